Source: an optimization exercise on an open RTL-to-GDS flow (aim: small area). Production flows keep margins and buffers that such runs may drop. RTL that was checked went through simulation tests only; none was proved equivalent to the original. The runs stand in the order in which they began. Some may have run side by side, so a run need not build on the results above it, and the first need not be the original design. Not every run is shown, and edits may drop behaviour that the tests do not exercise. Function not checked in runs 3 to 6: the RTL went through the layout flow alone. Power figures rest on the tool's default switching activity, not on a simulated workload. The flow treats the clock pin as an ideal source, which a real chip does not have.

File: design.v
`default_nettype none
module h3_hash (
    input  wire [8-1:0]    key_i,
    input  wire [(8 * 3)-1:0] matrix_i,
    output reg  [3-1:0]    adr_o
);
    integer b;
    always @(*) begin
        adr_o = {3{1'b0}};
        for (b = 0; b < 8; b = b + 1) begin
            if (key_i[b]) begin
                adr_o = adr_o ^ matrix_i[b*3 +: 3];
            end
        end
    end
endmodule
`default_nettype wire
`default_nettype none
module table_bank #(
    parameter [((4 > 1) ? $clog2(4) : 1)-1:0] TABLE_IDX = 0
) (
    input  wire                       clk,
    input  wire                       rst_n_i,
    input  wire                       en_i,
    input  wire [3-1:0]   rd_adr_i,
    input  wire [(1 + ((4 > 1) ? $clog2(4) : 1) + 3 + (1 + 8 + 16))-1:0]    wr_i,
    output wire [(1 + 8 + 16)-1:0] entry_o
);
    localparam SLOTS = 2 ** 3;
    reg  [8-1:0]   key_mem  [0:SLOTS-1];
    reg  [16-1:0]  data_mem [0:SLOTS-1];
    reg  [SLOTS-1:0]           valid_q;
    reg  [8-1:0]   rd_key_q;
    reg  [16-1:0]  rd_data_q;
    reg                        rd_valid_q;
    wire                       wr_en    = wr_i[(1 + ((4 > 1) ? $clog2(4) : 1) + 3 + (1 + 8 + 16))-1];
    wire [((4 > 1) ? $clog2(4) : 1)-1:0]   wr_idx   = wr_i[3 + (1 + 8 + 16) +: ((4 > 1) ? $clog2(4) : 1)];
    wire [3-1:0]   wr_adr   = wr_i[(1 + 8 + 16) +: 3];
    wire                       wr_valid = wr_i[((1 + 8 + 16) - 1)];
    wire [8-1:0]   wr_key   = wr_i[16 +: 8];
    wire [16-1:0]  wr_data  = wr_i[0 +: 16];
    wire                       wr_hit   = wr_en && (wr_idx == TABLE_IDX);
    always @(posedge clk) begin
        if (en_i) begin
            if (wr_hit) begin
                key_mem[wr_adr]  <= wr_key;
                data_mem[wr_adr] <= wr_data;
            end
            rd_key_q  <= key_mem[rd_adr_i];
            rd_data_q <= data_mem[rd_adr_i];
        end
    end
    always @(posedge clk or negedge rst_n_i) begin
        if (!rst_n_i) begin
            valid_q    <= {SLOTS{1'b0}};
            rd_valid_q <= 1'b0;
        end else if (en_i) begin
            if (wr_hit) begin
                valid_q[wr_adr] <= wr_valid;
            end
            rd_valid_q <= valid_q[rd_adr_i];
        end
    end
    assign entry_o = {rd_valid_q, rd_key_q, rd_data_q};
endmodule
`default_nettype wire
`default_nettype none
module forward_unit (
    input  wire                                      clk,
    input  wire                                      rst_n_i,
    input  wire                                      en_i,
    input  wire [(1 + ((4 > 1) ? $clog2(4) : 1) + 3 + (1 + 8 + 16))-1:0]                   wr_i,
    input  wire [4*3-1:0]   adr_i,
    input  wire [4*(1 + 8 + 16)-1:0] entries_i,
    output reg  [4*(1 + 8 + 16)-1:0] entries_o
);
    reg                        fwd_en_q;
    reg [((4 > 1) ? $clog2(4) : 1)-1:0]    fwd_idx_q;
    reg [3-1:0]    fwd_adr_q;
    reg [(1 + 8 + 16)-1:0]  fwd_entry_q;
    integer t;
    always @(posedge clk or negedge rst_n_i) begin
        if (!rst_n_i) begin
            fwd_en_q <= 1'b0;
        end else if (en_i) begin
            fwd_en_q <= wr_i[(1 + ((4 > 1) ? $clog2(4) : 1) + 3 + (1 + 8 + 16))-1];
        end
    end
    always @(posedge clk) begin
        if (en_i) begin
            fwd_idx_q   <= wr_i[3 + (1 + 8 + 16) +: ((4 > 1) ? $clog2(4) : 1)];
            fwd_adr_q   <= wr_i[(1 + 8 + 16) +: 3];
            fwd_entry_q <= wr_i[0 +: (1 + 8 + 16)];
        end
    end
    always @(*) begin
        for (t = 0; t < 4; t = t + 1) begin
            if (fwd_en_q && fwd_idx_q == t && adr_i[t*3 +: 3] == fwd_adr_q) begin
                entries_o[t*(1 + 8 + 16) +: (1 + 8 + 16)] = fwd_entry_q;
            end else begin
                entries_o[t*(1 + 8 + 16) +: (1 + 8 + 16)] = entries_i[t*(1 + 8 + 16) +: (1 + 8 + 16)];
            end
        end
    end
endmodule
`default_nettype wire
`default_nettype none
module ht_controller (
    input  wire                                      clk,
    input  wire                                      rst_n_i,
    input  wire                                      en_i,
    input  wire [(1 + 2 + 8 + 16)-1:0]                  req_i,
    input  wire [4*3-1:0]   adr_i,
    input  wire [4*(1 + 8 + 16)-1:0] entries_i,
    output reg  [(1 + ((4 > 1) ? $clog2(4) : 1) + 3 + (1 + 8 + 16))-1:0]                   wr_o,
    output reg  [(1 + 2 + 16 + 4)-1:0]                 resp_o
);
    wire                       req_valid = req_i[((1 + 2 + 8 + 16) - 1)];
    wire [2-1:0]    req_op    = req_i[(8 + 16) +: 2];
    wire [8-1:0]   req_key   = req_i[(16) +: 8];
    wire [16-1:0]  req_data  = req_i[0 +: 16];
    reg                        hit;
    reg [((4 > 1) ? $clog2(4) : 1)-1:0]    hit_idx;
    reg                        free;
    reg [((4 > 1) ? $clog2(4) : 1)-1:0]    free_idx;
    reg [(1 + 8 + 16)-1:0]  hit_entry;
    reg [(1 + 8 + 16)-1:0]  wr_entry;
    reg [4-1:0] status_d;
    reg [16-1:0]   rd_data_d;
    reg                        wr_en;
    reg [((4 > 1) ? $clog2(4) : 1)-1:0]    wr_idx;
    integer t;
    always @(*) begin
        hit      = 1'b0;
        hit_idx  = {((4 > 1) ? $clog2(4) : 1){1'b0}};
        free     = 1'b0;
        free_idx = {((4 > 1) ? $clog2(4) : 1){1'b0}};
        for (t = 4 - 1; t >= 0; t = t - 1) begin
            if (entries_i[t*(1 + 8 + 16) + ((1 + 8 + 16) - 1)] &&
                entries_i[t*(1 + 8 + 16) + 16 +: 8] == req_key) begin
                hit     = 1'b1;
                hit_idx = t;
            end
            if (!entries_i[t*(1 + 8 + 16) + ((1 + 8 + 16) - 1)]) begin
                free     = 1'b1;
                free_idx = t;
            end
        end
    end
    always @(*) begin
        status_d  = {4{1'b0}};
        rd_data_d = {16{1'b0}};
        hit_entry = entries_i[hit_idx*(1 + 8 + 16) +: (1 + 8 + 16)];
        wr_entry  = hit_entry;
        wr_en     = 1'b0;
        wr_idx    = hit_idx;
        case (req_op)
            2'd1: begin
                if (hit) begin
                    rd_data_d = hit_entry[0 +: 16];
                end else begin
                    status_d[3] = 1'b1;
                end
            end
            2'd2: begin
                wr_entry = {1'b1, req_key, req_data};
                wr_idx   = free_idx;
                if (hit) begin
                    status_d[2] = 1'b1;
                end else if (!free) begin
                    status_d[1] = 1'b1;
                end else begin
                    wr_en = req_valid;
                end
            end
            2'd3: begin
                wr_entry[((1 + 8 + 16) - 1)] = 1'b0;   
                if (hit) begin
                    wr_en = req_valid;
                end else begin
                    status_d[0] = 1'b1;
                end
            end
            default: begin
            end
        endcase
        wr_o = {wr_en, wr_idx, adr_i[wr_idx*3 +: 3], wr_entry};
    end
    always @(posedge clk or negedge rst_n_i) begin
        if (!rst_n_i) begin
            resp_o <= {(1 + 2 + 16 + 4){1'b0}};
        end else if (en_i) begin
            resp_o <= {req_valid, req_op, rd_data_d,
                       req_valid ? status_d : {4{1'b0}}};
        end
    end
endmodule
`default_nettype wire
`default_nettype none
module hash_table (
    input  wire                       clk,
    input  wire                       rst_n_i,
    input  wire                       ready_i,
    input  wire [(1 + 2 + 8 + 16)-1:0]   req_i,
    input  wire [(4 * (8 * 3))-1:0]    h3_matrix_i,
    output wire [(1 + 2 + 16 + 4)-1:0]  resp_o
);
    wire [4*3-1:0]   rd_adr;
    reg  [4*3-1:0]   s1_adr_q;
    reg  [(1 + 2 + 8 + 16)-1:0]                  s1_req_q;
    wire [4*(1 + 8 + 16)-1:0] bank_entries;
    wire [4*(1 + 8 + 16)-1:0] fwd_entries;
    wire [(1 + ((4 > 1) ? $clog2(4) : 1) + 3 + (1 + 8 + 16))-1:0]                   tbl_wr;
    genvar t;
    generate
        for (t = 0; t < 4; t = t + 1) begin : g_table
            h3_hash hash_0 (
                .key_i    (req_i[(16) +: 8]),
                .matrix_i (h3_matrix_i[t*(8 * 3) +: (8 * 3)]),
                .adr_o    (rd_adr[t*3 +: 3])
            );
            table_bank #(
                .TABLE_IDX (t)
            ) block_ram (
                .clk      (clk),
                .rst_n_i  (rst_n_i),
                .en_i     (ready_i),
                .rd_adr_i (rd_adr[t*3 +: 3]),
                .wr_i     (tbl_wr),
                .entry_o  (bank_entries[t*(1 + 8 + 16) +: (1 + 8 + 16)])
            );
        end
    endgenerate
    always @(posedge clk or negedge rst_n_i) begin
        if (!rst_n_i) begin
            s1_req_q <= {(1 + 2 + 8 + 16){1'b0}};
        end else if (ready_i) begin
            s1_req_q <= req_i;
        end
    end
    always @(posedge clk) begin
        if (ready_i) begin
            s1_adr_q <= rd_adr;
        end
    end
    forward_unit forward_updater (
        .clk       (clk),
        .rst_n_i   (rst_n_i),
        .en_i      (ready_i),
        .wr_i      (tbl_wr),
        .adr_i     (s1_adr_q),
        .entries_i (bank_entries),
        .entries_o (fwd_entries)
    );
    ht_controller controller (
        .clk       (clk),
        .rst_n_i   (rst_n_i),
        .en_i      (ready_i),
        .req_i     (s1_req_q),
        .adr_i     (s1_adr_q),
        .entries_i (fwd_entries),
        .wr_o      (tbl_wr),
        .resp_o    (resp_o)
    );
endmodule
`default_nettype wire
File: run.sh
#!/bin/bash
# synth_recipe.tcl (not shown) runs the flow's synth.tcl, then flattens the netlist and writes it again
# the make line also repeats each setting of config.mk as NAME=value (left out here)
make -C /OpenROAD-flow-scripts/flow DESIGN_CONFIG=/design/flow/config.mk WORK_HOME=/design/flow/orfs CLKGATE_MAP_FILE= SYNTH_SCRIPT=/design/flow/synth_recipe.tcl finish
File: config.mk
export PLATFORM = sky130hd
export DESIGN_NAME = hash_table
export DESIGN_NICKNAME = hash_table
export VERILOG_FILES = /design/flow/design.v
export SDC_FILE = /design/flow/constraint.sdc
export NUM_CORES = 4
export LEC_CHECK = 0
export CAP_MARGIN = 20
export CORE_MARGIN = 2
export CORE_UTILIZATION = 40
export SLEW_MARGIN = 20
File: constraint.sdc
create_clock -name core_clock -period 6.0 [get_ports {clk}]
set_input_delay 1.2000 -clock core_clock [delete_from_list [all_inputs] [get_ports {clk}]]
set_output_delay 1.2000 -clock core_clock [all_outputs]
set_load 0.01 [all_outputs]
==> results.cfg, run 1 <==
[worst_setup_path]
slowest_stage = xnor2_2
required_ns = 6.54
crit_path_end_kind = flop
worstPathCellList = nor2b_1 -> a2111oi_2 -> and4bb_2 -> a21oi_1 -> nor4_1 -> a21oi_1 -> o31ai_2 -> mux4_2 -> inv_1 -> ha_1 -> xnor2_2 -> nand3_1 -> mux2_2
cp_common_cell = a21oi_1
arrival_ns = 5.71
start_kind = flop
critical_path_class = reg -> reg
crit_path_max_fanout = 18
slowest_delay_ns = 0.77

[logic_synthesis]
synth_seq_cells = 993
synth.cell_area_sq_um = 41500
synth_edf_count = 906
syn-num-nets = 3565
ys_warn_count = 8
syn_area_per_cell_sq_um = 12.1
synth_seq_area_share_pct = 70.8
synthDistinctLibCells = 67
synthCells = 3436
synth_flop_cell = edfxtp_1
async_flop_share_pct = 8.76

[final_layout]
layout-drive-gt1-share_pct = 11.3
final_cell_mix = nand2_1 (1034), edfxtp_1 (906), nand3_1 (401), o21ai_0 (222), clkdlybuf4s50_1 (146)
antenna_cells = 0
area_growth_pct = 16.7
layout_commonest_cell = nand2_1
finalNetCount = 3726

[route]
ant_nets = 0
firstDrtPassIters = 5
via_per_inst = 5.37
drtIter0Drc = 2899
drt_wl_total_um = 114000
vias = 27200
drc_errors = 0
wl_per_cell_um = 22.6

[floorplanning]
ios = 149
fp.dieW_um = 326
placementRows = 118
dieArea_sq_um = 106000
core_area_sq_um = 103000
die_y_um = 326
start_util_pct = 40.2

[clock_network]
cts_sinks = 993
h-tree-depth = 3
hold_buffers = 0
cts_tree = built
clkLatencyLatePin_ns = 0.67
post_cts_buffers = 0
cts.repair.resized = 0
clk_pin_slew_ns = 0.06
cts_max_path_buffers = 3
ctsRootBufferMaster = clkbuf_16
cts_buffers = 99

[status]
status = finished clean

[sta]
clock.fmax_mhz = 193
final_hold_viol_count = 0
timing.final.ws_setup_ns = 0.828
max_slew_margin_pct = 34.2
tightest_slew_ns = 0.984
rsz0062_at_grt = false
min_period_over_period_pct = 86.2
fin_skew_ns = 0.0292
setup_viol = 0
period_minus_slack_ns = 5.17
maxSlewViolCount = 0
fin_tns_setup_ns = 0

[hold_path]
hold_class = reg -> reg

[placement]
place.gp.congestion = 0.884
dpl.hpwl_um = 67700
place_ws_ns = 0.873
port_buffers = 148

[power_and_ir_drop]
powerDensity_nw_per_um2 = 450
power.leakage_nw = 17.2
ir_worst_vdd_v = 0.000286

[global_route]
grt_start_max_net_pins = 101
gr-usage-all-layers_pct = 21.2
grt_pass1_vias = 26100
antenna_found_initial = 3
globalRouteOverflowTotal = 0
grt_pass1_wl_um = 170000

[flow_run]
maxCapViolCount = 0
## critical path, delay by kind of cell (launching register included)
kind / cells / cell delay [ns]
AOI/OAI and AO/OA: 4 / 1.38
and+or+nand+nor: 4 / 1.15
muxes: 2 / 0.83
xor gates and xnor gates: 1 / 0.77
DFF: 1 / 0.55
adders and majority gates: 1 / 0.27
buffers and inverters: 1 / 0.10
## path summary, 6_finish.rpt
kind / from / to / slack [ns] / cells after the start
worst min-delay path: g_table[2].block_ram.valid_q[0] / g_table[2].block_ram.valid_q[0] / 0.49 / 1
max in group asynchronous: rst_n_i / g_table[1].block_ram.valid_q[1] / 4.31 / 2
worst max register to register: s1_req_q[20] / g_table[0].block_ram.valid_q[2] / 0.83 / 13
worst max-delay path: s1_req_q[20] / g_table[0].block_ram.valid_q[2] / 0.83 / 13
worst min register to register: g_table[2].block_ram.valid_q[0] / g_table[2].block_ram.valid_q[0] / 0.49 / 1
min in group asynchronous: rst_n_i / s1_req_q[6] / 0.50 / 1
## cell usage after synthesis (19+ instances only)
cell type	instances	area, sq um
a21oi_1	19	95.1
clkbuf_1	185	694
dfrtp_1	87	2180
edfxtp_1	906	27200
inv_1	55	206
mux2_2	40	450
nand2_1	1034	3880
nand3_1	401	2010
nor2_1	63	236
o21ai_0	236	1180
o22ai_1	37	231
o32ai_1	19	166
xnor2_1	85	744
xor2_1	38	333
## area by class of cell
type	instances	area [sq um]
Clock buffer	126	2620
Clock inverter	58	601
Fill cell	9226	54800
Inverter	61	230
Multi-Input combinational cell	2170	11300
Sequential cell	993	29400
Tap cell	1380	1730
Timing Repair Buffer	272	2530
## per-layer routing
metal / GRT usage (%) / vias to the layer above / routed length [um]
met2: 33.6 / 928 / 53100
met4: 7.50 / 0 / 3760
li1: - / 12600 / -
met3: 2.75 / 141 / 7120
met1: 30.1 / 13500 / 50300
met5: 0 / - / 0
## power by group
group | leakage, nW | internal, W | switching [W]
Sequential | 9.42 | 0.00896 | 0.000466
Clock | 1.57 | 0.00357 | 0.00261
Combinational | 6.17 | 0.00170 | 0.00446
## state kept, by name, indices dropped and copies added (netlist names), 23 cells and up
| register | count |
|---|---|
| s1_req_q | 27 |
| g_table.block_ram.rd_data_q | 64 |
| controller.resp_o | 23 |
| g_table.block_ram.valid_q | 32 |
| g_table.block_ram.rd_key_q | 32 |
| g_table.block_ram.data_mem | 512 |
| g_table.block_ram.key_mem | 256 |
| forward_updater.fwd_entry_q | 25 |
## through the flow
step / util (%) / hold slack (ns) / instances / power, W / instance area [sq um]
after global routing: 46.9 / 0.516 / 5060 / 0.0227 / 48400
after detailed placement: 43.8 / 0.475 / 4876 / 0.0157 / 45200
after floorplan: - / 0.456 / 3436 / 0.0129 / 41500
final: 46.9 / 0.488 / 5060 / 0.0218 / 48400
after CTS: 46.9 / 0.479 / 5060 / 0.0219 / 48400
after global placement: 43.8 / 0.473 / 4876 / 0.0156 / 45200
## cells by family (layout without fill, tap and decap cells)
kind of cell               count (synthesis)  after routing  share of synthesized area [%]
AOI/OAI and AO/OA                        417            417                           6.29
xor gates and xnor gates                 124            124                           2.64
adders and majority gates                  3              3                         0.0905
buffers and inverters                    273            517                           2.52
DFF                                      993            993                           70.8
muxes                                     61             61                           1.70
and+or+nand+nor                         1565           1565                           15.9
==> run 2, diff against run 1 <==
==> design.v (replaced) <==
`default_nettype none
module h3_hash (
    input  wire [8-1:0]    key_i,
    input  wire [(8 * 3)-1:0] matrix_i,
    output reg  [3-1:0]    adr_o
);
    integer b;
    always @(*) begin
        adr_o = {3{1'b0}};
        for (b = 0; b < 8; b = b + 1) begin
            if (key_i[b]) begin
                adr_o = adr_o ^ matrix_i[b*3 +: 3];
            end
        end
    end
endmodule
`default_nettype wire
`default_nettype none
module hash_table (
    input  wire                       clk,
    input  wire                       rst_n_i,
    input  wire                       ready_i,
    input  wire [(1 + 2 + 8 + 16)-1:0]   req_i,
    input  wire [(4 * (8 * 3))-1:0]    h3_matrix_i,
    output wire [(1 + 2 + 16 + 4)-1:0]  resp_o
);
    localparam NT    = 4;
    localparam AW    = 3;
    localparam SLOTS = 2 ** 3;
    localparam NE    = NT * SLOTS;
    localparam KW    = 8;
    localparam DW    = 16;
    localparam IW    = ((4 > 1) ? $clog2(4) : 1);
    localparam PW    = IW + AW;
    wire            req_valid = req_i[((1 + 2 + 8 + 16) - 1)];
    wire [1:0]      req_op    = req_i[(8 + 16) +: 2];
    wire [KW-1:0]   req_key   = req_i[(16) +: KW];
    wire [DW-1:0]   req_data  = req_i[0 +: DW];
    reg  [NE-1:0]     valid_q;
    reg  [NE*KW-1:0]  key_q;
    reg  [NE*DW-1:0]  data_q;
    wire [NT*AW-1:0]  adr;
    reg  [NE-1:0]     sel;
    reg  [NT-1:0]     ent_valid;
    reg  [NT*KW-1:0]  ent_key;
    reg  [NT-1:0]     hit_t;
    reg  [NT-1:0]     free_t;
    genvar g;
    generate
        for (g = 0; g < NT; g = g + 1) begin : g_hash
            h3_hash hash_0 (
                .key_i    (req_key),
                .matrix_i (h3_matrix_i[g*(8 * 3) +: (8 * 3)]),
                .adr_o    (adr[g*AW +: AW])
            );
        end
    endgenerate
    integer t, s;
    always @(*) begin
        for (t = 0; t < NT; t = t + 1) begin
            ent_valid[t]          = 1'b0;
            ent_key[t*KW +: KW]   = {KW{1'b0}};
            for (s = 0; s < SLOTS; s = s + 1) begin
                sel[t*SLOTS + s] = (adr[t*AW +: AW] == s);
                if (sel[t*SLOTS + s]) begin
                    ent_valid[t]        = ent_valid[t] | valid_q[t*SLOTS + s];
                    ent_key[t*KW +: KW] = ent_key[t*KW +: KW] | key_q[(t*SLOTS + s)*KW +: KW];
                end
            end
            hit_t[t]  = ent_valid[t] && (ent_key[t*KW +: KW] == req_key);
            free_t[t] = !ent_valid[t];
        end
    end
    reg           hit;
    reg           any_free;
    reg [NT-1:0]  first_free;
    reg [IW-1:0]  hit_idx;
    reg [AW-1:0]  hit_adr;
    always @(*) begin
        hit        = |hit_t;
        any_free   = |free_t;
        first_free = {NT{1'b0}};
        hit_idx    = {IW{1'b0}};
        hit_adr    = {AW{1'b0}};
        for (t = NT - 1; t >= 0; t = t - 1) begin
            if (free_t[t]) first_free = {NT{1'b0}} | ({{(NT-1){1'b0}}, 1'b1} << t);
        end
        for (t = 0; t < NT; t = t + 1) begin
            if (hit_t[t]) begin
                hit_idx = hit_idx | t;
                hit_adr = hit_adr | adr[t*AW +: AW];
            end
        end
    end
    wire en     = ready_i;
    wire is_rd  = (req_op == 2'd1);
    wire is_wr  = (req_op == 2'd2);
    wire is_del = (req_op == 2'd3);
    wire do_wr  = en && req_valid && is_wr && !hit && any_free;
    wire do_del = en && req_valid && is_del && hit;
    integer e;
    always @(posedge clk) begin
        for (e = 0; e < NE; e = e + 1) begin
            if (do_wr && first_free[e / SLOTS] && sel[e]) begin
                key_q[e*KW +: KW]  <= req_key;
                data_q[e*DW +: DW] <= req_data;
            end
        end
    end
    always @(posedge clk or negedge rst_n_i) begin
        if (!rst_n_i) begin
            valid_q <= {NE{1'b0}};
        end else begin
            for (e = 0; e < NE; e = e + 1) begin
                if (do_wr && first_free[e / SLOTS] && sel[e]) begin
                    valid_q[e] <= 1'b1;
                end else if (do_del && hit_t[e / SLOTS] && sel[e]) begin
                    valid_q[e] <= 1'b0;
                end
            end
        end
    end
    wire          fail = is_wr ? (hit || !any_free) : (is_rd || is_del) ? !hit : 1'b0;
    reg           r1_valid, r2_valid;
    reg  [1:0]    r1_op, r2_op;
    reg           r1_fail, r2_fail;
    reg           r1_hit, r2_hit;
    reg  [PW-1:0] r1_ptr, r2_ptr;
    always @(posedge clk or negedge rst_n_i) begin
        if (!rst_n_i) begin
            r1_valid <= 1'b0;
            r2_valid <= 1'b0;
        end else if (en) begin
            r1_valid <= req_valid;
            r2_valid <= r1_valid;
        end
    end
    always @(posedge clk) begin
        if (en) begin
            r1_op   <= req_op;
            r1_fail <= fail;
            r1_hit  <= hit;
            r1_ptr  <= {hit_idx, hit_adr};
            r2_op   <= r1_op;
            r2_fail <= r1_fail;
            r2_hit  <= r1_hit;
            r2_ptr  <= r1_ptr;
        end
    end
    wire          rd_hit = (r2_op == 2'd1) && !r2_fail;
    reg  [DW-1:0] rd_data;
    always @(*) begin
        rd_data = {DW{1'b0}};
        for (e = 0; e < NE; e = e + 1) begin
            if (rd_hit && r2_ptr == e) rd_data = rd_data | data_q[e*DW +: DW];
        end
    end
    wire [4-1:0] status;
    assign status[3]    = r2_fail && (r2_op == 2'd1);
    assign status[2] = r2_fail && (r2_op == 2'd2) && r2_hit;
    assign status[1]      = r2_fail && (r2_op == 2'd2) && !r2_hit;
    assign status[0]  = r2_fail && (r2_op == 2'd3);
    assign resp_o = {r2_valid, r2_op, rd_data, status};
endmodule
`default_nettype wire
==> run 2 against run 1 <==
Against the previous run: sequential power down 32%; sequential cell count down 173; via count down 26%; final area down 18%; area after synthesis down 22%; routed wire length down 13%; count of clock-buffer cells in the layout down 22; critical path type is now reg -> out; largest cell class unchanged.
==> results.cfg, run 2 <==
[status]
status = finished clean

[worst_setup_path]
critical_path_buf_inv_count = 2
arrival_ns = 4.51
path_delay_family = simple AND/OR/NAND/NOR gates
critical_path_class = reg -> out
slowest_delay_ns = 0.87
required_ns = 4.80
crit_path_end_kind = primary output
crit_path_max_fanout = 9
start_kind = flop
worstPathCellList = nor4b_1 -> nand3b_1 -> nor2_2 -> buf_4 -> a22oi_1 -> nand3_1 -> or4_1 -> clkdlybuf4s50_1
slowest_stage = nor2_2

[final_layout]
finalNetCount = 2372
layout_commonest_cell = edfxtp_1
top_register = data_q
fin_util_pct = 49.4
layout-drive-gt1-share_pct = 19.6
antenna_cells = 0
area_growth_pct = 22.6
largest_reg_flops = 512
fillerInstances = 6538
final_cell_mix = edfxtp_1 (786), a22oi_1 (164), buf_4 (153), nand2_1 (144), clkdlybuf4s50_1 (134)
top_regs = data_q x512, key_q x256, valid_q x32

[global_route]
met3_usage_pct = 4.12
gr-usage-all-layers_pct = 23.9
antenna_found_initial = 3
grt_busiest_layer = met2
grt_start_max_net_pins = 38
grt_pass1_vias = 20000
globalRouteOverflowTotal = 0
grt_pass1_wl_um = 142000
gr-usage-met1_pct = 32.7
use_met2_pct = 39.3

[sta]
min_period_over_period_pct = 95.2
tightest_slew_ns = 1.17
max_slew_margin_pct = 21.8
timing.final.ws_setup_ns = 0.287
hold_slack_ns = 0.411
fin_skew_ns = 0.0579
final_hold_viol_count = 0
maxSlewViolCount = 0
setup_viol = 0
period_minus_slack_ns = 5.71
clock.fmax_mhz = 175
rsz0062_at_grt = false

[logic_synthesis]
ys_warn_count = 2
synth_seq_cells = 820
syn-num-nets = 2034
yosysMostFrequentCell = edfxtp_1
syn_area_per_cell_sq_um = 17.0
synth_flop_cell = edfxtp_1
synth_seq_area_share_pct = 75.6
synth_edf_count = 786
ys_top_cells_by_count = edfxtp_1 (786), a22oi_1 (164), nand2_1 (144)
synthCells = 1908
async_flop_share_pct = 4.15
synthTopCellsByArea = edfxtp_1 (73%), a22oi_1 (3.8%), dfrtp_1 (2.6%), mux4_2 (2.5%), xnor2_1 (2.0%)
yosys.area.top_type = edfxtp_1
synth_top_area_share_pct = 72.9
synthDistinctLibCells = 61
synth.cell_area_sq_um = 32400

[route]
drc_errors = 0
via_per_inst = 5.94
vias = 20000
drt_wl_total_um = 99500
wl_per_cell_um = 29.5
firstDrtPassIters = 5
ant_nets = 0
drtIter0Drc = 2719

[clock_network]
hold_buffers = 0
ctsRootBufferMaster = clkbuf_16
cts_sinks = 820
clk_pin_slew_ns = 0.06
clkLatencyLatePin_ns = 0.66
h-tree-depth = 3
cts_buffers = 85
post_cts_buffers = 0
cts_max_path_buffers = 3
cts.repair.resized = 0
cts_tree = built

[floorplanning]
dieArea_sq_um = 83200
core_area_sq_um = 80300
fp.dieW_um = 288
ios = 149
die_y_um = 288
start_util_pct = 40.3
placementRows = 104

[placement]
place.gp.congestion = 0.856
place_ws_ns = -0.178
dpl.hpwl_um = 61500
port_buffers = 148

[power_and_ir_drop]
powerDensity_nw_per_um2 = 345
ir_worst_vdd_v = 0.000221
power.leakage_nw = 13.0

[flow_run]
maxCapViolCount = 0

[hold_path]
hold_class = reg -> reg
[run 2: changes by cell type in the layout (fill, tap and decap cells not counted), moves of 28 or more]
| cell | change |
|---|---|
| a22o_1 | +54 |
| dfrtp_1 | -53 |
| inv_1 | -49 |
| buf_4 | +38 |
| a22oi_1 | +162 |
| nand4_1 | +32 |
| nand2_1 | -890 |
| buf_12 | +28 |
| nand3_1 | -358 |
| o22ai_1 | -29 |
| o21ai_0 | -194 |
| a221oi_1 | +69 |
| mux4_2 | +33 |
| edfxtp_1 | -120 |
[run 2: layout make-up]
type	count	area (sq um)	area share, %
flip-flops and latches	820	24500	61.6
clock buffers	104	2240	5.64
repair buffers	339	3330	8.39
inverters	2	7.51	0.0189
multi-input cells	998	7870	19.8
clock inverters	51	460	1.16
well taps	1060	1330	3.34
[run 2: layer usage]
layer,up-vias,wire length [um]
li1,8395,-
met1,10400,39900
met2,1069,47900
met3,177,8730
met4,0,2910
met5,-,0
[run 2: path summary, 6_finish.rpt]
path / start / endpoint / slack, ns / depth (start not counted)
worst min register to register: r1_op[0] / r2_op[0] / 0.41 / 0
worst max-delay path: r2_op[1] / resp_o[12] / 0.29 / 8
worst min-delay path: r1_op[0] / r2_op[0] / 0.41 / 0
min in group asynchronous: rst_n_i / valid_q[16] / 0.66 / 1
max in group asynchronous: rst_n_i / valid_q[9] / 4.81 / 1
worst max register to register: key_q[39] / data_q[108] / 2.50 / 12
[run 2: power by group]
group          internal [W]  leakage [nW]  switching [W]  total, W
logic              0.000957          4.19        0.00123   0.00218
registers           0.00637          7.54      0.0000434   0.00641
clock network       0.00285          1.30        0.00224   0.00509
total                0.0102          13.0        0.00351    0.0137
[run 2: cell families after synthesis]
family                 count (synthesis)  synth area share [%]
AND/OR/NAND/NOR                      397                  5.96
buffers and inverters                 90                  1.34
XOR/XNOR                             124                  3.67
AO/OA/AOI/OAI                        386                  9.07
multiplexers                          91                  4.39
flip-flops                           820                  75.6
[run 2: metrics by stage]
step	area, sq um	power [W]	cells	TNS, ns
floorplan	32400	0.00783	1908	-111.84
global placement	37000	0.00869	3217	-1.98
detailed placement	37000	0.00871	3219	-4.56
CTS	39700	0.0137	3374	0
global route	39700	0.0141	3374	0
finish	39700	0.0137	3374	0
==> run 3, diff against run 2 <==
--- a/design.v
+++ b/design.v
@@ -126,3 +126,2 @@
     reg           r1_fail, r2_fail;
-    reg           r1_hit, r2_hit;
     reg  [PW-1:0] r1_ptr, r2_ptr;
@@ -141,7 +140,5 @@
             r1_fail <= fail;
-            r1_hit  <= hit;
-            r1_ptr  <= {hit_idx, hit_adr};
+            r1_ptr  <= {hit_idx, hit_adr[AW-1:1], is_wr ? hit : hit_adr[0]};
             r2_op   <= r1_op;
             r2_fail <= r1_fail;
-            r2_hit  <= r1_hit;
             r2_ptr  <= r1_ptr;
@@ -159,4 +156,4 @@
     assign status[3]    = r2_fail && (r2_op == 2'd1);
-    assign status[2] = r2_fail && (r2_op == 2'd2) && r2_hit;
-    assign status[1]      = r2_fail && (r2_op == 2'd2) && !r2_hit;
+    assign status[2] = r2_fail && (r2_op == 2'd2) && r2_ptr[0];
+    assign status[1]      = r2_fail && (r2_op == 2'd2) && !r2_ptr[0];
     assign status[0]  = r2_fail && (r2_op == 2'd3);
--- a/config.mk
+++ b/config.mk
@@ -7,5 +7,6 @@
 export LEC_CHECK = 0
-export CAP_MARGIN = 20
+export CAP_MARGIN = 0
 export CORE_MARGIN = 2
 export CORE_UTILIZATION = 40
-export SLEW_MARGIN = 20
+export CTS_BUF_LIST = sky130_fd_sc_hd__clkbuf_4
+export SLEW_MARGIN = 0
==> run 3 against run 2 <==
Against the previous run: still clean; clock skew increased by 0.041 ns; sequential share of layout area rose by 1.0 points; non-clock buffer count down 56; area after synthesis is 0.17% lower; synthesized cell count decreased by 0.21%; critical path depth is 1 higher; fmax up 0.90%; die area fell by 0.16%; worst hold slack better by 0.0077 ns; sequential power about the same; global-route usage rose by 0.24 points; register-to-register slack got worse by 0.05 ns; highest routed layer is now met5.
==> results.cfg, run 3 <==
[status]
status = finished clean

[sta]
clock.fmax_mhz = 177
fin_tns_setup_ns = 0
tightest_slew_ns = 1.25
rsz0062_at_grt = false
max_slew_margin_pct = 16.1
period_minus_slack_ns = 5.66
setup_viol = 0
min_period_over_period_pct = 94.4
maxSlewViolCount = 0
final_hold_viol_count = 0
fin_skew_ns = 0.0986

[worst_setup_path]
start_kind = flop
crit_path_end_kind = primary output
required_ns = 4.80
critical_path_class = reg -> out
crit_path_max_fanout = 13
r2r_slack_ns = 2.45
arrival_ns = 4.46

[placement]
port_buffers = 148
dpl.hpwl_um = 59700
dpl-instance-area_sq_um = 36500
dp_cells = 3148
place.gp.congestion = 0.845

[logic_synthesis]
synth_seq_cells = 818
yosys.area.top_type = edfxtp_1
synthTopCellsByArea = edfxtp_1 (73%), a22oi_1 (3.7%), mux4_2 (3.1%), dfrtp_1 (2.6%), xnor2_1 (2.3%)
synth.cell_area_sq_um = 32300
async_flop_share_pct = 4.16
synth_seq_area_share_pct = 75.5
synth_top_area_share_pct = 72.9
syn-num-nets = 2030
synthDistinctLibCells = 59
synthCells = 1904
syn_area_per_cell_sq_um = 17.0
synth_flop_cell = edfxtp_1
synth_edf_count = 784
ys_warn_count = 2
yosysMostFrequentCell = edfxtp_1
ys_top_cells_by_count = edfxtp_1 (784), a22oi_1 (159), nand2_1 (131)

[route]
ant_nets = 0
drc_errors = 0
firstDrtPassIters = 6
drtIter0Drc = 2661
drt_wl_total_um = 99300
via_per_inst = 5.96
vias = 20800
wl_per_cell_um = 28.5

[flow_run]
maxCapViolCount = 0

[power_and_ir_drop]
p_total_w = 0.0130
powerDensity_nw_per_um2 = 335
power.leakage_nw = 12.8
ir_worst_vdd_v = 0.000174

[global_route]
grt_pass1_wl_um = 144000
gr-usage-all-layers_pct = 24.1
globalRouteOverflowTotal = 0
antenna_found_initial = 5
grt_pass1_vias = 20900
grt_start_max_net_pins = 48

[floorplanning]
placementRows = 104
core_area_sq_um = 80300
die_y_um = 288
ios = 149
fp.dieW_um = 288
dieArea_sq_um = 83000
start_util_pct = 40.2

[final_layout]
top_regs = data_q x512, key_q x256, valid_q x32
area_growth_pct = 20.6
finalNetCount = 2415
layout_commonest_cell = edfxtp_1
top_register = data_q
final_cell_mix = edfxtp_1 (784), clkbuf_4 (277), a22oi_1 (159), clkdlybuf4s50_1 (140), nand2_1 (131)
largest_reg_flops = 512
fillerInstances = 6724
fin_area_sq_um = 38900
instances_no_fill = 3487
layout-drive-gt1-share_pct = 23.9

[clock_network]
cts_buffers = 199
post_cts_buffers = 0
cts_max_path_buffers = 3
ctsRootBufferMaster = clkbuf_4
cts_tree = built
clk_pin_slew_ns = 0.07
cts_sinks = 818
clkLatencyLatePin_ns = 1.11
hold_buffers = 0
cts.repair.resized = 0
h-tree-depth = 4

[hold_path]
hold_class = reg -> reg
-- run 3: cell types whose count changed in the layout (fill, tap and decap cells not counted), moves of 11 or more --
cell and delta:
buf_4 -49, nor2_4 +11, o31ai_1 -17, clkbuf_1 -15, clkbuf_4 +277, a221oi_1 -11
mux2i_1 +14, clkbuf_16 -85, nor2_2 +20, nand2_1 -13, nor2_1 -18, clkinv_1 +16
o41ai_1 +32
-- run 3: worst paths after layout --
check                               to  startpoint  cells past startpoint
max in group asynchronous   valid_q[4]     rst_n_i                      2
min                          r2_ptr[0]   r1_ptr[0]                      0
min in group asynchronous  valid_q[23]     rst_n_i                      2
max reg2reg                  key_q[75]   key_q[34]                      8
max                         resp_o[16]    r2_op[1]                      9
min reg2reg                  r2_ptr[0]   r1_ptr[0]                      0
-- run 3: kinds of logic after synthesis --
family	synth area share, %
and+or+nand+nor	5.83
DFF	75.5
xor gates and xnor gates	3.23
buffers and inverters	1.46
AOI/OAI and AO/OA	8.99
muxes	4.98
-- run 3: metal layers --
layer	track usage (%)	up-vias	routed length, um
li1	-	8644	-
met1	32.8	10500	39300
met2	38.0	1388	46500
met3	5.88	213	10800
met4	8.70	2	2820
met5	0	-	13
-- run 3: cell type report --
cell class | count | area, sq um | share of cell area [%]
flip-flops and latches | 818 | 24400 | 62.6
multi-input cells | 983 | 7890 | 20.3
repair buffers | 283 | 2840 | 7.30
clock buffers | 277 | 2080 | 5.34
well taps | 1060 | 1330 | 3.41
clock inverters | 57 | 387 | 0.993
inverters | 4 | 15.0 | 0.0386
diodes | 5 | 12.5 | 0.0321
-- run 3: per-stage QoR --
stage / util [%] / hold slack, ns / setup WS, ns
2_1_floorplan: - / 0.400 / -0.0275
3_3_place_gp: 45.4 / 0.407 / -0.0575
3_5_place_dp: 45.4 / 0.405 / -0.181
4_1_cts: 48.5 / 0.421 / 0.271
5_1_grt: 48.5 / 0.423 / 0.146
6_report: 48.5 / 0.419 / 0.338
-- run 3: critical path, cell delays in order (launching register included) --
cell and delay [ns]:
edfxtp_1 0.45, nor4b_1 0.36, buf_4 0.24, nand3_1 0.23, nor2_2 0.82, buf_4 0.28
a22oi_1 0.10, nand4_1 0.19, or4_1 0.20, clkdlybuf4s50_1 0.55
-- run 3: report_power, final --
part,switching [W],internal (W)
sequential,0.0000399,0.00635
clock,0.00224,0.00227
combinational,0.00121,0.000936
==> run 4, diff against run 3 <==
--- a/config.mk
+++ b/config.mk
@@ -7,6 +7,6 @@
 export LEC_CHECK = 0
-export CAP_MARGIN = 0
+export CAP_MARGIN = 20
 export CORE_MARGIN = 2
 export CORE_UTILIZATION = 40
-export CTS_BUF_LIST = sky130_fd_sc_hd__clkbuf_4
-export SLEW_MARGIN = 0
+export CTS_BUF_LIST = sky130_fd_sc_hd__clkbuf_4 sky130_fd_sc_hd__clkbuf_8
+export SLEW_MARGIN = 20
==> run 4 against run 3 <==
Against the previous run: still clean; final area increased by 0.19%; count of clock-buffer cells in the layout decreased by 96; setup slack improved by 0.26 ns; combinational power about the same; synthesized cell count unchanged; total power increased by 1.5%; critical path depth unchanged; via count decreased by 2.5%; sequential cell count unchanged; fmax increased by 4.7%; global-route usage decreased by 0.097 points; largest power group unchanged; highest routed layer unchanged.
==> results.cfg, run 4 <==
[route]
wl_per_cell_um = 29.3
firstDrtPassIters = 6
via_per_inst = 5.98
ant_nets = 0
drtIter0Drc = 2818
drt_wl_total_um = 99300
drc_errors = 0
vias = 20300

[sta]
clock.fmax_mhz = 185
tightest_slew_ns = 1.14
timing.final.ws_setup_ns = 0.594
min_period_over_period_pct = 90.1
maxSlewViolCount = 0
setup_viol = 0
final_hold_viol_count = 0
max_slew_margin_pct = 24.0
period_minus_slack_ns = 5.41
fin_skew_ns = 0.0457
fin_tns_setup_ns = 0
rsz0062_at_grt = false

[worst_setup_path]
start_kind = flop
arrival_ns = 4.21
path_delay_family = simple AND/OR/NAND/NOR gates
slowest_stage = nor2_2
crit_path_max_fanout = 13
slowest_delay_ns = 0.81
cp_common_cell = buf_4
critical_path_class = reg -> out
required_ns = 4.80
critical_path_buf_inv_count = 3
worstPathCellList = nor4b_1 -> buf_4 -> nand3_1 -> nor2_2 -> buf_4 -> a22oi_1 -> nand4_1 -> or4_1 -> clkdlybuf4s50_1
crit_path_end_kind = primary output

[clock_network]
clkLatencyLatePin_ns = 0.79
hold_buffers = 0
cts_max_path_buffers = 3
ctsRootBufferMaster = clkbuf_8
cts_sinks = 818
cts.repair.resized = 0
cts_tree = built
post_cts_buffers = 0
cts_buffers = 134
h-tree-depth = 4
clk_pin_slew_ns = 0.06

[logic_synthesis]
syn-num-nets = 2030
synthTopCellsByArea = edfxtp_1 (73%), a22oi_1 (3.7%), mux4_2 (3.1%), dfrtp_1 (2.6%), xnor2_1 (2.3%)
ys_top_cells_by_count = edfxtp_1 (784), a22oi_1 (159), nand2_1 (131)
synth_top_area_share_pct = 72.9
syn_area_per_cell_sq_um = 17.0
synth_seq_cells = 818
synth_flop_cell = edfxtp_1
synthDistinctLibCells = 59
synth-adder-area-share_pct = 0
synth_edf_count = 784
synth_xor_area_share_pct = 3.23
synth_mux_area_share_pct = 4.98
synth.cell_area_sq_um = 32300
synth_comb_area_leader = compound AO/OA/AOI/OAI gates
synthCells = 1904
yosys.area.top_type = edfxtp_1
synth-simple-area-share_pct = 5.83
async_flop_share_pct = 4.16
yosysMostFrequentCell = edfxtp_1
ys_warn_count = 2
synth_compound_area_share_pct = 8.99
synth_seq_area_share_pct = 75.5

[power_and_ir_drop]
powerDensity_nw_per_um2 = 339
p_clk_share_pct = 35.6
p_int_w = 0.00975
switchingPower_w = 0.00349
p_total_w = 0.0132
ir_worst_vdd_v = 0.000178
sw_frac_of_total_pct = 26.4
pwr-share-seq_pct = 48.3
power.leakage_nw = 12.8
p_comb_share_pct = 16.1

[placement]
dpl.hpwl_um = 59900
place.gp.congestion = 0.845
port_buffers = 148
place_ws_ns = -0.0856

[floorplanning]
core_area_sq_um = 80300
dieArea_sq_um = 83000
ios = 149
placementRows = 104
fp.dieW_um = 288
start_util_pct = 40.2
die_y_um = 288

[flow_run]
maxCapViolCount = 0

[final_layout]
layout_commonest_cell = edfxtp_1
fillerInstances = 6714
top_register = data_q
largest_reg_flops = 512
fin_util_pct = 48.6
final_cell_mix = edfxtp_1 (784), a22oi_1 (159), clkbuf_8 (137), nand2_1 (131), clkdlybuf4s50_1 (126)
layout-drive-gt1-share_pct = 21.9
multi_input_area_sq_um = 7890
area_growth_pct = 20.8
top_regs = data_q x512, key_q x256, valid_q x32
finalNetCount = 2352
regArea_sq_um = 24400

[status]
status = finished clean

[global_route]
grt_start_max_net_pins = 48
grt_pass1_wl_um = 143000
globalRouteOverflowTotal = 0
antenna_found_initial = 3
grt_pass1_vias = 20400
gr-usage-all-layers_pct = 24.0

[hold_path]
hold_class = reg -> reg
==> run 4: cell counts after synthesis <==
No cell type changed its count.
==> run 4: final cells by class <==
cell class | instances | share of cell area (%)
Antenna cell | 1 | 0.00641
Clock buffer | 181 | 5.68
Clock inverter | 58 | 0.914
Inverter | 4 | 0.0385
Multi-Input combinational cell | 983 | 20.2
Sequential cell | 818 | 62.5
Tap cell | 1060 | 3.40
Timing Repair Buffer | 285 | 7.23
==> run 4: power groups by stage <==
| stage | registers, W | logic [W] | clock network [W] |
|---|---|---|---|
| after detailed placement | 0.00651 | 0.00214 | 0 |
| after floorplan | 0.00650 | 0.00132 | 0 |
| after CTS | 0.00639 | 0.00215 | 0.00477 |
| final | 0.00639 | 0.00214 | 0.00471 |
| after global routing | 0.00640 | 0.00230 | 0.00502 |
| after global placement | 0.00651 | 0.00211 | 0 |
==> run 4: path summary, 6_finish.rpt <==
path / startpoint / endpoint / slack [ns] / depth (start not counted)
max in group asynchronous: rst_n_i / valid_q[6] / 4.79 / 2
max reg2reg: valid_q[16] / data_q[454] / 2.51 / 6
min: r1_op[0] / r2_op[0] / 0.41 / 0
min in group asynchronous: rst_n_i / r2_valid / 0.85 / 2
min reg2reg: r1_op[0] / r2_op[0] / 0.41 / 0
max: r2_op[1] / resp_o[16] / 0.59 / 9
==> run 4: kinds of logic after synthesis <==
family / after synthesis
flip-flops: 818
AND/OR/NAND/NOR: 384
AO/OA/AOI/OAI: 377
XOR/XNOR: 119
multiplexers: 103
buffers and inverters: 103
==> run 4: metal layers <==
layer | track usage (%) | vias to the layer above | wire [um]
met5 | 0 | - | 13
met4 | 7.93 | 2 | 2780
met3 | 5.21 | 199 | 10300
met2 | 38.1 | 1280 | 47000
met1 | 33.1 | 10400 | 39200
li1 | - | 8415 | -
==> run 4: per-stage QoR <==
step / instance area (sq um) / hold WS [ns] / cells
after floorplan: 32300 / 0.400 / 1904
after global placement: 36500 / 0.407 / 3148
after detailed placement: 36500 / 0.405 / 3149
after CTS: 39100 / 0.413 / 3388
after global routing: 39000 / 0.419 / 3390
final: 39000 / 0.412 / 3390
==> run 5, diff against run 4 <==
==> flow/run.sh (new file) <==
#!/bin/bash
# The standard ORFS layout (standard.sh) with these layout choices changed:
#  - synthesis maps the logic with an area-oriented abc script (flow/synth.tcl, flow/abc_area.script);
#    everything else in it is synth_recipe.tcl, and the registers are the standard synthesis's
#  - port buffers are buf_1 cells (every port still gets its own buffer)
#  - CTS clusters up to 30 sinks (diameter 100 um) per leaf buffer and inserts no dummy loads
# The full make output goes to flow_make.log; ORFS keeps each step's log under orfs/logs/.
set -euo pipefail
cd "$(dirname "$0")/.."
export MY_ABC_SCRIPT=$PWD/flow/abc_area.script
bash standard.sh \
  "SYNTH_SCRIPT=$PWD/flow/synth.tcl" \
  "BUFFER_PORTS_ARGS=-buffer_cell sky130_fd_sc_hd__buf_1" \
  "CTS_ARGS=-sink_clustering_enable -repair_clock_nets -dont_use_dummy_load -sink_clustering_size 30 -sink_clustering_max_diameter 100" \
  finish > flow_make.log 2>&1
==> flow/abc_area.script (new file) <==
&get -n
&st
&syn3
&dch
&nf -R 1000
&put
==> flow/synth.tcl (new file) <==
proc synth {args} { yosys synth -nofsm -noshare {*}$args }
# synth_recipe.tcl with the abc call given an area-oriented mapping script (flow/abc_area.script).
# Registers are mapped (dfflibmap) before abc, so they are the same as in the standard synthesis.
proc abc {args} {
  set i [lsearch -exact $args -script]
  if { $i >= 0 && [info exists ::env(MY_ABC_SCRIPT)] } { lset args [expr {$i + 1}] $::env(MY_ABC_SCRIPT) }
  yosys abc {*}$args
}
source $::env(SCRIPTS_DIR)/synth.tcl
# left out here: clear keep_hierarchy, flatten, clean up, hide names made inside functions, write 1_2_yosys.v
==> standard.sh (new file) <==
#!/bin/bash
# synth_recipe.tcl (not shown) runs the flow's synth.tcl, then flattens the netlist and writes it again
# the make line also repeats each setting of config.mk as NAME=value (left out here)
make -C /OpenROAD-flow-scripts/flow DESIGN_CONFIG=/design/flow/config.mk WORK_HOME=/design/flow/orfs CLKGATE_MAP_FILE= SYNTH_SCRIPT=/design/flow/synth_recipe.tcl "${@:-finish}"
--- a/config.mk
+++ b/config.mk
@@ -10,3 +10,2 @@
 export CORE_UTILIZATION = 40
-export CTS_BUF_LIST = sky130_fd_sc_hd__clkbuf_4 sky130_fd_sc_hd__clkbuf_8
 export SLEW_MARGIN = 20
removed: run.sh
==> run 5 against run 4 <==
Against the previous run: still clean on timing, DRC and antenna; core utilization shrank 2.3 points; area after synthesis shrank 4.9%; global-route usage shrank 3.8 points; routed wire length shrank 18%; first-iteration DRC count shrank 7.8%; register-to-register slack lost 0.13 ns; sequential share of layout area grew 6.8 points; critical path depth grew 12; synthesized cell count shrank 5.7%; count of clock-buffer cells in the layout shrank 147; sequential cell count is the same; largest cell class unchanged; largest power group unchanged; highest routed layer is now met4.
==> results.cfg, run 5 <==
[logic_synthesis]
synth_compound_area_share_pct = 10.5
synth_xor_area_share_pct = 3.36
synth-adder-area-share_pct = 0
synthTopCellsByArea = edfxtp_1 (77%), a222oi_1 (4.0%), a22oi_1 (3.6%), dfrtp_1 (2.8%), xnor2_1 (2.4%)
synth_seq_cells = 818
synth.cell_area_sq_um = 30700
synth_seq_area_share_pct = 79.4
synth_mux_area_share_pct = 0
synth-simple-area-share_pct = 6.32
yosys.area.top_type = edfxtp_1
synth_flop_cell = edfxtp_1
async_flop_share_pct = 4.16
yosysMostFrequentCell = edfxtp_1
ys_top_cells_by_count = edfxtp_1 (784), nand2_1 (168), a22oi_1 (146)
ys_warn_count = 2
synthDistinctLibCells = 40
synth_top_area_share_pct = 76.6
syn_area_per_cell_sq_um = 17.1
syn-num-nets = 1922
synth_edf_count = 784
synthCells = 1796
synth_comb_area_leader = compound AO/OA/AOI/OAI gates

[hold_path]
hold_class = reg -> reg
hp-start = r1_ptr[4]

[global_route]
globalRouteOverflowTotal = 0
grt_pass1_vias = 18000
grt_start_max_net_pins = 37
grt_pass1_wl_um = 119000
gr-usage-all-layers_pct = 20.3
antenna_found_initial = 0

[route]
drc_errors = 0
drt_wl_total_um = 80900
firstDrtPassIters = 7
wl_met2_um = 40100
topRoutingLayerUsed = met4
wl_per_cell_um = 25.5
via_per_inst = 5.79
vias = 18400
ant_nets = 0
drtIter0Drc = 2598
wl_met3_um = 5740
met1_length_um = 33900

[final_layout]
fin_area_sq_um = 35200
instances_no_fill = 3172
area_growth_pct = 14.5
regArea_sq_um = 24400
final_cell_mix = edfxtp_1 (784), nand2_1 (168), a22oi_1 (146), buf_1 (139), buf_4 (131)
layout-drive-gt1-share_pct = 11.5
finalNetCount = 2270
top_register = data_q
layout_commonest_cell = edfxtp_1
fillerInstances = 6534
largest_reg_flops = 512
top_regs = data_q x512, key_q x256, valid_q x32
antenna_cells = 0
fin_util_pct = 46.3
multi_input_area_sq_um = 6300

[worst_setup_path]
critical_path_class = in -> reg
slowest_stage = nor2_1
crit_path_max_fanout = 22
r2r_slack_ns = 2.38
timing.rr.start = key_q[236]
start_kind = primary input
r2r_end = data_q[422]
worstPathCellList = clkbuf_2 -> nand2_1 -> xnor2_1 -> xnor2_1 -> xnor2_1 -> or2_0 -> nor2_1 -> a22oi_1 -> nand4_1 -> xor2_1 -> nor3_1 -> nand3_1 -> clkinv_1 -> nor2_1 -> nand3_1 -> nor4_1 -> buf_4 -> nand4b_1 -> buf_4 -> nor2_2 -> buf_12
path_delay_family = simple AND/OR/NAND/NOR gates
cp.depth = 21
required_ns = 6.26
crit_path_end_kind = flop
critPathLaunch = req_i[22]
ff2ff_path_depth = 14
arrival_ns = 5.86
slowest_delay_ns = 0.60
cp_common_cell = xnor2_1
cp-endpoint = data_q[422]
critical_path_buf_inv_count = 5

[floorplanning]
ios = 149
core_area_sq_um = 75900
die_y_um = 281
placementRows = 101
fp.dieW_um = 281
start_util_pct = 40.5
dieArea_sq_um = 79000

[sta]
period_minus_slack_ns = 5.60
maxSlewViolCount = 0
min_period_over_period_pct = 93.3
rsz0062_at_grt = false
fin_tns_setup_ns = 0
max_slew_margin_pct = 34.6
final_hold_viol_count = 0
tightest_slew_ns = 0.981
clock.fmax_mhz = 179
fin_skew_ns = 0.113
setup_viol = 0

[clock_network]
ctsRootBufferMaster = clkbuf_16
h-tree-depth = 2
cts_sinks = 818
post_cts_buffers = 0
hold_buffers = 0
cts_max_path_buffers = 3
cts_buffers = 34
clkLatencyLatePin_ns = 0.62
cts_tree = built
clk_pin_slew_ns = 0.11

[power_and_ir_drop]
ir_worst_vdd_v = 0.000163
powerDensity_nw_per_um2 = 301
power.leakage_nw = 10.9

[placement]
place.gp.congestion = 0.875
dp_cells = 3138
dpl.hpwl_um = 53600
dpl-instance-area_sq_um = 34300
port_buffers = 148

[flow_run]
maxCapViolCount = 0

[status]
status = finished clean
[run 5: cell types whose count changed after synthesis, sizes merged, moves of 25 or more]
cell    previous run  this run
a222oi             0       122
clkbuf            55         0
mux2i             47         0
mux4              45         0
buf               44         1
nand2            132       168
a22o              51        16
clkinv             0        32
o41ai             32         0
o21ai             39        68
a221oi            58        33
[run 5: worst min path at each step]
stage,end,depth (start not counted)
after floorplan,r2_fail,0
after global placement,r2_op[0],0
after detailed placement,r2_op[0],0
after CTS,r2_ptr[4],0
after global routing,r2_ptr[4],0
final,r2_ptr[4],0
[run 5: final cells by class]
type | count | share of cell area, %
Sequential cell | 818 | 69.3
Multi-Input combinational cell | 945 | 17.9
Timing Repair Buffer | 313 | 6.34
Tap cell | 1030 | 3.66
Clock buffer | 34 | 2.42
Inverter | 32 | 0.341
[run 5: cell families after synthesis]
kind of cell	count (synthesis)
compound gates	409
xor+xnor	118
buf+inv	33
flops	818
simple gates	418
[run 5: worst register-to-register path, delay by kind of cell (launching register included)]
kind / cells / cell delay [ns]
flops: 1 / 0.40
simple gates: 8 / 1.51
compound gates: 1 / 0.43
buf+inv: 4 / 0.76
xor+xnor: 1 / 0.16
[run 5: per-stage QoR]
stage,worst slack (ns),total power (W),hold slack [ns]
finish,0.402,0.0106,0.392
global route,0.00116,0.0110,0.404
CTS,0.216,0.0106,0.396
detailed placement,-0.386,0.00808,0.406
global placement,-0.163,0.00806,0.402
floorplan,-0.0250,0.00737,0.400
[run 5: timing repair]
item / 4_1_cts / 5_1_grt
resized for setup: 0 / 6
endpoints found under the hold margin: 0 / 0
setup endpoints to repair: 0 / 750
[run 5: power breakdown]
group	internal, W	total, W	switching [W]
clock network	0.00103	0.00263	0.00160
registers	0.00633	0.00638	0.0000418
logic	0.000585	0.00158	0.000994
total	0.00795	0.0106	0.00264
[run 5: routing by layer]
layer	global-route usage, %	vias up
met5	0	-
met4	3.66	0
met3	2.63	73
met2	34.1	785
met1	28.5	9424
li1	-	8089
==> run 6, diff against run 5 <==
--- a/flow/run.sh
+++ b/flow/run.sh
@@ -5,3 +5,3 @@
 #  - port buffers are buf_1 cells (every port still gets its own buffer)
-#  - CTS clusters up to 30 sinks (diameter 100 um) per leaf buffer and inserts no dummy loads
+#  - CTS clusters up to 24 sinks (diameter 80 um) per leaf buffer and inserts no dummy loads
 # The full make output goes to flow_make.log; ORFS keeps each step's log under orfs/logs/.
@@ -13,3 +13,3 @@
   "BUFFER_PORTS_ARGS=-buffer_cell sky130_fd_sc_hd__buf_1" \
-  "CTS_ARGS=-sink_clustering_enable -repair_clock_nets -dont_use_dummy_load -sink_clustering_size 30 -sink_clustering_max_diameter 100" \
+  "CTS_ARGS=-sink_clustering_enable -repair_clock_nets -dont_use_dummy_load -sink_clustering_size 24 -sink_clustering_max_diameter 80" \
   finish > flow_make.log 2>&1
==> run 6 against run 5 <==
Against the previous run: still clean; critical path depth is the same; global-route usage is essentially flat; non-clock buffer count is the same; count of clock-buffer cells in the layout grew 8; final area grew 0.56%; final cell count grew 0.25%; combinational power is essentially flat; register-to-register slack lost 0.02 ns; via count grew 0.33%; die area is the same; critical path type unchanged; critical endpoint is now key_q[245].
==> results.cfg, run 6 <==
[final_layout]
fillerInstances = 6514
multi_input_area_sq_um = 6300
regArea_sq_um = 24400
antenna_cells = 0
finalNetCount = 2278
top_regs = data_q x512, key_q x256, valid_q x32
top_register = data_q
largest_reg_flops = 512
layout_commonest_cell = edfxtp_1
layout-drive-gt1-share_pct = 11.8
area_growth_pct = 15.2
final_cell_mix = edfxtp_1 (784), nand2_1 (168), a22oi_1 (146), buf_1 (139), buf_4 (131)
fin_area_sq_um = 35400

[logic_synthesis]
synth_seq_area_share_pct = 79.4
syn-num-nets = 1922
async_flop_share_pct = 4.16
yosysMostFrequentCell = edfxtp_1
syn_area_per_cell_sq_um = 17.1
ys_top_cells_by_count = edfxtp_1 (784), nand2_1 (168), a22oi_1 (146)
synth_top_area_share_pct = 76.6
yosys.area.top_type = edfxtp_1
synthTopCellsByArea = edfxtp_1 (77%), a222oi_1 (4.0%), a22oi_1 (3.6%), dfrtp_1 (2.8%), xnor2_1 (2.4%)
synthDistinctLibCells = 40
synth_flop_cell = edfxtp_1
synthCells = 1796
synth_seq_cells = 818
ys_warn_count = 2
synth.cell_area_sq_um = 30700
synth_edf_count = 784

[sta]
timing.final.ws_setup_ns = 0.381
clock.fmax_mhz = 178
maxSlewViolCount = 0
fin_tns_setup_ns = 0
period_minus_slack_ns = 5.62
setup_viol = 0
max_slew_margin_pct = 34.6
final_hold_viol_count = 0
fin_skew_ns = 0.0891
min_period_over_period_pct = 93.6
tightest_slew_ns = 0.981

[global_route]
antenna_found_initial = 0
globalRouteOverflowTotal = 0
grt_pass1_wl_um = 119000
grt_pass1_vias = 18100
gr-usage-all-layers_pct = 20.3
grt_start_max_net_pins = 37

[power_and_ir_drop]
power.leakage_nw = 11.0
p_total_w = 0.0109
ir_worst_vdd_v = 0.000199
powerDensity_nw_per_um2 = 307

[worst_setup_path]
arrival_ns = 5.85
r2r_slack_ns = 2.36
start_kind = primary input
required_ns = 6.23
critical_path_class = in -> reg
crit_path_end_kind = flop
r2r_end = key_q[245]
ff2ff_path_depth = 14
timing.rr.start = key_q[236]
crit_path_max_fanout = 24

[clock_network]
cts_sinks = 818
clkLatencyLatePin_ns = 0.62
clk_pin_slew_ns = 0.09
cts_buffers = 42
ctsRootBufferMaster = clkbuf_16
cts_tree = built
cts_max_path_buffers = 3
h-tree-depth = 2
hold_buffers = 0

[route]
drtIter0Drc = 2535
firstDrtPassIters = 10
drt_wl_total_um = 81000
drc_errors = 0
vias = 18400
via_per_inst = 5.80
wl_per_cell_um = 25.5
ant_nets = 0

[floorplanning]
placementRows = 101
die_y_um = 281
core_area_sq_um = 75900
dieArea_sq_um = 79000
fp.dieW_um = 281
start_util_pct = 40.5
ios = 149

[hold_path]
hold_depth = 0
worstHoldEndpoint = r2_ptr[4]
hp-start = r1_ptr[4]
hold_class = reg -> reg

[placement]
place.gp.congestion = 0.875
port_buffers = 148
place_ws_ns = -0.386
dpl-instance-area_sq_um = 34300
dpl.hpwl_um = 53600

[flow_run]
maxCapViolCount = 0

[status]
status = finished clean
-- run 6: kinds of logic (layout without fill, tap and decap cells) --
logic type | count (synthesis) | in the layout | share of synthesized area (%)
flops | 818 | 818 | 79.4
simple gates | 418 | 418 | 6.32
compound gates | 409 | 409 | 10.5
xor+xnor | 118 | 118 | 3.36
buf+inv | 33 | 387 | 0.415
-- run 6: routing by layer --
layer	share of wire, %	wire [um]	track usage (%)
met3	6.9	5580	2.30
met5	0	0	0
met2	49	39900	34.1
met1	42	34100	28.6
met4	1.7	1420	4.06
-- run 6: worst max-delay path: stages --
cell	delay [ns]
clkbuf_2	0.27
nand2_1	0.13
xnor2_1	0.16
xnor2_1	0.22
xnor2_1	0.23
or2_0	0.29
nor2_1	0.61
a222oi_1	0.30
nand4_1	0.16
xor2_1	0.15
nor4_1	0.09
nand3_1	0.24
clkinv_1	0.16
nor2_1	0.23
nand3_1	0.14
nor4_1	0.37
buf_4	0.19
nand4b_1	0.12
buf_4	0.20
nor2_2	0.14
buf_12	0.21
-- run 6: area by class of cell --
class	instances	area share (%)
Sequential cell	818	68.9
Multi-Input combinational cell	945	17.8
Timing Repair Buffer	313	6.31
Tap cell	1030	3.64
Inverter	32	0.339
Clock buffer	42	2.97
-- run 6: stage by stage --
| stage | utilization, % | hold WS (ns) | std cells |
|---|---|---|---|
| 6_report | 46.6 | 0.420 | 3180 |
| 5_1_grt | 46.6 | 0.424 | 3180 |
| 4_1_cts | 46.6 | 0.419 | 3180 |
| 3_5_place_dp | 45.2 | 0.406 | 3138 |
| 3_3_place_gp | 45.2 | 0.402 | 3138 |
| 2_1_floorplan | - | 0.400 | 1796 |
-- run 6: power breakdown --
group,switching (W),internal [W],total [W],leakage (nW)
Sequential,0.0000412,0.00633,0.00638,7.52
Combinational,0.000992,0.000585,0.00158,2.98
Clock,0.00166,0.00125,0.00292,0.518
Total,0.00270,0.00817,0.0109,11.0
-- run 6: how the worst max path moves through the flow --
stage               slack [ns]      startpoint          end  cells after the start
floorplan                -0.02  h3_matrix_i[3]  data_q[384]                     14
CTS                       0.20       req_i[22]   key_q[245]                     21
global placement         -0.16       req_i[20]  data_q[425]                     21
global route             -0.01       req_i[20]   key_q[245]                     21
detailed placement       -0.39       req_i[20]  data_q[304]                     21
finish                    0.38       req_i[22]   key_q[245]                     21
-- run 6: timing repair --
action / in CTS / in global routing
endpoints found under the hold margin: 0 / 0
setup endpoints to repair: 0 / 768
setup buffers: 0 / 0
resized for setup: 0 / 5
==> run 7, diff against run 6 <==
--- a/design.v
+++ b/design.v
@@ -103,3 +103,3 @@
         for (e = 0; e < NE; e = e + 1) begin
-            if (do_wr && first_free[e / SLOTS] && sel[e]) begin
+            if (en && !valid_q[e]) begin
                 key_q[e*KW +: KW]  <= req_key;
--- a/flow/run.sh
+++ b/flow/run.sh
@@ -5,3 +5,3 @@
 #  - port buffers are buf_1 cells (every port still gets its own buffer)
-#  - CTS clusters up to 24 sinks (diameter 80 um) per leaf buffer and inserts no dummy loads
+#  - CTS clusters up to 30 sinks (diameter 100 um) per leaf buffer and inserts no dummy loads
 # The full make output goes to flow_make.log; ORFS keeps each step's log under orfs/logs/.
@@ -13,3 +13,3 @@
   "BUFFER_PORTS_ARGS=-buffer_cell sky130_fd_sc_hd__buf_1" \
-  "CTS_ARGS=-sink_clustering_enable -repair_clock_nets -dont_use_dummy_load -sink_clustering_size 24 -sink_clustering_max_diameter 80" \
+  "CTS_ARGS=-sink_clustering_enable -repair_clock_nets -dont_use_dummy_load -sink_clustering_size 30 -sink_clustering_max_diameter 100" \
   finish > flow_make.log 2>&1
==> run 7 against run 6 <==
Against the previous run: register-to-register slack improved by 0.23 ns; via count up 0.34%; clock power is 14% lower; total power up 10%; routed wire length increased by 0.45%; critical path depth is 1 lower; final cell count fell by 0.13%; fmax increased by 1.3%; setup slack better by 0.070 ns; clock skew shrank 0.038 ns; sequential cell count stayed put; still clean.
==> results.cfg, run 7 <==
[worst_setup_path]
crit_path_max_fanout = 14
ff2ff_path_depth = 13
required_ns = 6.54
critical_path_buf_inv_count = 3
arrival_ns = 6.09
path_delay_family = simple AND/OR/NAND/NOR gates
cp_common_cell = xnor2_1
cp.depth = 20
start_kind = primary input
critical_path_class = in -> reg
slowest_stage = nor2_1
slowest_delay_ns = 0.74
crit_path_end_kind = flop
worstPathCellList = clkbuf_2 -> nand2_1 -> xnor2_1 -> xnor2_1 -> xnor2_1 -> nand2b_1 -> nor2_1 -> a22oi_1 -> nand3_1 -> a21oi_1 -> xor2_1 -> nand3_1 -> nor4_1 -> buf_4 -> or2_0 -> or3_1 -> buf_4 -> nor4_2 -> nand4b_1 -> o21ai_0

[power_and_ir_drop]
power.leakage_nw = 11.4
switchingPower_w = 0.00326
p_comb_share_pct = 18.1
p_int_w = 0.00871
ir_worst_vdd_v = 0.000225
powerDensity_nw_per_um2 = 344
p_clk_share_pct = 21.1
p_total_w = 0.0120
pwr-share-seq_pct = 60.9
sw_frac_of_total_pct = 27.3

[sta]
clock.fmax_mhz = 180
maxSlewViolCount = 0
fin_skew_ns = 0.0510
final_hold_viol_count = 0
max_slew_margin_pct = 33.9
min_period_over_period_pct = 92.5
tightest_slew_ns = 0.990
setup_viol = 0
rsz0062_at_grt = false
period_minus_slack_ns = 5.55

[final_layout]
layout_commonest_cell = edfxtp_1
layout-drive-gt1-share_pct = 10.4
fin_util_pct = 45.6
fin_area_sq_um = 34800
top_register = data_q
final_cell_mix = edfxtp_1 (784), nand2_1 (207), buf_4 (148), a22oi_1 (142), buf_1 (138)
finalNetCount = 2274
largest_reg_flops = 512
area_growth_pct = 12.4
antenna_cells = 0
top_regs = data_q x512, key_q x256, valid_q x32

[floorplanning]
fp.dieW_um = 282
die_y_um = 282
placementRows = 101
core_area_sq_um = 76200
dieArea_sq_um = 79600
ios = 149
start_util_pct = 40.6

[placement]
dpl.hpwl_um = 50500
dpl-instance-area_sq_um = 34000
port_buffers = 148
place.gp.congestion = 0.870

[logic_synthesis]
yosysMostFrequentCell = edfxtp_1
synth_flop_cell = edfxtp_1
synth_seq_cells = 818
async_flop_share_pct = 4.16
yosys.area.top_type = edfxtp_1
syn_area_per_cell_sq_um = 17.0
syn-num-nets = 1946
synth-adder-area-share_pct = 0
synth_top_area_share_pct = 76.1
synth_xor_area_share_pct = 3.37
synth_mux_area_share_pct = 0
synthDistinctLibCells = 37
synth_compound_area_share_pct = 10.3
synth-simple-area-share_pct = 7.17
synth_edf_count = 784
synthCells = 1820
synth_seq_area_share_pct = 78.9
ys_warn_count = 2
synthTopCellsByArea = edfxtp_1 (76%), a222oi_1 (3.9%), a22oi_1 (3.4%), dfrtp_1 (2.8%), nand2_1 (2.5%)
ys_top_cells_by_count = edfxtp_1 (784), nand2_1 (207), a22oi_1 (142)
synth.cell_area_sq_um = 30900
synth_comb_area_leader = compound AO/OA/AOI/OAI gates

[global_route]
antenna_found_initial = 0
grt_start_max_net_pins = 53
grt_pass1_wl_um = 118000
gr-usage-all-layers_pct = 20.1
globalRouteOverflowTotal = 0
grt_pass1_vias = 18300

[clock_network]
hold_buffers = 0
clkLatencyLatePin_ns = 0.63
cts_max_path_buffers = 3
ctsRootBufferMaster = clkbuf_16
cts_tree = built
cts_buffers = 31
clk_pin_slew_ns = 0.11
post_cts_buffers = 0
h-tree-depth = 1
cts.repair.resized = 0
cts_sinks = 818

[route]
drtIter0Drc = 2550
firstDrtPassIters = 6
drc_errors = 0
vias = 18500
via_per_inst = 5.82
wl_per_cell_um = 25.6
ant_nets = 0
drt_wl_total_um = 81400

[hold_path]
hold_class = reg -> reg
hold_depth = 0

[flow_run]
maxCapViolCount = 0

[status]
status = finished clean
run 7: cell count changes after synthesis, moves of 4 or more:
cell      delta
a22o_1       +4
a22oi_1      -4
a32o_1       +6
and2_0       -5
and3_1       +5
and4_1       +5
clkinv_1    -10
nand2_1     +39
nand4_1      -7
nor2_1      -21
nor2b_1     +31
o21ai_0     -30
o31ai_1      +6
run 7: final timing paths:
| path | from | end | slack (ns) |
|---|---|---|---|
| worst max-delay path | req_i[20] | valid_q[24] | 0.45 |
| min in group asynchronous | rst_n_i | r2_valid | 0.69 |
| max in group asynchronous | rst_n_i | valid_q[8] | 4.71 |
| worst min register to register | r1_ptr[2] | r2_ptr[2] | 0.43 |
| worst min-delay path | r1_ptr[2] | r2_ptr[2] | 0.43 |
| worst max register to register | key_q[225] | valid_q[24] | 2.59 |
run 7: cell families after synthesis:
| family | after synthesis |
|---|---|
| AND/OR/NAND/NOR | 467 |
| XOR/XNOR | 119 |
| AO/OA/AOI/OAI | 393 |
| flip-flops | 818 |
| buffers and inverters | 23 |
run 7: metal layers:
metal / routed length (um) / global-route usage (%)
met4: 1880 / 4.69
met3: 5910 / 2.63
met2: 39600 / 34.3
met5: 0 / 0
met1: 34000 / 27.4
run 7: power groups by stage:
stage	registers, W	logic (W)	clock network, W
6_report	0.00728	0.00216	0.00252
5_1_grt	0.00734	0.00234	0.00274
4_1_cts	0.00729	0.00217	0.00257
3_5_place_dp	0.00742	0.00217	0
3_3_place_gp	0.00738	0.00214	0
2_1_floorplan	0.00736	0.00120	0
run 7: layout make-up:
cell class,count,area (sq um)
fill,6666,41400
sequential,818,24400
multi-input combinational,979,6560
timing repair buffer,296,1680
tap,1030,1290
clock buffer,31,776
inverter,22,82.6
run 7: stage by stage:
step | setup slack (ns) | std cells | hold slack (ns) | TNS, ns
global placement | -0.0307 | 3145 | 0.403 | -0.265
CTS | 0.454 | 3176 | 0.433 | 0
floorplan | 0.682 | 1820 | 0.400 | 0
detailed placement | -0.248 | 3145 | 0.405 | -3.88
global route | 0.0594 | 3176 | 0.439 | 0
finish | 0.451 | 3176 | 0.432 | 0
==> run 8, diff against run 7 <==
--- a/config.mk
+++ b/config.mk
@@ -10,2 +10,3 @@
 export CORE_UTILIZATION = 40
+export GPL_TIMING_DRIVEN = 0
 export SLEW_MARGIN = 20
==> run 8 against run 7 <==
Against the previous run: setup slack worse by 0.11 ns; global-route usage is 0.44 points lower; final cell count is 2.1% lower; clock skew is 0.0072 ns lower; register-to-register slack worse by 0.23 ns; die area stayed put; critical path type unchanged.
==> results.cfg, run 8 <==
[route]
wl_per_cell_um = 25.5
drc_errors = 0
drt_wl_total_um = 79200
ant_nets = 0
drtIter0Drc = 2471
vias = 18200
via_per_inst = 5.86
firstDrtPassIters = 8

[final_layout]
layout-drive-gt1-share_pct = 11.9
final_cell_mix = edfxtp_1 (784), nand2_1 (207), a22oi_1 (142), buf_1 (124), a222oi_1 (120)
area_growth_pct = 15.2
fillerInstances = 6456
fin_util_pct = 46.8
top_regs = data_q x512, key_q x256, valid_q x32
fin_area_sq_um = 35600
finalNetCount = 2206
instances_no_fill = 3109
top_register = data_q
layout_commonest_cell = edfxtp_1
largest_reg_flops = 512

[sta]
tightest_slew_ns = 0.968
period_minus_slack_ns = 5.66
min_period_over_period_pct = 94.4
maxSlewViolCount = 0
fin_skew_ns = 0.0439
max_slew_margin_pct = 35.4
clock.fmax_mhz = 177
setup_viol = 0
final_hold_viol_count = 0

[worst_setup_path]
slowest_stage = nor4_2
critical_path_buf_inv_count = 4
crit_path_max_fanout = 27
start_kind = primary input
r2r_end = valid_q[2]
timing.rr.start = key_q[160]
r2r_slack_ns = 2.36
path_delay_family = simple AND/OR/NAND/NOR gates
ff2ff_path_depth = 11
required_ns = 6.54
arrival_ns = 6.20
critical_path_class = in -> reg
slowest_delay_ns = 0.43
crit_path_end_kind = flop
worstPathCellList = buf_2 -> buf_12 -> nand2_1 -> xor2_1 -> xnor2_2 -> xor2_4 -> nor2_2 -> a22o_1 -> a221oi_1 -> nand3_1 -> xor2_1 -> nor4_4 -> buf_4 -> or2_0 -> or3_1 -> nor4_2 -> buf_4 -> nand3b_1 -> o21ai_0

[global_route]
grt_pass1_wl_um = 116000
grt_pass1_vias = 18100
gr-usage-all-layers_pct = 19.6
globalRouteOverflowTotal = 0
antenna_found_initial = 1
grt_start_max_net_pins = 40

[logic_synthesis]
syn-num-nets = 1946
synth_seq_cells = 818
synth_seq_area_share_pct = 78.9
synthDistinctLibCells = 37
ys_top_cells_by_count = edfxtp_1 (784), nand2_1 (207), a22oi_1 (142)
synthCells = 1820
synthTopCellsByArea = edfxtp_1 (76%), a222oi_1 (3.9%), a22oi_1 (3.4%), dfrtp_1 (2.8%), nand2_1 (2.5%)
yosys.area.top_type = edfxtp_1
synth_top_area_share_pct = 76.1
ys_warn_count = 2
yosysMostFrequentCell = edfxtp_1
synth_edf_count = 784
async_flop_share_pct = 4.16
synth_flop_cell = edfxtp_1
synth.cell_area_sq_um = 30900
syn_area_per_cell_sq_um = 17.0

[placement]
dpl.hpwl_um = 51600
dp_cells = 3069
dpl-instance-area_sq_um = 34500
place.gp.congestion = 0.850
port_buffers = 148

[power_and_ir_drop]
sw_frac_of_total_pct = 27.5
switchingPower_w = 0.00332
p_comb_share_pct = 19.1
p_int_w = 0.00878
powerDensity_nw_per_um2 = 340
power.leakage_nw = 11.6
ir_worst_vdd_v = 0.000211
pwr-share-seq_pct = 60.2
p_clk_share_pct = 20.7

[clock_network]
cts_tree = built
cts_buffers = 31
cts_max_path_buffers = 3
clkLatencyLatePin_ns = 0.62
h-tree-depth = 1
hold_buffers = 0
ctsRootBufferMaster = clkbuf_16
clk_pin_slew_ns = 0.11
cts_sinks = 818

[floorplanning]
dieArea_sq_um = 79600
start_util_pct = 40.6
placementRows = 101
fp.dieW_um = 282
ios = 149
core_area_sq_um = 76200
die_y_um = 282

[hold_path]
hold_class = in -> async

[flow_run]
maxCapViolCount = 0

[status]
status = finished clean
-- run 8: cell counts after synthesis --
Identical to the previous run, type by type.
-- run 8: stage by stage --
step | total power, W | setup TNS, ns | setup WS [ns] | hold WS (ns)
floorplan | 0.00856 | 0 | 0.682 | 0.400
global placement | 0.00933 | -113.24 | -3.25 | 0.401
detailed placement | 0.00960 | -57.56 | -1.82 | 0.406
CTS | 0.0121 | 0 | 0.00565 | 0.347
global route | 0.0126 | -0.0141 | -0.0141 | 0.348
finish | 0.0121 | 0 | 0.337 | 0.365
-- run 8: logic make-up (layout without fill, tap and decap cells) --
kind of cell    after synthesis  in the layout  share of synthesized area [%]
xor+xnor                    119            119                           3.37
compound gates              393            393                           10.3
other cells                   0              1                              0
buf+inv                      23            281                          0.291
flops                       818            818                           78.9
simple gates                467            467                           7.17
-- run 8: timing repair --
item / in CTS / in global routing
setup buffers: 0 / 8
endpoints found under the setup margin: 32 / 32
pin swaps: 0 / 4
gates resized for setup: 23 / 36
cloned: 0 / 0
endpoints found under the hold margin: 0 / 0
-- run 8: power groups by stage --
stage / clock (W) / sequential (W) / combinational [W]
global route: 0.00271 / 0.00735 / 0.00249
floorplan: 0 / 0.00736 / 0.00120
finish: 0.00250 / 0.00729 / 0.00231
detailed placement: 0 / 0.00742 / 0.00218
CTS: 0.00254 / 0.00729 / 0.00223
global placement: 0 / 0.00742 / 0.00191
-- run 8: worst max-delay path by stage --
stage                                from     endpoint  cells after the start
after floorplan           h3_matrix_i[53]  valid_q[16]                     17
after CTS                       req_i[20]   valid_q[4]                     18
after detailed placement        req_i[17]   valid_q[2]                     20
after global placement          req_i[23]   valid_q[5]                     18
final                           req_i[20]  valid_q[13]                     19
after global routing            req_i[20]   valid_q[8]                     19
-- run 8: worst register-to-register path, delay by kind of cell, from the launching register on --
family | cells | cell delay [ns]
AND/OR/NAND/NOR | 8 | 2.19
XOR/XNOR | 1 | 0.25
AO/OA/AOI/OAI | 2 | 0.73
flip-flops | 1 | 0.39
-- run 8: final cells by class --
class,instances,area (sq um),share of cell area (%)
tap,1030,1290,3.62
antenna,1,2.50,0.00702
multi-input combinational,979,7070,19.8
sequential,818,24400,68.4
buffer,1,7.51,0.0211
clock buffer,31,776,2.18
timing repair buffer,227,2020,5.67
inverter,22,82.6,0.232
-- run 8: routing by layer --
layer | global-route usage [%] | vias up | wire length [um]
met5 | 0 | - | 0
met4 | 4.20 | 0 | 1640
met3 | 2.28 | 91 | 5650
met2 | 33.2 | 770 | 38900
met1 | 27.4 | 9346 | 33000
li1 | - | 8000 | -
==> run 9, diff against run 8 <==
--- a/config.mk
+++ b/config.mk
@@ -9,4 +9,4 @@
 export CORE_MARGIN = 2
-export CORE_UTILIZATION = 40
-export GPL_TIMING_DRIVEN = 0
+export CORE_UTILIZATION = 70
+export PLACE_DENSITY = 0.8
 export SLEW_MARGIN = 20
==> run 9 against run 8 <==
Against the previous run: core utilization is 31 points higher; die area is 42% lower; final cell count fell by 13%; count of clock-buffer cells in the layout unchanged; total power fell by 2.0%; area after synthesis unchanged; routed wire length is 4.9% lower; sequential power barely moved; fmax rose by 1.3%; worst hold slack gained 0.066 ns; largest cell class unchanged.
==> results.cfg, run 9 <==
[logic_synthesis]
synthDistinctLibCells = 37
synth_seq_cells = 818
ys_top_cells_by_count = edfxtp_1 (784), nand2_1 (207), a22oi_1 (142)
ys_warn_count = 2
yosys.area.top_type = edfxtp_1
synth_top_area_share_pct = 76.1
synthTopCellsByArea = edfxtp_1 (76%), a222oi_1 (3.9%), a22oi_1 (3.4%), dfrtp_1 (2.8%), nand2_1 (2.5%)
synth_seq_area_share_pct = 78.9
synth.cell_area_sq_um = 30900
syn_area_per_cell_sq_um = 17.0
synthCells = 1820
synth_edf_count = 784
async_flop_share_pct = 4.16
synth_flop_cell = edfxtp_1
yosysMostFrequentCell = edfxtp_1
syn-num-nets = 1946

[clock_network]
clkLatencyLatePin_ns = 0.63
post_cts_buffers = 0
clk_pin_slew_ns = 0.11
cts.repair.resized = 0
cts_sinks = 818
hold_buffers = 0
h-tree-depth = 1
cts_tree = built
cts_buffers = 31
cts_max_path_buffers = 3
ctsRootBufferMaster = clkbuf_16

[final_layout]
final_cell_mix = edfxtp_1 (784), nand2_1 (207), a22oi_1 (142), buf_1 (132), buf_4 (127)
fin_area_sq_um = 34100
fillerInstances = 2501
top_register = data_q
multi_input_area_sq_um = 6600
layout_commonest_cell = edfxtp_1
regArea_sq_um = 24400
antenna_cells = 0
layout-drive-gt1-share_pct = 9.84
largest_reg_flops = 512
area_growth_pct = 10.3
finalNetCount = 2253
top_regs = data_q x512, key_q x256, valid_q x32

[route]
ant_nets = 0
drt_wl_total_um = 75300
drc_errors = 0
vias = 18900
wl_per_cell_um = 27.7
via_per_inst = 6.94
firstDrtPassIters = 10
drtIter0Drc = 3206

[sta]
tightest_slew_ns = 1.09
rsz0062_at_grt = false
final_hold_viol_count = 0
setup_viol = 0
min_period_over_period_pct = 93.2
period_minus_slack_ns = 5.59
clock.fmax_mhz = 179
fin_skew_ns = 0.0467
max_slew_margin_pct = 27.2
maxSlewViolCount = 0

[floorplanning]
fp.dieW_um = 214
placementRows = 77
dieArea_sq_um = 45900
start_util_pct = 70.4
ios = 149
core_area_sq_um = 43900
die_y_um = 214

[hold_path]
hp-start = r1_ptr[0]
hold_depth = 0
hold_class = reg -> reg

[worst_setup_path]
r2r_slack_ns = 2.61
critical_path_class = in -> reg
timing.rr.start = key_q[155]
crit_path_max_fanout = 18
r2r_end = valid_q[24]
cp-endpoint = valid_q[24]
ff2ff_path_depth = 11
critPathLaunch = req_i[22]
required_ns = 6.53
arrival_ns = 6.12
crit_path_end_kind = flop
start_kind = primary input

[global_route]
gr-usage-all-layers_pct = 32.8
grt_pass1_wl_um = 112000
grt_start_max_net_pins = 53
grt_pass1_vias = 18500
antenna_found_initial = 0
globalRouteOverflowTotal = 0

[placement]
dpl.hpwl_um = 47000
dpl-instance-area_sq_um = 33300
port_buffers = 148
place.gp.congestion = 0.951

[power_and_ir_drop]
p_total_w = 0.0119
power.leakage_nw = 11.4
powerDensity_nw_per_um2 = 348
ir_worst_vdd_v = 0.000253

[status]
status = finished clean

[flow_run]
maxCapViolCount = 0
[run 9: cell counts after synthesis]
No cell type changed its count.
[run 9: worst max-delay path, cell delays in order]
cell      delay, ns
clkbuf_2       0.15
buf_4          0.26
buf_4          0.22
nand2_1        0.08
xnor2_1        0.14
xnor2_1        0.14
xnor2_1        0.70
and3_1         0.63
a22oi_1        0.14
nand4_1        0.13
xor2_1         0.23
nor2_1         0.08
nand4_1        0.11
nor4_1         0.06
buf_4          0.17
or3_1          0.45
nor4_2         0.52
nand4b_1       0.40
o21ai_0        0.30
[run 9: per-stage QoR]
stage	setup slack [ns]	hold slack (ns)	instances	setup TNS [ns]	util, %
global placement	-0.0128	0.404	2686	-0.0215	75.9
global route	0.118	0.442	2717	0	77.7
CTS	0.493	0.424	2717	0	77.6
floorplan	0.682	0.400	1820	0	-
finish	0.408	0.431	2717	0	77.7
detailed placement	-0.112	0.405	2686	-2.18	75.9
[run 9: metal layers]
layer,vias to the layer above,share of wire (%),track usage [%]
li1,8072,-,-
met1,9300,36,45.6
met2,1327,49,54.8
met3,163,11,4.18
met4,0,3.6,12.0
met5,-,0,0
[run 9: worst min path at each step]
stage                endpoint  slack (ns)
floorplan             r2_fail        0.40
global placement     r2_op[1]        0.40
detailed placement    r2_fail        0.40
CTS                 r2_ptr[1]        0.42
global route          r2_fail        0.44
finish              r2_ptr[0]        0.43
[run 9: where the power goes]
group,switching (W),internal [W],total [W]
Combinational,0.00143,0.000684,0.00211
Clock,0.00151,0.000927,0.00244
Sequential,0.000233,0.00708,0.00732
[run 9: final cells by class]
type | count | share of cell area, %
clock buffer | 31 | 2.27
sequential | 818 | 71.5
inverter | 22 | 0.242
multi-input combinational | 979 | 19.3
tap | 592 | 2.17
timing repair buffer | 275 | 4.48
[run 9: cell families (layout without fill, tap and decap cells)]
family	Yosys count	in the layout	synth area share, %
compound gates	393	393	10.3
flops	818	818	78.9
simple gates	467	467	7.17
xor+xnor	119	119	3.37
buf+inv	23	328	0.291
==> run 10, diff against run 9 <==
--- a/config.mk
+++ b/config.mk
@@ -9,4 +9,4 @@
 export CORE_MARGIN = 2
-export CORE_UTILIZATION = 70
-export PLACE_DENSITY = 0.8
+export CORE_UTILIZATION = 60
+export PLACE_DENSITY = 0.7
 export SLEW_MARGIN = 20
==> run 10 against run 9 <==
Against the previous run: final area rose by 0.46%; worst hold slack improved by 0.00065 ns; setup slack improved by 0.11 ns; non-clock buffer count rose by 7; area after synthesis did not move; critical path type unchanged; largest power group unchanged; highest routed layer unchanged.
==> results.cfg, run 10 <==
[final_layout]
top_register = data_q
antenna_cells = 0
area_growth_pct = 10.8
layout-drive-gt1-share_pct = 10.3
finalNetCount = 2260
fillerInstances = 3491
instances_no_fill = 2812
layout_commonest_cell = edfxtp_1
top_regs = data_q x512, key_q x256, valid_q x32
final_cell_mix = edfxtp_1 (784), nand2_1 (207), a22oi_1 (142), buf_1 (136), buf_4 (134)
largest_reg_flops = 512

[logic_synthesis]
synth_comb_area_leader = compound AO/OA/AOI/OAI gates
synth_edf_count = 784
ys_warn_count = 2
synth_seq_area_share_pct = 78.9
async_flop_share_pct = 4.16
synth_top_area_share_pct = 76.1
synthDistinctLibCells = 37
yosys.area.top_type = edfxtp_1
synth_compound_area_share_pct = 10.3
synthCells = 1820
synth-simple-area-share_pct = 7.17
synthTopCellsByArea = edfxtp_1 (76%), a222oi_1 (3.9%), a22oi_1 (3.4%), dfrtp_1 (2.8%), nand2_1 (2.5%)
syn_area_per_cell_sq_um = 17.0
synth.cell_area_sq_um = 30900
synth_mux_area_share_pct = 0
synth-adder-area-share_pct = 0
yosysMostFrequentCell = edfxtp_1
ys_top_cells_by_count = edfxtp_1 (784), nand2_1 (207), a22oi_1 (142)
synth_flop_cell = edfxtp_1
synth_xor_area_share_pct = 3.37
syn-num-nets = 1946
synth_seq_cells = 818

[clock_network]
ctsRootBufferMaster = clkbuf_16
cts_buffers = 31
cts.repair.resized = 0
cts_sinks = 818
hold_buffers = 0
clk_pin_slew_ns = 0.10
cts_tree = built
h-tree-depth = 1
clkLatencyLatePin_ns = 0.64
cts_max_path_buffers = 3
post_cts_buffers = 0

[floorplanning]
fp.dieW_um = 231
dieArea_sq_um = 53400
placementRows = 83
die_y_um = 231
start_util_pct = 60.5
ios = 149
core_area_sq_um = 51100

[placement]
place.gp.congestion = 0.890
dpl.hpwl_um = 47800
port_buffers = 148
place_ws_ns = -0.106
dp_cells = 2781

[sta]
min_period_over_period_pct = 91.3
max_slew_margin_pct = 29.2
period_minus_slack_ns = 5.48
timing.final.ws_setup_ns = 0.523
final_hold_viol_count = 0
maxSlewViolCount = 0
hold_slack_ns = 0.432
clock.fmax_mhz = 183
tightest_slew_ns = 1.06
setup_viol = 0
fin_skew_ns = 0.0483
rsz0062_at_grt = false

[power_and_ir_drop]
p_total_w = 0.0119
power.leakage_nw = 11.4
powerDensity_nw_per_um2 = 348
ir_worst_vdd_v = 0.000252

[global_route]
globalRouteOverflowTotal = 0
grt_pass1_vias = 18400
grt_pass1_wl_um = 114000
gr-usage-all-layers_pct = 28.9
grt_start_max_net_pins = 52
antenna_found_initial = 1

[worst_setup_path]
critical_path_buf_inv_count = 4
required_ns = 6.50
crit_path_max_fanout = 26
slowest_delay_ns = 0.52
path_delay_family = simple AND/OR/NAND/NOR gates
worstPathCellList = clkbuf_2 -> buf_4 -> nand2_1 -> xnor2_1 -> xnor2_1 -> xnor2_1 -> nand2_1 -> nor2_1 -> buf_4 -> a22oi_1 -> and3_1 -> xnor2_1 -> nor2_1 -> nand4b_1 -> nor4_1 -> or3_1 -> nor3b_1 -> buf_4 -> and3_1 -> nand2_1 -> nand2_1 -> o21ai_0
start_kind = primary input
arrival_ns = 5.98
crit_path_end_kind = flop
slowest_stage = xnor2_1
critical_path_class = in -> reg

[hold_path]
hold_class = reg -> reg

[route]
firstDrtPassIters = 7
via_per_inst = 6.57
drc_errors = 0
ant_nets = 0
drtIter0Drc = 2573
wl_per_cell_um = 27.2
drt_wl_total_um = 76400
vias = 18500

[status]
status = finished clean

[flow_run]
maxCapViolCount = 0
## run 10: cell counts after synthesis
Identical to the previous run, type by type.
## run 10: stage by stage
step | cell area [sq um] | utilization [%] | setup TNS (ns)
floorplan | 30900 | - | 0
global placement | 33500 | 65.6 | 0
detailed placement | 33500 | 65.6 | -0.811
CTS | 34300 | 67.1 | 0
global route | 34300 | 67.1 | 0
finish | 34300 | 67.1 | 0
## run 10: cell families after synthesis
group	after synthesis
buffers and inverters	23
xor gates and xnor gates	119
AOI/OAI and AO/OA	393
DFF	818
and+or+nand+nor	467
## run 10: path summary, 6_finish.rpt
kind | from | endpoint | slack, ns | cells past startpoint
max | req_i[16] | valid_q[22] | 0.52 | 22
min | r1_ptr[0] | r2_ptr[0] | 0.43 | 0
max reg2reg | key_q[173] | valid_q[22] | 2.45 | 13
min reg2reg | r1_ptr[0] | r2_ptr[0] | 0.43 | 0
max in group asynchronous | rst_n_i | valid_q[10] | 4.71 | 1
min in group asynchronous | rst_n_i | valid_q[26] | 0.68 | 1
## run 10: per-layer routing
layer / wire [um] / vias up / track usage (%)
met5: 0 / - / 0
met4: 1860 / 0 / 7.90
met3: 6360 / 93 / 2.97
met2: 38500 / 966 / 49.4
met1: 29600 / 9311 / 40.3
li1: - / 8097 / -
## run 10: worst reg2reg max path, cell delays in order, from the launching register on
cell and delay (ns):
edfxtp_1 0.39, a22o_1 0.21, a221oi_1 0.38, nand3_1 0.15, xor2_1 0.19, nor4_1 0.61, or2_0 0.25, or3_1 0.22
nor3b_1 0.21, buf_4 0.17, and3_1 0.38, nand2_1 0.13, nand2_1 0.08, o21ai_0 0.08
## run 10: layout make-up
type	instances	area [sq um]	share of cell area, %
Sequential cell	818	24400	71.2
Multi-Input combinational cell	979	6600	19.2
Timing Repair Buffer	282	1580	4.60
Tap cell	680	851	2.48
Clock buffer	31	776	2.26
Inverter	22	82.6	0.241
## run 10: power by group
group          total [W]  switching (W)  internal [W]
Combinational    0.00215        0.00144      0.000709
Sequential       0.00729       0.000212       0.00708
Clock            0.00249        0.00156      0.000927
==> run 11, diff against run 10 <==
--- a/design.v
+++ b/design.v
@@ -34,2 +34,3 @@
     localparam PW    = IW + AW;
+    localparam CW    = KW - 1;
     wire            req_valid = req_i[((1 + 2 + 8 + 16) - 1)];
@@ -39,3 +40,4 @@
     reg  [NE-1:0]     valid_q;
-    reg  [NE*KW-1:0]  key_q;
+    reg  [NE*CW-1:0]  key_q;     
+    reg  [NT-1:0]     aux_q;     
     reg  [NE*DW-1:0]  data_q;
@@ -44,3 +46,6 @@
     reg  [NT-1:0]     ent_valid;
-    reg  [NT*KW-1:0]  ent_key;
+    reg  [NT*CW-1:0]  ent_key;
+    reg  [NT*CW-1:0]  ckey;
+    reg  [NT-1:0]     hzero;
+    reg               nz;
     reg  [NT-1:0]     hit_t;
@@ -57,3 +62,13 @@
     endgenerate
-    integer t, s;
+    integer t, s, j;
+    always @(*) begin
+        for (t = 0; t < NT; t = t + 1) begin
+            nz = 1'b0;
+            for (j = 0; j < CW; j = j + 1) begin
+                nz = nz | (|h3_matrix_i[t*(8 * 3) + j*AW +: AW]);
+                ckey[t*CW + j] = nz ? req_key[j+1] : req_key[j];
+            end
+            hzero[t] = !(nz | (|h3_matrix_i[t*(8 * 3) + CW*AW +: AW]));
+        end
+    end
     always @(*) begin
@@ -61,3 +76,3 @@
             ent_valid[t]          = 1'b0;
-            ent_key[t*KW +: KW]   = {KW{1'b0}};
+            ent_key[t*CW +: CW]   = {CW{1'b0}};
             for (s = 0; s < SLOTS; s = s + 1) begin
@@ -66,6 +81,7 @@
                     ent_valid[t]        = ent_valid[t] | valid_q[t*SLOTS + s];
-                    ent_key[t*KW +: KW] = ent_key[t*KW +: KW] | key_q[(t*SLOTS + s)*KW +: KW];
+                    ent_key[t*CW +: CW] = ent_key[t*CW +: CW] | key_q[(t*SLOTS + s)*CW +: CW];
                 end
             end
-            hit_t[t]  = ent_valid[t] && (ent_key[t*KW +: KW] == req_key);
+            hit_t[t]  = ent_valid[t] && (ent_key[t*CW +: CW] == ckey[t*CW +: CW]) &&
+                        (!hzero[t] || aux_q[t] == req_key[KW-1]);
             free_t[t] = !ent_valid[t];
@@ -104,4 +120,9 @@
             if (en && !valid_q[e]) begin
-                key_q[e*KW +: KW]  <= req_key;
+                key_q[e*CW +: CW]  <= ckey[(e / SLOTS)*CW +: CW];
                 data_q[e*DW +: DW] <= req_data;
+            end
+        end
+        for (t = 0; t < NT; t = t + 1) begin
+            if (en && !valid_q[t*SLOTS]) begin
+                aux_q[t] <= req_key[KW-1];
             end
==> run 11 against run 10 <==
Against the previous run: still clean; final area down 2.0%; register-to-register slack better by 0.34 ns; first-iteration DRC count is 1.8% lower; via count up 0.26%; synthesized cell count is 1.3% higher; count of clock-buffer cells in the layout decreased by 1; sequential power shrank 3.3%; clock skew is 0.013 ns lower; die area fell by 1.4%; sequential cell count is 28 lower; global-route usage fell by 0.60 points; critical endpoint is now valid_q[31]; largest cell class unchanged.
==> results.cfg, run 11 <==
[logic_synthesis]
synth.cell_area_sq_um = 30500
yosysMostFrequentCell = edfxtp_1
async_flop_share_pct = 4.30
synth_mux_area_share_pct = 1.02
synthTopCellsByArea = edfxtp_1 (74%), a22oi_1 (4.0%), a222oi_1 (3.4%), xnor2_1 (2.9%), dfrtp_1 (2.8%)
ys_top_cells_by_count = edfxtp_1 (756), nand2_1 (170), a22oi_1 (161)
synth-adder-area-share_pct = 0
yosys.area.top_type = edfxtp_1
synth_seq_cells = 790
synth_edf_count = 756
synth_top_area_share_pct = 74.5
synth_xor_area_share_pct = 3.39
synth_seq_area_share_pct = 77.3
syn-num-nets = 1970
synth-simple-area-share_pct = 7.32
synthCells = 1844
synth_comb_area_leader = compound AO/OA/AOI/OAI gates
synth_flop_cell = edfxtp_1
syn_area_per_cell_sq_um = 16.5
ys_warn_count = 2
synthDistinctLibCells = 40
synth_compound_area_share_pct = 10.4

[clock_network]
post_cts_buffers = 0
h-tree-depth = 1
cts_max_path_buffers = 3
cts_buffers = 30
cts_tree = built
clk_pin_slew_ns = 0.11
hold_buffers = 0
ctsRootBufferMaster = clkbuf_16
cts.repair.resized = 0
cts_sinks = 790
clkLatencyLatePin_ns = 0.63

[global_route]
gr-usage-all-layers_pct = 28.3
antenna_found_initial = 1
grt_pass1_wl_um = 111000
grt_start_max_net_pins = 55
globalRouteOverflowTotal = 0
grt_pass1_vias = 18000

[route]
firstDrtPassIters = 9
wl_per_cell_um = 26.8
vias = 18500
drt_wl_total_um = 75100
ant_nets = 0
drc_errors = 0
via_per_inst = 6.60
drtIter0Drc = 2527

[worst_setup_path]
crit_path_max_fanout = 8
critical_path_class = in -> reg
arrival_ns = 6.13
crit_path_end_kind = flop
start_kind = primary input
required_ns = 6.53

[power_and_ir_drop]
power.leakage_nw = 11.1
ir_worst_vdd_v = 0.000230
powerDensity_nw_per_um2 = 339

[final_layout]
fin_area_sq_um = 33600
finalNetCount = 2258
largest_reg_flops = 512
top_regs = data_q x512, key_q x224, valid_q x32
top_register = data_q
area_growth_pct = 10.2
layout-drive-gt1-share_pct = 8.50
layout_commonest_cell = edfxtp_1
final_cell_mix = edfxtp_1 (756), nand2_1 (170), a22oi_1 (161), buf_1 (144), buf_4 (108)

[sta]
tightest_slew_ns = 1.08
period_minus_slack_ns = 5.60
min_period_over_period_pct = 93.3
maxSlewViolCount = 0
fin_tns_setup_ns = 0
max_slew_margin_pct = 27.6
hold_slack_ns = 0.431
fin_skew_ns = 0.0353
clock.fmax_mhz = 179
final_hold_viol_count = 0
rsz0062_at_grt = false
setup_viol = 0
timing.final.ws_setup_ns = 0.404

[status]
status = finished clean

[placement]
place.gp.congestion = 0.904
port_buffers = 148
dpl-instance-area_sq_um = 32800
dpl.hpwl_um = 48100
place_ws_ns = -0.0465

[floorplanning]
placementRows = 82
core_area_sq_um = 50200
dieArea_sq_um = 52600
start_util_pct = 60.8
die_y_um = 229
fp.dieW_um = 229
ios = 149

[flow_run]
maxCapViolCount = 0

[hold_path]
hold_class = reg -> reg
==> run 11: critical path: stages <==
cell	delay, ns
buf_1	0.10
nor3_1	0.28
nand2_1	0.14
or4_1	0.46
or4_1	0.48
nor4_1	0.45
nand2_1	0.18
or4_1	0.50
mux2i_1	0.39
xor2_1	0.17
and4b_1	0.25
nand4_1	0.24
nand2_1	0.09
nor2_1	0.23
o21ai_0	0.17
nor2_1	0.13
buf_4	0.15
nand3_1	0.24
o21ai_0	0.28
==> run 11: area by class of cell <==
type	count	area (sq um)
flip-flops and latches	790	23600
fillers	3452	16600
multi-input cells	1008	6900
repair buffers	257	1380
well taps	672	841
clock buffers	30	751
inverters	45	169
diodes	2	5.00
==> run 11: power breakdown <==
part | total, W | internal (W) | switching [W]
sequential | 0.00705 | 0.00684 | 0.000216
clock | 0.00241 | 0.000899 | 0.00151
combinational | 0.00194 | 0.000623 | 0.00131
total | 0.0114 | 0.00836 | 0.00304
==> run 11: final timing paths <==
| path | cells past startpoint | slack [ns] | endpoint | from |
|---|---|---|---|---|
| max reg2reg | 12 | 2.79 | valid_q[31] | key_q[9] |
| min reg2reg | 0 | 0.43 | r2_op[1] | r1_op[1] |
| min | 0 | 0.43 | r2_op[1] | r1_op[1] |
| max in group asynchronous | 1 | 4.77 | valid_q[25] | rst_n_i |
| max | 19 | 0.40 | valid_q[31] | h3_matrix_i[1] |
| min in group asynchronous | 1 | 0.65 | r1_valid | rst_n_i |
==> run 11: stage by stage <==
| stage | util, % | cells | total power [W] |
|---|---|---|---|
| floorplan | - | 1844 | 0.00823 |
| global placement | 65.4 | 2771 | 0.00902 |
| detailed placement | 65.5 | 2772 | 0.00909 |
| CTS | 67.0 | 2802 | 0.0114 |
| global route | 67.0 | 2802 | 0.0118 |
| finish | 67.0 | 2804 | 0.0114 |
==> run 11: cell families (layout without fill, tap and decap cells) <==
logic type	Yosys count	count (layout)
buffers and inverters	46	332
AO/OA/AOI/OAI	410	410
multiplexers	29	29
XOR/XNOR	118	118
flip-flops	790	790
other	0	2
AND/OR/NAND/NOR	451	451
==> run 11: layer usage <==
metal	wire length, um	up-vias	GRT usage (%)	share of wire, %
met5	0	-	0	0
met1	29600	9340	39.8	39
met4	2360	0	8.56	3.1
met2	37100	937	47.6	49
met3	6050	121	2.75	8.1
li1	-	8117	-	-
==> run 12, diff against run 11 <==
--- a/config.mk
+++ b/config.mk
@@ -7,3 +7,3 @@
 export LEC_CHECK = 0
-export CAP_MARGIN = 20
+export CAP_MARGIN = 0
 export CORE_MARGIN = 2
@@ -11,2 +11,2 @@
 export PLACE_DENSITY = 0.7
-export SLEW_MARGIN = 20
+export SLEW_MARGIN = 0
==> run 12 against run 11 <==
Against the previous run: via count shrank 0.78%; setup slack lost 0.077 ns; critical path type unchanged; clock skew grew 0.0063 ns; routed wire length shrank 0.46%; count of clock-buffer cells in the layout is the same; total power is essentially flat; sequential power is essentially flat; core utilization is essentially flat.
==> results.cfg, run 12 <==
[logic_synthesis]
syn_area_per_cell_sq_um = 16.5
synthTopCellsByArea = edfxtp_1 (74%), a22oi_1 (4.0%), a222oi_1 (3.4%), xnor2_1 (2.9%), dfrtp_1 (2.8%)
yosysMostFrequentCell = edfxtp_1
synth_seq_area_share_pct = 77.3
synth_flop_cell = edfxtp_1
async_flop_share_pct = 4.30
syn-num-nets = 1970
ys_warn_count = 2
synthCells = 1844
synth.cell_area_sq_um = 30500
synthDistinctLibCells = 40
yosys.area.top_type = edfxtp_1
ys_top_cells_by_count = edfxtp_1 (756), nand2_1 (170), a22oi_1 (161)
synth_edf_count = 756
synth_top_area_share_pct = 74.5
synth_seq_cells = 790

[route]
wl_met2_um = 36900
wl_met3_um = 6430
ant_nets = 0
met1_length_um = 29300
drt_wl_total_um = 74700
wl_per_cell_um = 26.7
drc_errors = 0
drtIter0Drc = 2481
firstDrtPassIters = 6
topRoutingLayerUsed = met5
vias = 18400
via_per_inst = 6.56

[floorplanning]
ios = 149
start_util_pct = 60.8
fp.dieW_um = 229
die_y_um = 229
dieArea_sq_um = 52600
core_area_sq_um = 50200
placementRows = 82

[clock_network]
cts_buffers = 30
cts_sinks = 790
clk_pin_slew_ns = 0.11
post_cts_buffers = 0
cts_max_path_buffers = 3
cts.repair.resized = 0
h-tree-depth = 1
cts_tree = built
clkLatencyLatePin_ns = 0.63
hold_buffers = 0
ctsRootBufferMaster = clkbuf_16

[placement]
dpl.hpwl_um = 48100
dp_cells = 2771
place.gp.congestion = 0.904
port_buffers = 148
place_ws_ns = -0.0348

[worst_setup_path]
timing.rr.start = key_q[9]
critical_path_class = in -> reg
r2r_slack_ns = 2.68
required_ns = 6.53
start_kind = primary input
arrival_ns = 6.21
ff2ff_path_depth = 12
crit_path_max_fanout = 8
crit_path_end_kind = flop
r2r_end = valid_q[27]

[final_layout]
final_cell_mix = edfxtp_1 (756), nand2_1 (170), a22oi_1 (161), buf_1 (146), buf_4 (108)
instances_no_fill = 2801
finalNetCount = 2257
antenna_cells = 0
top_regs = data_q x512, key_q x224, valid_q x32
largest_reg_flops = 512
top_register = data_q
layout-drive-gt1-share_pct = 8.36
area_growth_pct = 10.1
layout_commonest_cell = edfxtp_1

[status]
status = finished clean

[sta]
tightest_slew_ns = 1.37
final_hold_viol_count = 0
setup_viol = 0
fin_tns_setup_ns = 0
rsz0062_at_grt = false
maxSlewViolCount = 0
min_period_over_period_pct = 94.6
hold_slack_ns = 0.428
max_slew_margin_pct = 8.44
timing.final.ws_setup_ns = 0.327
clock.fmax_mhz = 176
period_minus_slack_ns = 5.67
fin_skew_ns = 0.0416

[global_route]
grt_start_max_net_pins = 55
grt_pass1_vias = 17900
gr-usage-all-layers_pct = 28.3
globalRouteOverflowTotal = 0
grt_pass1_wl_um = 111000
antenna_found_initial = 1

[hold_path]
hold_depth = 0
worstHoldEndpoint = r2_op[1]
hold_class = reg -> reg
hp-start = r1_op[1]

[power_and_ir_drop]
powerDensity_nw_per_um2 = 339
power.leakage_nw = 11.0
ir_worst_vdd_v = 0.000218

[flow_run]
maxCapViolCount = 0
[run 12: cells by family after synthesis]
kind of cell | Yosys count | synth area share (%)
compound gates | 410 | 10.4
xor+xnor | 118 | 3.39
buf+inv | 46 | 0.579
flops | 790 | 77.3
mux | 29 | 1.02
simple gates | 451 | 7.32
[run 12: worst max-delay path by stage]
stage | startpoint | to | slack [ns] | depth (start not counted)
2_1_floorplan | h3_matrix_i[49] | valid_q[10] | 0.64 | 16
3_3_place_gp | h3_matrix_i[1] | valid_q[9] | 0.07 | 19
3_5_place_dp | h3_matrix_i[1] | valid_q[31] | -0.03 | 19
4_1_cts | h3_matrix_i[1] | valid_q[31] | 0.52 | 19
5_1_grt | h3_matrix_i[1] | valid_q[25] | 0.06 | 19
6_report | h3_matrix_i[1] | valid_q[27] | 0.33 | 19
[run 12: through the flow]
step                      power, W  util (%)  instance area, sq um
after global placement     0.00902      65.4                 32800
after detailed placement   0.00909      65.4                 32800
final                       0.0114      66.9                 33600
after global routing        0.0118      66.9                 33600
after CTS                   0.0114      66.9                 33600
after floorplan            0.00823         -                 30500
[run 12: where the power goes]
group          leakage [nW]  switching (W)  internal, W  total, W
clock network         0.370        0.00151     0.000899   0.00241
logic                  2.86        0.00131     0.000622   0.00193
registers              7.81       0.000215      0.00684   0.00705
total                  11.0        0.00303      0.00836    0.0114
[run 12: metal layers]
| metal | vias to the layer above | GRT usage, % |
|---|---|---|
| met3 | 114 | 2.81 |
| li1 | 8112 | - |
| met1 | 9192 | 39.8 |
| met4 | 2 | 7.87 |
| met5 | - | 0 |
| met2 | 951 | 47.7 |
[run 12: final cells by class]
type	instances	area, sq um
Fill cell	3407	16600
Inverter	45	169
Tap cell	672	841
Multi-Input combinational cell	1008	6900
Sequential cell	790	23600
Timing Repair Buffer	256	1370
Clock buffer	30	751
[run 12: critical path: stages]
cell and delay [ns]:
buf_1 0.10, nor3_1 0.28, nand2_1 0.13, or4_1 0.46, or4_1 0.48, nor4_1 0.44, nand2_1 0.18, or4_1 0.50
mux2i_1 0.42, xor2_1 0.17, and4b_1 0.23, nand4_1 0.22, nand2_1 0.10, nor2_1 0.27, o21ai_0 0.20, nor2_1 0.15
buf_4 0.16, nand3_1 0.24, o21ai_0 0.27
==> run 13, diff against run 12 <==
--- a/flow/run.sh
+++ b/flow/run.sh
@@ -5,3 +5,3 @@
 #  - port buffers are buf_1 cells (every port still gets its own buffer)
-#  - CTS clusters up to 30 sinks (diameter 100 um) per leaf buffer and inserts no dummy loads
+#  - CTS clusters up to 18 sinks (diameter 70 um) per leaf buffer and inserts no dummy loads
 # The full make output goes to flow_make.log; ORFS keeps each step's log under orfs/logs/.
@@ -13,3 +13,3 @@
   "BUFFER_PORTS_ARGS=-buffer_cell sky130_fd_sc_hd__buf_1" \
-  "CTS_ARGS=-sink_clustering_enable -repair_clock_nets -dont_use_dummy_load -sink_clustering_size 30 -sink_clustering_max_diameter 100" \
+  "CTS_ARGS=-sink_clustering_enable -repair_clock_nets -dont_use_dummy_load -sink_clustering_size 18 -sink_clustering_max_diameter 70 -buf_list {sky130_fd_sc_hd__clkbuf_8 sky130_fd_sc_hd__clkbuf_16}" \
   finish > flow_make.log 2>&1
==> run 13 against run 12 <==
Against the previous run: still clean; final area grew 1.5%; die area did not move; combinational power about the same; fmax up 0.59%; sequential cell count unchanged; critical path type unchanged; largest cell class unchanged.
==> results.cfg, run 13 <==
[status]
status = finished clean

[logic_synthesis]
yosysMostFrequentCell = edfxtp_1
synth_edf_count = 756
ys_top_cells_by_count = edfxtp_1 (756), nand2_1 (170), a22oi_1 (161)
synthCells = 1844
synth_seq_cells = 790
yosys.area.top_type = edfxtp_1
ys_warn_count = 2
synthDistinctLibCells = 40
synth.cell_area_sq_um = 30500
synth_flop_cell = edfxtp_1
synthTopCellsByArea = edfxtp_1 (74%), a22oi_1 (4.0%), a222oi_1 (3.4%), xnor2_1 (2.9%), dfrtp_1 (2.8%)
synth_seq_area_share_pct = 77.3
syn_area_per_cell_sq_um = 16.5
async_flop_share_pct = 4.30
synth_top_area_share_pct = 74.5
syn-num-nets = 1970

[sta]
period_minus_slack_ns = 5.64
max_slew_margin_pct = 8.54
fin_tns_setup_ns = 0
setup_viol = 0
maxSlewViolCount = 0
rsz0062_at_grt = false
clock.fmax_mhz = 177
hold_slack_ns = 0.419
min_period_over_period_pct = 94.0
fin_skew_ns = 0.0288
tightest_slew_ns = 1.37
final_hold_viol_count = 0

[worst_setup_path]
ff2ff_path_depth = 12
start_kind = primary input
crit_path_max_fanout = 8
critical_path_class = in -> reg
required_ns = 6.50
arrival_ns = 6.14
crit_path_end_kind = flop

[clock_network]
cts_sinks = 790
h-tree-depth = 2
clkLatencyLatePin_ns = 0.60
clk_pin_slew_ns = 0.07
ctsRootBufferMaster = clkbuf_16
cts_max_path_buffers = 3
hold_buffers = 0
cts_tree = built
cts_buffers = 50
cts.repair.resized = 0
post_cts_buffers = 0

[power_and_ir_drop]
power.leakage_nw = 11.3
powerDensity_nw_per_um2 = 355
p_total_w = 0.0121
ir_worst_vdd_v = 0.000211

[final_layout]
fillerInstances = 3352
final_cell_mix = edfxtp_1 (756), nand2_1 (170), a22oi_1 (161), buf_1 (146), buf_4 (108)
multi_input_area_sq_um = 6900
layout_commonest_cell = edfxtp_1
top_register = data_q
largest_reg_flops = 512
antenna_cells = 0
finalNetCount = 2277
top_regs = data_q x512, key_q x224, valid_q x32
fin_util_pct = 67.9
regArea_sq_um = 23600
area_growth_pct = 11.8
layout-drive-gt1-share_pct = 9.21
instances_no_fill = 2821

[floorplanning]
fp.dieW_um = 229
dieArea_sq_um = 52600
ios = 149
placementRows = 82
die_y_um = 229
start_util_pct = 60.8
core_area_sq_um = 50200

[global_route]
antenna_found_initial = 1
gr-usage-all-layers_pct = 28.7
grt_pass1_vias = 18100
grt_start_max_net_pins = 55
grt_pass1_wl_um = 112000
globalRouteOverflowTotal = 0

[route]
vias = 18500
drt_wl_total_um = 75300
drtIter0Drc = 2427
ant_nets = 0
via_per_inst = 6.55
drc_errors = 0
firstDrtPassIters = 9
wl_per_cell_um = 26.7

[flow_run]
maxCapViolCount = 0

[hold_path]
hold_class = reg -> reg
hold_depth = 0

[placement]
port_buffers = 148
dpl.hpwl_um = 48100
place.gp.congestion = 0.904
dp_cells = 2771
run 13: cell count changes in the layout (fill, tap and decap cells not counted):
cell       previous run  this run
clkbuf_16            30        50
run 13: per-layer routing:
layer | vias up | GRT usage [%] | routed length, um
met5 | - | 0 | 10
met4 | 2 | 8.75 | 2170
met3 | 125 | 3.85 | 6580
met2 | 973 | 47.8 | 37200
met1 | 9223 | 40.0 | 29400
li1 | 8160 | - | -
run 13: report_power, final:
part           leakage (nW)  switching, W  internal, W
clock                 0.616       0.00165      0.00147
combinational          2.86       0.00131     0.000622
sequential             7.81      0.000214      0.00684
total                  11.3       0.00317      0.00894
run 13: cells by family (layout without fill, tap and decap cells):
group,Yosys count,count (layout),synth area share [%]
flip-flops,790,790,77.3
AND/OR/NAND/NOR,451,451,7.32
AO/OA/AOI/OAI,410,410,10.4
XOR/XNOR,118,118,3.39
buffers and inverters,46,351,0.579
multiplexers,29,29,1.02
run 13: through the flow:
stage / area, sq um / worst slack [ns]
floorplan: 30500 / 0.640
global route: 34100 / 0.0204
finish: 34100 / 0.360
global placement: 32800 / 0.0689
detailed placement: 32800 / -0.0348
CTS: 34100 / 0.520
run 13: layout make-up:
type | instances | area share, %
inverter | 45 | 0.496
clock buffer | 50 | 3.67
multi-input combinational | 1008 | 20.2
tap | 672 | 2.47
sequential | 790 | 69.1
timing repair buffer | 256 | 4.02
run 13: worst max-delay path, cell delays in order:
cell     delay, ns
buf_1         0.10
nor3_1        0.28
nand2_1       0.14
or4_1         0.46
or4_1         0.48
nor4_1        0.45
nand2_1       0.18
or4_1         0.50
mux2i_1       0.39
xor2_1        0.18
and4b_1       0.24
nand4_1       0.24
nand2_1       0.10
nor2_1        0.24
o21ai_0       0.17
nor2_1        0.13
buf_4         0.16
nand3_1       0.23
o21ai_0       0.27
run 13: worst paths after layout:
path / start / endpoint / slack [ns]
worst max-delay path: h3_matrix_i[1] / valid_q[31] / 0.36
worst min-delay path: r1_op[1] / r2_op[1] / 0.42
worst max register to register: key_q[9] / valid_q[31] / 2.78
worst min register to register: r1_op[1] / r2_op[1] / 0.42
max in group asynchronous: rst_n_i / valid_q[31] / 4.74
min in group asynchronous: rst_n_i / r2_valid / 0.70
==> run 14, diff against run 13 <==
--- a/flow/run.sh
+++ b/flow/run.sh
@@ -5,3 +5,3 @@
 #  - port buffers are buf_1 cells (every port still gets its own buffer)
-#  - CTS clusters up to 18 sinks (diameter 70 um) per leaf buffer and inserts no dummy loads
+#  - CTS clusters up to 30 sinks (diameter 100 um) per leaf buffer and inserts no dummy loads
 # The full make output goes to flow_make.log; ORFS keeps each step's log under orfs/logs/.
@@ -13,3 +13,3 @@
   "BUFFER_PORTS_ARGS=-buffer_cell sky130_fd_sc_hd__buf_1" \
-  "CTS_ARGS=-sink_clustering_enable -repair_clock_nets -dont_use_dummy_load -sink_clustering_size 18 -sink_clustering_max_diameter 70 -buf_list {sky130_fd_sc_hd__clkbuf_8 sky130_fd_sc_hd__clkbuf_16}" \
+  "CTS_ARGS=-sink_clustering_enable -repair_clock_nets -dont_use_dummy_load -sink_clustering_size 30 -sink_clustering_max_diameter 100" \
   finish > flow_make.log 2>&1
==> flow/abc_area.script (replaced) <==
&get -n
&st
&syn3
&dch
&nf -R 2000 -C 32
&put
--- a/config.mk
+++ b/config.mk
@@ -9,4 +9,4 @@
 export CORE_MARGIN = 2
-export CORE_UTILIZATION = 60
-export PLACE_DENSITY = 0.7
+export CORE_UTILIZATION = 70
+export PLACE_DENSITY = 0.8
 export SLEW_MARGIN = 0
==> run 14 against run 13 <==
Against the previous run: largest cell class unchanged; sequential cell count is the same; sequential power is essentially flat; setup slack lost 0.010 ns; final area shrank 2.0%; largest power group unchanged.
==> results.cfg, run 14 <==
[final_layout]
finalNetCount = 2221
top_register = data_q
top_regs = data_q x512, key_q x224, valid_q x32
layout_commonest_cell = edfxtp_1
area_growth_pct = 9.82
final_cell_mix = edfxtp_1 (756), nand2_1 (167), a22oi_1 (154), buf_1 (146), a222oi_1 (122)
fin_util_pct = 77.7
layout-drive-gt1-share_pct = 8.41
largest_reg_flops = 512
fillerInstances = 2471
antenna_cells = 0

[clock_network]
h-tree-depth = 1
clkLatencyLatePin_ns = 0.63
cts_buffers = 30
ctsRootBufferMaster = clkbuf_16
cts_sinks = 790
clk_pin_slew_ns = 0.11
cts_max_path_buffers = 3
cts_tree = built

[sta]
setup_viol = 0
maxSlewViolCount = 0
tightest_slew_ns = 1.37
max_slew_margin_pct = 8.65
hold_slack_ns = 0.418
rsz0062_at_grt = false
fin_tns_setup_ns = 0
timing.final.ws_setup_ns = 0.350
period_minus_slack_ns = 5.65
final_hold_viol_count = 0
min_period_over_period_pct = 94.2
fin_skew_ns = 0.0491
clock.fmax_mhz = 177

[power_and_ir_drop]
switchingPower_w = 0.00303
sw_frac_of_total_pct = 26.6
p_comb_share_pct = 17.0
p_clk_share_pct = 20.9
p_total_w = 0.0114
p_int_w = 0.00837
power.leakage_nw = 11.0
ir_worst_vdd_v = 0.000291
powerDensity_nw_per_um2 = 342
pwr-share-seq_pct = 62.1

[global_route]
grt_pass1_vias = 18600
globalRouteOverflowTotal = 0
antenna_found_initial = 0
gr-usage-all-layers_pct = 33.6
grt_pass1_wl_um = 111000
grt_start_max_net_pins = 52

[logic_synthesis]
yosysMostFrequentCell = edfxtp_1
synth_comb_area_leader = compound AO/OA/AOI/OAI gates
synth_seq_area_share_pct = 77.5
synth_edf_count = 756
syn_area_per_cell_sq_um = 16.7
ys_warn_count = 2
syn-num-nets = 1945
synthCells = 1819
ys_top_cells_by_count = edfxtp_1 (756), nand2_1 (167), a22oi_1 (154)
yosys.area.top_type = edfxtp_1
synth-adder-area-share_pct = 0
synth_top_area_share_pct = 74.7
synth.cell_area_sq_um = 30400
synth_flop_cell = edfxtp_1
synth_compound_area_share_pct = 10.3
synth-simple-area-share_pct = 7.48
synth_mux_area_share_pct = 1.01
synthTopCellsByArea = edfxtp_1 (75%), a222oi_1 (4.0%), a22oi_1 (3.8%), dfrtp_1 (2.8%), xnor2_1 (2.5%)
synthDistinctLibCells = 40
synth_seq_cells = 790
async_flop_share_pct = 4.30
synth_xor_area_share_pct = 3.28

[floorplanning]
ios = 149
die_y_um = 212
core_area_sq_um = 43000
dieArea_sq_um = 45100
start_util_pct = 70.7
fp.dieW_um = 212
placementRows = 76

[worst_setup_path]
slowest_delay_ns = 0.61
cp_common_cell = or4_1
crit_path_max_fanout = 8
critical_path_buf_inv_count = 1
start_kind = primary input
crit_path_end_kind = flop
required_ns = 6.52
slowest_stage = nor4_1
critical_path_class = in -> reg
arrival_ns = 6.17
path_delay_family = simple AND/OR/NAND/NOR gates
worstPathCellList = buf_1 -> nor3_1 -> nand2_1 -> or4_1 -> or4_1 -> nor4_1 -> nand2_1 -> nor4_1 -> mux2i_1 -> xnor2_1 -> nand4_1 -> or4_1 -> nand4_1 -> a2111oi_2 -> nand3_1 -> o21ai_0

[hold_path]
hold_class = reg -> reg

[placement]
port_buffers = 148
dpl.hpwl_um = 47500
place_ws_ns = -0.570
place.gp.congestion = 0.919

[route]
ant_nets = 0
wl_per_cell_um = 27.9
firstDrtPassIters = 10
drtIter0Drc = 2891
vias = 18800
drc_errors = 0
via_per_inst = 7.02
drt_wl_total_um = 74600

[status]
status = finished clean

[flow_run]
maxCapViolCount = 0
## run 14: cell types whose count changed after synthesis, sizes merged, moves of 8 or more
cell,change
clkinv,-10
nand4,+8
nor2,+15
xor2,+9
nand3,-9
a222oi,+17
o21ai,-19
a21oi,-12
xnor2,-13
## run 14: final cells by class
type | count | area (sq um) | area share, %
Sequential cell | 790 | 23600 | 70.6
Timing Repair Buffer | 245 | 1290 | 3.88
Tap cell | 585 | 732 | 2.19
Multi-Input combinational cell | 993 | 6920 | 20.7
Inverter | 35 | 131 | 0.394
Clock buffer | 30 | 751 | 2.25
## run 14: routing by layer
metal  wire length, um  vias up  GRT usage (%)
li1                  -     8059              -
met1             27000     9267           46.5
met2             36800     1289           55.9
met3              7980      178           4.02
met4              2780        0           12.4
met5                 0        -              0
## run 14: power groups by stage
stage | clock network, W | logic (W) | registers [W]
floorplan | 0 | 0.00109 | 0.00711
global placement | 0 | 0.00185 | 0.00715
detailed placement | 0 | 0.00191 | 0.00720
CTS | 0.00238 | 0.00192 | 0.00708
global route | 0.00255 | 0.00209 | 0.00714
finish | 0.00238 | 0.00194 | 0.00708
## run 14: worst paths after layout
| kind | end | slack, ns | depth (start not counted) | startpoint |
|---|---|---|---|---|
| max | valid_q[17] | 0.35 | 16 | h3_matrix_i[1] |
| min | r2_fail | 0.42 | 0 | r1_fail |
| max reg2reg | valid_q[17] | 2.85 | 10 | valid_q[23] |
| min reg2reg | r2_fail | 0.42 | 0 | r1_fail |
| max in group asynchronous | valid_q[20] | 4.69 | 1 | rst_n_i |
| min in group asynchronous | r1_valid | 0.69 | 1 | rst_n_i |
## run 14: logic make-up after synthesis
family,count (synthesis)
DFF,790
and+or+nand+nor,462
AOI/OAI and AO/OA,389
xor gates and xnor gates,114
buffers and inverters,36
muxes,28
## run 14: stage by stage
step                      instance area (sq um)  cells
after floorplan                           30400   1819
after global placement                    32600   2647
after detailed placement                  32600   2647
after CTS                                 33400   2677
after global routing                      33400   2678
final                                     33400   2678
## run 14: worst register-to-register path, stage by stage, from the launching register on
cell	delay (ns)
dfrtp_1	0.43
a22o_1	0.22
a221oi_1	0.20
and3_1	0.37
o21bai_1	0.20
a2111oi_0	0.11
nand3_1	0.21
nand4_1	0.20
a2111oi_2	0.47
nand3_1	0.35
o21ai_0	0.29
## run 14: repair_timing
action                                  CTS  global route
endpoints found under the setup margin    0            32
hold buffers                              0             0
setup buffers                             0             0
gates resized for setup                   0             2
==> run 15, diff against run 14 <==
--- a/flow/run.sh
+++ b/flow/run.sh
@@ -5,3 +5,3 @@
 #  - port buffers are buf_1 cells (every port still gets its own buffer)
-#  - CTS clusters up to 30 sinks (diameter 100 um) per leaf buffer and inserts no dummy loads
+#  - CTS clusters up to 20 sinks (diameter 70 um) per clkbuf_8 leaf buffer and inserts no dummy loads
 # The full make output goes to flow_make.log; ORFS keeps each step's log under orfs/logs/.
@@ -13,3 +13,3 @@
   "BUFFER_PORTS_ARGS=-buffer_cell sky130_fd_sc_hd__buf_1" \
-  "CTS_ARGS=-sink_clustering_enable -repair_clock_nets -dont_use_dummy_load -sink_clustering_size 30 -sink_clustering_max_diameter 100" \
+  "CTS_ARGS=-sink_clustering_enable -repair_clock_nets -dont_use_dummy_load -sink_clustering_size 20 -sink_clustering_max_diameter 70 -buf_list sky130_fd_sc_hd__clkbuf_8" \
   finish > flow_make.log 2>&1
==> flow/abc_area.script (replaced) <==
&get -n
&st
&syn3
&dch
&nf -R 1000
&put
--- a/config.mk
+++ b/config.mk
@@ -9,4 +9,4 @@
 export CORE_MARGIN = 2
-export CORE_UTILIZATION = 70
-export PLACE_DENSITY = 0.8
+export CORE_UTILIZATION = 60
+export PLACE_DENSITY = 0.7
 export SLEW_MARGIN = 0
==> run 15 against run 14 <==
Against the previous run: still clean on timing, DRC and antenna; final area grew 0.25%; fmax grew 2.0%; die area grew 17%; non-clock buffer count grew 11; area after synthesis grew 0.30%; global-route usage shrank 5.0 points; clock power shrank 7%; largest power group unchanged; highest routed layer is now met5.
==> results.cfg, run 15 <==
[status]
status = finished clean

[sta]
clock.fmax_mhz = 180
max_slew_margin_pct = 8.25
setup_viol = 0
fin_skew_ns = 0.0890
min_period_over_period_pct = 92.4
maxSlewViolCount = 0
period_minus_slack_ns = 5.54
timing.final.ws_setup_ns = 0.458
tightest_slew_ns = 1.38
final_hold_viol_count = 0
rsz0062_at_grt = false

[logic_synthesis]
synth_flop_cell = edfxtp_1
ys_warn_count = 2
syn-num-nets = 1970
ys_top_cells_by_count = edfxtp_1 (756), nand2_1 (170), a22oi_1 (161)
synth_edf_count = 756
syn_area_per_cell_sq_um = 16.5
async_flop_share_pct = 4.30
synth_seq_cells = 790
synth.cell_area_sq_um = 30500
yosys.area.top_type = edfxtp_1
synthDistinctLibCells = 40
synth_seq_area_share_pct = 77.3
synthCells = 1844
synth_top_area_share_pct = 74.5
synthTopCellsByArea = edfxtp_1 (74%), a22oi_1 (4.0%), a222oi_1 (3.4%), xnor2_1 (2.9%), dfrtp_1 (2.8%)
yosysMostFrequentCell = edfxtp_1

[hold_path]
worstHoldEndpoint = r2_ptr[2]
hold_depth = 0
hold_class = reg -> reg
hp-start = r1_ptr[2]

[worst_setup_path]
arrival_ns = 6.10
start_kind = primary input
ff2ff_path_depth = 12
r2r_end = valid_q[10]
required_ns = 6.56
r2r_slack_ns = 2.79
crit_path_max_fanout = 8
crit_path_end_kind = flop
timing.rr.start = key_q[9]
critical_path_class = in -> reg

[route]
ant_nets = 0
vias = 18400
via_per_inst = 6.54
wl_per_cell_um = 26.6
drt_wl_total_um = 74900
firstDrtPassIters = 10
drc_errors = 0
drtIter0Drc = 2556

[clock_network]
cts.repair.resized = 0
h-tree-depth = 2
cts_sinks = 790
cts_max_path_buffers = 3
clkLatencyLatePin_ns = 0.69
ctsRootBufferMaster = clkbuf_8
cts_buffers = 46
hold_buffers = 0
clk_pin_slew_ns = 0.12
post_cts_buffers = 0
cts_tree = built

[final_layout]
multi_input_area_sq_um = 6900
layout-drive-gt1-share_pct = 9.04
layout_commonest_cell = edfxtp_1
fin_area_sq_um = 33500
area_growth_pct = 9.77
largest_reg_flops = 512
top_register = data_q
finalNetCount = 2273
regArea_sq_um = 23600
fillerInstances = 3435
final_cell_mix = edfxtp_1 (756), nand2_1 (170), a22oi_1 (161), buf_1 (146), buf_4 (108)
top_regs = data_q x512, key_q x224, valid_q x32

[power_and_ir_drop]
sw_frac_of_total_pct = 27.2
ir_worst_vdd_v = 0.000179
p_comb_share_pct = 17.2
p_total_w = 0.0112
p_int_w = 0.00815
power.leakage_nw = 11.0
pwr-share-seq_pct = 63.0
switchingPower_w = 0.00304
powerDensity_nw_per_um2 = 335
p_clk_share_pct = 19.8

[global_route]
grt_pass1_wl_um = 112000
globalRouteOverflowTotal = 0
antenna_found_initial = 2
grt_start_max_net_pins = 55
gr-usage-all-layers_pct = 28.6
grt_pass1_vias = 18000

[floorplanning]
fp.dieW_um = 229
core_area_sq_um = 50200
start_util_pct = 60.8
die_y_um = 229
dieArea_sq_um = 52600
placementRows = 82
ios = 149

[placement]
place_ws_ns = -0.0348
port_buffers = 148
dpl-instance-area_sq_um = 32800
place.gp.congestion = 0.904
dpl.hpwl_um = 48100

[flow_run]
maxCapViolCount = 0
[run 15: changes by cell type in the layout (fill, tap and decap cells not counted), moves of 10 or more]
cell,delta
xnor2_1,+13
o21ai_0,+19
clkbuf_16,-30
a21oi_1,+12
clkbuf_8,+46
nor2b_4,-10
buf_4,+12
clkinv_1,+10
nor2b_2,+11
a222oi_1,-17
[run 15: worst max path at each step]
stage	start	to	cells past startpoint
2_1_floorplan	h3_matrix_i[49]	valid_q[10]	16
3_3_place_gp	h3_matrix_i[1]	valid_q[9]	19
3_5_place_dp	h3_matrix_i[1]	valid_q[31]	19
4_1_cts	h3_matrix_i[1]	valid_q[10]	19
5_1_grt	h3_matrix_i[1]	valid_q[31]	19
6_report	h3_matrix_i[1]	valid_q[10]	19
[run 15: area by class of cell]
| cell class | count | share of cell area (%) |
|---|---|---|
| Antenna cell | 1 | 0.00748 |
| Clock buffer | 46 | 1.89 |
| Inverter | 45 | 0.505 |
| Multi-Input combinational cell | 1008 | 20.6 |
| Sequential cell | 790 | 70.4 |
| Tap cell | 672 | 2.51 |
| Timing Repair Buffer | 256 | 4.09 |
[run 15: power groups by stage]
| stage | Clock, W | Sequential [W] | Combinational, W |
|---|---|---|---|
| 3_3_place_gp | 0 | 0.00714 | 0.00187 |
| 2_1_floorplan | 0 | 0.00711 | 0.00112 |
| 5_1_grt | 0.00242 | 0.00711 | 0.00209 |
| 4_1_cts | 0.00224 | 0.00705 | 0.00192 |
| 3_5_place_dp | 0 | 0.00718 | 0.00191 |
| 6_report | 0.00222 | 0.00705 | 0.00193 |
[run 15: worst max-delay path, cell delays in order]
cell	delay (ns)
buf_1	0.10
nor3_1	0.28
nand2_1	0.14
or4_1	0.46
or4_1	0.48
nor4_1	0.45
nand2_1	0.18
or4_1	0.50
mux2i_1	0.39
xor2_1	0.17
and4b_1	0.23
nand4_1	0.23
nand2_1	0.10
nor2_1	0.24
o21ai_0	0.17
nor2_1	0.14
buf_4	0.15
nand3b_1	0.22
o21ai_0	0.27
[run 15: metal layers]
metal	wire [um]	vias up	GRT usage, %
met3	5800	122	3.26
li1	-	8132	-
met1	30000	9269	39.8
met5	15	-	0
met4	2370	2	9.92
met2	36700	905	47.4
[run 15: cells by family after synthesis]
kind of cell	count (synthesis)	synth area share (%)
muxes	29	1.02
DFF	790	77.3
buffers and inverters	46	0.579
AOI/OAI and AO/OA	410	10.4
xor gates and xnor gates	118	3.39
and+or+nand+nor	451	7.32
[run 15: metrics by stage]
step	cells	hold slack, ns	TNS (ns)	utilization [%]
after floorplan	1844	0.400	0	-
after global placement	2771	0.402	0	65.4
after detailed placement	2771	0.405	-0.178	65.4
after CTS	2817	0.406	0	66.7
after global routing	2818	0.420	0	66.7
final	2818	0.399	0	66.7
==> run 16, diff against run 15 <==
--- a/flow/run.sh
+++ b/flow/run.sh
@@ -5,3 +5,3 @@
 #  - port buffers are buf_1 cells (every port still gets its own buffer)
-#  - CTS clusters up to 20 sinks (diameter 70 um) per clkbuf_8 leaf buffer and inserts no dummy loads
+#  - CTS clusters up to 30 sinks (diameter 100 um) per leaf buffer and inserts no dummy loads
 # The full make output goes to flow_make.log; ORFS keeps each step's log under orfs/logs/.
@@ -13,3 +13,3 @@
   "BUFFER_PORTS_ARGS=-buffer_cell sky130_fd_sc_hd__buf_1" \
-  "CTS_ARGS=-sink_clustering_enable -repair_clock_nets -dont_use_dummy_load -sink_clustering_size 20 -sink_clustering_max_diameter 70 -buf_list sky130_fd_sc_hd__clkbuf_8" \
+  "CTS_ARGS=-sink_clustering_enable -repair_clock_nets -dont_use_dummy_load -sink_clustering_size 30 -sink_clustering_max_diameter 100" \
   finish > flow_make.log 2>&1
==> flow/abc_area.script (replaced) <==
&get -n
&st
&syn3
&dch
&nf -R 1000
&put
topo
stime -c
upsize -c
dnsize -c
==> run 16 against run 15 <==
Against the previous run: fmax grew 6.4%; critical path depth fell by 10; area after synthesis rose by 0.55%; sequential cell count stayed put; sequential share of layout area decreased by 0.42 points; final cell count decreased by 1.1%; clock power is 8% higher; global-route usage is 0.37 points lower.
==> results.cfg, run 16 <==
[route]
drtIter0Drc = 2892
wl_per_cell_um = 26.9
via_per_inst = 6.61
drt_wl_total_um = 75000
firstDrtPassIters = 8
vias = 18400
drc_errors = 0
ant_nets = 0

[floorplanning]
fp.dieW_um = 230
start_util_pct = 61.0
placementRows = 82
core_area_sq_um = 50300
dieArea_sq_um = 52900
die_y_um = 230
ios = 149

[hold_path]
hold_class = reg -> reg
hold_depth = 0
worstHoldEndpoint = r2_ptr[2]
hp-start = r1_ptr[2]

[flow_run]
maxCapViolCount = 0

[logic_synthesis]
ys_warn_count = 2
async_flop_share_pct = 4.30
synthTopCellsByArea = edfxtp_1 (74%), a22oi_1 (3.9%), a222oi_1 (3.4%), xnor2_1 (2.8%), dfrtp_1 (2.8%)
synthCells = 1844
syn-num-nets = 1970
yosysMostFrequentCell = edfxtp_1
synth.cell_area_sq_um = 30700
ys_top_cells_by_count = edfxtp_1 (756), nand2_1 (167), a22oi_1 (161)
synth_seq_area_share_pct = 76.8
syn_area_per_cell_sq_um = 16.6
synthDistinctLibCells = 55
synth_seq_cells = 790
yosys.area.top_type = edfxtp_1
synth_edf_count = 756
synth_flop_cell = edfxtp_1
synth_top_area_share_pct = 74.1

[power_and_ir_drop]
p_int_w = 0.00835
powerDensity_nw_per_um2 = 339
p_comb_share_pct = 17.1
pwr-share-seq_pct = 61.9
switchingPower_w = 0.00305
p_total_w = 0.0114
p_clk_share_pct = 21.0
ir_worst_vdd_v = 0.000295
sw_frac_of_total_pct = 26.7
power.leakage_nw = 11.0

[clock_network]
cts_max_path_buffers = 3
cts_sinks = 790
post_cts_buffers = 0
h-tree-depth = 1
cts_buffers = 30
ctsRootBufferMaster = clkbuf_16
clk_pin_slew_ns = 0.12
cts.repair.resized = 0
hold_buffers = 0
cts_tree = built
clkLatencyLatePin_ns = 0.63

[worst_setup_path]
critPathLaunch = r2_op[1]
arrival_ns = 4.01
crit_path_end_kind = primary output
required_ns = 4.80
r2r_slack_ns = 3.04
r2r_end = valid_q[21]
start_kind = flop
ff2ff_path_depth = 11
timing.rr.start = key_q[9]
crit_path_max_fanout = 9
critical_path_class = reg -> out

[global_route]
gr-usage-all-layers_pct = 28.2
globalRouteOverflowTotal = 0
antenna_found_initial = 0
grt_pass1_wl_um = 111000
grt_pass1_vias = 17900
grt_start_max_net_pins = 35

[final_layout]
top_regs = data_q x512, key_q x224, valid_q x32
layout_commonest_cell = edfxtp_1
final_cell_mix = edfxtp_1 (756), nand2_1 (167), a22oi_1 (161), buf_1 (146), a222oi_1 (105)
top_register = data_q
layout-drive-gt1-share_pct = 9.08
area_growth_pct = 9.83
antenna_cells = 0
finalNetCount = 2243
fin_area_sq_um = 33700
largest_reg_flops = 512

[sta]
fin_tns_setup_ns = 0
maxSlewViolCount = 0
hold_slack_ns = 0.430
final_hold_viol_count = 0
max_slew_margin_pct = 14.0
setup_viol = 0
tightest_slew_ns = 1.29
min_period_over_period_pct = 86.8
period_minus_slack_ns = 5.21
clock.fmax_mhz = 192
fin_skew_ns = 0.0460
rsz0062_at_grt = false

[placement]
dpl-instance-area_sq_um = 32900
dpl.hpwl_um = 48100
port_buffers = 148
place.gp.congestion = 0.883

[status]
status = finished clean
## run 16: critical path, stage by stage, from the launching register on
cell      delay, ns
edfxtp_1       0.57
nor4b_1        0.81
nand2_1        0.24
nor2_1         0.75
buf_4          0.33
a222oi_1       0.12
nand4_1        0.18
nor2_1         0.10
nand4_1        0.10
buf_1          0.16
## run 16: metal layers
layer / up-vias / GRT usage, % / share of wire, %
met4: 0 / 8.51 / 3.0
met3: 108 / 2.99 / 9.5
met1: 9204 / 40.3 / 39
li1: 8088 / - / -
met5: - / 0 / 0
met2: 1033 / 46.5 / 48
## run 16: how the worst max path moves through the flow
stage	end
3_3_place_gp	valid_q[19]
3_5_place_dp	valid_q[18]
6_report	resp_o[5]
2_1_floorplan	valid_q[10]
5_1_grt	resp_o[19]
4_1_cts	resp_o[19]
## run 16: cell families (layout without fill, tap and decap cells)
| kind of cell | count (synthesis) | in the layout | synth area share [%] |
|---|---|---|---|
| AO/OA/AOI/OAI | 410 | 410 | 10.4 |
| buffers and inverters | 46 | 317 | 0.576 |
| flip-flops | 790 | 790 | 76.8 |
| multiplexers | 29 | 29 | 1.03 |
| AND/OR/NAND/NOR | 451 | 451 | 7.76 |
| XOR/XNOR | 118 | 118 | 3.42 |
## run 16: power by group through the flow
| stage | combinational (W) | sequential, W | clock [W] |
|---|---|---|---|
| global placement | 0.00189 | 0.00715 | 0 |
| CTS | 0.00194 | 0.00706 | 0.00241 |
| finish | 0.00195 | 0.00706 | 0.00239 |
| global route | 0.00210 | 0.00711 | 0.00259 |
| floorplan | 0.00116 | 0.00711 | 0 |
| detailed placement | 0.00194 | 0.00718 | 0 |
## run 16: per-stage QoR
step	cells	utilization [%]	setup slack, ns
final	2787	67.0	0.792
after global routing	2787	67.0	0.539
after CTS	2787	67.0	0.820
after detailed placement	2757	65.5	0.295
after global placement	2757	65.5	0.360
after floorplan	1844	-	1.13
## run 16: layout make-up
class                      count  area [sq um]
inverter                      45           169
tap                          672           841
clock buffer                  30           751
fill                        3497         16600
timing repair buffer         242          1280
multi-input combinational   1008          7080
sequential                   790         23600
==> run 17, diff against run 16 <==
--- a/flow/run.sh
+++ b/flow/run.sh
@@ -5,3 +5,3 @@
 #  - port buffers are buf_1 cells (every port still gets its own buffer)
-#  - CTS clusters up to 30 sinks (diameter 100 um) per leaf buffer and inserts no dummy loads
+#  - CTS clusters up to 18 sinks (diameter 60 um) per clkbuf_8 leaf buffer and inserts no dummy loads
 # The full make output goes to flow_make.log; ORFS keeps each step's log under orfs/logs/.
@@ -13,3 +13,3 @@
   "BUFFER_PORTS_ARGS=-buffer_cell sky130_fd_sc_hd__buf_1" \
-  "CTS_ARGS=-sink_clustering_enable -repair_clock_nets -dont_use_dummy_load -sink_clustering_size 30 -sink_clustering_max_diameter 100" \
+  "CTS_ARGS=-sink_clustering_enable -repair_clock_nets -dont_use_dummy_load -sink_clustering_size 18 -sink_clustering_max_diameter 60 -buf_list sky130_fd_sc_hd__clkbuf_8" \
   finish > flow_make.log 2>&1
==> flow/abc_area.script (replaced) <==
&get -n
&st
&syn3
&dch
&nf -R 2000 -C 32
&put
--- a/config.mk
+++ b/config.mk
@@ -9,4 +9,4 @@
 export CORE_MARGIN = 2
-export CORE_UTILIZATION = 60
-export PLACE_DENSITY = 0.7
+export CORE_UTILIZATION = 70
+export PLACE_DENSITY = 0.8
 export SLEW_MARGIN = 0
==> run 17 against run 16 <==
Against the previous run: still clean; final area is 1.0% lower; global-route usage is 5.7 points higher; worst hold slack worse by 0.0020 ns; sequential share of layout area is 0.73 points higher; sequential power hardly changed; non-clock buffer count is 2 higher; synthesized cell count is 1.4% lower; first-iteration DRC count is 8.1% higher; routed wire length hardly changed; total power is 0.77% lower; via count is 2.8% higher; sequential cell count stayed put; critical endpoint unchanged; largest cell class unchanged.
==> results.cfg, run 17 <==
[status]
status = finished clean

[power_and_ir_drop]
powerDensity_nw_per_um2 = 340
p_clk_share_pct = 20.2
switchingPower_w = 0.00308
p_comb_share_pct = 17.2
sw_frac_of_total_pct = 27.2
pwr-share-seq_pct = 62.6
ir_worst_vdd_v = 0.000270
power.leakage_nw = 11.0
p_int_w = 0.00824

[clock_network]
ctsRootBufferMaster = clkbuf_8
h-tree-depth = 2
hold_buffers = 0
cts_tree = built
cts_buffers = 51
cts_max_path_buffers = 3
clk_pin_slew_ns = 0.11
clkLatencyLatePin_ns = 0.68
cts_sinks = 790

[logic_synthesis]
synth_edf_count = 756
ys_warn_count = 2
synth.cell_area_sq_um = 30400
synth_seq_area_share_pct = 77.5
yosys.area.top_type = edfxtp_1
syn-num-nets = 1945
ys_top_cells_by_count = edfxtp_1 (756), nand2_1 (167), a22oi_1 (154)
synthCells = 1819
synth_seq_cells = 790
syn_area_per_cell_sq_um = 16.7
synth_top_area_share_pct = 74.7
synthTopCellsByArea = edfxtp_1 (75%), a222oi_1 (4.0%), a22oi_1 (3.8%), dfrtp_1 (2.8%), xnor2_1 (2.5%)
yosysMostFrequentCell = edfxtp_1
async_flop_share_pct = 4.30
synth_flop_cell = edfxtp_1
synthDistinctLibCells = 40

[sta]
setup_viol = 0
rsz0062_at_grt = false
fin_skew_ns = 0.0505
min_period_over_period_pct = 95.9
hold_slack_ns = 0.428
max_slew_margin_pct = 10.3
final_hold_viol_count = 0
maxSlewViolCount = 0
period_minus_slack_ns = 5.75
clock.fmax_mhz = 174
fin_tns_setup_ns = 0
tightest_slew_ns = 1.35

[placement]
dpl.hpwl_um = 47500
place.gp.congestion = 0.919
port_buffers = 148

[final_layout]
finalNetCount = 2241
layout-drive-gt1-share_pct = 9.28
multi_input_area_sq_um = 6920
antenna_cells = 0
largest_reg_flops = 512
fillerInstances = 2481
final_cell_mix = edfxtp_1 (756), nand2_1 (167), a22oi_1 (154), buf_1 (146), a222oi_1 (122)
area_growth_pct = 9.61
regArea_sq_um = 23600
layout_commonest_cell = edfxtp_1
top_regs = data_q x512, key_q x224, valid_q x32
top_register = data_q

[worst_setup_path]
crit_path_max_fanout = 16
r2r_slack_ns = 2.84
critical_path_class = reg -> out
arrival_ns = 4.55
start_kind = flop
required_ns = 4.80
worstPathCellList = nor4b_1 -> nand3_1 -> nor2_2 -> a222oi_1 -> nand4_1 -> nor2_1 -> nand4_1 -> buf_1
cp_common_cell = nand4_1
slowest_stage = nor4b_1
slowest_delay_ns = 1.04
crit_path_end_kind = primary output

[floorplanning]
ios = 149
die_y_um = 212
core_area_sq_um = 43000
placementRows = 76
dieArea_sq_um = 45100
start_util_pct = 70.7
fp.dieW_um = 212

[route]
via_per_inst = 7.03
ant_nets = 0
drt_wl_total_um = 75000
drtIter0Drc = 3127
firstDrtPassIters = 9
vias = 19000
drc_errors = 0
wl_per_cell_um = 27.8

[global_route]
grt_pass1_wl_um = 111000
grt_pass1_vias = 18700
grt_start_max_net_pins = 52
globalRouteOverflowTotal = 0
antenna_found_initial = 0
gr-usage-all-layers_pct = 33.9

[flow_run]
maxCapViolCount = 0

[hold_path]
hold_class = reg -> reg
run 17: cell types whose count changed in the layout (fill, tap and decap cells not counted), moves of 11 or more:
cell | before | now
a21oi_1 | 19 | 7
a222oi_1 | 105 | 122
clkbuf_16 | 30 | 0
clkbuf_8 | 0 | 51
o21ai_0 | 28 | 50
o21ai_1 | 41 | 0
xnor2_1 | 98 | 87
run 17: path summary, 6_finish.rpt:
path / endpoint / depth (start not counted) / startpoint
max: resp_o[5] / 8 / r2_fail
min: r2_op[1] / 0 / r1_op[1]
max reg2reg: valid_q[11] / 10 / valid_q[23]
min reg2reg: r2_op[1] / 0 / r1_op[1]
max in group asynchronous: valid_q[7] / 1 / rst_n_i
min in group asynchronous: valid_q[2] / 1 / rst_n_i
run 17: critical path, delay by kind of cell, from the launching register on:
| kind | cells | cell delay, ns |
|---|---|---|
| flip-flops | 1 | 0.52 |
| buffers and inverters | 1 | 0.16 |
| AO/OA/AOI/OAI | 1 | 0.27 |
| AND/OR/NAND/NOR | 6 | 2.91 |
run 17: layout make-up:
type | count | share of cell area, %
repair buffers | 244 | 3.84
multi-input cells | 993 | 20.8
inverters | 35 | 0.394
clock buffers | 51 | 2.11
flip-flops and latches | 790 | 70.7
well taps | 585 | 2.20
run 17: kinds of logic (layout without fill, tap and decap cells):
| kind of cell | count (synthesis) | in the layout | synth area share [%] |
|---|---|---|---|
| flip-flops | 790 | 790 | 77.5 |
| AND/OR/NAND/NOR | 462 | 462 | 7.48 |
| AO/OA/AOI/OAI | 389 | 389 | 10.3 |
| XOR/XNOR | 114 | 114 | 3.28 |
| buffers and inverters | 36 | 330 | 0.457 |
| multiplexers | 28 | 28 | 1.01 |
run 17: what timing repair did:
item | CTS | global route
setup buffers | 0 | 0
resized for setup | 0 | 2
endpoints found under the setup margin | 0 | 32
run 17: power by group through the flow:
| stage | clock network [W] | registers, W | logic, W |
|---|---|---|---|
| finish | 0.00229 | 0.00708 | 0.00194 |
| global route | 0.00247 | 0.00714 | 0.00209 |
| CTS | 0.00229 | 0.00708 | 0.00192 |
| detailed placement | 0 | 0.00720 | 0.00191 |
| global placement | 0 | 0.00715 | 0.00185 |
| floorplan | 0 | 0.00711 | 0.00109 |
run 17: per-stage QoR:
step	instances	setup WS (ns)	instance area (sq um)	util (%)	total power, W
after global placement	2647	-0.311	32600	75.9	0.00901
after detailed placement	2647	-0.570	32600	75.9	0.00911
after CTS	2698	0.0924	33300	77.5	0.0113
after floorplan	1819	0.713	30400	-	0.00821
final	2698	0.247	33300	77.5	0.0113
after global routing	2698	0.115	33300	77.5	0.0117
run 17: layer usage:
| metal | up-vias | track usage, % | wire length, um |
|---|---|---|---|
| met3 | 171 | 5.83 | 8540 |
| met2 | 1347 | 55.5 | 36600 |
| met1 | 9347 | 46.7 | 27200 |
| met5 | - | 0 | 0 |
| li1 | 8089 | - | - |
| met4 | 0 | 12.3 | 2670 |
==> run 18, diff against run 17 <==
--- a/config.mk
+++ b/config.mk
@@ -9,4 +9,4 @@
 export CORE_MARGIN = 2
-export CORE_UTILIZATION = 70
-export PLACE_DENSITY = 0.8
+export CORE_UTILIZATION = 75
+export PLACE_DENSITY = 0.85
 export SLEW_MARGIN = 0
==> run 18 against run 17 <==
Against the previous run: final cell count fell by 2.3%; sequential cell count did not move; non-clock buffer count fell by 1; clock skew rose by 0.022 ns; synthesized cell count did not move; critical path depth fell by 1; core utilization rose by 5.9 points; worst hold slack got worse by 0.028 ns; via count rose by 1.2%.
==> results.cfg, run 18 <==
[power_and_ir_drop]
powerDensity_nw_per_um2 = 341
ir_worst_vdd_v = 0.000263
power.leakage_nw = 11.0

[route]
ant_nets = 0
drt_wl_total_um = 76400
vias = 19200
drc_errors = 0
wl_per_cell_um = 29.0
firstDrtPassIters = 10
via_per_inst = 7.27
drtIter0Drc = 3302

[logic_synthesis]
synthCells = 1819
synth_top_area_share_pct = 74.7
syn-num-nets = 1945
synthDistinctLibCells = 40
synth.cell_area_sq_um = 30400
ys_top_cells_by_count = edfxtp_1 (756), nand2_1 (167), a22oi_1 (154)
synth_flop_cell = edfxtp_1
syn_area_per_cell_sq_um = 16.7
async_flop_share_pct = 4.30
synth_seq_cells = 790
synth_seq_area_share_pct = 77.5
yosys.area.top_type = edfxtp_1
synth_edf_count = 756
yosysMostFrequentCell = edfxtp_1
ys_warn_count = 2
synthTopCellsByArea = edfxtp_1 (75%), a222oi_1 (4.0%), a22oi_1 (3.8%), dfrtp_1 (2.8%), xnor2_1 (2.5%)

[placement]
dpl.hpwl_um = 47700
port_buffers = 148
place_ws_ns = -0.485
place.gp.congestion = 0.899
dp_cells = 2585

[final_layout]
fillerInstances = 1946
area_growth_pct = 9.30
antenna_cells = 0
instances_no_fill = 2637
layout-drive-gt1-share_pct = 9.14
finalNetCount = 2240
largest_reg_flops = 512
final_cell_mix = edfxtp_1 (756), nand2_1 (167), a22oi_1 (154), buf_1 (143), a222oi_1 (122)
layout_commonest_cell = edfxtp_1
top_register = data_q
top_regs = data_q x512, key_q x224, valid_q x32

[worst_setup_path]
ff2ff_path_depth = 10
required_ns = 4.80
critical_path_class = reg -> out
start_kind = flop
crit_path_max_fanout = 16
crit_path_end_kind = primary output
arrival_ns = 4.53

[sta]
min_period_over_period_pct = 95.4
rsz0062_at_grt = false
hold_slack_ns = 0.400
period_minus_slack_ns = 5.73
maxSlewViolCount = 0
final_hold_viol_count = 0
fin_tns_setup_ns = 0
tightest_slew_ns = 1.30
clock.fmax_mhz = 175
max_slew_margin_pct = 13.3
fin_skew_ns = 0.0727
setup_viol = 0
timing.final.ws_setup_ns = 0.275

[clock_network]
ctsRootBufferMaster = clkbuf_8
cts_tree = built
hold_buffers = 0
clkLatencyLatePin_ns = 0.71
clk_pin_slew_ns = 0.11
cts_max_path_buffers = 3
cts_buffers = 51
cts_sinks = 790
h-tree-depth = 2

[floorplanning]
placementRows = 73
dieArea_sq_um = 42200
start_util_pct = 76.3
die_y_um = 205
ios = 149
fp.dieW_um = 205
core_area_sq_um = 39800

[global_route]
grt_pass1_vias = 19200
antenna_found_initial = 0
gr-usage-all-layers_pct = 37.1
grt_pass1_wl_um = 113000
globalRouteOverflowTotal = 0
grt_start_max_net_pins = 52

[status]
status = finished clean

[hold_path]
hold_class = reg -> reg
hold_depth = 0

[flow_run]
maxCapViolCount = 0
==> run 18: cell count changes in the layout (fill, tap and decap cells not counted) <==
cell	delta
nor2_2	-5
nor2b_2	+2
nor2b_4	-2
buf_1	-3
buf_8	+1
clkbuf_2	+3
buf_4	-2
nor2_1	+5
==> run 18: final timing paths <==
path                              from           to  slack (ns)
max in group asynchronous      rst_n_i   valid_q[9]        4.74
hold / removal               r1_ptr[3]    r2_ptr[3]        0.40
setup / recovery              r2_op[1]    resp_o[7]        0.27
hold reg to reg              r1_ptr[3]    r2_ptr[3]        0.40
setup reg to reg           valid_q[23]  valid_q[10]        2.79
min in group asynchronous      rst_n_i   valid_q[1]        0.66
==> run 18: area by class of cell <==
| class | count | area [sq um] | share of cell area (%) |
|---|---|---|---|
| clock buffer | 51 | 702 | 2.11 |
| inverter | 35 | 131 | 0.395 |
| multi-input combinational | 993 | 6900 | 20.8 |
| sequential | 790 | 23600 | 70.9 |
| tap | 525 | 657 | 1.98 |
| timing repair buffer | 243 | 1280 | 3.86 |
==> run 18: stage by stage <==
step           total power, W  utilization [%]  area [sq um]
4_1_cts                0.0113             83.4         33200
5_1_grt                0.0117             83.4         33200
3_5_place_dp          0.00911             81.6         32500
3_3_place_gp          0.00898             81.6         32500
2_1_floorplan         0.00821                -         30400
6_report               0.0113             83.4         33200
==> run 18: cells by family (layout without fill, tap and decap cells) <==
family / count (synthesis) / count (layout) / share of synthesized area (%)
flops: 790 / 790 / 77.5
simple gates: 462 / 462 / 7.48
compound gates: 389 / 389 / 10.3
xor+xnor: 114 / 114 / 3.28
buf+inv: 36 / 329 / 0.457
mux: 28 / 28 / 1.01
==> run 18: worst max-delay path, cell delays in order, from the launching register on <==
cell,delay [ns]
edfxtp_1,0.53
nor4b_1,1.03
nand3_1,0.36
nor2_2,0.88
a222oi_1,0.24
nand4_1,0.40
or3_1,0.22
buf_1,0.17
==> run 18: routing by layer <==
layer	up-vias	global-route usage [%]	wire length (um)
met2	1603	61.0	37500
li1	8074	-	-
met3	235	8.06	9940
met4	0	17.3	3590
met1	9262	48.3	25400
met5	-	0	0
==> run 18: power by group <==
group | total (W) | switching [W] | internal (W) | leakage (nW)
registers | 0.00710 | 0.000247 | 0.00685 | 7.81
clock network | 0.00228 | 0.00152 | 0.000764 | 0.367
logic | 0.00196 | 0.00136 | 0.000605 | 2.83
==> run 18: what timing repair did <==
item	in CTS	in global routing
resized for setup	0	2
endpoints found under the hold margin	0	0
setup buffers	0	0
endpoints found under the setup margin	0	32

-- separate check: timing with driven ports --
Ports are ideal in the flow. The routed layouts listed here were re-timed in OpenROAD.
Step 1 assumes that a clkbuf_16 drives the clock port and a buf_2 every other input.
Step 2, shift: input delay + t, output delay - t, t = (earliest + latest rising clock arrival at the registers) / 2. This alone moves slack from input paths to output paths.
Three values: ideal, step 1, step 2; two values: the first two.
| run | t (ns) | setup slack, ns | worst setup path after step 2 | worst register clock-pin slew, ns | cell pins on the clock port's net |
|---|---|---|---|---|---|
| run 1 | 0.713 | 0.828 / 0.828 / 0.828 | register to register | 0.07 / 0.07 | 1 |
| run 2 | 0.701 | 0.287 / 0.213 / -0.064 | input to register | 0.06 / 0.06 | 1 |
| run 3 | 1.122 | 0.338 / 0.275 / -0.240 | input to register | 0.07 / 0.07 | 1 |
| run 4 | 0.827 | 0.594 / 0.534 / -0.155 | input to register | 0.07 / 0.07 | 1 |
| run 5 | 0.623 | 0.402 / 0.443 / -0.180 | input to register | 0.12 / 0.12 | 1 |
| run 6 | 0.641 | 0.381 / 0.425 / -0.217 | input to register | 0.10 / 0.10 | 1 |
| run 7 | 0.676 | 0.451 / 0.485 / -0.191 | input to register | 0.12 / 0.12 | 1 |
| run 8 | 0.672 | 0.337 / 0.373 / -0.299 | input to register | 0.12 / 0.12 | 1 |
| run 9 | 0.666 | 0.408 / 0.445 / -0.221 | input to register | 0.11 / 0.11 | 1 |
| run 10 | 0.678 | 0.523 / 0.559 / -0.120 | input to register | 0.12 / 0.12 | 1 |
| run 11 | 0.679 | 0.404 / 0.441 / -0.238 | input to register | 0.11 / 0.11 | 1 |
| run 12 | 0.670 | 0.327 / 0.359 / -0.311 | input to register | 0.11 / 0.11 | 1 |
| run 13 | 0.653 | 0.360 / 0.396 / -0.257 | input to register | 0.08 / 0.08 | 1 |
| run 14 | 0.661 | 0.350 / 0.336 / -0.275 | input to register | 0.11 / 0.11 | 1 |
| run 15 | 0.701 | 0.458 / 0.489 / -0.212 | input to register | 0.12 / 0.12 | 1 |
| run 16 | 0.674 | 0.792 / 0.729 / 0.243 | input to register | 0.12 / 0.12 | 1 |
| run 17 | 0.707 | 0.247 / 0.191 / -0.276 | input to register | 0.11 / 0.11 | 1 |
| run 18 | 0.725 | 0.275 / 0.220 / -0.171 | input to register | 0.11 / 0.11 | 1 |
With both steps, setup timing fails in 16 of these runs, where it was met with ideal ports. For run 4, which loses most, drivers alone change the setup slack by -0.060 ns; drivers and shift together by -0.749 ns.
